Context: an optimization exercise on an open-source flow, tuned for small area. The choices shown serve that exercise and are no tape-out recipe. RTL that was checked went through simulation tests only; none was proved equivalent to the original. Order is by start time. A run may have started before the one above it ended, and the first run may already hold edits. Some runs may be left out. An edit can pass the tests and still lose a function that they never use. The RTL of runs 1 to 3, 11, 13 and 14 was laid out without a check of its function. No activity file was given, so power comes from the tool's default toggle rates. No driver is modelled on the clock port, so clocking that relies on it looks cheaper here than on a real chip.

**flow/run.sh**
```bash
#!/bin/bash
# synth_recipe.tcl (not shown) runs the flow's synth.tcl, then flattens the netlist and writes it again
# the make line also repeats each setting of config.mk as NAME=value (left out here)
make -C /OpenROAD-flow-scripts/flow DESIGN_CONFIG=/design/flow/config.mk WORK_HOME=/design/flow/orfs CLKGATE_MAP_FILE= SYNTH_SCRIPT=/design/flow/synth_recipe.tcl finish
```
**flow/config.mk**
```make
export PLATFORM = sky130hd
export DESIGN_NAME = register_console_top
export DESIGN_NICKNAME = register_console_top
export VERILOG_FILES = /design/flow/design.v
export SDC_FILE = /design/flow/constraint.sdc
export NUM_CORES = 4
export LEC_CHECK = 0
export ABC_AREA = 1
export CAP_MARGIN = 20
export CORE_MARGIN = 2
export CORE_UTILIZATION = 60
export SLEW_MARGIN = 20
```
**flow/design.v**
```verilog
package regcon_pkg;
        typedef enum logic [2:0] {
                write    = 3'd0,
                read     = 3'd1,
                read_two = 3'd2,
                compare  = 3'd5,
                xor_op   = 3'd6,
                shift    = 3'd7
        } opcode_e;
        typedef logic [5-1:0] reg_addr_t;
        typedef logic [16-1:0] reg_word_t;
        typedef struct packed {
                logic                        pad;
                logic [4-1:0] amount;
        } shift_view_t;
        typedef union packed {
                reg_addr_t   addr;
                shift_view_t shift_view;
        } operand_u;
        typedef struct packed {
                opcode_e   opcode;
                reg_addr_t src_a;
                operand_u  src_b;
                reg_addr_t dest;
                reg_word_t data;
        } console_cmd_t;
        typedef struct packed {
                logic      valid;
                reg_word_t line1_word;
                reg_word_t line2_word;
        } display_req_t;
        typedef struct packed {
                logic      en;
                reg_addr_t addr;
                reg_word_t data;
        } reg_wr_t;
endpackage
`timescale 1ns/1ps
module register_console_top (
        input  logic                        clk,
        input  logic                        reset,
        input  logic                        rot,
        input  logic [4-1:0] bits,
        output logic [128-1:0]   line1,
        output logic [128-1:0]   line2
);
        localparam int P1 = 11;
        localparam int P2 = 22;
        localparam logic [3:0] CLR_N = 4'd11;
        logic       rot_prev;
        logic       busy;
        logic [2:0] fc;           
        logic [2:0] op;
        logic       cv, upd;      
        logic [4:0] A;            
        logic step, fstep, start, last;
        logic op_w, op_r, op_r2, op_c, op_x, op_s, writes;
        assign step  = rot & ~rot_prev;
        assign fstep = step & busy;
        assign start = step & ~busy & (bits[2:0] != 3'd3) & (bits[2:0] != 3'd4);
        assign op_w  = (op == 3'd0);
        assign op_r  = (op == 3'd1);
        assign op_r2 = (op == 3'd2);
        assign op_c  = (op == 3'd5);
        assign op_x  = (op == 3'd6);
        assign op_s  = (op == 3'd7);
        assign writes = ~(op_r | op_r2);
        always_comb begin
                case (op)
                        3'd1:    last = (fc == 3'd1);
                        3'd2:    last = (fc == 3'd3);
                        3'd7:    last = (fc == 3'd4);
                        default: last = (fc == 3'd5);
                endcase
        end
        always_ff @(posedge clk) begin
                if (reset) begin
                        rot_prev <= 1'b0;
                        busy     <= 1'b0;
                        cv       <= 1'b0;
                        upd      <= 1'b0;
                end else begin
                        rot_prev <= rot;
                        cv       <= fstep & last;
                        upd      <= cv;
                        if (start)
                                busy <= 1'b1;
                        else if (fstep & last)
                                busy <= 1'b0;
                end
        end
        logic a_lo, a_hi;
        always_comb begin
                if (op_w) begin
                        a_lo = (fc == 3'd0);
                        a_hi = (fc == 3'd1);
                end else if (op_s) begin
                        a_lo = (fc == 3'd0) | (fc == 3'd3);
                        a_hi = (fc == 3'd1) | (fc == 3'd4);
                end else begin
                        a_lo = ~fc[0];
                        a_hi = fc[0];
                end
        end
        always_ff @(posedge clk) begin
                if (start) begin
                        op <= bits[2:0];
                        fc <= 3'd0;
                end else if (fstep) begin
                        fc <= fc + 3'd1;
                end
                if (fstep & a_lo) A[3:0] <= bits;
                if (fstep & a_hi) A[4]   <= bits[0];
        end
        logic [31:0][15:0] ring;
        logic [4:0]  ptr;
        logic [3:0]  clr_cnt;
        logic        clr;
        logic        pv;          
        logic [4:0]  pp;          
        logic [15:0] pd;          
        logic [4:0]  q;           
        logic [15:0] ring_q;
        logic [4:0]  cdist;
        logic        q_ok;
        logic        hit;
        logic [15:0] rd;
        logic        wr_now;
        logic [15:0] res;
        logic        w0, w1, w2;
        assign q      = A + ptr;
        assign ring_q = ring[q];
        assign clr    = (clr_cnt != CLR_N);
        always_comb begin
                if (q >= 5'(P2))      cdist = q - 5'(P2);
                else if (q >= 5'(P1)) cdist = q - 5'(P1);
                else                  cdist = q;
        end
        assign q_ok = ({1'b0, clr_cnt} > cdist);
        assign hit = pv & (q == pp);
        assign rd  = hit ? pd : (q_ok ? ring_q : 16'd0);
        assign w0 = clr | (pv & (pp == 5'd31));
        assign w1 = clr | (pv & (pp == 5'(P1 - 1)));
        assign w2 = clr | (pv & (pp == 5'(P2 - 1)));
        assign wr_now = upd & writes;
        always_ff @(posedge clk) begin
                for (int i = 1; i < 32; i++) ring[i] <= ring[i-1];
                ring[0]  <= w0 ? pd : ring[31];
                ring[P1] <= w1 ? pd : ring[P1-1];
                ring[P2] <= w2 ? pd : ring[P2-1];
        end
        always_ff @(posedge clk) begin
                if (reset) begin
                        ptr     <= 5'd0;
                        clr_cnt <= 4'd0;
                        pv      <= 1'b0;
                        pd      <= 16'd0;
                end else begin
                        ptr <= ptr + 5'd1;
                        if (clr) clr_cnt <= clr_cnt + 4'd1;
                        if (wr_now) begin
                                pv <= 1'b1;
                                pd <= res;
                        end else if (w0 | w1 | w2) begin
                                pv <= 1'b0;
                        end
                end
                pp <= (wr_now ? q : pp) + 5'd1;
        end
        logic [15:0] T;
        logic [3:0]  amt;
        logic [3:0]  a_cur;
        logic        sh4, sh1, wdat;
        assign a_cur = (fstep & op_s & (fc == 3'd2)) ? bits : amt;
        assign wdat  = fstep & op_w & (fc >= 3'd2);
        assign sh4   = wdat | (a_cur[3:2] != 2'd0);
        assign sh1   = (a_cur[1:0] != 2'd0);
        always_ff @(posedge clk) begin
                if (reset)
                        amt <= 4'd0;
                else if (a_cur[3:2] != 2'd0)
                        amt <= a_cur - 4'd4;
                else if (a_cur[1:0] != 2'd0)
                        amt <= a_cur - 4'd1;
                else
                        amt <= a_cur;
        end
        always_ff @(posedge clk) begin
                if ((fc == 3'd2) & ~step)
                        T <= rd;
                else if (fstep & (op_c | op_x) & (fc == 3'd4))
                        T <= T ^ rd;
                else if (sh4)
                        T <= {wdat ? bits : 4'd0, T[15:4]};
                else if (sh1)
                        T <= {1'b0, T[15:1]};
        end
        assign res = op_c ? {15'd0, (T == 16'd0)} : T;
        logic [15:0] L1, L2;
        logic        LN;
        always_ff @(posedge clk) begin
                if (reset) begin
                        L1 <= 16'd0;
                        L2 <= 16'd0;
                        LN <= 1'b0;
                end else if (upd) begin
                        L1 <= op_r2 ? T : {11'd0, A};
                        L2 <= (op_r | op_r2) ? rd : res;
                        LN <= 1'b1;
                end
        end
        always_comb begin
                for (int i = 0; i < 16; i++) begin
                        line1[i*8 +: 8] = {2'b00, LN, LN, 3'b000, L1[i]};
                        line2[i*8 +: 8] = {2'b00, LN, LN, 3'b000, L2[i]};
                end
        end
endmodule
```
**flow/constraint.sdc**
```tcl
create_clock -name core_clock -period 6.0 [get_ports {clk}]
set_input_delay 1.2000 -clock core_clock [delete_from_list [all_inputs] [get_ports {clk}]]
set_output_delay 1.2000 -clock core_clock [all_outputs]
set_load 0.01 [all_outputs]
```
==> results of run 1 <==
-- stage by stage --
step / cells / utilization (%) / hold slack [ps] / area (um2)
after floorplan: 2988 / - / 323.1 / 23760
after global placement: 3253 / 61.52 / 329.4 / 23280
after detailed placement: 3253 / 61.52 / 332.7 / 23280
after CTS: 3357 / 66.59 / 331.4 / 25200
after global routing: 3357 / 66.59 / 348.8 / 25200
final: 3357 / 66.59 / 335.6 / 25200
-- per-layer routing --
layer	track usage, %	wire [um]	vias to the layer above
li1	-	-	8694
met1	37.62	25340	8430
met2	45.23	26490	549
met3	3.718	3405	110
met4	8.757	1341	0
met5	0	0	-
-- logic make-up after synthesis --
| logic type | share of synthesized area [%] |
|---|---|
| compound gates | 3.867 |
| flops | 53.84 |
| other cells | 0.01619 |
| simple gates | 27.90 |
| fa+ha+maj | 1.167 |
| xor+xnor | 0.3403 |
| mux | 0.7238 |
| buf+inv | 12.15 |
-- final cells by class --
class	instances	area, um2	area share (%)
sequential	611	12470	49.49
multi-input combinational	1881	8501	33.73
clock buffer	91	1759	6.980
timing repair buffer	122	1179	4.677
tap	511	639.4	2.537
inverter	128	488.0	1.936
clock inverter	13	162.7	0.6454
-- cell usage in the layout, fill, tap and decap left out, types with 4 or more instances in the layout --
cell type / count
buf_4: 19
nor3_1: 11
nand3_1: 512
mux2_2: 14
inv_2: 6
a31oi_1: 14
nand3_2: 5
inv_1: 118
clkinv_2: 7
clkdlybuf4s50_1: 101
nor2_4: 4
clkinv_1: 4
nor2_1: 87
ha_1: 19
a21oi_1: 91
o21ai_0: 49
o211ai_1: 7
nand2_1: 861
conb_1: 160
nand4_1: 7
clkbuf_8: 12
xnor2_1: 6
edfxtp_1: 24
clkbuf_16: 61
dfxtp_1: 586
clkbuf_1: 18
nand2_2: 8
-- worst paths after layout --
path	startpoint	end	slack, ps
worst max-delay path	A[0]	T[13]	1330
worst min-delay path	ring[77]	ring[93]	340
worst min register to register	ring[77]	ring[93]	340
worst max register to register	A[0]	T[13]	1330
-- flip-flops by register name (all words and copies together) (netlist names) --
register and cells:
busy 1, upd 1, op 3, LN 1, cv 1, L2 16
T 16, pp 5, amt 4, fc 3, rot_prev 1, L1 16
ptr 5, pd 16, clr_cnt 4, ring 512, A 5, pv 1
-- power groups by stage --
stage	Clock, mW	Sequential, mW	Combinational (mW)
floorplan	0	4.24	0.834
global placement	0	4.25	1.00
detailed placement	0	4.25	1.01
CTS	3.70	4.16	1.01
global route	3.86	4.16	1.13
finish	3.66	4.16	1.02
==> results.yml, run 1 <==
synth:
  synth_area_per_cell_um2: 8.188
  synth-async-reset-ratio_pct: 0
  ys.flop_type: "dfxtp_1"
  netlist_area_um2: 23160
  ys_ff_latch: 611
  yosysSeqAreaShare_pct: 53.84
  synth_edf_count: 24
  yosysTopAreaCell: "dfxtp_1"
  yosysMostFrequentCell: "nand2_1"
  synthesis.instances: 2829
  yosys_warnings: 1
  synthTopCellsByCount: "nand2_1, dfxtp_1, nand3_1"
  synth_area_leaders: "dfxtp_1, nand2_1, nand3_1"
  yosysTopAreaCellShare_pct: 50.73
  ys_types: 41
critical_path:
  slowest_delay_ps: 1090
  start_kind: "flop"
  critPathMostFrequentCell: "nand2_1"
  crit_fanout: 35
  required_ps: 6360
  criticalPathCategory: "reg2reg"
  ff2ff_path_depth: 22
  path_cells: "ha_4 -> fa_4 -> ha_1 -> inv_1 -> nor2_1 -> nand3_1 -> nand3_2 -> mux2i_1 -> nand2_1 -> o21ai_0 -> ha_1 -> inv_1 -> nor2_1 -> o211ai_1 -> a21boi_0 -> nand2_1 -> nor2_4 -> nand2_1 -> nand2_1 -> nand2_1 -> nand3_1 -> a21oi_1"
  path_delay_family: "adder cells"
  crit_buf_inv: 2
  end_kind: "flop"
  crit_cells: 22
  worst_path_max_delay_cell: "fa_4"
  arrival_ps: 5030
floorplan:
  die_h_um: 200.5
  dieArea_um2: 40200
  ios: 263
  rows: 71
  initial_core_util_pct: 61.21
  die_x_um: 200.5
  core_um2: 37840
timing:
  timing.final.crit_period_ps: 4675
  period_share_pct: 77.91
  skew_ps: 13.17
  fin_tns_setup_ps: 0
  report.final.slew_viol_count: 0
  slew-limit-headroom_pct: 24.24
  clock.fmax_ghz: 0.2139
  hold_violations: 0
  rsz0062_at_grt: "false"
  setup_viol: 0
  worst_slew_pin_slew_ps: 1136
  finalWorstSetupSlack_ps: 1325
clock_tree:
  cts_buffers: 59
  insertion_delay_ps: 610
  clkTransAtPathRegs_ps: 60
  cts_tree: "done"
  h-tree-depth: 2
  cts_root_buf: "clkbuf_16"
  cts_resized: 0
  clock-sinks: 611
  hold_buffers: 0
  post-cts-setup-buffer-count: 0
  cts_buffer_depth: 3
power:
  p_seq_share_pct: 47.1
  power.density_nw_per_um2: 350.7
  p_comb_share_pct: 11.5
  p_sw_share_pct: 25.87
  p_leak_nw: 10.52
  p_int_mw: 6.552
  pwr-share-clk_pct: 41.4
  p_total_mw: 8.838
  switchingPower_mw: 2.286
  ir_worst_vdd_uv: 253.0
placed_design:
  routabilityCongestion: 0.9250
  io_buffers: 102
  dp_slack_ps: 1412
  hpwl_um: 33690
grt:
  grt_pass1_vias: 16790
  overflow: 0
  grt_start_max_net_pins: 208
  track_usage_pct: 27.47
  grt_pass1_wl_um: 89950
  antenna_found_initial: 0
worst_hold_path:
  hold_class: "reg2reg"
  worstHoldPathCells: 0
detailed_routing:
  viasPerCell: 5.297
  via_count: 17780
  wl_per_cell_um: 16.85
  wl_um: 56580
  drt_iter0_drc: 1272
  drtPass1Iterations: 7
  drc_errors: 0
  ant_nets: 0
job:
  drv_cap: 0
cells_and_area:
  nFillCells: 3217
  diodes: 0
  nets: 2831
  drive_gt1_share_pct: 5.481
  area_growth_pct: 8.793
outcome:
  outcome: "no timing/DRC/antenna violations"
==> run 2: changes to the inputs <==
--- a/flow/config.mk
+++ b/flow/config.mk
@@ -9,4 +9,5 @@
 export CAP_MARGIN = 20
 export CORE_MARGIN = 2
 export CORE_UTILIZATION = 60
+export CTS_BUF_LIST = sky130_fd_sc_hd__clkbuf_4
 export SLEW_MARGIN = 20
==> run 2 against run 1 <==
Compared with the run above:
- worst setup slack improved by 34 ps
- via count increased by 2.5%
- sequential power about the same
- clock power decreased by 2%
- synthesized area unchanged
- utilization increased by 0.25 points
- sequential cell count unchanged
- register-to-register slack improved by 30 ps
- routed wire length increased by 1.1%
- largest power group unchanged
==> results.yml, run 2 <==
power:
  ir_worst_vdd_uv: 223.6
  p_seq_share_pct: 47.5
  p_int_mw: 6.364
  switchingPower_mw: 2.392
  p_leak_nw: 10.75
  p_comb_share_pct: 11.7
  pwr-share-clk_pct: 40.9
  power.density_nw_per_um2: 346.2
  p_sw_share_pct: 27.32
worst_hold_path:
  hold_class: "reg2reg"
timing:
  period_share_pct: 77.35
  setup_viol: 0
  slew-limit-headroom_pct: 26.82
  timing.final.crit_period_ps: 4641
  fin_tns_setup_ps: 0
  hold_violations: 0
  worst_slew_pin_slew_ps: 1094
  rsz0062_at_grt: "false"
  skew_ps: 47.13
  hold_slack_ps: 320.5
  clock.fmax_ghz: 0.2155
  report.final.slew_viol_count: 0
cells_and_area:
  largest_reg_flops: 512
  area_growth_pct: 9.198
  regMostFlops: "ring"
  drive_gt1_share_pct: 10.25
  nets: 2924
  final_common_cell: "nand2_1"
  final_cell_mix: "nand2_1, dfxtp_1, nand3_1"
clock_tree:
  clock-sinks: 611
  cts_resized: 0
  cts_root_buf: "clkbuf_4"
  post-cts-setup-buffer-count: 0
  cts_tree: "done"
  cts_buffers: 151
  insertion_delay_ps: 860
  h-tree-depth: 4
  clkTransAtPathRegs_ps: 70
  hold_buffers: 0
  cts_buffer_depth: 3
floorplan:
  core_um2: 37840
  dieArea_um2: 40200
  rows: 71
  die_h_um: 200.5
  ios: 263
  initial_core_util_pct: 61.21
  die_x_um: 200.5
detailed_routing:
  drc_errors: 0
  drt_iter0_drc: 1398
  met2_length_um: 26590
  m1WireLength_um: 25780
  dr.max_layer_used: "met4"
  viasPerCell: 5.183
  wl_um: 57170
  dr_wl_met3_um: 3695
  drtPass1Iterations: 5
  wl_per_cell_um: 16.25
  via_count: 18230
  ant_nets: 0
critical_path:
  ff2ff_path_depth: 22
  critPathLaunch: "A[0]"
  arrival_ps: 5240
  criticalPathCategory: "reg2reg"
  rrSetupSlack_ps: 1360
  r2r_end: "T[13]"
  reg2reg_from: "A[0]"
  crit_fanout: 35
  required_ps: 6600
  start_kind: "flop"
  crit_end: "T[13]"
  end_kind: "flop"
synth:
  synth-async-reset-ratio_pct: 0
  synth_area_leaders: "dfxtp_1, nand2_1, nand3_1"
  yosysTopAreaCell: "dfxtp_1"
  synth_area_per_cell_um2: 8.188
  ys_ff_latch: 611
  yosys_warnings: 1
  yosysSeqAreaShare_pct: 53.84
  netlist_area_um2: 23160
  ys_types: 41
  synthesis.instances: 2829
  yosysMostFrequentCell: "nand2_1"
  synth_edf_count: 24
  yosysTopAreaCellShare_pct: 50.73
  ys.flop_type: "dfxtp_1"
  synthTopCellsByCount: "nand2_1, dfxtp_1, nand3_1"
grt:
  track_usage_pct: 27.91
  grt_pass1_wl_um: 91290
  antenna_found_initial: 1
  grt_start_max_net_pins: 208
  grt_pass1_vias: 17490
  overflow: 0
outcome:
  outcome: "no timing/DRC/antenna violations"
job:
  drv_cap: 0
placed_design:
  hpwl_um: 33690
  routabilityCongestion: 0.9250
  io_buffers: 102
## run 2: metrics by stage
step / setup WS [ps] / std cells / util [%] / cell area (um2) / total power [mW]
6_report: 1359 / 3518 / 66.84 / 25300 / 8.756
5_1_grt: 936.1 / 3518 / 66.84 / 25300 / 9.153
4_1_cts: 1433 / 3516 / 66.78 / 25270 / 8.816
3_5_place_dp: 1412 / 3253 / 61.52 / 23280 / 5.258
3_3_place_gp: 1507 / 3253 / 61.52 / 23280 / 5.252
2_1_floorplan: 2078 / 2988 / - / 23760 / 5.073
## run 2: final cells by class
cell class	instances	area [um2]
inverters	128	488.0
clock inverters	42	334.1
diodes	1	2.502
repair buffers	123	1199
well taps	511	639.4
clock buffers	221	1659
flip-flops and latches	611	12470
fillers	3288	12550
multi-input cells	1881	8501
## run 2: worst min-delay path by stage
| stage | slack, ps | startpoint | end | depth (start not counted) |
|---|---|---|---|---|
| finish | 320 | ring[479] | ring[495] | 0 |
| global route | 330 | ring[294] | ring[310] | 0 |
| CTS | 320 | ring[46] | ring[62] | 0 |
| detailed placement | 330 | ring[303] | ring[319] | 0 |
| global placement | 330 | ring[414] | ring[430] | 0 |
| floorplan | 320 | ring[271] | ring[287] | 0 |
## run 2: power groups by stage
stage                     clock network (mW)  logic, mW  registers, mW
after global routing                    3.86       1.13           4.16
after floorplan                            0      0.834           4.24
after CTS                               3.64       1.01           4.16
final                                   3.58       1.02           4.16
after global placement                     0       1.00           4.25
after detailed placement                   0       1.01           4.25
## run 2: per-layer routing
metal / GRT usage (%) / vias to the layer above
li1: - / 8953
met1: 37.58 / 8608
met2: 44.95 / 581
met3: 5.536 / 91
met4: 9.762 / 0
met5: 0 / -
## run 2: cells by family (layout without fill, tap and decap cells)
kind of cell / after synthesis / in the layout / synth area share [%]
buffers and inverters: 496 / 514 / 12.15
multiplexers: 15 / 15 / 0.7238
other: 1 / 161 / 0.01619
flip-flops: 611 / 611 / 53.84
AO/OA/AOI/OAI: 169 / 169 / 3.867
XOR/XNOR: 9 / 9 / 0.3403
AND/OR/NAND/NOR: 1507 / 1507 / 27.90
adder cells (fa/ha/maj): 21 / 21 / 1.167
## run 2: critical path, cell delays in order (launching register included)
cell	delay, ps
edfxtp_1	440
ha_4	200
fa_4	1090
ha_1	250
inv_1	60
nor2_1	130
nand3_1	100
nand3_2	110
mux2i_1	80
nand2_1	70
o21ai_0	100
ha_1	340
inv_1	40
nor2_1	90
o211ai_1	80
a21boi_0	160
nand2_1	120
nor2_4	420
nand2_1	180
nand2_1	140
nand2_1	60
nand3_1	80
a21oi_1	70
==> run 3: changes to the inputs <==
--- a/flow/config.mk
+++ b/flow/config.mk
@@ -9,5 +9,6 @@
 export CAP_MARGIN = 20
 export CORE_MARGIN = 2
 export CORE_UTILIZATION = 60
-export CTS_BUF_LIST = sky130_fd_sc_hd__clkbuf_4
+export CTS_BUF_LIST = sky130_fd_sc_hd__clkbuf_2 sky130_fd_sc_hd__clkbuf_4 sky130_fd_sc_hd__clkbuf_8
+export CTS_CLUSTER_SIZE = 20
 export SLEW_MARGIN = 20
==> run 3 against run 2 <==
Compared with the run above:
- still clean on timing, DRC and antenna
- final area rose by 0.16%
- cell count is 2.7% lower
- register-to-register slack is essentially flat
- largest power group unchanged
==> results.yml, run 3 <==
cells_and_area:
  final_cell_mix: "nand2_1, dfxtp_1, nand3_1"
  area_growth_pct: 9.371
  nets: 2866
  drive_gt1_share_pct: 8.342
  fin_area_um2: 25340
  diodes: 0
  final_common_cell: "nand2_1"
  nFillCells: 3233
  fin_util_pct: 66.95
  regMostFlops: "ring"
  largest_reg_flops: 512
clock_tree:
  clkTransAtPathRegs_ps: 60
  cts_buffer_depth: 3
  cts_resized: 0
  h-tree-depth: 3
  post-cts-setup-buffer-count: 0
  cts_root_buf: "clkbuf_8"
  cts_tree: "done"
  hold_buffers: 0
  cts_buffers: 94
  clock-sinks: 611
  insertion_delay_ps: 690
synth:
  synthesis.instances: 2829
  yosysTopAreaCellShare_pct: 50.73
  netlist_area_um2: 23160
  synth_edf_count: 24
  yosysMostFrequentCell: "nand2_1"
  synth_area_leaders: "dfxtp_1, nand2_1, nand3_1"
  ys_ff_latch: 611
  synth-async-reset-ratio_pct: 0
  synthTopCellsByCount: "nand2_1, dfxtp_1, nand3_1"
  ys_types: 41
  synth_area_per_cell_um2: 8.188
  ys.flop_type: "dfxtp_1"
  yosys_warnings: 1
  yosysTopAreaCell: "dfxtp_1"
  yosysSeqAreaShare_pct: 53.84
power:
  p_leak_nw: 10.68
  ir_worst_vdd_uv: 258.6
  power.density_nw_per_um2: 349.6
timing:
  clock.fmax_ghz: 0.2150
  period_share_pct: 77.54
  timing.final.crit_period_ps: 4652
  worst_slew_pin_slew_ps: 1113
  setup_viol: 0
  skew_ps: 42.58
  rsz0062_at_grt: "false"
  hold_slack_ps: 324.5
  report.final.slew_viol_count: 0
  slew-limit-headroom_pct: 25.77
  hold_violations: 0
  fin_tns_setup_ps: 0
floorplan:
  die_h_um: 200.5
  rows: 71
  ios: 263
  die_x_um: 200.5
  initial_core_util_pct: 61.21
  dieArea_um2: 40200
  core_um2: 37840
placed_design:
  placed_cell_area_um2: 23280
  routabilityCongestion: 0.9250
  io_buffers: 102
  hpwl_um: 33690
outcome:
  outcome: "no timing/DRC/antenna violations"
detailed_routing:
  via_count: 17830
  drtPass1Iterations: 5
  drc_errors: 0
  wl_um: 56570
  drt_iter0_drc: 1430
  wl_per_cell_um: 16.52
  ant_nets: 0
  viasPerCell: 5.207
critical_path:
  critPathMostFrequentCell: "nand2_1"
  slowest_delay_ps: 1090
  criticalPathCategory: "reg2reg"
  end_kind: "flop"
  worst_path_max_delay_cell: "fa_4"
  crit_fanout: 35
  start_kind: "flop"
  arrival_ps: 5090
  required_ps: 6440
  path_cells: "ha_4 -> fa_4 -> ha_1 -> inv_1 -> nor2_1 -> nand3_1 -> nand3_2 -> mux2i_1 -> nand2_1 -> o21ai_0 -> ha_1 -> inv_1 -> nor2_1 -> o211ai_1 -> a21boi_0 -> nand2_1 -> nor2_4 -> nand2_1 -> nand2_1 -> nand2_1 -> nand3_1 -> a21oi_1"
worst_hold_path:
  hold_class: "reg2reg"
grt:
  antenna_found_initial: 0
  overflow: 0
  grt_pass1_vias: 16940
  grt_pass1_wl_um: 90470
  grt_start_max_net_pins: 208
  track_usage_pct: 27.63
job:
  drv_cap: 0
-- run 3: cell types whose count changed in the layout (fill, tap and decap cells not counted) --
cell / before / now
clkinv_1: 30 / 2
clkbuf_4: 221 / 32
clkbuf_8: 0 / 122
diode_2: 1 / 0
inv_2: 8 / 6
bufinv_16: 6 / 1
clkinvlp_4: 3 / 1
buf_12: 2 / 1
inv_8: 0 / 3
inv_4: 1 / 2
clkinv_2: 2 / 10
-- run 3: cells by family after synthesis --
family | synth area share (%)
AOI/OAI and AO/OA | 3.867
DFF | 53.84
other | 0.01619
buffers and inverters | 12.15
and+or+nand+nor | 27.90
muxes | 0.7238
adders and majority gates | 1.167
xor gates and xnor gates | 0.3403
-- run 3: final cells by class --
cell class | count | area, um2 | share of cell area, %
flip-flops and latches | 611 | 12470 | 49.23
multi-input cells | 1881 | 8501 | 33.55
clock buffers | 154 | 1919 | 7.576
repair buffers | 122 | 1179 | 4.652
well taps | 511 | 639.4 | 2.524
inverters | 128 | 488.0 | 1.926
clock inverters | 17 | 136.4 | 0.5383
-- run 3: worst max-delay path: cells and delay by family (launching register included) --
kind / cells / cell delay [ps]
adders and majority gates: 4 / 1890
AOI/OAI and AO/OA: 4 / 420
buffers and inverters: 2 / 100
muxes: 1 / 80
and+or+nand+nor: 11 / 1480
DFF: 1 / 440
-- run 3: worst paths after layout --
kind | startpoint | to | slack, ps | cells after the start
max | A[0] | T[13] | 1350 | 22
min | ring[469] | ring[485] | 320 | 0
max reg2reg | A[0] | T[13] | 1350 | 22
min reg2reg | ring[469] | ring[485] | 320 | 0
-- run 3: power by group --
| group | internal, mW | total, mW | switching [mW] |
|---|---|---|---|
| Clock | 2.07 | 3.68 | 1.60 |
| Combinational | 0.293 | 1.02 | 0.726 |
| Sequential | 4.13 | 4.16 | 0.0357 |
-- run 3: metrics by stage --
step / worst slack [ps] / power, mW / cells
6_report: 1348 / 8.857 / 3424
5_1_grt: 916.1 / 9.203 / 3424
4_1_cts: 1416 / 8.902 / 3424
3_5_place_dp: 1412 / 5.258 / 3253
3_3_place_gp: 1507 / 5.252 / 3253
2_1_floorplan: 2078 / 5.073 / 2988
-- run 3: per-layer routing --
| metal | wire length [um] | vias to the layer above | track usage (%) |
|---|---|---|---|
| met5 | 0 | - | 0 |
| met4 | 1320 | 0 | 10.00 |
| met3 | 3584 | 93 | 4.627 |
| met2 | 26150 | 590 | 44.42 |
| met1 | 25520 | 8370 | 37.70 |
| li1 | - | 8775 | - |
==> run 4: changes to the inputs <==
--- a/flow/design.v
+++ b/flow/design.v
@@ -120,7 +120,6 @@
         logic [4:0]  pp;          
         logic [15:0] pd;          
         logic [4:0]  q;           
-        logic [15:0] ring_q;
         logic [4:0]  cdist;
         logic        q_ok;
         logic        hit;
@@ -129,7 +128,6 @@
         logic [15:0] res;
         logic        w0, w1, w2;
         assign q      = A + ptr;
-        assign ring_q = ring[q];
         assign clr    = (clr_cnt != CLR_N);
         always_comb begin
                 if (q >= 5'(P2))      cdist = q - 5'(P2);
@@ -138,7 +136,25 @@
         end
         assign q_ok = ({1'b0, clr_cnt} > cdist);
         assign hit = pv & (q == pp);
-        assign rd  = hit ? pd : (q_ok ? ring_q : 16'd0);
+        logic [32:0]       rsel;
+        logic [32:0][15:0] rsrc;
+        logic [10:0][15:0] rd_n;
+        assign rsel = {hit, ({32{q_ok & ~hit}} & (32'd1 << q))};
+        assign rsrc = {pd, ring};
+        for (genvar g = 0; g < 11; g++) begin : g_rd
+                for (genvar b = 0; b < 16; b++) begin : g_bit
+                        rc_aoi222 u_aoi (
+                                .a1 (rsrc[3*g][b]),   .a2 (rsel[3*g]),
+                                .b1 (rsrc[3*g+1][b]), .b2 (rsel[3*g+1]),
+                                .c1 (rsrc[3*g+2][b]), .c2 (rsel[3*g+2]),
+                                .y  (rd_n[g][b])
+                        );
+                end
+        end
+        always_comb begin
+                rd = 16'd0;
+                for (int g = 0; g < 11; g++) rd = rd | ~rd_n[g];
+        end
         assign w0 = clr | (pv & (pp == 5'd31));
         assign w1 = clr | (pv & (pp == 5'(P1 - 1)));
         assign w2 = clr | (pv & (pp == 5'(P2 - 1)));
@@ -216,3 +232,9 @@
                 end
         end
 endmodule
+module rc_aoi222 (
+        input  logic a1, a2, b1, b2, c1, c2,
+        output logic y
+);
+        assign y = ~((a1 & a2) | (b1 & b2) | (c1 & c2));
+endmodule
==> flow/flow/run.sh (new file) <==
#!/bin/bash
# Standard ORFS layout with three changes: the tie cell is not split per load,
# ports are buffered with buf_1, and CTS inserts no dummy loads.
set -euo pipefail
bash standard.sh \
  SKIP_REPAIR_TIE_FANOUT=1 \
  "BUFFER_PORTS_ARGS=-buffer_cell sky130_fd_sc_hd__buf_1" \
  "CTS_ARGS=-sink_clustering_enable -repair_clock_nets -dont_use_dummy_load -buf_list {sky130_fd_sc_hd__clkbuf_8 sky130_fd_sc_hd__clkbuf_16} -sink_clustering_size 30 -sink_clustering_max_diameter 120" \
  finish > standard.log 2>&1
==> flow/standard.sh (new file) <==
#!/bin/bash
# synth_recipe.tcl (not shown) runs the flow's synth.tcl, then flattens the netlist and writes it again
# the make line also repeats each setting of config.mk as NAME=value (left out here)
make -C /OpenROAD-flow-scripts/flow DESIGN_CONFIG=/design/flow/config.mk WORK_HOME=/design/flow/orfs CLKGATE_MAP_FILE= SYNTH_SCRIPT=/design/flow/synth_recipe.tcl "${@:-finish}"
==> flow/config.mk (replaced) <==
export PLATFORM = sky130hd
export DESIGN_NAME = register_console_top
export DESIGN_NICKNAME = register_console_top
export VERILOG_FILES = /design/flow/design.v
export SDC_FILE = /design/flow/constraint.sdc
export NUM_CORES = 4
export LEC_CHECK = 0
export ABC_AREA = 0
export CAP_MARGIN = 20
export CORE_MARGIN = 2
export CORE_UTILIZATION = 60
export CTS_BUF_LIST = sky130_fd_sc_hd__clkbuf_8 sky130_fd_sc_hd__clkbuf_16
export CTS_CLUSTER_DIAMETER = 120
export CTS_CLUSTER_SIZE = 30
export SLEW_MARGIN = 20
export SYNTH_HIERARCHICAL = 1
export SYNTH_MINIMUM_KEEP_SIZE = 0
removed: flow/run.sh
==> run 4 against run 3 <==
Compared with the run above:
- critical path depth unchanged
- synthesized cell count is 41% lower
- critical path type unchanged
- routed wire length decreased by 3.6%
- clock skew increased by 45 ps
- clock power is 48% lower
- power decreased by 26%
==> results.yml, run 4 <==
critical_path:
  r2r_end: "T[10]"
  ff2ff_path_depth: 22
  end_kind: "flop"
  required_ps: 6360
  rrSetupSlack_ps: 260
  reg2reg_from: "A[0]"
  arrival_ps: 6100
  start_kind: "flop"
  crit_fanout: 9
  criticalPathCategory: "reg2reg"
worst_hold_path:
  hp-start: "ring[462]"
  hold_class: "reg2reg"
  worstHoldPathCells: 0
  hold_end: "ring[478]"
outcome:
  outcome: "no timing/DRC/antenna violations"
synth:
  synthTopCellsByCount: "dfxtp_1, buf_4, a222oi_1"
  synth_compound_area_share_pct: 14.74
  synth_area_per_cell_um2: 12.06
  synth_area_leaders: "dfxtp_1, a222oi_1, buf_4"
  synth_comb_area_leader: "compound AO/OA/AOI/OAI gates"
  synth-async-reset-ratio_pct: 0
  synthesis.instances: 1680
  ys_ff_latch: 611
  yosysTopAreaCell: "dfxtp_1"
  ys.flop_type: "dfxtp_1"
  yosysTopAreaCellShare_pct: 57.98
  synth_edf_count: 24
  yosysMostFrequentCell: "dfxtp_1"
  synth_xor_area_share_pct: 0.9939
  synthSimpleGateAreaFrac_pct: 7.544
  netlist_area_um2: 20270
  synthAdderAreaFrac_pct: 1.630
  yosysSeqAreaShare_pct: 61.53
  ys_types: 69
  yosys_warnings: 7
  synthMuxAreaShare_pct: 3.809
clock_tree:
  clock-sinks: 611
  hold_buffers: 0
  cts_buffer_depth: 3
  cts_root_buf: "clkbuf_16"
  h-tree-depth: 1
  cts_tree: "done"
  insertion_delay_ps: 590
  clkTransAtPathRegs_ps: 110
  cts_buffers: 24
power:
  ir_worst_vdd_uv: 268.0
  p_leak_nw: 7.561
  power.density_nw_per_um2: 315.2
cells_and_area:
  final_common_cell: "dfxtp_1"
  drive_gt1_share_pct: 12.52
  area_growth_pct: 2.179
  nFillCells: 2764
  fin_util_pct: 62.07
  regMostFlops: "ring"
  nets: 1647
  largest_reg_flops: 512
  final_cell_mix: "dfxtp_1, a222oi_1, buf_1"
floorplan:
  dieArea_um2: 35270
  die_h_um: 187.8
  ios: 263
  rows: 67
  core_um2: 33360
  die_x_um: 187.8
  initial_core_util_pct: 60.75
grt:
  grt_pass1_wl_um: 80820
  grt_pass1_vias: 12660
  antenna_found_initial: 1
  overflow: 0
  grt_start_max_net_pins: 161
  track_usage_pct: 30.04
timing:
  clock.fmax_ghz: 0.1741
  slew-limit-headroom_pct: 24.91
  skew_ps: 87.31
  fin_tns_setup_ps: 0
  setup_viol: 0
  worst_slew_pin_slew_ps: 1122
  report.final.slew_viol_count: 0
  hold_violations: 0
  timing.final.crit_period_ps: 5744
  period_share_pct: 95.73
detailed_routing:
  ant_nets: 0
  drtPass1Iterations: 13
  wl_um: 54520
  drc_errors: 0
  wl_per_cell_um: 26.44
  via_count: 13460
  drt_iter0_drc: 2246
  viasPerCell: 6.527
placed_design:
  hpwl_um: 37260
  io_buffers: 102
  routabilityCongestion: 0.9003
job:
  drv_cap: 0
## run 4: cell count changes in the layout (fill, tap and decap cells not counted), sizes merged, moves of 101 or more
cell and delta:
clkdlybuf4s50 -101, buf +153, nand2 -815, a222oi +176, conb -159, nand3 -479
clkbuf -129, inv -107
## run 4: worst max-delay path, stage by stage (launching register included)
cell and delay [ps]:
edfxtp_1 390, ha_1 250, fa_1 410, buf_4 160, nand3_1 130, nand3_1 140, nand2_1 350, o21ai_0 250
a32oi_1 270, ha_1 270, nor2b_1 140, o21a_1 160, o21a_1 210, o211ai_1 200, buf_4 230, nor3_2 160
buf_4 290, a222oi_1 330, nand4_1 210, nor3_2 530, mux2i_1 250, a22oi_1 90, o221a_1 170
## run 4: timing repair
item,4_1_cts,5_1_grt
endpoints found under the setup margin,1,28
gates resized for setup,1,20
gates cloned,0,0
setup buffers,0,1
pin swaps,0,10
## run 4: per-layer routing
metal  wire (um)  GRT usage, %  up-vias
met1       24710         45.83     6671
met2       23640         45.73      720
li1            -             -     5997
met4         994         5.966        0
met3        5174         4.230       71
met5           0             0        -
## run 4: power by group
part	switching [mW]	total [mW]	internal, mW	leakage [nW]
combinational	0.299	0.457	0.158	2.32
clock	1.18	1.90	0.723	0.296
sequential	0.0531	4.17	4.12	4.95
## run 4: how the worst max path moves through the flow
stage,startpoint,endpoint,slack [ps]
final,A[0],T[10],260
after detailed placement,A[0],T[10],-120
after global placement,A[0],T[10],-30
after floorplan,A[0],T[12],160
after CTS,A[0],T[11],2
after global routing,A[0],T[12],-2
## run 4: final cells by class
class	count	area, um2	area share [%]
Tap cell	448	560.5	2.707
Clock buffer	24	600.6	2.900
Multi-Input combinational cell	779	6042	29.17
Sequential cell	611	12470	60.23
Antenna cell	1	2.502	0.01208
Timing Repair Buffer	175	939.7	4.537
Inverter	24	90.09	0.4350
## run 4: Yosys stat by module (local to each module, per instance)
module	cells	area (um2)	times used
rc_aoi222	1	10.01	176
register_console_top	1504	18510	1
## run 4: cell families after synthesis
family,after synthesis
compound gates,367
mux,71
flops,611
buf+inv,290
simple gates,295
xor+xnor,19
other cells,1
fa+ha+maj,26
## run 4: through the flow
step           setup slack, ps  hold WS [ps]  instances  power, mW  cell area (um2)
4_1_cts                  1.813         312.7       2060      6.528            20600
5_1_grt                 -2.475         318.7       2061      6.729            20710
3_3_place_gp            -33.07         332.6       2036      4.698            19990
3_5_place_dp            -117.0         334.5       2036      4.703            19990
2_1_floorplan            163.3         330.5       1680      4.631            20270
6_report                 256.0         297.8       2062      6.528            20710
==> run 5: changes to the inputs <==
==> flow/run.sh (new file) <==
#!/bin/bash
# synth_recipe.tcl (not shown) runs the flow's synth.tcl, then flattens the netlist and writes it again
# the make line also repeats each setting of config.mk as NAME=value (left out here)
make -C /OpenROAD-flow-scripts/flow DESIGN_CONFIG=/design/flow/config.mk WORK_HOME=/design/flow/orfs CLKGATE_MAP_FILE= SYNTH_SCRIPT=/design/flow/synth_recipe.tcl finish
removed: flow/flow/run.sh
removed: flow/standard.sh
==> run 5 against run 4 <==
Compared with the run above:
- still clean
- clock power up 3%
- routed wire length fell by 3.7%
- worst setup slack got worse by 53 ps
- cell count up 7.9%
- critical path depth up 3
- worst hold slack improved by 44 ps
- via count up 1.0%
- first-iteration DRC count decreased by 10%
- highest routed layer unchanged
==> results.yml, run 5 <==
outcome:
  outcome: "no timing/DRC/antenna violations"
synth:
  yosysTopAreaCellShare_pct: 57.98
  ys_ff_latch: 611
  yosysTopAreaCell: "dfxtp_1"
  synth_comb_area_leader: "compound AO/OA/AOI/OAI gates"
  yosysSeqAreaShare_pct: 61.53
  synth_area_per_cell_um2: 12.06
  yosysMostFrequentCell: "dfxtp_1"
  synthTopCellsByCount: "dfxtp_1, buf_4, a222oi_1"
  synthesis.instances: 1680
  ys.flop_type: "dfxtp_1"
  synthSimpleGateAreaFrac_pct: 7.544
  synthAdderAreaFrac_pct: 1.630
  synth-async-reset-ratio_pct: 0
  synth_compound_area_share_pct: 14.74
  netlist_area_um2: 20270
  synthMuxAreaShare_pct: 3.809
  synth_xor_area_share_pct: 0.9939
  ys_types: 69
  synth_edf_count: 24
  synth_area_leaders: "dfxtp_1, a222oi_1, buf_4"
  yosys_warnings: 7
timing:
  finalWorstSetupSlack_ps: 202.8
  hold_violations: 0
  timing.final.crit_period_ps: 5797
  skew_ps: 26.85
  period_share_pct: 96.62
  report.final.slew_viol_count: 0
  setup_viol: 0
  slew-limit-headroom_pct: 24.98
  hold_slack_ps: 342.3
  clock.fmax_ghz: 0.1725
  worst_slew_pin_slew_ps: 1118
  rsz0062_at_grt: "true"
clock_tree:
  clkTransAtPathRegs_ps: 120
  hold_buffers: 0
  insertion_delay_ps: 590
  cts_buffer_depth: 3
  h-tree-depth: 1
  cts_root_buf: "clkbuf_16"
  cts_buffers: 24
  cts_tree: "done"
  clock-sinks: 611
floorplan:
  rows: 67
  initial_core_util_pct: 60.75
  core_um2: 33360
  die_x_um: 187.8
  ios: 263
  dieArea_um2: 35270
  die_h_um: 187.8
detailed_routing:
  drc_errors: 0
  viasPerCell: 6.112
  via_count: 13600
  wl_per_cell_um: 23.60
  drt_iter0_drc: 2014
  ant_nets: 0
  wl_um: 52510
  drtPass1Iterations: 7
power:
  p_leak_nw: 8.335
  ir_worst_vdd_uv: 254.5
  power.density_nw_per_um2: 299.0
cells_and_area:
  final_common_cell: "dfxtp_1"
  nFillCells: 2638
  regMostFlops: "ring"
  multi_input_area_um2: 6586
  area_growth_pct: 8.402
  regArea_um2: 12470
  final_cell_mix: "dfxtp_1, a222oi_1, conb_1"
  nets: 1805
  drive_gt1_share_pct: 10.64
  largest_reg_flops: 512
worst_hold_path:
  worstHoldPathCells: 0
  hold_class: "reg2reg"
critical_path:
  start_kind: "flop"
  criticalPathCategory: "reg2reg"
  ff2ff_path_depth: 25
  end_kind: "flop"
  arrival_ps: 6140
  required_ps: 6350
  crit_fanout: 9
grt:
  antenna_found_initial: 1
  grt_pass1_wl_um: 78430
  grt_start_max_net_pins: 68
  overflow: 0
  track_usage_pct: 28.97
  grt_pass1_vias: 12750
placed_design:
  routabilityCongestion: 0.8908
  io_buffers: 102
  dp_slack_ps: 77.18
  hpwl_um: 34500
job:
  drv_cap: 0
run 5: path summary, 6_finish.rpt:
path,startpoint,endpoint,slack (ps)
setup / recovery,A[0],T[11],200
hold / removal,ring[365],ring[381],340
setup reg to reg,A[0],T[11],200
hold reg to reg,ring[365],ring[381],340
run 5: per-layer routing:
metal / vias to the layer above / global-route usage [%] / wire (um)
li1: 6137 / - / -
met1: 6666 / 42.02 / 22720
met2: 685 / 44.86 / 23410
met3: 111 / 4.885 / 4806
met4: 0 / 8.207 / 1567
met5: - / 0 / 0
run 5: timing repair:
item | 4_1_cts | 5_1_grt
resized for setup | 0 | 14
setup buffers | 0 | 2
setup endpoints to repair | 0 | 28
run 5: cell type report:
cell class / instances / share of cell area (%)
antenna: 1 / 0.01139
tap: 448 / 2.551
sequential: 611 / 56.78
clock inverter: 5 / 0.2164
inverter: 24 / 0.4100
multi-input combinational: 938 / 29.98
clock buffer: 24 / 2.733
timing repair buffer: 174 / 7.323
run 5: report_power, final:
group / internal (mW) / switching, mW / total (mW)
logic: 0.164 / 0.295 / 0.459
registers: 4.12 / 0.0489 / 4.16
clock network: 0.740 / 1.21 / 1.95
total: 5.02 / 1.55 / 6.57
run 5: logic make-up after synthesis:
group | after synthesis
flip-flops | 611
AO/OA/AOI/OAI | 367
AND/OR/NAND/NOR | 295
buffers and inverters | 290
multiplexers | 71
adder cells (fa/ha/maj) | 26
XOR/XNOR | 19
other | 1
run 5: modules after synthesis (local to each module, per instance):
module | area, um2 | cells | flops+latches | times used
register_console_top | 18510 | 1504 | 611 | 1
rc_aoi222 | 10.01 | 1 | 0 | 176
run 5: critical path: stages (launching register included):
cell and delay (ps):
edfxtp_1 410, ha_1 250, fa_1 430, xor2_1 190
inv_1 80, ha_1 220, a21oi_1 180, nand2_1 90
a311oi_2 260, nand2b_1 150, a32oi_1 100, ha_1 300
nor2b_1 130, o21a_1 160, o21a_1 180, buf_4 140
o2111ai_2 240, nor2_1 270, buf_4 290, a222oi_1 360
nand4_1 200, nor3_2 310, buf_4 200, mux2i_1 180
a22oi_1 80, o221a_1 130
run 5: stage by stage:
| stage | power [mW] | utilization [%] | setup TNS, ps | std cells | cell area (um2) |
|---|---|---|---|---|---|
| 2_1_floorplan | 4.631 | - | 0 | 1839 | 20870 |
| 3_3_place_gp | 4.686 | 63.53 | 0 | 2192 | 21200 |
| 3_5_place_dp | 4.695 | 63.56 | 0 | 2193 | 21210 |
| 4_1_cts | 6.570 | 65.51 | 0 | 2222 | 21860 |
| 5_1_grt | 6.783 | 65.84 | -41.16 | 2224 | 21970 |
| 6_report | 6.570 | 65.85 | 0 | 2225 | 21970 |
==> run 6: changes to the inputs <==
--- a/flow/design.v
+++ b/flow/design.v
@@ -44,9 +44,7 @@
         output logic [128-1:0]   line1,
         output logic [128-1:0]   line2
 );
-        localparam int P1 = 11;
-        localparam int P2 = 22;
-        localparam logic [3:0] CLR_N = 4'd11;
+        localparam logic [3:0] CLR_N = 4'd8;
         logic       rot_prev;
         logic       busy;
         logic [2:0] fc;           
@@ -120,28 +118,28 @@
         logic [4:0]  pp;          
         logic [15:0] pd;          
         logic [4:0]  q;           
-        logic [4:0]  cdist;
+        logic        rok;         
         logic        q_ok;
         logic        hit;
-        logic [15:0] rd;
+        logic [15:0] rd;          
         logic        wr_now;
         logic [15:0] res;
-        logic        w0, w1, w2;
-        assign q      = A + ptr;
-        assign clr    = (clr_cnt != CLR_N);
-        always_comb begin
-                if (q >= 5'(P2))      cdist = q - 5'(P2);
-                else if (q >= 5'(P1)) cdist = q - 5'(P1);
-                else                  cdist = q;
-        end
-        assign q_ok = ({1'b0, clr_cnt} > cdist);
-        assign hit = pv & (q == pp);
-        logic [32:0]       rsel;
-        logic [32:0][15:0] rsrc;
-        logic [10:0][15:0] rd_n;
-        assign rsel = {hit, ({32{q_ok & ~hit}} & (32'd1 << q))};
-        assign rsrc = {pd, ring};
-        for (genvar g = 0; g < 11; g++) begin : g_rd
+        logic [3:0]  wp;
+        assign q    = A + ptr;
+        assign rok  = ~q[0];
+        assign clr  = (clr_cnt != CLR_N);
+        assign q_ok = ({1'b0, q[2:0]} < clr_cnt);
+        assign hit  = pv & (q == pp);
+        logic [16:0]       rsel;
+        logic [16:0][15:0] rsrc;
+        logic [5:0][15:0]  rd_n;
+        assign rsel[15:0] = {16{q_ok & ~hit}} & (16'd1 << q[4:1]);
+        assign rsel[16]   = hit;
+        for (genvar k = 0; k < 16; k++) begin : g_src
+                assign rsrc[k] = ring[2*k];
+        end
+        assign rsrc[16] = pd;
+        for (genvar g = 0; g < 5; g++) begin : g_rd
                 for (genvar b = 0; b < 16; b++) begin : g_bit
                         rc_aoi222 u_aoi (
                                 .a1 (rsrc[3*g][b]),   .a2 (rsel[3*g]),
@@ -151,19 +149,27 @@
                         );
                 end
         end
+        for (genvar b = 0; b < 16; b++) begin : g_rd5
+                rc_aoi22 u_aoi (
+                        .a1 (rsrc[15][b]), .a2 (rsel[15]),
+                        .b1 (rsrc[16][b]), .b2 (rsel[16]),
+                        .y  (rd_n[5][b])
+                );
+        end
         always_comb begin
                 rd = 16'd0;
-                for (int g = 0; g < 11; g++) rd = rd | ~rd_n[g];
-        end
-        assign w0 = clr | (pv & (pp == 5'd31));
-        assign w1 = clr | (pv & (pp == 5'(P1 - 1)));
-        assign w2 = clr | (pv & (pp == 5'(P2 - 1)));
+                for (int g = 0; g < 6; g++) rd = rd | ~rd_n[g];
+        end
+        for (genvar p = 0; p < 4; p++) begin : g_wp
+                assign wp[p] = clr | (pv & (pp == 5'(8*p + 31)));
+        end
         assign wr_now = upd & writes;
         always_ff @(posedge clk) begin
                 for (int i = 1; i < 32; i++) ring[i] <= ring[i-1];
-                ring[0]  <= w0 ? pd : ring[31];
-                ring[P1] <= w1 ? pd : ring[P1-1];
-                ring[P2] <= w2 ? pd : ring[P2-1];
+                ring[0]  <= wp[0] ? pd : ring[31];
+                ring[8]  <= wp[1] ? pd : ring[7];
+                ring[16] <= wp[2] ? pd : ring[15];
+                ring[24] <= wp[3] ? pd : ring[23];
         end
         always_ff @(posedge clk) begin
                 if (reset) begin
@@ -177,8 +183,9 @@
                         if (wr_now) begin
                                 pv <= 1'b1;
                                 pd <= res;
-                        end else if (w0 | w1 | w2) begin
-                                pv <= 1'b0;
+                        end else begin
+                                if (wp != 4'd0) pv <= 1'b0;
+                                if (cv & op_r2) pd <= rd;
                         end
                 end
                 pp <= (wr_now ? q : pp) + 5'd1;
@@ -186,29 +193,44 @@
         logic [15:0] T;
         logic [3:0]  amt;
         logic [3:0]  a_cur;
-        logic        sh4, sh1, wdat;
+        logic        xd;          
+        logic        tload, wdat, xop;
+        assign tload = (fc == 3'd2) & rok & ~(fstep & op_w);
+        assign wdat  = fstep & op_w & (fc >= 3'd2);
+        assign xop   = (fc == 3'd4) & rok & (op_c | op_x) & ~xd;
         assign a_cur = (fstep & op_s & (fc == 3'd2)) ? bits : amt;
-        assign wdat  = fstep & op_w & (fc >= 3'd2);
-        assign sh4   = wdat | (a_cur[3:2] != 2'd0);
-        assign sh1   = (a_cur[1:0] != 2'd0);
+        always_ff @(posedge clk) begin
+                if (start)
+                        xd <= 1'b0;
+                else if (xop)
+                        xd <= 1'b1;
+        end
         always_ff @(posedge clk) begin
                 if (reset)
                         amt <= 4'd0;
+                else if (tload)
+                        amt <= a_cur;
                 else if (a_cur[3:2] != 2'd0)
                         amt <= a_cur - 4'd4;
-                else if (a_cur[1:0] != 2'd0)
+                else if (a_cur[1])
+                        amt <= a_cur - 4'd2;
+                else if (a_cur[0])
                         amt <= a_cur - 4'd1;
                 else
                         amt <= a_cur;
         end
         always_ff @(posedge clk) begin
-                if ((fc == 3'd2) & ~step)
+                if (tload)
                         T <= rd;
-                else if (fstep & (op_c | op_x) & (fc == 3'd4))
+                else if (wdat)
+                        T <= {bits, T[15:4]};
+                else if (xop)
                         T <= T ^ rd;
-                else if (sh4)
-                        T <= {wdat ? bits : 4'd0, T[15:4]};
-                else if (sh1)
+                else if (a_cur[3:2] != 2'd0)
+                        T <= {4'd0, T[15:4]};
+                else if (a_cur[1])
+                        T <= {2'd0, T[15:2]};
+                else if (a_cur[0])
                         T <= {1'b0, T[15:1]};
         end
         assign res = op_c ? {15'd0, (T == 16'd0)} : T;
@@ -221,7 +243,10 @@
                         LN <= 1'b0;
                 end else if (upd) begin
                         L1 <= op_r2 ? T : {11'd0, A};
-                        L2 <= (op_r | op_r2) ? rd : res;
+                        if (op_r | op_r2)
+                                L2 <= rok ? rd : (op_r ? T : pd);
+                        else
+                                L2 <= res;
                         LN <= 1'b1;
                 end
         end
@@ -238,3 +263,9 @@
 );
         assign y = ~((a1 & a2) | (b1 & b2) | (c1 & c2));
 endmodule
+module rc_aoi22 (
+        input  logic a1, a2, b1, b2,
+        output logic y
+);
+        assign y = ~((a1 & a2) | (b1 & b2));
+endmodule
==> flow/flow/run.sh (new file) <==
#!/bin/bash
# Standard ORFS layout with three changes: the tie cell is not split per load,
# ports are buffered with buf_1, and CTS inserts no dummy loads.
set -euo pipefail
bash standard.sh \
  SKIP_REPAIR_TIE_FANOUT=1 \
  "BUFFER_PORTS_ARGS=-buffer_cell sky130_fd_sc_hd__buf_1" \
  "CTS_ARGS=-sink_clustering_enable -repair_clock_nets -dont_use_dummy_load -buf_list {sky130_fd_sc_hd__clkbuf_8 sky130_fd_sc_hd__clkbuf_16} -sink_clustering_size 30 -sink_clustering_max_diameter 120" \
  finish > standard.log 2>&1
==> flow/standard.sh (new file) <==
#!/bin/bash
# synth_recipe.tcl (not shown) runs the flow's synth.tcl, then flattens the netlist and writes it again
# the make line also repeats each setting of config.mk as NAME=value (left out here)
make -C /OpenROAD-flow-scripts/flow DESIGN_CONFIG=/design/flow/config.mk WORK_HOME=/design/flow/orfs CLKGATE_MAP_FILE= SYNTH_SCRIPT=/design/flow/synth_recipe.tcl "${@:-finish}"
removed: flow/run.sh
==> run 6 against run 5 <==
Compared with the run above:
- still clean
- non-clock buffer count down 37
- cell count down 13%
- critical path depth down 11
- sequential share of layout area up 6.9 points
- die area down 2.4%
- sequential power about the same
- power down 2.7%
- largest cell class unchanged
==> results.yml, run 6 <==
cells_and_area:
  final_common_cell: "dfxtp_1"
  multi_input_area_um2: 5228
  final_cell_mix: "dfxtp_1, buf_1, a222oi_1"
  nets: 1518
  layout.cells.non_filler: 1935
  area_growth_pct: -0.8037
  diodes: 0
  drive_gt1_share_pct: 8.038
  regMostFlops: "ring"
  fin_util_pct: 60.44
  nFillCells: 2722
  regArea_um2: 12490
  largest_reg_flops: 512
  fin_area_um2: 19610
critical_path:
  ff2ff_path_depth: 14
  crit_fanout: 10
  reg2reg_from: "A[0]"
  start_kind: "flop"
  path_cells: "ha_1 -> fa_1 -> xor2_1 -> ha_1 -> a21oi_1 -> o21ai_0 -> nor2_1 -> buf_4 -> a222oi_1 -> and4_1 -> nand3_1 -> xor2_1 -> o22ai_1 -> a221oi_1"
  critPathLaunch: "A[0]"
  r2r_end: "T[1]"
  rrSetupSlack_ps: 980
  worst_path_max_delay_cell: "nor2_1"
  required_ps: 6360
  end_kind: "flop"
  slowest_delay_ps: 840
  criticalPathCategory: "reg2reg"
  arrival_ps: 5380
clock_tree:
  cts_buffers: 24
  insertion_delay_ps: 570
  cts_root_buf: "clkbuf_16"
  h-tree-depth: 1
  clkTransAtPathRegs_ps: 120
  cts_tree: "done"
  post-cts-setup-buffer-count: 0
  cts_resized: 0
  cts_buffer_depth: 3
  hold_buffers: 0
  clock-sinks: 612
synth:
  synth_edf_count: 24
  yosysSeqAreaShare_pct: 63.18
  ys_ff_latch: 612
  synthesis.instances: 1615
  yosysTopAreaCellShare_pct: 59.53
  synth_area_leaders: "dfxtp_1, buf_4, a222oi_1"
  netlist_area_um2: 19770
  yosysMostFrequentCell: "dfxtp_1"
  ys.flop_type: "dfxtp_1"
  synthTopCellsByCount: "dfxtp_1, buf_4, a222oi_1"
  yosysTopAreaCell: "dfxtp_1"
  synth-async-reset-ratio_pct: 0
  ys_types: 77
  synth_area_per_cell_um2: 12.24
  yosys_warnings: 7
detailed_routing:
  viasPerCell: 5.924
  wl_um: 46370
  via_count: 11460
  drt_iter0_drc: 1481
  wl_per_cell_um: 23.96
  drc_errors: 0
  drtPass1Iterations: 7
  ant_nets: 0
floorplan:
  dieArea_um2: 34420
  die_x_um: 185.5
  rows: 66
  initial_core_util_pct: 60.93
  core_um2: 32450
  ios: 263
  die_h_um: 185.5
outcome:
  outcome: "no timing/DRC/antenna violations"
timing:
  timing.final.crit_period_ps: 5017
  fin_tns_setup_ps: 0
  slew-limit-headroom_pct: 29.29
  hold_slack_ps: 269.8
  setup_viol: 0
  report.final.slew_viol_count: 0
  rsz0062_at_grt: "false"
  period_share_pct: 83.62
  skew_ps: 52.34
  clock.fmax_ghz: 0.1993
  hold_violations: 0
  worst_slew_pin_slew_ps: 1054
grt:
  overflow: 0
  antenna_found_initial: 0
  track_usage_pct: 26.79
  grt_start_max_net_pins: 161
  grt_pass1_vias: 10620
  grt_pass1_wl_um: 68610
power:
  ir_worst_vdd_uv: 220.0
  power.density_nw_per_um2: 325.9
  p_leak_nw: 7.344
worst_hold_path:
  hp-start: "ring[316]"
  worstHoldPathCells: 0
  hold_class: "reg2reg"
  hold_end: "ring[332]"
job:
  drv_cap: 0
placed_design:
  routabilityCongestion: 0.8605
  hpwl_um: 30510
  io_buffers: 102
  place_inst: 1911
  placed_cell_area_um2: 19010
==> run 6: cell count changes after synthesis, sizes merged, moves of 14 or more <==
cell / change
a21oi: -23
a222oi: -95
a31oi: +14
mux2: +18
nor2: +16
nor3: -27
o211ai: +14
o21ai: -23
xnor2: +18
==> run 6: cell families after synthesis <==
logic type / Yosys count / share of synthesized area [%]
AO/OA/AOI/OAI: 280 / 11.69
adder cells (fa/ha/maj): 17 / 1.101
XOR/XNOR: 38 / 1.721
buffers and inverters: 308 / 10.55
flip-flops: 612 / 63.18
multiplexers: 84 / 4.676
other: 1 / 0.01897
AND/OR/NAND/NOR: 275 / 7.062
==> run 6: area by class of cell <==
type                    instances  share of cell area [%]
repair buffers                137                   3.298
multi-input cells             695                   26.65
well taps                     442                   2.820
inverters                      25                  0.4784
clock buffers                  24                   3.062
flip-flops and latches        612                   63.69
==> run 6: stage by stage <==
stage | setup slack, ps | total power [mW]
2_1_floorplan | 1609 | 4.584
3_3_place_gp | 1273 | 4.607
3_5_place_dp | 1231 | 4.611
4_1_cts | 1191 | 6.428
5_1_grt | 815.9 | 6.615
6_report | 982.5 | 6.392
==> run 6: how the worst max path moves through the flow <==
stage                 to  slack, ps  cells after the start
global placement    T[0]       1270                     14
CTS                 T[1]       1190                     14
finish              T[1]        980                     14
floorplan           T[1]       1610                     12
detailed placement  T[0]       1230                     14
global route        T[1]        820                     14
==> run 6: critical path: cells and delay by family, from the launching register on <==
family	cells	cell delay [ps]
AND/OR/NAND/NOR	3	1250
adder cells (fa/ha/maj)	3	1010
AO/OA/AOI/OAI	5	980
XOR/XNOR	2	760
flip-flops	1	440
buffers and inverters	1	340
==> run 6: report_power, final <==
part / leakage [nW] / internal [mW] / switching, mW / total (mW)
registers: 4.96 / 4.13 / 0.0553 / 4.18
logic: 2.09 / 0.103 / 0.241 / 0.344
clock network: 0.296 / 0.723 / 1.14 / 1.87
==> run 6: Yosys stat by module, one instance, submodules excluded <==
module	cells inside	flops+latches
register_console_top	1519	612
rc_aoi22	1	0
rc_aoi222	1	0
==> run 6: metal layers <==
layer / GRT usage [%] / vias to the layer above / part of all wire (%)
met3: 3.404 / 71 / 6.9
li1: - / 5304 / -
met4: 8.346 / 0 / 3.1
met1: 39.19 / 5635 / 46
met2: 41.57 / 453 / 44
met5: 0 / - / 0
==> run 7: changes to the inputs <==
==> flow/flow/run.sh (replaced) <==
#!/bin/bash
# Standard ORFS layout with these changes: the tie cell is not split per load,
# synthesis buffers are removed at floorplan, ports are buffered with buf_1,
# and CTS inserts no dummy loads.
set -euo pipefail
bash standard.sh \
  SKIP_REPAIR_TIE_FANOUT=1 \
  REMOVE_ABC_BUFFERS=1 \
  "BUFFER_PORTS_ARGS=-buffer_cell sky130_fd_sc_hd__buf_1" \
  "CTS_ARGS=-sink_clustering_enable -repair_clock_nets -dont_use_dummy_load -buf_list {sky130_fd_sc_hd__clkbuf_8 sky130_fd_sc_hd__clkbuf_16} -sink_clustering_size 24 -sink_clustering_max_diameter 90" \
  finish > standard.log 2>&1
--- a/flow/config.mk
+++ b/flow/config.mk
@@ -9,9 +9,7 @@
 export CAP_MARGIN = 20
 export CORE_MARGIN = 2
 export CORE_UTILIZATION = 60
-export CTS_BUF_LIST = sky130_fd_sc_hd__clkbuf_8 sky130_fd_sc_hd__clkbuf_16
-export CTS_CLUSTER_DIAMETER = 120
-export CTS_CLUSTER_SIZE = 30
+export GPL_TIMING_DRIVEN = 0
 export SLEW_MARGIN = 20
 export SYNTH_HIERARCHICAL = 1
 export SYNTH_MINIMUM_KEEP_SIZE = 0
==> run 7 against run 6 <==
Compared with the run above:
- worst hold slack better by 18 ps
- via count increased by 0.83%
- highest routed layer unchanged
- combinational power up 14%
- sequential share of layout area is 1.8 points lower
- register-to-register slack lost 240 ps
- critical endpoint is now T[13]
- synthesized cell count is the same
- sequential power about the same
- die area stayed put
- power rose by 3.6%
- global-route usage shrank 0.34 points
- maximum frequency fell by 4.6%
==> results.yml, run 7 <==
synth:
  synth_area_per_cell_um2: 12.24
  yosysTopAreaCellShare_pct: 59.53
  yosys_warnings: 7
  ys_ff_latch: 612
  synth_comb_area_leader: "compound AO/OA/AOI/OAI gates"
  synth-async-reset-ratio_pct: 0
  yosysTopAreaCell: "dfxtp_1"
  synthSimpleGateAreaFrac_pct: 7.062
  yosysMostFrequentCell: "dfxtp_1"
  ys.flop_type: "dfxtp_1"
  synth_compound_area_share_pct: 11.69
  ys_types: 77
  synthMuxAreaShare_pct: 4.676
  netlist_area_um2: 19770
  synthAdderAreaFrac_pct: 1.101
  synth_xor_area_share_pct: 1.721
  synthesis.instances: 1615
  synthTopCellsByCount: "dfxtp_1, buf_4, a222oi_1"
  synth_area_leaders: "dfxtp_1, buf_4, a222oi_1"
  synth_edf_count: 24
  yosysSeqAreaShare_pct: 63.18
floorplan:
  die_x_um: 185.5
  ios: 263
  dieArea_um2: 34420
  rows: 66
  initial_core_util_pct: 60.93
  die_h_um: 185.5
  core_um2: 32450
critical_path:
  start_kind: "flop"
  arrival_ps: 5600
  path_delay_family: "compound AO/OA/AOI/OAI gates"
  end_kind: "flop"
  critPathMostFrequentCell: "xnor2_1"
  required_ps: 6340
  worst_path_max_delay_cell: "o311ai_1"
  path_cells: "ha_2 -> fa_1 -> xor2_1 -> xnor2_1 -> nand4_1 -> o311ai_1 -> nor2_2 -> buf_8 -> a222oi_1 -> nand2_1 -> nor2_1 -> xnor2_1 -> a221oi_1 -> a22oi_1"
  crit_fanout: 9
  slowest_delay_ps: 960
  crit_buf_inv: 1
  criticalPathCategory: "reg2reg"
cells_and_area:
  nets: 1515
  final_common_cell: "dfxtp_1"
  fin_area_um2: 20200
  regMostFlops: "ring"
  diodes: 0
  area_growth_pct: 2.183
  largest_reg_flops: 512
  final_cell_mix: "dfxtp_1, buf_1, a222oi_1"
  drive_gt1_share_pct: 9.262
job:
  drv_cap: 0
timing:
  report.final.slew_viol_count: 0
  hold_slack_ps: 287.5
  period_share_pct: 87.66
  timing.final.crit_period_ps: 5260
  fin_tns_setup_ps: 0
  finalWorstSetupSlack_ps: 740.2
  rsz0062_at_grt: "false"
  worst_slew_pin_slew_ps: 1256
  slew-limit-headroom_pct: 16.26
  setup_viol: 0
  hold_violations: 0
  clock.fmax_ghz: 0.1901
  skew_ps: 69.81
placed_design:
  placed_cell_area_um2: 19460
  io_buffers: 102
  routabilityCongestion: 0.8669
  dp_slack_ps: 817.4
  hpwl_um: 29840
detailed_routing:
  dr_wl_met3_um: 3579
  m1WireLength_um: 20870
  viasPerCell: 5.982
  drt_iter0_drc: 1314
  via_count: 11560
  met2_length_um: 19510
  ant_nets: 0
  wl_um: 45530
  dr.max_layer_used: "met4"
  drtPass1Iterations: 6
  wl_per_cell_um: 23.57
  drc_errors: 0
grt:
  grt_pass1_wl_um: 67700
  overflow: 0
  grt_start_max_net_pins: 161
  grt_pass1_vias: 11040
  track_usage_pct: 26.46
  antenna_found_initial: 0
clock_tree:
  insertion_delay_ps: 610
  cts_tree: "done"
  cts_resized: 0
  cts_root_buf: "clkbuf_16"
  clkTransAtPathRegs_ps: 120
  hold_buffers: 0
  h-tree-depth: 1
  cts_buffer_depth: 3
  clock-sinks: 612
  post-cts-setup-buffer-count: 0
  cts_buffers: 29
worst_hold_path:
  hold_class: "reg2reg"
outcome:
  outcome: "no timing/DRC/antenna violations"
power:
  p_leak_nw: 7.500
  power.density_nw_per_um2: 327.7
  ir_worst_vdd_uv: 259.1
## run 7: cell types whose count changed in the layout (fill, tap and decap cells not counted), sizes merged
cell | before | now
buf | 136 | 129
clkbuf | 25 | 29
clkinv | 1 | 0
inv | 24 | 25
## run 7: final timing paths
path	startpoint	to	slack [ps]	depth (start not counted)
setup / recovery	A[0]	T[13]	740	14
hold / removal	ring[94]	ring[110]	290	0
setup reg to reg	A[0]	T[13]	740	14
hold reg to reg	ring[94]	ring[110]	290	0
## run 7: logic make-up after synthesis
logic type      Yosys count
mux                      84
fa+ha+maj                17
compound gates          280
xor+xnor                 38
other cells               1
simple gates            275
flops                   612
buf+inv                 308
## run 7: through the flow
step	utilization, %	instances	power [mW]
2_1_floorplan	-	1332	4.488
3_3_place_gp	57.67	1876	4.588
3_5_place_dp	59.97	1902	4.656
4_1_cts	62.21	1931	6.655
5_1_grt	62.26	1932	6.841
6_report	62.26	1932	6.621
## run 7: layout make-up
| cell class | count | area, um2 |
|---|---|---|
| Multi-Input combinational cell | 695 | 5386 |
| Timing Repair Buffer | 129 | 950.9 |
| Fill cell | 2538 | 12250 |
| Tap cell | 442 | 553.0 |
| Inverter | 25 | 93.84 |
| Clock buffer | 29 | 725.7 |
| Sequential cell | 612 | 12490 |
## run 7: Yosys stat by module (local to each module, per instance)
module / cells inside / cell area [um2] / flip-flops and latches / copies in the design
rc_aoi22: 1 / 12.51 / 0 / 16
rc_aoi222: 1 / 10.01 / 0 / 80
register_console_top: 1519 / 18770 / 612 / 1
## run 7: report_power, final
group	internal (mW)	switching, mW
Combinational	0.122	0.268
Sequential	4.12	0.0546
Clock	0.860	1.19
## run 7: layer usage
metal  vias to the layer above  global-route usage, %
li1                       5316                      -
met1                      5674                  39.04
met2                       482                  39.57
met3                        86                  4.070
met4                         0                  9.386
met5                         -                      0
## run 7: worst register-to-register path: stages, from the launching register on
cell and delay, ps:
edfxtp_1 410, ha_2 210, fa_1 410, xor2_1 630
xnor2_1 200, nand4_1 290, o311ai_1 970, nor2_2 370
buf_8 270, a222oi_1 400, nand2_1 150, nor2_1 270
xnor2_1 100, a221oi_1 250, a22oi_1 100
==> run 8: changes to the inputs <==
==> flow/flow/run.sh (replaced) <==
#!/bin/bash
# Standard ORFS layout with these changes: the tie cell is not split per load,
# synthesis buffers are removed at floorplan, ports are buffered with buf_1,
# and CTS inserts no dummy loads.
set -euo pipefail
bash standard.sh \
  SKIP_REPAIR_TIE_FANOUT=1 \
  REMOVE_ABC_BUFFERS=1 \
  "BUFFER_PORTS_ARGS=-buffer_cell sky130_fd_sc_hd__buf_1" \
  "CTS_ARGS=-sink_clustering_enable -repair_clock_nets -dont_use_dummy_load -buf_list {sky130_fd_sc_hd__clkbuf_8 sky130_fd_sc_hd__clkbuf_16} -sink_clustering_size 30 -sink_clustering_max_diameter 120" \
  finish > standard.log 2>&1
--- a/flow/config.mk
+++ b/flow/config.mk
@@ -6,10 +6,10 @@
 export NUM_CORES = 4
 export LEC_CHECK = 0
 export ABC_AREA = 0
-export CAP_MARGIN = 20
+export CAP_MARGIN = 5
 export CORE_MARGIN = 2
 export CORE_UTILIZATION = 60
 export GPL_TIMING_DRIVEN = 0
-export SLEW_MARGIN = 20
+export SLEW_MARGIN = 5
 export SYNTH_HIERARCHICAL = 1
 export SYNTH_MINIMUM_KEEP_SIZE = 0
==> run 8 against run 7 <==
Compared with the run above:
- register-to-register slack better by 340 ps
- largest cell class unchanged
- critical endpoint is now T[14]
- sequential power barely moved
- combinational power is 5.1% lower
- critical path depth is 1 lower
- routed wire length decreased by 1.2%
- utilization down 1.1 points
- final area fell by 1.7%
- clock-buffer cell count down 5
==> results.yml, run 8 <==
detailed_routing:
  viasPerCell: 5.994
  drc_errors: 0
  wl_um: 44990
  drtPass1Iterations: 6
  wl_per_cell_um: 23.42
  via_count: 11510
  ant_nets: 0
  drt_iter0_drc: 1202
timing:
  hold_slack_ps: 285.2
  skew_ps: 63.36
  fin_tns_setup_ps: 0
  timing.final.crit_period_ps: 4923
  slew-limit-headroom_pct: 17.30
  report.final.slew_viol_count: 0
  rsz0062_at_grt: "false"
  period_share_pct: 82.05
  setup_viol: 0
  hold_violations: 0
  worst_slew_pin_slew_ps: 1241
  clock.fmax_ghz: 0.2031
floorplan:
  die_h_um: 185.5
  dieArea_um2: 34420
  rows: 66
  ios: 263
  core_um2: 32450
  die_x_um: 185.5
  initial_core_util_pct: 60.93
synth:
  ys.flop_type: "dfxtp_1"
  yosysTopAreaCell: "dfxtp_1"
  ys_ff_latch: 612
  netlist_area_um2: 19770
  ys_types: 77
  synth-async-reset-ratio_pct: 0
  yosysSeqAreaShare_pct: 63.18
  synthesis.instances: 1615
  synth_edf_count: 24
  yosys_warnings: 7
  synth_area_leaders: "dfxtp_1, buf_4, a222oi_1"
  synth_area_per_cell_um2: 12.24
  yosysTopAreaCellShare_pct: 59.53
  synthTopCellsByCount: "dfxtp_1, buf_4, a222oi_1"
  yosysMostFrequentCell: "dfxtp_1"
placed_design:
  io_buffers: 102
  routabilityCongestion: 0.8669
  place_inst: 1896
  hpwl_um: 28490
critical_path:
  required_ps: 6380
  arrival_ps: 5310
  worst_path_max_delay_cell: "o211ai_1"
  end_kind: "flop"
  start_kind: "flop"
  criticalPathCategory: "reg2reg"
  path_delay_family: "compound AO/OA/AOI/OAI gates"
  crit_buf_inv: 0
  crit_fanout: 16
  slowest_delay_ps: 780
  path_cells: "ha_2 -> fa_1 -> xor2_1 -> xnor2_1 -> nand4_1 -> o211ai_1 -> nor2_4 -> a222oi_1 -> nand4_1 -> nor2_1 -> xnor2_1 -> a21boi_1 -> a222oi_1"
clock_tree:
  clkTransAtPathRegs_ps: 120
  clock-sinks: 612
  h-tree-depth: 1
  post-cts-setup-buffer-count: 0
  cts_tree: "done"
  cts_buffer_depth: 3
  cts_resized: 0
  cts_root_buf: "clkbuf_16"
  hold_buffers: 0
  insertion_delay_ps: 580
  cts_buffers: 24
worst_hold_path:
  hold_class: "reg2reg"
grt:
  busiest_layer: "met2"
  antenna_found_initial: 0
  overflow: 0
  grt_pass1_vias: 10880
  grt_start_max_net_pins: 161
  grtUsageMet1_pct: 38.22
  grt_use_met3_pct: 3.933
  grt_pass1_wl_um: 66440
  use_met2_pct: 38.81
  track_usage_pct: 26.12
power:
  p_total_mw: 6.416
  ir_worst_vdd_uv: 247.0
  p_leak_nw: 7.357
  power.density_nw_per_um2: 323.1
cells_and_area:
  drive_gt1_share_pct: 8.452
  final_common_cell: "dfxtp_1"
  layout.cells.non_filler: 1921
  area_growth_pct: 0.4111
  regMostFlops: "ring"
  final_cell_mix: "dfxtp_1, buf_1, a222oi_1"
  nFillCells: 2617
  largest_reg_flops: 512
  nets: 1504
  diodes: 0
outcome:
  outcome: "no timing/DRC/antenna violations"
job:
  drv_cap: 0
==> run 8: logic make-up after synthesis <==
| logic type | Yosys count | share of synthesized area, % |
|---|---|---|
| other cells | 1 | 0.01897 |
| fa+ha+maj | 17 | 1.101 |
| buf+inv | 308 | 10.55 |
| mux | 84 | 4.676 |
| xor+xnor | 38 | 1.721 |
| simple gates | 275 | 7.062 |
| compound gates | 280 | 11.69 |
| flops | 612 | 63.18 |
==> run 8: cell type report <==
type / instances / area [um2] / share of cell area (%)
flip-flops and latches: 612 / 12490 / 62.93
multi-input cells: 695 / 5359 / 26.99
repair buffers: 123 / 753.2 / 3.794
clock buffers: 24 / 600.6 / 3.025
well taps: 442 / 553.0 / 2.785
inverters: 25 / 93.84 / 0.4727
==> run 8: report_power, final <==
group	switching, mW	total, mW	internal (mW)	leakage [nW]
Combinational	0.260	0.371	0.111	2.10
Sequential	0.0529	4.18	4.13	4.96
Clock	1.14	1.87	0.722	0.296
==> run 8: final timing paths <==
kind	from	to	slack, ps	cells past startpoint
setup / recovery	A[0]	T[14]	1080	13
hold / removal	ring[158]	ring[174]	290	0
setup reg to reg	A[0]	T[14]	1080	13
hold reg to reg	ring[158]	ring[174]	290	0
==> run 8: layer usage <==
layer	vias up	part of all wire [%]
met1	5644	46
li1	5299	-
met4	0	4.5
met2	474	42
met5	-	0
met3	97	7.9
==> run 8: per-stage QoR <==
step	setup slack, ps	cell area, um2	utilization, %
after floorplan	396.2	17780	-
after global placement	-957.7	18720	57.67
after detailed placement	1083	19230	59.26
after CTS	1127	19830	61.11
after global routing	791.5	19850	61.18
final	1077	19850	61.18
==> run 8: worst register-to-register path: cells and delay by family (launching register included) <==
kind	cells	cell delay, ps
flops	1	400
compound gates	4	1620
fa+ha+maj	2	610
xor+xnor	3	950
simple gates	4	1200
==> run 8: modules after synthesis, one instance, submodules excluded <==
module                cells  flip-flops and latches  cell area [um2]
rc_aoi22                  1                       0            12.51
rc_aoi222                 1                       0            10.01
register_console_top   1519                     612            18770
==> run 9: changes to the inputs <==
==> flow/flow/run.sh (replaced) <==
#!/bin/bash
# Standard ORFS layout with three changes: the tie cell is not split per load,
# ports are buffered with buf_1, and CTS inserts no dummy loads.
set -euo pipefail
bash standard.sh \
  SKIP_REPAIR_TIE_FANOUT=1 \
  "BUFFER_PORTS_ARGS=-buffer_cell sky130_fd_sc_hd__buf_1" \
  "CTS_ARGS=-sink_clustering_enable -repair_clock_nets -dont_use_dummy_load -buf_list {sky130_fd_sc_hd__clkbuf_8 sky130_fd_sc_hd__clkbuf_16} -sink_clustering_size 30 -sink_clustering_max_diameter 120" \
  finish > standard.log 2>&1
--- a/flow/config.mk
+++ b/flow/config.mk
@@ -6,10 +6,10 @@
 export NUM_CORES = 4
 export LEC_CHECK = 0
 export ABC_AREA = 0
-export CAP_MARGIN = 5
+export CAP_MARGIN = 20
 export CORE_MARGIN = 2
-export CORE_UTILIZATION = 60
-export GPL_TIMING_DRIVEN = 0
-export SLEW_MARGIN = 5
+export CORE_UTILIZATION = 70
+export PLACE_DENSITY = 0.75
+export SLEW_MARGIN = 20
 export SYNTH_HIERARCHICAL = 1
 export SYNTH_MINIMUM_KEEP_SIZE = 0
==> run 9 against run 8 <==
Compared with the run above:
- utilization is 9.0 points higher
- global-route usage rose by 3.9 points
- non-clock buffer count grew 10
- cell count down 2.8%
- critical path depth up 1
- maximum frequency grew 2.7%
- critical path type unchanged
- worst setup slack better by 130 ps
- routed wire length fell by 1.2%
- die area fell by 14%
- first-iteration DRC count up 58%
- critical endpoint is now T[8]
- combinational power decreased by 8.6%
- final area shrank 1.8%
==> results.yml, run 9 <==
worst_hold_path:
  worstHoldPathCells: 0
  hold_end: "ring[77]"
  hold_class: "reg2reg"
  hp-start: "ring[61]"
critical_path:
  end_kind: "flop"
  rrSetupSlack_ps: 1210
  start_kind: "flop"
  r2r_end: "T[8]"
  criticalPathCategory: "reg2reg"
  reg2reg_from: "A[0]"
  required_ps: 6410
  crit_fanout: 10
  ff2ff_path_depth: 14
  arrival_ps: 5200
grt:
  overflow: 0
  grt_start_max_net_pins: 161
  grt_pass1_wl_um: 66830
  track_usage_pct: 30.01
  grt_pass1_vias: 10960
  antenna_found_initial: 1
clock_tree:
  hold_buffers: 0
  cts_buffer_depth: 3
  clock-sinks: 612
  insertion_delay_ps: 580
  cts_resized: 0
  cts_tree: "done"
  clkTransAtPathRegs_ps: 120
  post-cts-setup-buffer-count: 0
  h-tree-depth: 1
  cts_root_buf: "clkbuf_16"
  cts_buffers: 24
placed_design:
  placed_cell_area_um2: 18890
  io_buffers: 102
  routabilityCongestion: 0.8840
  hpwl_um: 28070
  place_inst: 1843
floorplan:
  die_x_um: 172.1
  core_um2: 27780
  rows: 61
  ios: 263
  dieArea_um2: 29610
  die_h_um: 172.1
  initial_core_util_pct: 71.17
cells_and_area:
  largest_reg_flops: 512
  regMostFlops: "ring"
  final_common_cell: "dfxtp_1"
  drive_gt1_share_pct: 7.790
  area_growth_pct: -1.430
  diodes: 0
  layout.cells.non_filler: 1867
  fin_area_um2: 19490
  final_cell_mix: "dfxtp_1, buf_1, a222oi_1"
  nets: 1514
  nFillCells: 2010
timing:
  hold_violations: 0
  clock.fmax_ghz: 0.2086
  setup_viol: 0
  period_share_pct: 79.88
  worst_slew_pin_slew_ps: 1149
  hold_slack_ps: 288.9
  timing.final.crit_period_ps: 4793
  slew-limit-headroom_pct: 23.23
  rsz0062_at_grt: "false"
  skew_ps: 57.77
  fin_tns_setup_ps: 0
  report.final.slew_viol_count: 0
synth:
  synthTopCellsByCount: "dfxtp_1, buf_4, a222oi_1"
  synth_edf_count: 24
  netlist_area_um2: 19770
  yosysTopAreaCellShare_pct: 59.53
  synth_area_leaders: "dfxtp_1, buf_4, a222oi_1"
  ys_ff_latch: 612
  yosysMostFrequentCell: "dfxtp_1"
  yosys_warnings: 7
  synth_area_per_cell_um2: 12.24
  synth-async-reset-ratio_pct: 0
  ys.flop_type: "dfxtp_1"
  yosysTopAreaCell: "dfxtp_1"
  synthesis.instances: 1615
  yosysSeqAreaShare_pct: 63.18
  ys_types: 77
power:
  power.density_nw_per_um2: 327.4
  ir_worst_vdd_uv: 316.5
  p_leak_nw: 7.317
detailed_routing:
  drt_iter0_drc: 1903
  wl_um: 44440
  ant_nets: 0
  wl_per_cell_um: 23.80
  viasPerCell: 6.189
  drtPass1Iterations: 10
  via_count: 11560
  drc_errors: 0
outcome:
  outcome: "no timing/DRC/antenna violations"
job:
  drv_cap: 0
-- run 9: cell counts after synthesis --
Identical to the previous run, type by type.
-- run 9: worst max-delay path, stage by stage, from the launching register on --
cell,delay (ps)
edfxtp_1,420
ha_1,240
fa_1,410
xor2_1,520
ha_1,350
a21oi_1,230
o21ai_0,220
nor2_1,840
buf_4,360
a222oi_1,130
and4_1,200
nand3_1,200
xnor2_1,150
o22ai_1,110
a221oi_2,240
-- run 9: how the worst max path moves through the flow --
stage / depth (start not counted) / startpoint / end
2_1_floorplan: 12 / A[0] / T[1]
3_3_place_gp: 14 / A[0] / T[4]
3_5_place_dp: 14 / A[0] / T[8]
4_1_cts: 14 / A[0] / T[8]
5_1_grt: 14 / A[0] / T[8]
6_report: 14 / A[0] / T[8]
-- run 9: area by class of cell --
type                            count  area, um2  share of cell area (%)
Tap cell                          378      473.0                   2.427
Multi-Input combinational cell    695       5214                   26.75
Timing Repair Buffer              133      616.8                   3.165
Inverter                           25      93.84                  0.4815
Sequential cell                   612      12490                   64.09
Clock buffer                       24      600.6                   3.081
-- run 9: per-stage QoR --
| step | utilization (%) | worst slack (ps) | power, mW |
|---|---|---|---|
| after global placement | 67.99 | 1471 | 4.592 |
| after global routing | 70.15 | 941.9 | 6.574 |
| after floorplan | - | 1609 | 4.584 |
| after detailed placement | 67.99 | 1322 | 4.600 |
| after CTS | 70.15 | 1290 | 6.392 |
| final | 70.15 | 1207 | 6.381 |
-- run 9: kinds of logic after synthesis --
kind of cell               synth area share, %
AOI/OAI and AO/OA                        11.69
adders and majority gates                1.101
other                                  0.01897
and+or+nand+nor                          7.062
DFF                                      63.18
buffers and inverters                    10.55
muxes                                    4.676
xor gates and xnor gates                 1.721
-- run 9: per-module statistics from Yosys (local to each module, per instance) --
module                cells inside  area, um2  flip-flops and latches  times used
rc_aoi222                        1      10.01                       0          80
rc_aoi22                         1      12.51                       0          16
register_console_top          1519      18770                     612           1
-- run 9: per-layer routing --
| metal | GRT usage [%] | wire length [um] |
|---|---|---|
| met1 | 43.46 | 19180 |
| met2 | 46.29 | 19970 |
| met3 | 5.356 | 4034 |
| met4 | 9.134 | 1250 |
| met5 | 0 | 0 |
-- run 9: where the power goes --
group	internal (mW)	switching, mW	total, mW
Combinational	0.102	0.237	0.339
Clock	0.723	1.14	1.86
Sequential	4.13	0.0528	4.18
==> run 10: changes to the inputs <==
--- a/flow/config.mk
+++ b/flow/config.mk
@@ -8,8 +8,7 @@
 export ABC_AREA = 0
 export CAP_MARGIN = 20
 export CORE_MARGIN = 2
-export CORE_UTILIZATION = 70
-export PLACE_DENSITY = 0.75
+export CORE_UTILIZATION = 50
 export SLEW_MARGIN = 20
 export SYNTH_HIERARCHICAL = 1
 export SYNTH_MINIMUM_KEEP_SIZE = 0
==> run 10 against run 9 <==
Compared with the run above:
- still clean on timing, DRC and antenna
- synthesized cell count unchanged
- sequential power about the same
- clock power barely moved
- via count barely moved
- non-clock buffer count rose by 2
- critical path type unchanged
- critical endpoint is now T[14]
- largest cell class unchanged
- highest routed layer is now met5
==> results.yml, run 10 <==
outcome:
  outcome: "no timing/DRC/antenna violations"
grt:
  grt_start_max_net_pins: 161
  antenna_found_initial: 1
  grt_pass1_wl_um: 72130
  overflow: 0
  grt_pass1_vias: 11340
  track_usage_pct: 23.28
timing:
  hold_violations: 0
  clock.fmax_ghz: 0.2146
  skew_ps: 53.86
  worst_slew_pin_slew_ps: 1186
  rsz0062_at_grt: "false"
  finalWorstSetupSlack_ps: 1340
  setup_viol: 0
  fin_tns_setup_ps: 0
  slew-limit-headroom_pct: 20.91
  period_share_pct: 77.67
  timing.final.crit_period_ps: 4660
  report.final.slew_viol_count: 0
detailed_routing:
  wl_per_cell_um: 24.17
  wl_um: 48550
  ant_nets: 0
  viasPerCell: 5.754
  drtPass1Iterations: 9
  via_count: 11560
  drt_iter0_drc: 1424
  drc_errors: 0
cells_and_area:
  drive_gt1_share_pct: 7.847
  nets: 1516
  final_cell_mix: "dfxtp_1, buf_1, a222oi_1"
  fin_util_pct: 50.75
  final_common_cell: "dfxtp_1"
  regMostFlops: "ring"
  area_growth_pct: -0.3354
  largest_reg_flops: 512
  layout.cells.non_filler: 2009
  diodes: 0
clock_tree:
  clock-sinks: 612
  cts_resized: 0
  hold_buffers: 0
  insertion_delay_ps: 590
  post-cts-setup-buffer-count: 0
  clkTransAtPathRegs_ps: 120
  cts_tree: "done"
  cts_buffers: 24
  cts_root_buf: "clkbuf_16"
  h-tree-depth: 1
  cts_buffer_depth: 3
floorplan:
  dieArea_um2: 41150
  rows: 72
  core_um2: 38830
  die_h_um: 202.9
  die_x_um: 202.9
  initial_core_util_pct: 50.92
  ios: 263
job:
  drv_cap: 0
critical_path:
  path_cells: "ha_1 -> fa_1 -> xor2_1 -> xnor2_1 -> nand4_1 -> o211ai_1 -> nor2_1 -> buf_4 -> a222oi_1 -> nand4_1 -> nor2_1 -> xnor2_1 -> a21boi_1 -> a222oi_1"
  path_delay_family: "simple AND/OR/NAND/NOR gates"
  start_kind: "flop"
  arrival_ps: 5060
  criticalPathCategory: "reg2reg"
  slowest_delay_ps: 610
  end_kind: "flop"
  required_ps: 6400
  crit_buf_inv: 1
  worst_path_max_delay_cell: "xor2_1"
  crit_fanout: 11
placed_design:
  dp_slack_ps: 1402
  hpwl_um: 32100
  io_buffers: 102
  place_inst: 1985
  routabilityCongestion: 0.8891
synth:
  yosysTopAreaCellShare_pct: 59.53
  ys.flop_type: "dfxtp_1"
  synthSimpleGateAreaFrac_pct: 7.062
  synth_comb_area_leader: "compound AO/OA/AOI/OAI gates"
  synthTopCellsByCount: "dfxtp_1, buf_4, a222oi_1"
  yosysMostFrequentCell: "dfxtp_1"
  synth-async-reset-ratio_pct: 0
  synthMuxAreaShare_pct: 4.676
  yosysTopAreaCell: "dfxtp_1"
  ys_ff_latch: 612
  yosys_warnings: 7
  netlist_area_um2: 19770
  ys_types: 77
  synth_area_leaders: "dfxtp_1, buf_4, a222oi_1"
  synth_xor_area_share_pct: 1.721
  yosysSeqAreaShare_pct: 63.18
  synth_edf_count: 24
  synthAdderAreaFrac_pct: 1.101
  synth_compound_area_share_pct: 11.69
  synth_area_per_cell_um2: 12.24
  synthesis.instances: 1615
worst_hold_path:
  hold_class: "reg2reg"
power:
  ir_worst_vdd_uv: 242.8
  p_leak_nw: 7.333
  power.density_nw_per_um2: 325.4
-- run 10: kinds of logic (layout without fill, tap and decap cells) --
kind of cell               Yosys count  after routing
DFF                                612            612
AOI/OAI and AO/OA                  280            280
other                                1              1
muxes                               84             84
buffers and inverters              308            184
xor gates and xnor gates            38             38
adders and majority gates           17             17
and+or+nand+nor                    275            275
-- run 10: Yosys stat by module, one instance, submodules excluded --
module,flip-flops and latches,copies in the design,cells inside
register_console_top,612,1,1519
rc_aoi222,0,80,1
rc_aoi22,0,16,1
-- run 10: worst register-to-register path: cells and delay by family, from the launching register on --
family	cells	cell delay [ps]
flops	1	410
compound gates	4	1090
xor+xnor	3	970
fa+ha+maj	2	640
buf+inv	1	270
simple gates	4	1100
-- run 10: per-layer routing --
layer / vias to the layer above / wire, um / global-route usage (%)
met1: 5585 / 20580 / 31.35
met4: 2 / 2056 / 9.854
met5: - / 7 / 0
li1: 5292 / - / -
met2: 560 / 21880 / 37.15
met3: 121 / 4024 / 4.013
-- run 10: path summary, 6_finish.rpt --
kind	startpoint	slack [ps]	end	cells past startpoint
worst min-delay path	ring[60]	270	ring[76]	0
worst min register to register	ring[60]	270	ring[76]	0
worst max register to register	A[0]	1340	T[14]	14
worst max-delay path	A[0]	1340	T[14]	14
-- run 10: metrics by stage --
stage / hold WS, ps / power (mW) / cell area [um2]
2_1_floorplan: 309.6 / 4.584 / 19770
3_3_place_gp: 309.7 / 4.602 / 19090
3_5_place_dp: 312.1 / 4.611 / 19090
5_1_grt: 284.2 / 6.630 / 19710
6_report: 268.8 / 6.412 / 19710
4_1_cts: 277.7 / 6.434 / 19690
-- run 10: final cells by class --
cell class | count | area [um2]
Clock buffer | 24 | 600.6
Fill cell | 3403 | 19120
Inverter | 25 | 93.84
Sequential cell | 612 | 12490
Timing Repair Buffer | 135 | 631.9
Multi-Input combinational cell | 695 | 5240
Tap cell | 518 | 648.1
-- run 10: power by group --
group	leakage, nW	internal, mW	switching, mW
registers	4.96	4.13	0.0560
clock network	0.296	0.723	1.16
logic	2.08	0.102	0.242
total	7.33	4.95	1.46
==> run 11: changes to the inputs <==
--- a/flow/design.v
+++ b/flow/design.v
@@ -44,13 +44,13 @@
         output logic [128-1:0]   line1,
         output logic [128-1:0]   line2
 );
-        localparam logic [3:0] CLR_N = 4'd8;
         logic       rot_prev;
         logic       busy;
         logic [2:0] fc;           
         logic [2:0] op;
         logic       cv, upd;      
         logic [4:0] A;            
+        logic [15:0] T;           
         logic step, fstep, start, last;
         logic op_w, op_r, op_r2, op_c, op_x, op_s, writes;
         assign step  = rot & ~rot_prev;
@@ -112,7 +112,7 @@
         end
         logic [31:0][15:0] ring;
         logic [4:0]  ptr;
-        logic [3:0]  clr_cnt;
+        logic        cleared;     
         logic        clr;
         logic        pv;          
         logic [4:0]  pp;          
@@ -123,23 +123,26 @@
         logic        hit;
         logic [15:0] rd;          
         logic        wr_now;
-        logic [15:0] res;
-        logic [3:0]  wp;
+                logic [3:0]  wp;
         assign q    = A + ptr;
         assign rok  = ~q[0];
-        assign clr  = (clr_cnt != CLR_N);
-        assign q_ok = ({1'b0, q[2:0]} < clr_cnt);
+        assign clr  = ~cleared;
+        assign q_ok = cleared | ({2'b00, q[2:0]} < ptr);
         assign hit  = pv & (q == pp);
-        logic [16:0]       rsel;
-        logic [16:0][15:0] rsrc;
+        logic [17:0]       rsel;
+        logic [17:0][15:0] rsrc;
         logic [5:0][15:0]  rd_n;
-        assign rsel[15:0] = {16{q_ok & ~hit}} & (16'd1 << q[4:1]);
-        assign rsel[16]   = hit;
+        logic              sel_t;
+        assign sel_t      = upd & (writes | (op_r & ~rok));
+        assign rsel[15:0] = {16{~sel_t & rok & q_ok & ~hit}} & (16'd1 << q[4:1]);
+        assign rsel[16]   = ~sel_t & ((rok & hit) | (upd & op_r2 & ~rok));
+        assign rsel[17]   = sel_t;
         for (genvar k = 0; k < 16; k++) begin : g_src
                 assign rsrc[k] = ring[2*k];
         end
         assign rsrc[16] = pd;
-        for (genvar g = 0; g < 5; g++) begin : g_rd
+        assign rsrc[17] = T;
+        for (genvar g = 0; g < 6; g++) begin : g_rd
                 for (genvar b = 0; b < 16; b++) begin : g_bit
                         rc_aoi222 u_aoi (
                                 .a1 (rsrc[3*g][b]),   .a2 (rsel[3*g]),
@@ -149,13 +152,6 @@
                         );
                 end
         end
-        for (genvar b = 0; b < 16; b++) begin : g_rd5
-                rc_aoi22 u_aoi (
-                        .a1 (rsrc[15][b]), .a2 (rsel[15]),
-                        .b1 (rsrc[16][b]), .b2 (rsel[16]),
-                        .y  (rd_n[5][b])
-                );
-        end
         always_comb begin
                 rd = 16'd0;
                 for (int g = 0; g < 6; g++) rd = rd | ~rd_n[g];
@@ -174,15 +170,15 @@
         always_ff @(posedge clk) begin
                 if (reset) begin
                         ptr     <= 5'd0;
-                        clr_cnt <= 4'd0;
+                        cleared <= 1'b0;
                         pv      <= 1'b0;
                         pd      <= 16'd0;
                 end else begin
                         ptr <= ptr + 5'd1;
-                        if (clr) clr_cnt <= clr_cnt + 4'd1;
+                        if (ptr == 5'd7) cleared <= 1'b1;
                         if (wr_now) begin
                                 pv <= 1'b1;
-                                pd <= res;
+                                pd <= rd;
                         end else begin
                                 if (wp != 4'd0) pv <= 1'b0;
                                 if (cv & op_r2) pd <= rd;
@@ -190,7 +186,6 @@
                 end
                 pp <= (wr_now ? q : pp) + 5'd1;
         end
-        logic [15:0] T;
         logic [3:0]  amt;
         logic [3:0]  a_cur;
         logic        xd;          
@@ -211,29 +206,28 @@
                 else if (tload)
                         amt <= a_cur;
                 else if (a_cur[3:2] != 2'd0)
-                        amt <= a_cur - 4'd4;
-                else if (a_cur[1])
-                        amt <= a_cur - 4'd2;
-                else if (a_cur[0])
-                        amt <= a_cur - 4'd1;
+                        amt <= {a_cur[3:2] - 2'd1, a_cur[1:0]};
                 else
-                        amt <= a_cur;
-        end
-        always_ff @(posedge clk) begin
-                if (tload)
-                        T <= rd;
-                else if (wdat)
-                        T <= {bits, T[15:4]};
-                else if (xop)
-                        T <= T ^ rd;
-                else if (a_cur[3:2] != 2'd0)
-                        T <= {4'd0, T[15:4]};
-                else if (a_cur[1])
-                        T <= {2'd0, T[15:2]};
-                else if (a_cur[0])
-                        T <= {1'b0, T[15:1]};
-        end
-        assign res = op_c ? {15'd0, (T == 16'd0)} : T;
+                        amt <= {3'd0, a_cur[1] & a_cur[0]};
+        end
+        always_ff @(posedge clk) begin
+                T <= T_next;
+        end
+        logic s_ld, s_x, s_c, s_4, s_2, s_1, s_h;
+        logic [15:0] T_next;
+        assign s_ld = tload;
+        assign s_x  = xop;
+        assign s_c  = cv & op_c;
+        assign s_4  = wdat | (~tload & (a_cur[3:2] != 2'd0));
+        assign s_2  = ~tload & (a_cur[3:2] == 2'd0) & a_cur[1];
+        assign s_1  = ~tload & (a_cur[3:1] == 3'd0) & a_cur[0];
+        assign s_h  = ~(s_ld | s_x | s_c | s_4 | s_2 | s_1);
+        assign T_next = ({16{s_ld | s_x}} & (rd ^ (T & {16{s_x}})))
+                      | ({16{s_4}} & {bits & {4{wdat}}, T[15:4]})
+                      | ({16{s_2}} & {2'd0, T[15:2]})
+                      | ({16{s_1}} & {1'b0, T[15:1]})
+                      | ({16{s_c}} & {15'd0, (T == 16'd0)})
+                      | ({16{s_h}} & T);
         logic [15:0] L1, L2;
         logic        LN;
         always_ff @(posedge clk) begin
@@ -243,10 +237,7 @@
                         LN <= 1'b0;
                 end else if (upd) begin
                         L1 <= op_r2 ? T : {11'd0, A};
-                        if (op_r | op_r2)
-                                L2 <= rok ? rd : (op_r ? T : pd);
-                        else
-                                L2 <= res;
+                        L2 <= rd;
                         LN <= 1'b1;
                 end
         end
@@ -263,9 +254,3 @@
 );
         assign y = ~((a1 & a2) | (b1 & b2) | (c1 & c2));
 endmodule
-module rc_aoi22 (
-        input  logic a1, a2, b1, b2,
-        output logic y
-);
-        assign y = ~((a1 & a2) | (b1 & b2));
-endmodule
==> flow/flow/run.sh (replaced) <==
#!/bin/bash
# Standard ORFS layout with three changes: the tie cell is not split per load,
# ports are buffered with buf_1, and CTS inserts no dummy loads.
set -euo pipefail
bash standard.sh \
  SKIP_REPAIR_TIE_FANOUT=1 \
  "BUFFER_PORTS_ARGS=-buffer_cell sky130_fd_sc_hd__buf_1" \
  "CTS_ARGS=-sink_clustering_enable -repair_clock_nets -dont_use_dummy_load -buf_list {sky130_fd_sc_hd__clkbuf_8 sky130_fd_sc_hd__clkbuf_16} -sink_clustering_size 26 -sink_clustering_max_diameter 100" \
  finish > standard.log 2>&1
--- a/flow/config.mk
+++ b/flow/config.mk
@@ -6,9 +6,9 @@
 export NUM_CORES = 4
 export LEC_CHECK = 0
 export ABC_AREA = 0
-export CAP_MARGIN = 20
+export CAP_MARGIN = 10
 export CORE_MARGIN = 2
-export CORE_UTILIZATION = 50
-export SLEW_MARGIN = 20
+export CORE_UTILIZATION = 60
+export SLEW_MARGIN = 10
 export SYNTH_HIERARCHICAL = 1
 export SYNTH_MINIMUM_KEEP_SIZE = 0
==> run 11 against run 10 <==
Compared with the run above:
- global-route usage is 2.0 points higher
- worst setup slack worse by 370 ps
- synthesized area is 4.2% lower
- via count is 9.4% lower
- routed wire length is 13% lower
- critical endpoint is now T[14]
- still clean on timing, DRC and antenna
- register-to-register slack worse by 370 ps
- sequential cell count is 3 lower
- combinational power is 15% higher
- critical path depth is 4 higher
- clock-buffer cell count is 3 higher
- sequential share of layout area is 1.2 points higher
==> results.yml, run 11 <==
floorplan:
  ios: 263
  rows: 65
  die_h_um: 181.7
  dieArea_um2: 33020
  initial_core_util_pct: 60.52
  die_x_um: 181.7
  core_um2: 31310
power:
  p_sw_share_pct: 24.39
  ir_worst_vdd_uv: 311.6
  power.density_nw_per_um2: 355.2
  p_int_mw: 5.102
  pwr-share-clk_pct: 29.1
  p_leak_nw: 7.092
  switchingPower_mw: 1.645
  p_comb_share_pct: 5.9
  p_seq_share_pct: 65.0
clock_tree:
  cts_buffers: 27
  cts_buffer_depth: 3
  insertion_delay_ps: 590
  cts_resized: 0
  post-cts-setup-buffer-count: 0
  clkTransAtPathRegs_ps: 110
  clock-sinks: 609
  hold_buffers: 0
  cts_root_buf: "clkbuf_16"
  h-tree-depth: 1
  cts_tree: "done"
timing:
  worst_slew_pin_slew_ps: 1220
  hold_slack_ps: 299.6
  hold_violations: 0
  timing.final.crit_period_ps: 5033
  fin_tns_setup_ps: 0
  skew_ps: 75.29
  period_share_pct: 83.88
  setup_viol: 0
  rsz0062_at_grt: "false"
  slew-limit-headroom_pct: 18.07
  clock.fmax_ghz: 0.1987
  report.final.slew_viol_count: 0
synth:
  synth_edf_count: 8
  synth-async-reset-ratio_pct: 0
  yosysTopAreaCell: "dfxtp_1"
  synth_area_per_cell_um2: 12.54
  yosys_warnings: 7
  synth_area_leaders: "dfxtp_1, buf_4, a222oi_1"
  ys_types: 68
  yosysSeqAreaShare_pct: 64.76
  synthTopCellsByCount: "dfxtp_1, buf_4, a222oi_1"
  ys.flop_type: "dfxtp_1"
  ys_ff_latch: 609
  synthesis.instances: 1511
  yosysTopAreaCellShare_pct: 63.50
  netlist_area_um2: 18950
  yosysMostFrequentCell: "dfxtp_1"
detailed_routing:
  dr.max_layer_used: "met4"
  drt_iter0_drc: 1153
  wl_per_cell_um: 23.42
  viasPerCell: 5.796
  m1WireLength_um: 19430
  dr_wl_met3_um: 2376
  ant_nets: 0
  drtPass1Iterations: 7
  via_count: 10470
  drc_errors: 0
  wl_um: 42320
  met2_length_um: 19230
grt:
  antenna_found_initial: 0
  overflow: 0
  grt_pass1_vias: 10120
  grt_pass1_wl_um: 63140
  track_usage_pct: 25.28
  grt_start_max_net_pins: 161
cells_and_area:
  diodes: 0
  nets: 1429
  drive_gt1_share_pct: 12.46
  largest_reg_flops: 512
  final_cell_mix: "dfxtp_1, buf_1, a222oi_1"
  regMostFlops: "ring"
  final_common_cell: "dfxtp_1"
  area_growth_pct: 0.2445
job:
  drv_cap: 0
critical_path:
  start_kind: "flop"
  end_kind: "flop"
  criticalPathCategory: "reg2reg"
  arrival_ps: 5480
  required_ps: 6450
  crit_fanout: 9
outcome:
  outcome: "no timing/DRC/antenna violations"
placed_design:
  io_buffers: 102
  hpwl_um: 26670
  routabilityCongestion: 0.8305
worst_hold_path:
  hold_class: "reg2reg"
[run 11: changes by cell type in the layout (fill, tap and decap cells not counted), moves of 17 or more]
cell	delta
nor2_1	+20
nand3_1	-28
mux2_2	+57
a211oi_1	+24
mux2_1	-59
o211ai_1	-18
a221o_1	+17
[run 11: per-layer routing]
layer | up-vias | global-route usage [%]
li1 | 4942 | -
met1 | 5137 | 36.57
met2 | 323 | 40.14
met3 | 71 | 2.728
met4 | 0 | 7.902
met5 | - | 0
[run 11: per-module statistics from Yosys (local to each module, per instance)]
module	cells inside	times used
rc_aoi222	1	96
register_console_top	1415	1
[run 11: cell type report]
class / instances / area (um2)
Sequential cell: 609 / 12270
Clock buffer: 27 / 675.6
Timing Repair Buffer: 140 / 669.4
Tap cell: 402 / 503.0
Inverter: 15 / 56.30
Multi-Input combinational cell: 614 / 4817
Fill cell: 2550 / 12320
[run 11: metrics by stage]
stage / util, % / total power, mW / area, um2 / std cells / setup WS [ps]
2_1_floorplan: - / 4.781 / 18950 / 1511 / 1213
3_3_place_gp: 58.51 / 4.861 / 18320 / 1780 / 1053
3_5_place_dp: 58.51 / 4.867 / 18320 / 1780 / 992.5
4_1_cts: 60.66 / 6.773 / 18990 / 1807 / 985.3
5_1_grt: 60.66 / 6.977 / 18990 / 1807 / 572.7
6_report: 60.66 / 6.747 / 18990 / 1807 / 967.0
[run 11: cells by family (layout without fill, tap and decap cells)]
logic type               count (synthesis)  count (layout)  share of synthesized area, %
AO/OA/AOI/OAI                          224             224                         10.42
multiplexers                            77              77                         4.497
AND/OR/NAND/NOR                        262             262                         7.026
XOR/XNOR                                35              35                         1.697
other                                    1               1                       0.01979
buffers and inverters                  288             182                         10.55
flip-flops                             609             609                         64.76
adder cells (fa/ha/maj)                 15              15                         1.030
[run 11: power by group through the flow]
stage	combinational, mW	sequential, mW	clock [mW]
5_1_grt	0.435	4.40	2.14
3_5_place_dp	0.391	4.48	0
6_report	0.395	4.39	1.96
2_1_floorplan	0.486	4.29	0
3_3_place_gp	0.386	4.48	0
4_1_cts	0.393	4.38	2.00
[run 11: path summary, 6_finish.rpt]
| kind | slack, ps | startpoint | cells after the start | endpoint |
|---|---|---|---|---|
| setup / recovery | 970 | ptr[0] | 18 | T[14] |
| hold reg to reg | 300 | ring[159] | 0 | ring[175] |
| setup reg to reg | 970 | ptr[0] | 18 | T[14] |
| hold / removal | 300 | ring[159] | 0 | ring[175] |
[run 11: critical path, stage by stage (launching register included)]
cell      delay [ps]
dfxtp_1          410
ha_1             200
inv_1             60
fa_1             570
inv_1             90
ha_1             270
nor2b_1          120
o21ai_0          130
nand2b_1         110
a311oi_4         300
nand2_2          230
nor4_2           980
buf_4            380
a222oi_1         130
nand4_1          130
nor2_1            90
xnor2_1          130
a221o_1          330
a221o_1          250
==> run 12: changes to the inputs <==
--- a/flow/design.v
+++ b/flow/design.v
@@ -206,9 +206,13 @@
                 else if (tload)
                         amt <= a_cur;
                 else if (a_cur[3:2] != 2'd0)
-                        amt <= {a_cur[3:2] - 2'd1, a_cur[1:0]};
+                        amt <= a_cur - 4'd4;
+                else if (a_cur[1])
+                        amt <= a_cur - 4'd2;
+                else if (a_cur[0])
+                        amt <= a_cur - 4'd1;
                 else
-                        amt <= {3'd0, a_cur[1] & a_cur[0]};
+                        amt <= a_cur;
         end
         always_ff @(posedge clk) begin
                 T <= T_next;
==> flow/flow/run.sh (replaced) <==
#!/bin/bash
# Standard ORFS layout with three changes: the tie cell is not split per load,
# ports are buffered with buf_1, and CTS inserts no dummy loads.
set -euo pipefail
bash standard.sh \
  SKIP_REPAIR_TIE_FANOUT=1 \
  "BUFFER_PORTS_ARGS=-buffer_cell sky130_fd_sc_hd__buf_1" \
  "CTS_ARGS=-sink_clustering_enable -repair_clock_nets -dont_use_dummy_load -buf_list {sky130_fd_sc_hd__clkbuf_8 sky130_fd_sc_hd__clkbuf_16} -sink_clustering_size 30 -sink_clustering_max_diameter 120" \
  finish > standard.log 2>&1
--- a/flow/config.mk
+++ b/flow/config.mk
@@ -6,9 +6,12 @@
 export NUM_CORES = 4
 export LEC_CHECK = 0
 export ABC_AREA = 0
-export CAP_MARGIN = 10
+export CAP_MARGIN = 20
 export CORE_MARGIN = 2
 export CORE_UTILIZATION = 60
-export SLEW_MARGIN = 10
+export CTS_BUF_LIST = sky130_fd_sc_hd__clkbuf_8 sky130_fd_sc_hd__clkbuf_16
+export CTS_CLUSTER_DIAMETER = 120
+export CTS_CLUSTER_SIZE = 30
+export SLEW_MARGIN = 20
 export SYNTH_HIERARCHICAL = 1
 export SYNTH_MINIMUM_KEEP_SIZE = 0
==> run 12 against run 11 <==
Compared with the run above:
- non-clock buffer count shrank 8
- maximum frequency hardly changed
- register-to-register slack about the same
- final area is 0.42% lower
- worst hold slack worse by 37 ps
- synthesized area increased by 0.26%
- die area increased by 0.25%
- combinational power down 3%
- cell count fell by 0.17%
- critical path type unchanged
- largest cell class unchanged
==> results.yml, run 12 <==
critical_path:
  worst_path_max_delay_cell: "nor3_2"
  ff2ff_path_depth: 15
  arrival_ps: 5480
  criticalPathCategory: "reg2reg"
  r2r_end: "T[13]"
  end_kind: "flop"
  rrSetupSlack_ps: 960
  critPathMostFrequentCell: "ha_1"
  crit_fanout: 9
  reg2reg_from: "A[0]"
  path_cells: "ha_1 -> fa_1 -> xor2_1 -> ha_1 -> o21a_1 -> o211ai_1 -> or4b_1 -> nor3_2 -> buf_4 -> a222oi_1 -> nand4_1 -> nor2_1 -> a32oi_1 -> o21ai_0 -> a211o_1"
  slowest_delay_ps: 710
  start_kind: "flop"
  required_ps: 6440
grt:
  track_usage_pct: 25.13
  grt_use_met3_pct: 2.627
  use_met2_pct: 40.86
  grt_pass1_wl_um: 63070
  busiest_layer: "met2"
  antenna_found_initial: 0
  grt_start_max_net_pins: 161
  overflow: 0
  grt_pass1_vias: 10030
  grtUsageMet1_pct: 36.00
cells_and_area:
  area_growth_pct: -0.4346
  multi_input_area_um2: 4831
  regArea_um2: 12270
  final_common_cell: "dfxtp_1"
  regMostFlops: "ring"
  nFillCells: 2578
  drive_gt1_share_pct: 12.13
  final_cell_mix: "dfxtp_1, buf_1, a222oi_1"
  diodes: 0
  nets: 1425
  largest_reg_flops: 512
timing:
  rsz0062_at_grt: "false"
  report.final.slew_viol_count: 0
  period_share_pct: 83.94
  skew_ps: 91.76
  slew-limit-headroom_pct: 25.67
  hold_violations: 0
  fin_tns_setup_ps: 0
  timing.final.crit_period_ps: 5036
  worst_slew_pin_slew_ps: 1115
  setup_viol: 0
  clock.fmax_ghz: 0.1986
  finalWorstSetupSlack_ps: 963.7
floorplan:
  die_x_um: 181.9
  core_um2: 31390
  die_h_um: 181.9
  ios: 263
  dieArea_um2: 33100
  rows: 65
  initial_core_util_pct: 60.51
worst_hold_path:
  hold_class: "reg2reg"
  hp-start: "ring[60]"
  worstHoldPathCells: 0
  hold_end: "ring[76]"
detailed_routing:
  drtPass1Iterations: 7
  via_count: 10510
  viasPerCell: 5.825
  drt_iter0_drc: 1233
  drc_errors: 0
  wl_um: 42150
  ant_nets: 0
  wl_per_cell_um: 23.37
clock_tree:
  h-tree-depth: 1
  cts_buffers: 24
  hold_buffers: 0
  cts_resized: 0
  clock-sinks: 609
  cts_tree: "done"
  cts_buffer_depth: 3
  insertion_delay_ps: 580
  clkTransAtPathRegs_ps: 110
  cts_root_buf: "clkbuf_16"
  post-cts-setup-buffer-count: 0
synth:
  ys_types: 76
  yosysTopAreaCell: "dfxtp_1"
  yosysTopAreaCellShare_pct: 63.33
  ys_ff_latch: 609
  yosysMostFrequentCell: "dfxtp_1"
  synth_area_leaders: "dfxtp_1, buf_4, a222oi_1"
  yosysSeqAreaShare_pct: 64.60
  synth-async-reset-ratio_pct: 0
  synth_edf_count: 8
  synthesis.instances: 1516
  yosys_warnings: 7
  synth_area_per_cell_um2: 12.53
  ys.flop_type: "dfxtp_1"
  synthTopCellsByCount: "dfxtp_1, buf_4, a222oi_1"
  netlist_area_um2: 19000
placed_design:
  routabilityCongestion: 0.8354
  hpwl_um: 26890
  io_buffers: 102
  dp_slack_ps: 1081
power:
  ir_worst_vdd_uv: 240.3
  p_leak_nw: 7.054
  power.density_nw_per_um2: 349.1
job:
  drv_cap: 0
outcome:
  outcome: "no timing/DRC/antenna violations"
run 12: cell types whose count changed after synthesis, moves of 10 or more:
| cell | before | now |
|---|---|---|
| inv_1 | 15 | 26 |
| a221o_1 | 17 | 1 |
| clkbuf_1 | 18 | 29 |
| o21ai_0 | 11 | 40 |
| nand2_1 | 57 | 32 |
| xnor2_1 | 27 | 11 |
| o2111ai_2 | 0 | 10 |
| nor4_1 | 19 | 2 |
| nor2_1 | 87 | 71 |
| a22oi_1 | 0 | 11 |
| nor3_1 | 6 | 24 |
run 12: area by class of cell:
| cell class | instances | share of cell area [%] |
|---|---|---|
| Clock buffer | 24 | 3.175 |
| Sequential cell | 609 | 64.89 |
| Timing Repair Buffer | 132 | 3.222 |
| Multi-Input combinational cell | 611 | 25.54 |
| Inverter | 26 | 0.5160 |
| Tap cell | 402 | 2.659 |
run 12: per-module statistics from Yosys, one instance, submodules excluded:
| module | area [um2] | flops+latches |
|---|---|---|
| register_console_top | 18040 | 609 |
| rc_aoi222 | 10.01 | 0 |
run 12: kinds of logic (layout without fill, tap and decap cells):
kind of cell             count (synthesis)  in the layout  share of synthesized area (%)
flip-flops                             609            609                          64.60
XOR/XNOR                                20             20                         0.9945
AO/OA/AOI/OAI                          263            263                          11.60
adder cells (fa/ha/maj)                 15             15                          1.014
multiplexers                            74             74                          4.321
other                                    1              1                        0.01974
AND/OR/NAND/NOR                        238            238                          6.876
buffers and inverters                  296            182                          10.58
run 12: power by group:
group | total (mW) | internal [mW] | switching [mW]
Sequential | 4.36 | 4.14 | 0.223
Combinational | 0.385 | 0.159 | 0.226
Clock | 1.86 | 0.723 | 1.14
run 12: metal layers:
metal | share of wire (%) | vias to the layer above
li1 | - | 4979
met1 | 46 | 5101
met2 | 45 | 368
met3 | 6.5 | 61
met4 | 2.6 | 0
met5 | 0 | -
run 12: worst max path at each step:
stage / from / end / slack, ps / cells past startpoint
after floorplan: A[0] / T[0] / 1410 / 14
after global placement: A[0] / T[13] / 1190 / 15
after detailed placement: A[0] / T[13] / 1080 / 15
after CTS: A[0] / T[13] / 1070 / 15
after global routing: A[0] / T[13] / 790 / 15
final: A[0] / T[13] / 960 / 15
run 12: critical path: cells and delay by family, from the launching register on:
family                   cells  cell delay [ps]
adder cells (fa/ha/maj)      3             1030
AND/OR/NAND/NOR              4             1500
buffers and inverters        1              350
XOR/XNOR                     1              540
flip-flops                   1              410
AO/OA/AOI/OAI                6             1090
run 12: per-stage QoR:
stage	std cells	hold WS (ps)	power, mW	util (%)	area, um2
3_3_place_gp	1780	309.8	4.817	58.32	18310
4_1_cts	1804	269.8	6.632	60.25	18910
3_5_place_dp	1780	312.1	4.828	58.34	18310
5_1_grt	1804	263.0	6.822	60.25	18910
2_1_floorplan	1516	309.6	4.732	-	19000
6_report	1804	262.4	6.602	60.25	18910
==> run 13: changes to the inputs <==
--- a/flow/design.v
+++ b/flow/design.v
@@ -206,13 +206,9 @@
                 else if (tload)
                         amt <= a_cur;
                 else if (a_cur[3:2] != 2'd0)
-                        amt <= a_cur - 4'd4;
-                else if (a_cur[1])
-                        amt <= a_cur - 4'd2;
-                else if (a_cur[0])
-                        amt <= a_cur - 4'd1;
+                        amt <= {a_cur[3:2] - 2'd1, a_cur[1:0]};
                 else
-                        amt <= a_cur;
+                        amt <= {3'd0, a_cur[1] & a_cur[0]};
         end
         always_ff @(posedge clk) begin
                 T <= T_next;
==> flow/flow/run.sh (replaced) <==
#!/bin/bash
# Standard ORFS layout with three changes: the tie cell is not split per load,
# ports are buffered with buf_1, and CTS inserts no dummy loads.
set -euo pipefail
bash standard.sh \
  SKIP_REPAIR_TIE_FANOUT=1 \
  "BUFFER_PORTS_ARGS=-buffer_cell sky130_fd_sc_hd__buf_1" \
  "CTS_ARGS=-sink_clustering_enable -repair_clock_nets -dont_use_dummy_load -buf_list {sky130_fd_sc_hd__clkbuf_8 sky130_fd_sc_hd__clkbuf_16} -sink_clustering_size 34 -sink_clustering_max_diameter 130" \
  finish > standard.log 2>&1
--- a/flow/config.mk
+++ b/flow/config.mk
@@ -9,9 +9,6 @@
 export CAP_MARGIN = 20
 export CORE_MARGIN = 2
 export CORE_UTILIZATION = 60
-export CTS_BUF_LIST = sky130_fd_sc_hd__clkbuf_8 sky130_fd_sc_hd__clkbuf_16
-export CTS_CLUSTER_DIAMETER = 120
-export CTS_CLUSTER_SIZE = 30
 export SLEW_MARGIN = 20
 export SYNTH_HIERARCHICAL = 1
 export SYNTH_MINIMUM_KEEP_SIZE = 0
==> run 13 against run 12 <==
Compared with the run above:
- cell count shrank 0.11%
- final area shrank 0.31%
- worst hold slack gained 61 ps
- maximum frequency shrank 1.4%
- synthesized cell count shrank 0.33%
- clock-buffer cell count shrank 3
- sequential share of layout area grew 0.20 points
==> results.yml, run 13 <==
clock_tree:
  cts_resized: 0
  clock-sinks: 609
  cts_root_buf: "clkbuf_16"
  hold_buffers: 0
  cts_buffer_depth: 3
  h-tree-depth: 1
  insertion_delay_ps: 570
  cts_tree: "done"
  clkTransAtPathRegs_ps: 120
  post-cts-setup-buffer-count: 0
  cts_buffers: 21
critical_path:
  path_cells: "ha_1 -> inv_1 -> fa_1 -> inv_1 -> ha_1 -> nor2b_1 -> o21ai_0 -> nand2b_1 -> a311oi_4 -> nand2_2 -> nor4_2 -> buf_4 -> a222oi_1 -> nand2_1 -> nor2_1 -> xnor2_1 -> a221o_1 -> a221oi_1 -> nand2_1"
  required_ps: 6440
  reg2reg_from: "ptr[0]"
  r2r_end: "T[1]"
  worst_path_max_delay_cell: "nor4_2"
  arrival_ps: 5550
  slowest_delay_ps: 1010
  crit_fanout: 9
  crit_buf_inv: 3
  end_kind: "flop"
  ff2ff_path_depth: 19
  start_kind: "flop"
  path_delay_family: "simple AND/OR/NAND/NOR gates"
  rrSetupSlack_ps: 890
  criticalPathCategory: "reg2reg"
synth:
  yosysTopAreaCellShare_pct: 63.50
  yosysTopAreaCell: "dfxtp_1"
  synthTopCellsByCount: "dfxtp_1, buf_4, a222oi_1"
  ys.flop_type: "dfxtp_1"
  netlist_area_um2: 18950
  yosysSeqAreaShare_pct: 64.76
  synth_area_per_cell_um2: 12.54
  synth-async-reset-ratio_pct: 0
  ys_ff_latch: 609
  synthesis.instances: 1511
  yosys_warnings: 7
  yosysMostFrequentCell: "dfxtp_1"
  synth_area_leaders: "dfxtp_1, buf_4, a222oi_1"
  ys_types: 68
  synth_edf_count: 8
floorplan:
  die_h_um: 181.7
  ios: 263
  initial_core_util_pct: 60.52
  die_x_um: 181.7
  core_um2: 31310
  dieArea_um2: 33020
  rows: 65
worst_hold_path:
  hp-start: "ring[276]"
  hold_class: "reg2reg"
  worstHoldPathCells: 0
  hold_end: "ring[292]"
cells_and_area:
  nets: 1424
  final_cell_mix: "dfxtp_1, buf_1, a222oi_1"
  area_growth_pct: -0.4886
  final_common_cell: "dfxtp_1"
  layout.cells.non_filler: 1802
  diodes: 0
  regMostFlops: "ring"
  largest_reg_flops: 512
  drive_gt1_share_pct: 12.14
detailed_routing:
  wl_um: 42320
  wl_per_cell_um: 23.49
  ant_nets: 0
  viasPerCell: 5.797
  via_count: 10450
  drt_iter0_drc: 1165
  drtPass1Iterations: 6
  drc_errors: 0
power:
  ir_worst_vdd_uv: 254.9
  p_leak_nw: 7.025
  power.density_nw_per_um2: 347.1
timing:
  fin_tns_setup_ps: 0
  hold_violations: 0
  report.final.slew_viol_count: 0
  clock.fmax_ghz: 0.1957
  rsz0062_at_grt: "false"
  hold_slack_ps: 323.3
  slew-limit-headroom_pct: 22.34
  timing.final.crit_period_ps: 5109
  worst_slew_pin_slew_ps: 1165
  period_share_pct: 85.15
  skew_ps: 28.57
  setup_viol: 0
grt:
  antenna_found_initial: 0
  overflow: 0
  track_usage_pct: 25.23
  grt_pass1_wl_um: 62710
  grt_pass1_vias: 9924
  grt_start_max_net_pins: 161
outcome:
  outcome: "no timing/DRC/antenna violations"
job:
  drv_cap: 0
placed_design:
  io_buffers: 102
  hpwl_um: 26710
  routabilityCongestion: 0.8305
  place_inst: 1781
## run 13: cell count changes after synthesis, moves of 16 or more
| cell | before | now |
|---|---|---|
| o21ai_0 | 40 | 11 |
| nand2_1 | 32 | 57 |
| nor3_1 | 24 | 6 |
| nor4_1 | 2 | 19 |
| a221o_1 | 1 | 17 |
| nor2_1 | 71 | 87 |
| xnor2_1 | 11 | 27 |
## run 13: report_power, final
part           total, mW  leakage [nW]  internal (mW)  switching, mW
Clock               1.76         0.259          0.639           1.12
Sequential          4.39          4.92           4.14          0.247
Combinational      0.397          1.84          0.156          0.241
Total               6.55          7.02           4.94           1.61
## run 13: final cells by class
class | instances | area [um2]
Clock buffer | 21 | 525.5
Fill cell | 2538 | 12460
Inverter | 15 | 56.30
Multi-Input combinational cell | 614 | 4817
Sequential cell | 609 | 12270
Tap cell | 402 | 503.0
Timing Repair Buffer | 141 | 680.7
## run 13: worst register-to-register path: cells and delay by family, from the launching register on
| family | cells | cell delay (ps) |
|---|---|---|
| simple gates | 7 | 1740 |
| compound gates | 5 | 1110 |
| fa+ha+maj | 3 | 1060 |
| buf+inv | 3 | 550 |
| flops | 1 | 430 |
| xor+xnor | 1 | 130 |
## run 13: through the flow
| step | util (%) | instance area [um2] | power [mW] | worst slack, ps |
|---|---|---|---|---|
| 2_1_floorplan | - | 18950 | 4.781 | 1213 |
| 3_3_place_gp | 58.51 | 18320 | 4.861 | 1053 |
| 5_1_grt | 60.22 | 18860 | 6.761 | 512.4 |
| 4_1_cts | 60.22 | 18860 | 6.571 | 949.8 |
| 3_5_place_dp | 58.54 | 18330 | 4.869 | 968.3 |
| 6_report | 60.22 | 18860 | 6.545 | 890.8 |
## run 13: how the worst max path moves through the flow
| stage | from | endpoint | slack, ps | depth (start not counted) |
|---|---|---|---|---|
| after floorplan | ptr[0] | T[5] | 1210 | 18 |
| after detailed placement | ptr[0] | T[4] | 970 | 19 |
| after global placement | ptr[0] | T[14] | 1050 | 18 |
| after CTS | ptr[0] | T[4] | 950 | 19 |
| final | ptr[0] | T[1] | 890 | 19 |
| after global routing | ptr[0] | T[2] | 510 | 18 |
## run 13: per-layer routing
metal	up-vias	global-route usage, %	wire length, um
met5	-	0	0
met4	0	6.829	1126
met3	63	2.788	2470
met2	341	40.58	19410
met1	5107	36.43	19320
li1	4935	-	-
## run 13: cell families after synthesis
family	count (synthesis)	synth area share (%)
compound gates	224	10.42
fa+ha+maj	15	1.030
buf+inv	288	10.55
other cells	1	0.01979
simple gates	262	7.026
xor+xnor	35	1.697
flops	609	64.76
mux	77	4.497
## run 13: Yosys stat by module (local to each module, per instance)
module,area (um2),times used,cells inside
register_console_top,17990,1,1415
rc_aoi222,10.01,96,1
==> run 14: changes to the inputs <==
--- a/flow/design.v
+++ b/flow/design.v
@@ -205,24 +205,28 @@
                         amt <= 4'd0;
                 else if (tload)
                         amt <= a_cur;
-                else if (a_cur[3:2] != 2'd0)
-                        amt <= {a_cur[3:2] - 2'd1, a_cur[1:0]};
+                else if (a_cur[3])
+                        amt <= {1'b0, a_cur[2:0]};
+                else if (a_cur[2])
+                        amt <= {2'b00, a_cur[1:0]};
                 else
-                        amt <= {3'd0, a_cur[1] & a_cur[0]};
+                        amt <= {3'b000, a_cur[1] & a_cur[0]};
         end
         always_ff @(posedge clk) begin
                 T <= T_next;
         end
-        logic s_ld, s_x, s_c, s_4, s_2, s_1, s_h;
+        logic s_ld, s_x, s_c, s_8, s_4, s_2, s_1, s_h;
         logic [15:0] T_next;
         assign s_ld = tload;
         assign s_x  = xop;
         assign s_c  = cv & op_c;
-        assign s_4  = wdat | (~tload & (a_cur[3:2] != 2'd0));
+        assign s_8  = ~tload & a_cur[3];
+        assign s_4  = wdat | (~tload & (a_cur[3:2] == 2'b01));
         assign s_2  = ~tload & (a_cur[3:2] == 2'd0) & a_cur[1];
         assign s_1  = ~tload & (a_cur[3:1] == 3'd0) & a_cur[0];
-        assign s_h  = ~(s_ld | s_x | s_c | s_4 | s_2 | s_1);
+        assign s_h  = ~(s_ld | s_x | s_c | s_8 | s_4 | s_2 | s_1);
         assign T_next = ({16{s_ld | s_x}} & (rd ^ (T & {16{s_x}})))
+                      | ({16{s_8}} & {8'd0, T[15:8]})
                       | ({16{s_4}} & {bits & {4{wdat}}, T[15:4]})
                       | ({16{s_2}} & {2'd0, T[15:2]})
                       | ({16{s_1}} & {1'b0, T[15:1]})
==> flow/flow/run.sh (replaced) <==
#!/bin/bash
# Standard ORFS layout with three changes: the tie cell is not split per load,
# ports are buffered with buf_1, and CTS inserts no dummy loads.
set -euo pipefail
bash standard.sh \
  SKIP_REPAIR_TIE_FANOUT=1 \
  "BUFFER_PORTS_ARGS=-buffer_cell sky130_fd_sc_hd__buf_1" \
  "CTS_ARGS=-sink_clustering_enable -repair_clock_nets -dont_use_dummy_load -buf_list {sky130_fd_sc_hd__clkbuf_8 sky130_fd_sc_hd__clkbuf_16} -sink_clustering_size 30 -sink_clustering_max_diameter 120" \
  finish > standard.log 2>&1
==> run 14 against run 13 <==
Compared with the run above:
- combinational power barely moved
- cell count fell by 0.55%
- sequential power barely moved
- sequential share of layout area rose by 0.57 points
- global-route usage rose by 0.40 points
- critical path type unchanged
- critical endpoint is now T[11]
- largest power group unchanged
- highest routed layer unchanged
==> results.yml, run 14 <==
detailed_routing:
  dr.max_layer_used: "met4"
  viasPerCell: 5.925
  ant_nets: 0
  met2_length_um: 18560
  m1WireLength_um: 19610
  wl_um: 43060
  wl_per_cell_um: 24.03
  drt_iter0_drc: 1366
  drc_errors: 0
  via_count: 10620
  drtPass1Iterations: 7
  dr_wl_met3_um: 3614
synth:
  synth_area_per_cell_um2: 12.45
  netlist_area_um2: 18870
  yosysMostFrequentCell: "dfxtp_1"
  synth-async-reset-ratio_pct: 0
  synthesis.instances: 1515
  yosysTopAreaCell: "dfxtp_1"
  synthTopCellsByCount: "dfxtp_1, buf_4, nor2_1"
  synth_edf_count: 8
  yosysTopAreaCellShare_pct: 63.78
  ys.flop_type: "dfxtp_1"
  yosys_warnings: 7
  ys_ff_latch: 609
  yosysSeqAreaShare_pct: 65.05
  synth_area_leaders: "dfxtp_1, buf_4, a222oi_1"
  ys_types: 63
clock_tree:
  cts_resized: 0
  post-cts-setup-buffer-count: 0
  clkTransAtPathRegs_ps: 110
  clock-sinks: 609
  cts_buffers: 24
  cts_buffer_depth: 3
  h-tree-depth: 1
  hold_buffers: 0
  cts_tree: "done"
  insertion_delay_ps: 570
  cts_root_buf: "clkbuf_16"
power:
  power.density_nw_per_um2: 355.6
  p_leak_nw: 7.023
  p_total_mw: 6.646
  ir_worst_vdd_uv: 337.4
floorplan:
  initial_core_util_pct: 61.35
  dieArea_um2: 32880
  die_x_um: 181.3
  core_um2: 30750
  ios: 263
  die_h_um: 181.3
  rows: 64
critical_path:
  ff2ff_path_depth: 18
  r2r_end: "T[11]"
  end_kind: "flop"
  criticalPathCategory: "reg2reg"
  arrival_ps: 5250
  start_kind: "flop"
  required_ps: 6450
  rrSetupSlack_ps: 1210
  crit_fanout: 16
  reg2reg_from: "A[0]"
timing:
  worst_slew_pin_slew_ps: 1140
  period_share_pct: 79.91
  slew-limit-headroom_pct: 23.74
  report.final.slew_viol_count: 0
  timing.final.crit_period_ps: 4795
  setup_viol: 0
  clock.fmax_ghz: 0.2086
  fin_tns_setup_ps: 0
  skew_ps: 50.43
  hold_violations: 0
  rsz0062_at_grt: "false"
job:
  drv_cap: 0
grt:
  overflow: 0
  grt_pass1_wl_um: 63280
  track_usage_pct: 25.63
  antenna_found_initial: 0
  grt_pass1_vias: 9777
  grt_start_max_net_pins: 161
cells_and_area:
  final_cell_mix: "dfxtp_1, nor2_1, buf_1"
  nets: 1419
  regMostFlops: "ring"
  final_common_cell: "dfxtp_1"
  drive_gt1_share_pct: 10.24
  fin_area_um2: 18690
  diodes: 0
  largest_reg_flops: 512
  area_growth_pct: -0.9154
  nFillCells: 2470
placed_design:
  io_buffers: 102
  hpwl_um: 26260
  routabilityCongestion: 0.8407
  placed_cell_area_um2: 18090
worst_hold_path:
  hold_end: "ring[48]"
  hp-start: "ring[32]"
  worstHoldPathCells: 0
  hold_class: "reg2reg"
outcome:
  outcome: "no timing/DRC/antenna violations"
## run 14: changes by cell type in the layout (fill, tap and decap cells not counted), sizes merged, moves of 8 or more
| cell | change |
|---|---|
| a221o | +11 |
| nor2 | +22 |
| nor4 | -16 |
| xnor2 | -9 |
| buf | -8 |
| a221oi | -8 |
## run 14: cells by family after synthesis
kind of cell | synth area share, %
buf+inv | 10.45
other cells | 0.01988
simple gates | 6.579
compound gates | 10.72
fa+ha+maj | 1.021
flops | 65.05
mux | 4.483
xor+xnor | 1.678
## run 14: Yosys stat by module, one instance, submodules excluded
module	cells	flip-flops and latches	cell area [um2]
rc_aoi222	1	0	10.01
register_console_top	1419	609	17900
## run 14: where the power goes
group	switching, mW	internal, mW	total (mW)	leakage [nW]
combinational	0.219	0.175	0.394	1.81
sequential	0.255	4.14	4.40	4.92
clock	1.13	0.722	1.86	0.296
## run 14: final cells by class
type	instances	area [um2]	share of cell area [%]
Sequential cell	609	12270	65.66
Multi-Input combinational cell	619	4666	24.96
Timing Repair Buffer	133	616.8	3.300
Clock buffer	24	600.6	3.213
Tap cell	396	495.5	2.651
Inverter	11	41.29	0.2209
## run 14: critical path: stages (launching register included)
cell and delay, ps:
edfxtp_1 420, ha_1 250, fa_1 420, xnor2_1 500, inv_1 160, ha_1 300, o21ai_0 80, nand2b_1 80
a31oi_1 130, nand3_1 190, nor2_1 70, buf_4 240, a222oi_1 450, nand4_1 160, nor2_1 370, xor2_1 180
o22ai_1 90, a221o_1 290, a221o_2 290
## run 14: layer usage
layer,GRT usage [%],vias up
li1,-,4939
met1,37.84,5149
met2,38.41,453
met3,4.858,77
met4,7.447,0
met5,0,-
## run 14: worst max-delay path by stage
stage,depth (start not counted),from,endpoint,slack (ps)
detailed placement,18,A[0],T[11],1260
global route,18,A[0],T[5],800
global placement,18,A[0],T[11],1360
floorplan,17,A[0],T[7],1570
CTS,18,A[0],T[11],1230
finish,18,A[0],T[11],1210
## run 14: through the flow
step	utilization, %	hold slack (ps)	setup slack, ps	cells
2_1_floorplan	-	309.6	1573	1515
3_3_place_gp	58.84	309.7	1356	1768
3_5_place_dp	58.84	312.1	1261	1768
4_1_cts	60.79	303.5	1226	1792
5_1_grt	60.79	302.3	799.5	1792
6_report	60.79	301.8	1205	1792
==> run 15: changes to the inputs <==
--- a/flow/design.v
+++ b/flow/design.v
@@ -160,12 +160,24 @@
                 assign wp[p] = clr | (pv & (pp == 5'(8*p + 31)));
         end
         assign wr_now = upd & writes;
+        logic [3:0][15:0] port_d;
+        for (genvar p = 0; p < 4; p++) begin : g_port
+                logic wp_n;
+                assign wp_n = ~wp[p];
+                for (genvar b = 0; b < 16; b++) begin : g_bit
+                        rc_ao22 u_ao (
+                                .a1 (pd[b]),                    .a2 (wp[p]),
+                                .b1 (ring[(8*p + 31) % 32][b]), .b2 (wp_n),
+                                .y  (port_d[p][b])
+                        );
+                end
+        end
         always_ff @(posedge clk) begin
                 for (int i = 1; i < 32; i++) ring[i] <= ring[i-1];
-                ring[0]  <= wp[0] ? pd : ring[31];
-                ring[8]  <= wp[1] ? pd : ring[7];
-                ring[16] <= wp[2] ? pd : ring[15];
-                ring[24] <= wp[3] ? pd : ring[23];
+                ring[0]  <= port_d[0];
+                ring[8]  <= port_d[1];
+                ring[16] <= port_d[2];
+                ring[24] <= port_d[3];
         end
         always_ff @(posedge clk) begin
                 if (reset) begin
@@ -258,3 +270,9 @@
 );
         assign y = ~((a1 & a2) | (b1 & b2) | (c1 & c2));
 endmodule
+module rc_ao22 (
+        input  logic a1, a2, b1, b2,
+        output logic y
+);
+        assign y = (a1 & a2) | (b1 & b2);
+endmodule
==> run 15 against run 14 <==
Compared with the run above:
- still clean
- routed wire length is 1.5% higher
- worst setup slack worse by 270 ps
- utilization is 0.052 points higher
- synthesized area is 0.98% lower
- synthesized cell count is 0.59% higher
- clock-buffer cell count stayed put
- combinational power is 2% lower
- sequential power hardly changed
- cell count is 0.84% higher
- sequential cell count stayed put
- largest cell class unchanged
- highest routed layer unchanged
==> results.yml, run 15 <==
synth:
  netlist_area_um2: 18680
  yosysMostFrequentCell: "dfxtp_1"
  synth_area_leaders: "dfxtp_1, buf_4, a222oi_1"
  synth_area_per_cell_um2: 12.26
  yosysTopAreaCellShare_pct: 64.41
  ys_types: 61
  yosysSeqAreaShare_pct: 65.69
  ys_ff_latch: 609
  yosysTopAreaCell: "dfxtp_1"
  synth-async-reset-ratio_pct: 0
  synthesis.instances: 1524
  ys.flop_type: "dfxtp_1"
  synthTopCellsByCount: "dfxtp_1, buf_4, a222oi_1"
  synth_edf_count: 8
  yosys_warnings: 7
timing:
  clock.fmax_ghz: 0.1975
  fin_tns_setup_ps: 0
  hold_slack_ps: 301.0
  hold_violations: 0
  report.final.slew_viol_count: 0
  timing.final.crit_period_ps: 5064
  skew_ps: 77.40
  setup_viol: 0
  finalWorstSetupSlack_ps: 936.2
  rsz0062_at_grt: "false"
  worst_slew_pin_slew_ps: 1179
  period_share_pct: 84.40
  slew-limit-headroom_pct: 21.11
critical_path:
  required_ps: 6450
  crit_fanout: 9
  arrival_ps: 5510
  end_kind: "flop"
  start_kind: "flop"
  criticalPathCategory: "reg2reg"
detailed_routing:
  drt_iter0_drc: 1294
  drtPass1Iterations: 9
  wl_um: 43700
  ant_nets: 0
  viasPerCell: 5.975
  wl_per_cell_um: 24.18
  via_count: 10800
  drc_errors: 0
cells_and_area:
  area_growth_pct: -0.3684
  largest_reg_flops: 512
  final_common_cell: "dfxtp_1"
  layout.cells.non_filler: 1807
  nets: 1434
  diodes: 0
  final_cell_mix: "dfxtp_1, buf_1, a222oi_1"
  drive_gt1_share_pct: 6.095
  regMostFlops: "ring"
worst_hold_path:
  hold_class: "reg2reg"
grt:
  antenna_found_initial: 0
  grt_start_max_net_pins: 161
  grt_pass1_vias: 10260
  track_usage_pct: 26.21
  grt_pass1_wl_um: 65210
  overflow: 0
clock_tree:
  h-tree-depth: 1
  cts_buffers: 24
  cts_buffer_depth: 3
  post-cts-setup-buffer-count: 0
  clkTransAtPathRegs_ps: 110
  cts_resized: 0
  hold_buffers: 0
  clock-sinks: 609
  insertion_delay_ps: 580
  cts_root_buf: "clkbuf_16"
  cts_tree: "done"
floorplan:
  core_um2: 30590
  dieArea_um2: 32560
  die_x_um: 180.5
  rows: 64
  die_h_um: 180.5
  ios: 263
  initial_core_util_pct: 61.07
power:
  ir_worst_vdd_uv: 268.5
  p_leak_nw: 6.825
  power.density_nw_per_um2: 355.0
  p_total_mw: 6.607
placed_design:
  io_buffers: 102
  routabilityCongestion: 0.8655
  place_inst: 1783
  dp_slack_ps: 1076
  hpwl_um: 27710
outcome:
  outcome: "no timing/DRC/antenna violations"
job:
  drv_cap: 0
==> run 15: cell types whose count changed after synthesis, sizes merged, moves of 8 or more <==
cell	previous run	this run
mux2	68	4
a22o	1	64
a221o	28	2
nor2	110	87
nor3	9	26
a22oi	1	16
a21oi	23	35
inv	11	19
==> run 15: cells by family after synthesis <==
family / share of synthesized area, %
buf+inv: 10.46
mux: 1.045
flops: 65.69
compound gates: 13.50
fa+ha+maj: 1.032
other cells: 0.02007
xor+xnor: 1.507
simple gates: 6.752
==> run 15: power breakdown <==
part           total, mW  internal, mW  switching [mW]
Clock               1.85         0.722            1.13
Combinational      0.387         0.160           0.227
Sequential          4.37          4.13           0.234
==> run 15: layout make-up <==
cell class / count / area [um2]
fillers: 2480 / 11980
clock buffers: 24 / 600.6
flip-flops and latches: 609 / 12270
well taps: 396 / 495.5
inverters: 19 / 71.32
repair buffers: 132 / 609.3
multi-input cells: 627 / 4561
==> run 15: path summary, 6_finish.rpt <==
kind         startpoint        end  slack (ps)  depth (start not counted)
min reg2reg   ring[190]  ring[206]         300                          0
min           ring[190]  ring[206]         300                          0
max reg2reg        A[0]       T[0]         940                         17
max                A[0]       T[0]         940                         17
==> run 15: worst max-delay path: stages, from the launching register on <==
cell       delay, ps
edfxtp_1         410
ha_1             250
fa_1             640
ha_1             280
nor2b_1          130
o21ai_0          140
a2111oi_0        120
nor3_1           340
nand3_1          280
nor3_2           970
buf_4            360
a222oi_1         110
nand2_1          100
nor2_1           100
xnor2_1          140
a221o_1          320
a221oi_1         210
nand2_1           80
==> run 15: layer usage <==
| layer | GRT usage [%] | share of wire (%) |
|---|---|---|
| met5 | 0 | 0 |
| met4 | 7.452 | 2.8 |
| met3 | 5.315 | 8.8 |
| met2 | 39.30 | 43 |
| met1 | 38.56 | 45 |
==> run 15: metrics by stage <==
stage                     utilization [%]  instance area (um2)
after global placement              58.88                18010
after floorplan                         -                18680
after global routing                60.84                18610
after detailed placement            58.88                18010
final                               60.84                18610
after CTS                           60.84                18610
==> run 15: per-module statistics from Yosys, one instance, submodules excluded <==
module,flip-flops and latches,area (um2),cells
register_console_top,609,17160,1364
rc_aoi222,0,10.01,1
rc_ao22,0,8.758,1
==> run 16: changes to the inputs <==
==> flow/flow/run.sh (replaced) <==
#!/bin/bash
# Standard ORFS layout with three changes: the tie cell is not split per load,
# ports are buffered with buf_1, and CTS inserts no dummy loads.
set -euo pipefail
GPL_KEEP_OVERFLOW=0 bash standard.sh \
  SKIP_REPAIR_TIE_FANOUT=1 \
  "BUFFER_PORTS_ARGS=-buffer_cell sky130_fd_sc_hd__buf_1" \
  "CTS_ARGS=-sink_clustering_enable -repair_clock_nets -dont_use_dummy_load -buf_list {sky130_fd_sc_hd__clkbuf_8 sky130_fd_sc_hd__clkbuf_16} -sink_clustering_size 30 -sink_clustering_max_diameter 120" \
  finish > standard.log 2>&1
==> run 16 against run 15 <==
Compared with the run above:
- sequential power hardly changed
- sequential share of layout area is 0.76 points lower
- worst hold slack worse by 49 ps
- still clean on timing, DRC and antenna
- die area stayed put
- via count is 1.0% higher
- sequential cell count stayed put
- largest power group unchanged
- first-iteration DRC count is 1.7% lower
==> results.yml, run 16 <==
outcome:
  outcome: "no timing/DRC/antenna violations"
clock_tree:
  insertion_delay_ps: 580
  cts_resized: 0
  cts_tree: "done"
  cts_buffer_depth: 3
  post-cts-setup-buffer-count: 0
  cts_buffers: 24
  h-tree-depth: 1
  hold_buffers: 0
  clkTransAtPathRegs_ps: 120
  cts_root_buf: "clkbuf_16"
  clock-sinks: 609
grt:
  grt_pass1_vias: 10510
  track_usage_pct: 26.48
  grt_pass1_wl_um: 66140
  overflow: 0
  grt_start_max_net_pins: 161
  antenna_found_initial: 0
timing:
  rsz0062_at_grt: "false"
  skew_ps: 74.55
  timing.final.crit_period_ps: 5074
  clock.fmax_ghz: 0.1971
  hold_slack_ps: 252.1
  finalWorstSetupSlack_ps: 925.9
  slew-limit-headroom_pct: 20.03
  worst_slew_pin_slew_ps: 1197
  period_share_pct: 84.57
  report.final.slew_viol_count: 0
  hold_violations: 0
  setup_viol: 0
synth:
  synthSimpleGateAreaFrac_pct: 6.752
  ys_ff_latch: 609
  yosysSeqAreaShare_pct: 65.69
  synth_area_leaders: "dfxtp_1, buf_4, a222oi_1"
  synth_xor_area_share_pct: 1.507
  synthesis.instances: 1524
  yosysTopAreaCell: "dfxtp_1"
  synth_area_per_cell_um2: 12.26
  synthAdderAreaFrac_pct: 1.031
  ys.flop_type: "dfxtp_1"
  synthMuxAreaShare_pct: 1.045
  ys_types: 61
  netlist_area_um2: 18680
  synth_compound_area_share_pct: 13.50
  yosysTopAreaCellShare_pct: 64.41
  synth-async-reset-ratio_pct: 0
  synth_edf_count: 8
  synthTopCellsByCount: "dfxtp_1, buf_4, a222oi_1"
  yosys_warnings: 7
  synth_comb_area_leader: "compound AO/OA/AOI/OAI gates"
  yosysMostFrequentCell: "dfxtp_1"
power:
  ir_worst_vdd_uv: 312.4
  switchingPower_mw: 1.612
  p_int_mw: 5.020
  pwr-share-clk_pct: 28.1
  p_comb_share_pct: 5.9
  power.density_nw_per_um2: 352.1
  p_sw_share_pct: 24.30
  p_seq_share_pct: 66.0
  p_leak_nw: 6.910
  p_total_mw: 6.632
floorplan:
  core_um2: 30590
  die_h_um: 180.5
  dieArea_um2: 32560
  ios: 263
  die_x_um: 180.5
  rows: 64
  initial_core_util_pct: 61.07
cells_and_area:
  regMostFlops: "ring"
  nFillCells: 2454
  final_cell_mix: "dfxtp_1, buf_1, a222oi_1"
  area_growth_pct: 0.8104
  final_common_cell: "dfxtp_1"
  diodes: 0
  nets: 1439
  largest_reg_flops: 512
  drive_gt1_share_pct: 7.203
critical_path:
  start_kind: "flop"
  path_cells: "ha_1 -> fa_1 -> xnor2_1 -> inv_1 -> ha_1 -> o21ai_0 -> a2111oi_0 -> nor3_1 -> nand2_1 -> nor3_2 -> buf_4 -> a222oi_1 -> nand4_1 -> nor2_1 -> xor2_1 -> o221ai_1 -> a221o_1"
  worst_path_max_delay_cell: "xnor2_1"
  slowest_delay_ps: 490
  crit_fanout: 8
  r2r_end: "T[14]"
  critPathMostFrequentCell: "ha_1"
  end_kind: "flop"
  ff2ff_path_depth: 17
  critPathLaunch: "A[0]"
  criticalPathCategory: "reg2reg"
  arrival_ps: 5470
  rrSetupSlack_ps: 930
  required_ps: 6390
  reg2reg_from: "A[0]"
placed_design:
  hpwl_um: 30060
  io_buffers: 102
  dp_slack_ps: 1049
  routabilityCongestion: 0.8502
detailed_routing:
  via_count: 10910
  ant_nets: 0
  drc_errors: 0
  drtPass1Iterations: 7
  drt_iter0_drc: 1272
  wl_per_cell_um: 24.32
  wl_um: 44070
  viasPerCell: 6.021
worst_hold_path:
  worstHoldPathCells: 0
  hp-start: "ring[84]"
  hold_end: "ring[100]"
  hold_class: "reg2reg"
job:
  drv_cap: 0
run 16: cell counts after synthesis:
No cell type changed its count.
run 16: cells by family after synthesis:
logic type	Yosys count
DFF	609
AOI/OAI and AO/OA	306
buffers and inverters	288
and+or+nand+nor	257
xor gates and xnor gates	29
muxes	19
adders and majority gates	15
other	1
run 16: worst max path at each step:
stage	endpoint	slack, ps
finish	T[14]	930
global route	T[14]	600
CTS	T[14]	1000
detailed placement	T[1]	1050
global placement	T[0]	-1100
floorplan	T[0]	1470
run 16: per-module statistics from Yosys (local to each module, per instance):
module / flops+latches / copies in the design / cells inside
rc_ao22: 0 / 64 / 1
register_console_top: 609 / 1 / 1364
rc_aoi222: 0 / 96 / 1
run 16: metal layers:
layer	up-vias	part of all wire [%]	track usage, %
met3	112	8.2	3.840
met5	-	0	0
met1	5242	46	39.50
met2	497	42	38.85
met4	0	4.3	10.55
li1	5059	-	-
run 16: stage by stage:
step / utilization [%] / std cells / area, um2 / TNS (ps)
after detailed placement: 59.58 / 1788 / 18230 / 0
final: 61.56 / 1812 / 18830 / 0
after global placement: 57.79 / 1753 / 17680 / -36210
after floorplan: - / 1524 / 18680 / 0
after CTS: 61.54 / 1812 / 18830 / 0
after global routing: 61.56 / 1812 / 18830 / 0
run 16: worst max-delay path: cells and delay by family, from the launching register on:
kind / cells / cell delay [ps]
fa+ha+maj: 3 / 960
compound gates: 5 / 1210
simple gates: 5 / 1190
buf+inv: 2 / 430
xor+xnor: 2 / 700
flops: 1 / 410
run 16: final cells by class:
cell class / instances / area (um2) / share of cell area [%]
clock buffer: 24 / 600.6 / 3.189
inverter: 19 / 71.32 / 0.3787
multi-input combinational: 627 / 4592 / 24.38
sequential: 609 / 12280 / 65.19
tap: 396 / 495.5 / 2.631
timing repair buffer: 137 / 795.8 / 4.226
run 16: power by group through the flow:
stage / combinational (mW) / clock [mW] / sequential (mW)
final: 0.393 / 1.86 / 4.38
after global routing: 0.437 / 2.02 / 4.39
after CTS: 0.388 / 1.90 / 4.37
after detailed placement: 0.386 / 0 / 4.46
after global placement: 0.362 / 0 / 4.46
after floorplan: 0.450 / 0 / 4.29
==> run 17: changes to the inputs <==
==> flow/flow/run.sh (replaced) <==
#!/bin/bash
# Standard ORFS layout with three changes: the tie cell is not split per load,
# ports are buffered with buf_1, and CTS inserts no dummy loads.
set -euo pipefail
bash standard.sh \
  SKIP_REPAIR_TIE_FANOUT=1 \
  RECOVER_POWER=100 \
  MATCH_CELL_FOOTPRINT=0 \
  "BUFFER_PORTS_ARGS=-buffer_cell sky130_fd_sc_hd__buf_1" \
  "CTS_ARGS=-sink_clustering_enable -repair_clock_nets -dont_use_dummy_load -buf_list {sky130_fd_sc_hd__clkbuf_8 sky130_fd_sc_hd__clkbuf_16} -sink_clustering_size 30 -sink_clustering_max_diameter 120" \
  finish > standard.log 2>&1
==> run 17 against run 16 <==
Compared with the run above:
- the layout now fails its checks (capacitance limit, slew limit)
- sequential power about the same
- maximum frequency is 5.1% lower
- clock power barely moved
- critical endpoint is now T[11]
==> results.yml, run 17 <==
outcome:
  outcome: "failed layout checks"
  violatedChecks: "capacitance limit, slew limit"
synth:
  synth_area_per_cell_um2: 12.26
  yosysTopAreaCellShare_pct: 64.41
  ys.flop_type: "dfxtp_1"
  synth_edf_count: 8
  synthesis.instances: 1524
  yosysMostFrequentCell: "dfxtp_1"
  yosysSeqAreaShare_pct: 65.69
  synth-async-reset-ratio_pct: 0
  synth_area_leaders: "dfxtp_1, buf_4, a222oi_1"
  ys_ff_latch: 609
  netlist_area_um2: 18680
  yosysTopAreaCell: "dfxtp_1"
  synthTopCellsByCount: "dfxtp_1, buf_4, a222oi_1"
  ys_types: 61
  yosys_warnings: 7
cells_and_area:
  final_common_cell: "dfxtp_1"
  nets: 1434
  largest_reg_flops: 512
  drive_gt1_share_pct: 5.103
  area_growth_pct: -0.6360
  layout.cells.non_filler: 1807
  final_cell_mix: "dfxtp_1, a222oi_1, buf_1"
  regMostFlops: "ring"
  diodes: 0
critical_path:
  end_kind: "flop"
  required_ps: 6470
  slowest_delay_ps: 1110
  criticalPathCategory: "reg2reg"
  start_kind: "flop"
  worst_path_max_delay_cell: "nor3_1"
  crit_buf_inv: 3
  crit_fanout: 9
  arrival_ps: 5810
  path_delay_family: "simple AND/OR/NAND/NOR gates"
  path_cells: "ha_1 -> fa_1 -> xnor2_1 -> clkbuf_1 -> inv_1 -> ha_1 -> o21ai_0 -> a2111oi_0 -> nor3_1 -> nand2_1 -> nor3_1 -> buf_4 -> a222oi_1 -> nand4_1 -> nor2_1 -> a32oi_1 -> o21ai_0 -> a221oi_1 -> nand2_1"
detailed_routing:
  wl_um: 43690
  drt_iter0_drc: 1358
  ant_nets: 0
  viasPerCell: 5.963
  wl_per_cell_um: 24.18
  drc_errors: 0
  via_count: 10780
  drtPass1Iterations: 10
timing:
  rsz0062_at_grt: "false"
  finalWorstSetupSlack_ps: 655.6
  clock.fmax_ghz: 0.1871
  skew_ps: 72.58
  hold_violations: 0
  setup_viol: 0
  period_share_pct: 89.07
  worst_slew_pin_slew_ps: 3558
  slew-limit-headroom_pct: -137.2
  fin_tns_setup_ps: 0
  timing.final.crit_period_ps: 5344
  report.final.slew_viol_count: 95
grt:
  grt_start_max_net_pins: 161
  antenna_found_initial: 0
  overflow: 0
  grt_pass1_wl_um: 65210
  grt_pass1_vias: 10260
  track_usage_pct: 26.21
power:
  ir_worst_vdd_uv: 268.2
  power.density_nw_per_um2: 355.4
  p_leak_nw: 6.796
placed_design:
  routabilityCongestion: 0.8655
  place_inst: 1783
  hpwl_um: 27710
  io_buffers: 102
  dp_slack_ps: 1076
clock_tree:
  cts_buffers: 24
  clock-sinks: 609
  post-cts-setup-buffer-count: 0
  cts_root_buf: "clkbuf_16"
  h-tree-depth: 1
  cts_buffer_depth: 3
  cts_resized: 0
  insertion_delay_ps: 570
  hold_buffers: 0
  cts_tree: "done"
  clkTransAtPathRegs_ps: 110
floorplan:
  die_x_um: 180.5
  die_h_um: 180.5
  initial_core_util_pct: 61.07
  rows: 64
  ios: 263
  core_um2: 30590
  dieArea_um2: 32560
job:
  drv_cap: 4
worst_hold_path:
  hold_class: "reg2reg"
run 17: cell type report:
| cell class | instances | area (um2) |
|---|---|---|
| sequential | 609 | 12270 |
| fill | 2484 | 12030 |
| multi-input combinational | 627 | 4542 |
| clock buffer | 24 | 600.6 |
| timing repair buffer | 132 | 579.3 |
| tap | 396 | 495.5 |
| inverter | 19 | 71.32 |
run 17: cell families after synthesis:
family	count (synthesis)	synth area share (%)
AND/OR/NAND/NOR	257	6.752
other	1	0.02007
multiplexers	19	1.045
flip-flops	609	65.69
adder cells (fa/ha/maj)	15	1.032
XOR/XNOR	29	1.507
buffers and inverters	288	10.46
AO/OA/AOI/OAI	306	13.50
run 17: power by group:
group          internal [mW]  switching (mW)  leakage [nW]
combinational          0.158           0.225          1.58
sequential              4.13           0.233          4.92
clock                  0.722            1.13         0.296
run 17: per-stage QoR:
stage	utilization, %	total power, mW	cell area (um2)	hold WS (ps)
finish	60.68	6.597	18560	306.1
global placement	58.88	4.835	18010	309.5
floorplan	-	4.737	18680	309.6
global route	60.68	6.838	18560	303.7
CTS	60.84	6.634	18610	309.6
detailed placement	58.88	4.839	18010	312.1
run 17: final timing paths:
| kind | start | end | slack [ps] | depth (start not counted) |
|---|---|---|---|---|
| worst min-delay path | ring[190] | ring[206] | 310 | 0 |
| worst min register to register | ring[190] | ring[206] | 310 | 0 |
| worst max register to register | A[0] | T[11] | 660 | 19 |
| worst max-delay path | A[0] | T[11] | 660 | 19 |
run 17: modules after synthesis, one instance, submodules excluded:
module                copies in the design  flip-flops and latches
rc_ao22                                 64                       0
rc_aoi222                               96                       0
register_console_top                     1                     609
run 17: worst register-to-register path, cell delays in order, from the launching register on:
cell       delay, ps
edfxtp_1         400
ha_1             250
fa_1             410
xnor2_1          170
clkbuf_1         270
inv_1            130
ha_1             280
o21ai_0           70
a2111oi_0        120
nor3_1           340
nand2_1          300
nor3_1          1110
buf_4            390
a222oi_1         140
nand4_1          120
nor2_1           110
a32oi_1          220
o21ai_0          120
a221oi_1         240
nand2_1           70
run 17: metal layers:
| metal | global-route usage (%) | routed length [um] | up-vias |
|---|---|---|---|
| li1 | - | - | 5048 |
| met1 | 38.56 | 19690 | 5188 |
| met2 | 39.30 | 18830 | 465 |
| met3 | 5.315 | 3940 | 74 |
| met4 | 7.452 | 1233 | 0 |
| met5 | 0 | 0 | - |
==> run 18: changes to the inputs <==
--- a/flow/flow/run.sh
+++ b/flow/flow/run.sh
@@ -4,8 +4,6 @@
 set -euo pipefail
 bash standard.sh \
   SKIP_REPAIR_TIE_FANOUT=1 \
-  RECOVER_POWER=100 \
-  MATCH_CELL_FOOTPRINT=0 \
   "BUFFER_PORTS_ARGS=-buffer_cell sky130_fd_sc_hd__buf_1" \
   "CTS_ARGS=-sink_clustering_enable -repair_clock_nets -dont_use_dummy_load -buf_list {sky130_fd_sc_hd__clkbuf_8 sky130_fd_sc_hd__clkbuf_16} -sink_clustering_size 30 -sink_clustering_max_diameter 120" \
   finish > standard.log 2>&1
--- a/flow/config.mk
+++ b/flow/config.mk
@@ -8,7 +8,8 @@
 export ABC_AREA = 0
 export CAP_MARGIN = 20
 export CORE_MARGIN = 2
-export CORE_UTILIZATION = 60
+export CORE_UTILIZATION = 70
+export PLACE_DENSITY = 0.75
 export SLEW_MARGIN = 20
 export SYNTH_HIERARCHICAL = 1
 export SYNTH_MINIMUM_KEEP_SIZE = 0
==> run 18 against run 17 <==
Compared with the run above:
- now clean on timing, DRC and antenna
- synthesized cell count did not move
- worst hold slack got worse by 5.2 ps
- non-clock buffer count fell by 3
- first-iteration DRC count rose by 16%
- maximum frequency rose by 2.0%
- power fell by 0.28%
- final area fell by 0.38%
- routed wire length fell by 3.8%
==> results.yml, run 18 <==
synth:
  ys_types: 61
  synth_area_leaders: "dfxtp_1, buf_4, a222oi_1"
  ys_ff_latch: 609
  synth_area_per_cell_um2: 12.26
  synth-async-reset-ratio_pct: 0
  yosys_warnings: 7
  synthTopCellsByCount: "dfxtp_1, buf_4, a222oi_1"
  yosysMostFrequentCell: "dfxtp_1"
  synth_edf_count: 8
  synthesis.instances: 1524
  yosysTopAreaCell: "dfxtp_1"
  yosysSeqAreaShare_pct: 65.69
  netlist_area_um2: 18680
  yosysTopAreaCellShare_pct: 64.41
  ys.flop_type: "dfxtp_1"
timing:
  worst_slew_pin_slew_ps: 1207
  rsz0062_at_grt: "false"
  slew-limit-headroom_pct: 19.25
  report.final.slew_viol_count: 0
  hold_violations: 0
  timing.final.crit_period_ps: 5240
  period_share_pct: 87.33
  setup_viol: 0
  fin_tns_setup_ps: 0
  hold_slack_ps: 301.0
  clock.fmax_ghz: 0.1908
  skew_ps: 90.15
placed_design:
  hpwl_um: 26670
  io_buffers: 102
  routabilityCongestion: 0.9223
  placed_cell_area_um2: 17890
grt:
  grt_use_met3_pct: 4.892
  grtUsageMet1_pct: 41.14
  grt_start_max_net_pins: 161
  track_usage_pct: 29.02
  overflow: 0
  grt_pass1_vias: 10390
  use_met2_pct: 45.68
  antenna_found_initial: 1
  busiest_layer: "met2"
  grt_pass1_wl_um: 62510
power:
  ir_worst_vdd_uv: 302.6
  p_sw_share_pct: 23.77
  p_seq_share_pct: 66.3
  switchingPower_mw: 1.564
  pwr-share-clk_pct: 27.9
  p_leak_nw: 6.811
  p_int_mw: 5.015
  p_comb_share_pct: 5.8
  power.density_nw_per_um2: 355.8
  p_total_mw: 6.579
cells_and_area:
  diodes: 0
  nets: 1431
  drive_gt1_share_pct: 5.895
  largest_reg_flops: 512
  fin_util_pct: 70.76
  final_common_cell: "dfxtp_1"
  fin_area_um2: 18490
  final_cell_mix: "dfxtp_1, buf_1, a222oi_1"
  regMostFlops: "ring"
  area_growth_pct: -1.011
clock_tree:
  cts_root_buf: "clkbuf_16"
  cts_buffers: 24
  insertion_delay_ps: 570
  cts_buffer_depth: 3
  cts_resized: 0
  clock-sinks: 609
  clkTransAtPathRegs_ps: 110
  h-tree-depth: 1
  hold_buffers: 0
  cts_tree: "done"
  post-cts-setup-buffer-count: 0
detailed_routing:
  wl_um: 42020
  via_count: 11110
  wl_per_cell_um: 24.11
  ant_nets: 0
  viasPerCell: 6.371
  drtPass1Iterations: 19
  drt_iter0_drc: 1579
  drc_errors: 0
job:
  drv_cap: 0
outcome:
  outcome: "no timing/DRC/antenna violations"
floorplan:
  dieArea_um2: 28010
  ios: 263
  die_x_um: 167.4
  die_h_um: 167.4
  initial_core_util_pct: 71.48
  rows: 59
  core_um2: 26130
critical_path:
  start_kind: "flop"
  criticalPathCategory: "reg2reg"
  end_kind: "flop"
  required_ps: 6430
  crit_fanout: 10
  arrival_ps: 5670
worst_hold_path:
  hold_class: "reg2reg"
[run 18: cell counts after synthesis]
Identical to the previous run, type by type.
[run 18: worst max-delay path: stages, from the launching register on]
cell,delay (ps)
dfxtp_1,350
ha_1,230
fa_1,420
xnor2_1,470
inv_1,160
ha_1,300
o21ai_0,80
a2111oi_0,120
nor3_1,340
nand2_1,290
nor3_2,990
buf_4,320
a222oi_1,90
and4_1,200
nand3_1,140
xnor2_1,160
o221ai_1,150
a221oi_1,250
nand2_1,80
[run 18: final timing paths]
check	from	endpoint	slack (ps)	cells after the start
hold reg to reg	ring[348]	ring[364]	300	0
setup reg to reg	ptr[0]	T[8]	760	18
hold / removal	ring[348]	ring[364]	300	0
setup / recovery	ptr[0]	T[8]	760	18
[run 18: power groups by stage]
stage	clock network (mW)	logic, mW	registers [mW]
6_report	1.84	0.383	4.36
5_1_grt	1.99	0.421	4.37
4_1_cts	1.85	0.376	4.35
3_5_place_dp	0	0.373	4.44
3_3_place_gp	0	0.363	4.44
2_1_floorplan	0	0.450	4.29
[run 18: per-layer routing]
metal  share of wire (%)  routed length (um)  up-vias
li1                    -                   -     5040
met1                  43               17980     5380
met2                  44               18640      574
met3                 9.0                3773      109
met4                 3.8                1613        2
met5               0.031                  13        -
[run 18: cell families after synthesis]
logic type	after synthesis	synth area share, %
adder cells (fa/ha/maj)	15	1.032
AO/OA/AOI/OAI	306	13.50
multiplexers	19	1.045
flip-flops	609	65.69
XOR/XNOR	29	1.507
buffers and inverters	288	10.46
AND/OR/NAND/NOR	257	6.752
other	1	0.02007
[run 18: layout make-up]
class / instances / area, um2
repair buffers: 129 / 586.8
multi-input cells: 627 / 4539
inverters: 19 / 71.32
clock buffers: 24 / 600.6
well taps: 335 / 419.2
fillers: 1873 / 7641
flip-flops and latches: 609 / 12270
[run 18: Yosys stat by module, one instance, submodules excluded]
module | flip-flops and latches | area, um2 | cells inside | copies in the design
rc_ao22 | 0 | 8.758 | 1 | 64
rc_aoi222 | 0 | 10.01 | 1 | 96
register_console_top | 609 | 17160 | 1364 | 1
[run 18: stage by stage]
| stage | std cells | setup slack, ps |
|---|---|---|
| floorplan | 1524 | 1466 |
| global placement | 1719 | 1012 |
| detailed placement | 1719 | 918.4 |
| CTS | 1743 | 938.2 |
| global route | 1743 | 519.2 |
| finish | 1743 | 760.0 |
==> run 19: changes to the inputs <==
==> flow/flow/run.sh (replaced) <==
#!/bin/bash
# Standard ORFS layout with three changes: the tie cell is not split per load,
# ports are buffered with buf_1, and CTS inserts no dummy loads.
set -euo pipefail
bash standard.sh \
  SKIP_REPAIR_TIE_FANOUT=1 \
  "BUFFER_PORTS_ARGS=-buffer_cell sky130_fd_sc_hd__buf_1" \
  "CTS_ARGS=-sink_clustering_enable -repair_clock_nets -dont_use_dummy_load -buf_list {sky130_fd_sc_hd__clkbuf_8 sky130_fd_sc_hd__clkbuf_16} -sink_clustering_size 32 -sink_clustering_max_diameter 120" \
  finish > standard.log 2>&1
--- a/flow/config.mk
+++ b/flow/config.mk
@@ -8,8 +8,7 @@
 export ABC_AREA = 0
 export CAP_MARGIN = 20
 export CORE_MARGIN = 2
-export CORE_UTILIZATION = 70
-export PLACE_DENSITY = 0.75
+export CORE_UTILIZATION = 60
 export SLEW_MARGIN = 20
 export SYNTH_HIERARCHICAL = 1
 export SYNTH_MINIMUM_KEEP_SIZE = 0
==> run 19 against run 18 <==
Compared with the run above:
- still clean on timing, DRC and antenna
- critical path depth fell by 1
- clock skew decreased by 5.4 ps
- sequential cell count is the same
- via count shrank 1.6%
- synthesized area unchanged
- die area rose by 16%
- final area rose by 0.51%
- combinational power increased by 1%
- worst setup slack improved by 260 ps
- register-to-register slack better by 260 ps
- critical endpoint is now T[0]
==> results.yml, run 19 <==
critical_path:
  arrival_ps: 5450
  criticalPathCategory: "reg2reg"
  start_kind: "flop"
  end_kind: "flop"
  crit_fanout: 9
  required_ps: 6460
detailed_routing:
  dr_wl_met3_um: 3848
  met2_length_um: 18830
  ant_nets: 0
  drt_iter0_drc: 1354
  dr.max_layer_used: "met4"
  wl_per_cell_um: 24.31
  via_count: 10930
  drtPass1Iterations: 8
  viasPerCell: 6.053
  wl_um: 43900
  drc_errors: 0
  m1WireLength_um: 19880
timing:
  skew_ps: 84.79
  clock.fmax_ghz: 0.2006
  slew-limit-headroom_pct: 20.59
  timing.final.crit_period_ps: 4985
  period_share_pct: 83.08
  hold_violations: 0
  rsz0062_at_grt: "false"
  worst_slew_pin_slew_ps: 1187
  fin_tns_setup_ps: 0
  setup_viol: 0
  report.final.slew_viol_count: 0
clock_tree:
  cts_buffer_depth: 3
  clkTransAtPathRegs_ps: 120
  hold_buffers: 0
  cts_tree: "done"
  cts_root_buf: "clkbuf_16"
  cts_resized: 0
  clock-sinks: 609
  cts_buffers: 23
  insertion_delay_ps: 570
  h-tree-depth: 1
  post-cts-setup-buffer-count: 0
grt:
  grt_pass1_wl_um: 65520
  grt_pass1_vias: 10340
  grt_start_max_net_pins: 161
  track_usage_pct: 26.33
  antenna_found_initial: 0
  overflow: 0
cells_and_area:
  diodes: 0
  drive_gt1_share_pct: 6.028
  multi_input_area_um2: 4561
  final_common_cell: "dfxtp_1"
  nFillCells: 2481
  area_growth_pct: -0.5022
  regArea_um2: 12270
  nets: 1433
  final_cell_mix: "dfxtp_1, buf_1, a222oi_1"
  largest_reg_flops: 512
  regMostFlops: "ring"
synth:
  yosys_warnings: 7
  synth_area_per_cell_um2: 12.26
  synthesis.instances: 1524
  synthTopCellsByCount: "dfxtp_1, buf_4, a222oi_1"
  ys_types: 61
  synth_edf_count: 8
  yosysSeqAreaShare_pct: 65.69
  yosysMostFrequentCell: "dfxtp_1"
  netlist_area_um2: 18680
  ys_ff_latch: 609
  yosysTopAreaCellShare_pct: 64.41
  synth_area_leaders: "dfxtp_1, buf_4, a222oi_1"
  yosysTopAreaCell: "dfxtp_1"
  ys.flop_type: "dfxtp_1"
  synth-async-reset-ratio_pct: 0
floorplan:
  ios: 263
  rows: 64
  die_x_um: 180.5
  core_um2: 30590
  initial_core_util_pct: 61.07
  die_h_um: 180.5
  dieArea_um2: 32560
job:
  drv_cap: 0
outcome:
  outcome: "no timing/DRC/antenna violations"
power:
  power.density_nw_per_um2: 354.1
  ir_worst_vdd_uv: 268.0
  p_total_mw: 6.582
  p_leak_nw: 6.812
placed_design:
  io_buffers: 102
  routabilityCongestion: 0.8655
  hpwl_um: 27710
worst_hold_path:
  hold_class: "reg2reg"
-- run 19: cell counts after synthesis --
No cell type changed its count.
-- run 19: per-layer routing --
layer | up-vias | global-route usage [%]
met1 | 5299 | 38.67
met3 | 91 | 5.437
met4 | 0 | 7.677
met5 | - | 0
met2 | 494 | 39.42
li1 | 5048 | -
-- run 19: per-module statistics from Yosys, one instance, submodules excluded --
module                cell area [um2]  cells inside
rc_ao22                         8.758             1
rc_aoi222                       10.01             1
register_console_top            17160          1364
-- run 19: area by class of cell --
| cell class | instances | share of cell area [%] |
|---|---|---|
| repair buffers | 132 | 3.278 |
| multi-input cells | 627 | 24.54 |
| flip-flops and latches | 609 | 66.04 |
| well taps | 396 | 2.666 |
| inverters | 19 | 0.3837 |
| clock buffers | 23 | 3.097 |
-- run 19: per-stage QoR --
| stage | setup slack, ps | std cells | hold WS [ps] | utilization [%] | cell area, um2 |
|---|---|---|---|---|---|
| after floorplan | 1466 | 1524 | 309.6 | - | 18680 |
| after CTS | 1067 | 1806 | 323.9 | 60.76 | 18590 |
| final | 1015 | 1806 | 318.8 | 60.76 | 18590 |
| after global routing | 683.6 | 1806 | 325.7 | 60.76 | 18590 |
| after global placement | 1159 | 1783 | 309.5 | 58.88 | 18010 |
| after detailed placement | 1076 | 1783 | 312.1 | 58.88 | 18010 |
-- run 19: power by group --
group / switching (mW) / leakage, nW / internal (mW)
Clock: 1.13 / 0.283 / 0.693
Sequential: 0.234 / 4.92 / 4.13
Combinational: 0.227 / 1.61 / 0.160
Total: 1.59 / 6.81 / 4.99
-- run 19: cells by family (layout without fill, tap and decap cells) --
kind of cell,after synthesis,count (layout),synth area share (%)
AND/OR/NAND/NOR,257,257,6.752
flip-flops,609,609,65.69
adder cells (fa/ha/maj),15,15,1.032
buffers and inverters,288,174,10.46
other,1,1,0.02007
multiplexers,19,19,1.045
XOR/XNOR,29,29,1.507
AO/OA/AOI/OAI,306,306,13.50
-- run 19: worst paths after layout --
check | cells past startpoint | slack [ps] | end | from
setup reg to reg | 17 | 1020 | T[0] | A[0]
setup / recovery | 17 | 1020 | T[0] | A[0]
hold / removal | 0 | 320 | ring[206] | ring[190]
hold reg to reg | 0 | 320 | ring[206] | ring[190]
-- run 19: critical path, cell delays in order, from the launching register on --
cell	delay, ps
edfxtp_1	410
ha_1	250
fa_1	640
ha_1	270
nor2b_1	130
o21ai_0	130
a2111oi_0	120
nor3_1	340
nand3_1	280
nor3_2	910
buf_4	350
a222oi_1	110
nand2_1	100
nor2_1	100
xnor2_1	140
a221o_1	320
a221oi_1	210
nand2_1	80
==> run 20: changes to the inputs <==
--- a/flow/design.v
+++ b/flow/design.v
@@ -206,6 +206,8 @@
         assign wdat  = fstep & op_w & (fc >= 3'd2);
         assign xop   = (fc == 3'd4) & rok & (op_c | op_x) & ~xd;
         assign a_cur = (fstep & op_s & (fc == 3'd2)) ? bits : amt;
+        logic ld15;
+        assign ld15 = tload & (a_cur == 4'd15);
         always_ff @(posedge clk) begin
                 if (start)
                         xd <= 1'b0;
@@ -216,31 +218,28 @@
                 if (reset)
                         amt <= 4'd0;
                 else if (tload)
-                        amt <= a_cur;
-                else if (a_cur[3])
-                        amt <= {1'b0, a_cur[2:0]};
-                else if (a_cur[2])
-                        amt <= {2'b00, a_cur[1:0]};
+                        amt <= ld15 ? 4'd0 : a_cur;
+                else if (a_cur[3:2] != 2'd0)
+                        amt <= {a_cur[3:2] - 2'd1, a_cur[1:0]};
+                else if (a_cur[1:0] != 2'd0)
+                        amt <= {2'b00, a_cur[1:0] - 2'd1};
                 else
-                        amt <= {3'b000, a_cur[1] & a_cur[0]};
+                        amt <= 4'd0;
         end
         always_ff @(posedge clk) begin
                 T <= T_next;
         end
-        logic s_ld, s_x, s_c, s_8, s_4, s_2, s_1, s_h;
+        logic s_ld, s_x, s_c, s_4, s_1, s_h;
         logic [15:0] T_next;
-        assign s_ld = tload;
+        assign s_ld = tload & ~ld15;
         assign s_x  = xop;
         assign s_c  = cv & op_c;
-        assign s_8  = ~tload & a_cur[3];
-        assign s_4  = wdat | (~tload & (a_cur[3:2] == 2'b01));
-        assign s_2  = ~tload & (a_cur[3:2] == 2'd0) & a_cur[1];
-        assign s_1  = ~tload & (a_cur[3:1] == 3'd0) & a_cur[0];
-        assign s_h  = ~(s_ld | s_x | s_c | s_8 | s_4 | s_2 | s_1);
+        assign s_4  = wdat | (~tload & (a_cur[3:2] != 2'd0));
+        assign s_1  = ~tload & (a_cur[3:2] == 2'd0) & (a_cur[1:0] != 2'd0);
+        assign s_h  = ~(tload | s_x | s_c | s_4 | s_1);
         assign T_next = ({16{s_ld | s_x}} & (rd ^ (T & {16{s_x}})))
-                      | ({16{s_8}} & {8'd0, T[15:8]})
+                      | ({16{ld15}} & {15'd0, rd[15]})
                       | ({16{s_4}} & {bits & {4{wdat}}, T[15:4]})
-                      | ({16{s_2}} & {2'd0, T[15:2]})
                       | ({16{s_1}} & {1'b0, T[15:1]})
                       | ({16{s_c}} & {15'd0, (T == 16'd0)})
                       | ({16{s_h}} & T);
==> flow/flow/run.sh (replaced) <==
#!/bin/bash
# Standard ORFS layout with three changes: the tie cell is not split per load,
# ports are buffered with buf_1, and CTS inserts no dummy loads.
set -euo pipefail
bash standard.sh \
  SKIP_REPAIR_TIE_FANOUT=1 \
  "BUFFER_PORTS_ARGS=-buffer_cell sky130_fd_sc_hd__buf_1" \
  "CTS_ARGS=-sink_clustering_enable -repair_clock_nets -dont_use_dummy_load -buf_list {sky130_fd_sc_hd__clkbuf_8 sky130_fd_sc_hd__clkbuf_16} -sink_clustering_size 30 -sink_clustering_max_diameter 120" \
  finish > standard.log 2>&1
==> run 20 against run 19 <==
Compared with the run above:
- cell count down 0.66%
- maximum frequency down 0.84%
- final area decreased by 0.31%
- critical path type unchanged
==> results.yml, run 20 <==
power:
  p_sw_share_pct: 22.48
  p_comb_share_pct: 4.6
  p_int_mw: 4.907
  p_leak_nw: 6.966
  switchingPower_mw: 1.423
  pwr-share-clk_pct: 29.5
  p_total_mw: 6.330
  p_seq_share_pct: 65.8
  ir_worst_vdd_uv: 320.5
  power.density_nw_per_um2: 341.6
cells_and_area:
  nFillCells: 2468
  final_cell_mix: "dfxtp_1, a222oi_1, buf_1"
  area_growth_pct: 0.1080
  regArea_um2: 12270
  diodes: 0
  multi_input_area_um2: 4382
  final_common_cell: "dfxtp_1"
  drive_gt1_share_pct: 6.795
  fin_util_pct: 60.73
  regMostFlops: "ring"
  largest_reg_flops: 512
  nets: 1421
grt:
  grtUsageMet1_pct: 39.17
  track_usage_pct: 26.15
  grt_use_met3_pct: 2.350
  antenna_found_initial: 0
  use_met2_pct: 41.04
  grt_pass1_wl_um: 64850
  grt_pass1_vias: 10190
  overflow: 0
  grt_start_max_net_pins: 161
  busiest_layer: "met2"
critical_path:
  reg2reg_from: "A[0]"
  crit_fanout: 10
  end_kind: "flop"
  required_ps: 6450
  arrival_ps: 5470
  crit_end: "T[5]"
  r2r_end: "T[5]"
  worst_path_max_delay_cell: "nor3_2"
  slowest_delay_ps: 870
  path_cells: "ha_1 -> fa_1 -> ha_1 -> nor2b_1 -> o21ai_0 -> nand2b_1 -> a311oi_1 -> nand3_1 -> nor3_2 -> buf_4 -> a222oi_1 -> nand2_1 -> nor2_1 -> xnor2_1 -> a222oi_1 -> nand2_1"
  start_kind: "flop"
  criticalPathCategory: "reg2reg"
  ff2ff_path_depth: 16
  rrSetupSlack_ps: 970
  critPathLaunch: "A[0]"
synth:
  ys_types: 60
  synthesis.instances: 1495
  synth_edf_count: 8
  synth-async-reset-ratio_pct: 0
  yosys_warnings: 7
  netlist_area_um2: 18510
  yosysSeqAreaShare_pct: 66.30
  synth_area_leaders: "dfxtp_1, buf_4, a222oi_1"
  synthTopCellsByCount: "dfxtp_1, buf_4, a222oi_1"
  ys.flop_type: "dfxtp_1"
  yosysMostFrequentCell: "dfxtp_1"
  ys_ff_latch: 609
  yosysTopAreaCell: "dfxtp_1"
  synth_area_per_cell_um2: 12.38
  yosysTopAreaCellShare_pct: 65.00
outcome:
  outcome: "no timing/DRC/antenna violations"
clock_tree:
  post-cts-setup-buffer-count: 0
  cts_buffer_depth: 3
  clkTransAtPathRegs_ps: 110
  clock-sinks: 609
  hold_buffers: 0
  cts_root_buf: "clkbuf_16"
  cts_buffers: 24
  h-tree-depth: 1
  cts_tree: "done"
  insertion_delay_ps: 560
  cts_resized: 0
floorplan:
  core_um2: 30510
  die_x_um: 179.6
  initial_core_util_pct: 60.67
  die_h_um: 179.6
  rows: 64
  dieArea_um2: 32270
  ios: 263
timing:
  rsz0062_at_grt: "false"
  slew-limit-headroom_pct: 26.68
  clock.fmax_ghz: 0.1989
  fin_tns_setup_ps: 0
  worst_slew_pin_slew_ps: 1096
  period_share_pct: 83.78
  finalWorstSetupSlack_ps: 973.4
  setup_viol: 0
  hold_violations: 0
  hold_slack_ps: 274.2
  timing.final.crit_period_ps: 5027
  skew_ps: 50.71
  report.final.slew_viol_count: 0
detailed_routing:
  drt_iter0_drc: 1305
  wl_um: 43350
  viasPerCell: 5.978
  drc_errors: 0
  ant_nets: 0
  drtPass1Iterations: 7
  wl_per_cell_um: 24.16
  via_count: 10730
worst_hold_path:
  hold_class: "reg2reg"
  hp-start: "ring[147]"
  worstHoldPathCells: 0
placed_design:
  dp_slack_ps: 1126
  hpwl_um: 27050
  routabilityCongestion: 0.8523
  io_buffers: 102
job:
  drv_cap: 0
## run 20: changes by cell type in the layout (fill, tap and decap cells not counted), moves of 4 or more
cell | previous run | this run
inv_1 | 19 | 33
nand3_1 | 34 | 23
a222oi_1 | 98 | 107
a221oi_1 | 8 | 0
nor3_4 | 6 | 0
xnor2_1 | 16 | 22
nor4_2 | 0 | 5
o22ai_1 | 7 | 2
buf_4 | 30 | 34
nor3_1 | 10 | 6
o21ai_1 | 4 | 0
## run 20: power groups by stage
| stage | Clock, mW | Sequential (mW) | Combinational [mW] |
|---|---|---|---|
| after floorplan | 0 | 4.22 | 0.293 |
| after global placement | 0 | 4.26 | 0.283 |
| after detailed placement | 0 | 4.26 | 0.288 |
| after CTS | 1.90 | 4.17 | 0.290 |
| after global routing | 2.03 | 4.18 | 0.322 |
| final | 1.87 | 4.17 | 0.293 |
## run 20: worst max-delay path, delay by kind of cell (launching register included)
kind            cells  cell delay [ps]
simple gates        7             1700
flops               1              410
xor+xnor            1              130
compound gates      4              980
fa+ha+maj           3             1300
buf+inv             1              380
## run 20: logic make-up after synthesis
group	count (synthesis)	synth area share [%]
AOI/OAI and AO/OA	296	13.49
xor gates and xnor gates	30	1.420
adders and majority gates	14	0.9870
buffers and inverters	291	10.67
DFF	609	66.30
muxes	15	0.8247
other	1	0.02026
and+or+nand+nor	239	6.287
## run 20: final cells by class
| class | instances | share of cell area [%] |
|---|---|---|
| repair buffers | 137 | 3.525 |
| flip-flops and latches | 609 | 66.24 |
| inverters | 33 | 0.6685 |
| multi-input cells | 595 | 23.65 |
| well taps | 396 | 2.674 |
| clock buffers | 24 | 3.241 |
## run 20: worst min-delay path by stage
stage / endpoint / slack [ps]
after floorplan: ring[100] / 310
after global placement: ring[101] / 310
after detailed placement: ring[448] / 310
after CTS: ring[163] / 280
after global routing: ring[163] / 280
final: ring[163] / 270
## run 20: routing by layer
layer,part of all wire (%),vias up
li1,-,4958
met1,46,5228
met2,45,472
met3,7.2,67
met4,2.4,0
met5,0,-
## run 20: Yosys stat by module (local to each module, per instance)
module                flip-flops and latches  cells inside  copies in the design  area, um2
rc_aoi222                                  0             1                    96      10.01
rc_ao22                                    0             1                    64      8.758
register_console_top                     609          1335                     1      16990
## run 20: per-stage QoR
stage	cells	instance area [um2]
detailed placement	1769	17910
floorplan	1495	18510
finish	1794	18530
CTS	1793	18520
global placement	1769	17910
global route	1794	18530
==> run 21: changes to the inputs <==
--- a/flow/config.mk
+++ b/flow/config.mk
@@ -8,7 +8,8 @@
 export ABC_AREA = 0
 export CAP_MARGIN = 20
 export CORE_MARGIN = 2
-export CORE_UTILIZATION = 60
+export CORE_UTILIZATION = 70
+export PLACE_DENSITY = 0.75
 export SLEW_MARGIN = 20
 export SYNTH_HIERARCHICAL = 1
 export SYNTH_MINIMUM_KEEP_SIZE = 0
==> run 21 against run 20 <==
Compared with the run above:
- still clean
- register-to-register slack gained 40 ps
- cell count shrank 3.5%
- worst setup slack gained 37 ps
- via count grew 2.0%
- die area shrank 14%
- first-iteration DRC count grew 10%
- sequential share of layout area grew 0.39 points
- sequential power is essentially flat
- maximum frequency grew 0.74%
- synthesized cell count is the same
- critical path type unchanged
- largest cell class unchanged
==> results.yml, run 21 <==
outcome:
  outcome: "no timing/DRC/antenna violations"
power:
  p_int_mw: 4.906
  p_comb_share_pct: 4.6
  p_total_mw: 6.302
  switchingPower_mw: 1.396
  pwr-share-clk_pct: 29.4
  power.density_nw_per_um2: 342.1
  p_leak_nw: 6.950
  ir_worst_vdd_uv: 360.2
  p_sw_share_pct: 22.16
  p_seq_share_pct: 66.0
placed_design:
  placed_cell_area_um2: 17820
  routabilityCongestion: 0.8543
  dp_slack_ps: 1212
  hpwl_um: 26200
  io_buffers: 102
critical_path:
  end_kind: "flop"
  worst_path_max_delay_cell: "nor3_2"
  critPathLaunch: "A[0]"
  arrival_ps: 5430
  criticalPathCategory: "reg2reg"
  crit_buf_inv: 1
  slowest_delay_ps: 850
  path_delay_family: "simple AND/OR/NAND/NOR gates"
  start_kind: "flop"
  reg2reg_from: "A[0]"
  required_ps: 6440
  path_cells: "ha_1 -> fa_1 -> ha_1 -> nor2b_1 -> o21ai_0 -> nand2b_1 -> a311oi_1 -> nand3_1 -> nor3_2 -> buf_4 -> a222oi_1 -> nand4_1 -> nor2_1 -> xnor2_1 -> a222oi_1 -> nand2_1"
  crit_fanout: 9
timing:
  fin_tns_setup_ps: 0
  timing.final.crit_period_ps: 4990
  hold_slack_ps: 288.7
  rsz0062_at_grt: "false"
  report.final.slew_viol_count: 0
  clock.fmax_ghz: 0.2004
  finalWorstSetupSlack_ps: 1010
  worst_slew_pin_slew_ps: 1104
  setup_viol: 0
  hold_violations: 0
  slew-limit-headroom_pct: 25.83
  skew_ps: 49.33
  period_share_pct: 83.16
clock_tree:
  post-cts-setup-buffer-count: 0
  cts_root_buf: "clkbuf_16"
  clock-sinks: 609
  cts_buffers: 24
  cts_buffer_depth: 3
  cts_tree: "done"
  cts_resized: 0
  clkTransAtPathRegs_ps: 110
  insertion_delay_ps: 580
  hold_buffers: 0
  h-tree-depth: 1
worst_hold_path:
  hp-start: "ring[469]"
  hold_class: "reg2reg"
detailed_routing:
  wl_per_cell_um: 24.58
  drt_iter0_drc: 1440
  drc_errors: 0
  viasPerCell: 6.319
  ant_nets: 0
  via_count: 10940
  drtPass1Iterations: 8
  wl_um: 42560
cells_and_area:
  largest_reg_flops: 512
  area_growth_pct: -0.4733
  nFillCells: 1834
  nets: 1419
  final_cell_mix: "dfxtp_1, a222oi_1, buf_1"
  drive_gt1_share_pct: 6.519
  regMostFlops: "ring"
  final_common_cell: "dfxtp_1"
  fin_area_um2: 18420
  diodes: 0
floorplan:
  ios: 263
  die_h_um: 166.6
  die_x_um: 166.6
  rows: 59
  initial_core_util_pct: 71.23
  dieArea_um2: 27760
  core_um2: 25980
synth:
  synth_area_per_cell_um2: 12.38
  synth_edf_count: 8
  synth-async-reset-ratio_pct: 0
  yosysTopAreaCell: "dfxtp_1"
  netlist_area_um2: 18510
  synth_area_leaders: "dfxtp_1, buf_4, a222oi_1"
  ys_ff_latch: 609
  ys_types: 60
  synthesis.instances: 1495
  yosysMostFrequentCell: "dfxtp_1"
  yosysTopAreaCellShare_pct: 65.00
  yosysSeqAreaShare_pct: 66.30
  yosys_warnings: 7
  ys.flop_type: "dfxtp_1"
  synthTopCellsByCount: "dfxtp_1, buf_4, a222oi_1"
grt:
  grt_start_max_net_pins: 161
  grt_pass1_wl_um: 64120
  antenna_found_initial: 0
  track_usage_pct: 30.10
  overflow: 0
  grt_pass1_vias: 10560
job:
  drv_cap: 0
==> run 21: cell counts after synthesis <==
Identical to the previous run, type by type.
==> run 21: per-module statistics from Yosys, one instance, submodules excluded <==
module | copies in the design | flip-flops and latches | cell area (um2) | cells
rc_ao22 | 64 | 0 | 8.758 | 1
register_console_top | 1 | 609 | 16990 | 1335
rc_aoi222 | 96 | 0 | 10.01 | 1
==> run 21: power by group through the flow <==
stage,logic (mW),clock network [mW],registers (mW)
3_5_place_dp,0.284,0,4.25
3_3_place_gp,0.277,0,4.25
5_1_grt,0.318,2.00,4.17
6_report,0.289,1.86,4.16
2_1_floorplan,0.293,0,4.22
4_1_cts,0.285,1.87,4.16
==> run 21: stage by stage <==
step	std cells	utilization, %
4_1_cts	1731	70.89
2_1_floorplan	1495	-
6_report	1731	70.89
3_5_place_dp	1707	68.58
5_1_grt	1731	70.89
3_3_place_gp	1707	68.58
==> run 21: cells by family after synthesis <==
kind of cell / synth area share [%]
compound gates: 13.49
xor+xnor: 1.420
fa+ha+maj: 0.9870
buf+inv: 10.67
flops: 66.30
mux: 0.8247
other cells: 0.02026
simple gates: 6.287
==> run 21: path summary, 6_finish.rpt <==
check,depth (start not counted),slack [ps],endpoint
setup / recovery,16,1010,T[6]
hold / removal,0,290,ring[485]
setup reg to reg,16,1010,T[6]
hold reg to reg,0,290,ring[485]
==> run 21: final cells by class <==
cell class,instances,area [um2],share of cell area (%)
sequential,609,12270,66.63
multi-input combinational,595,4372,23.73
timing repair buffer,135,631.9,3.430
clock buffer,24,600.6,3.260
tap,335,419.2,2.275
inverter,33,123.9,0.6724
==> run 21: per-layer routing <==
| layer | wire, um | global-route usage (%) | up-vias |
|---|---|---|---|
| met4 | 1386 | 10.64 | 0 |
| met2 | 18820 | 46.73 | 581 |
| met3 | 4451 | 6.298 | 89 |
| met5 | 0 | 0 | - |
| met1 | 17900 | 42.25 | 5297 |
| li1 | - | - | 4971 |
==> run 22: changes to the inputs <==
==> flow/flow/run.sh (replaced) <==
#!/bin/bash
# Standard ORFS layout with three changes: the tie cell is not split per load,
# ports are buffered with buf_1, and CTS inserts no dummy loads.
set -euo pipefail
bash standard.sh \
  SKIP_REPAIR_TIE_FANOUT=1 \
  "BUFFER_PORTS_ARGS=-buffer_cell sky130_fd_sc_hd__buf_1" \
  "CTS_ARGS=-sink_clustering_enable -repair_clock_nets -dont_use_dummy_load -buf_list {sky130_fd_sc_hd__clkbuf_8 sky130_fd_sc_hd__clkbuf_16} -root_buf sky130_fd_sc_hd__clkbuf_8 -tree_buf sky130_fd_sc_hd__clkbuf_8 -sink_clustering_buffer sky130_fd_sc_hd__clkbuf_16 -sink_clustering_size 30 -sink_clustering_max_diameter 120" \
  finish > standard.log 2>&1
==> run 22 against run 21 <==
Compared with the run above:
- still clean
- cell count unchanged
- maximum frequency up 0.17%
- routed wire length about the same
- sequential share of layout area up 0.12 points
- critical path depth unchanged
- utilization down 0.13 points
- register-to-register slack about the same
- power down 0.84%
- sequential cell count unchanged
- synthesized area unchanged
- die area unchanged
- worst setup slack better by 8.7 ps
- critical endpoint unchanged
==> results.yml, run 22 <==
synth:
  ys_types: 60
  yosys_warnings: 7
  synth_edf_count: 8
  yosysTopAreaCell: "dfxtp_1"
  yosysTopAreaCellShare_pct: 65.00
  synthTopCellsByCount: "dfxtp_1, buf_4, a222oi_1"
  synth-async-reset-ratio_pct: 0
  ys.flop_type: "dfxtp_1"
  yosysMostFrequentCell: "dfxtp_1"
  netlist_area_um2: 18510
  ys_ff_latch: 609
  synthesis.instances: 1495
  synth_area_per_cell_um2: 12.38
  synth_area_leaders: "dfxtp_1, buf_4, a222oi_1"
  yosysSeqAreaShare_pct: 66.30
clock_tree:
  clock-sinks: 609
  cts_resized: 0
  cts_buffer_depth: 3
  hold_buffers: 0
  h-tree-depth: 1
  insertion_delay_ps: 690
  post-cts-setup-buffer-count: 0
  clkTransAtPathRegs_ps: 110
  cts_root_buf: "clkbuf_8"
  cts_buffers: 24
  cts_tree: "done"
timing:
  setup_viol: 0
  finalWorstSetupSlack_ps: 1019
  clock.fmax_ghz: 0.2008
  report.final.slew_viol_count: 0
  slew-limit-headroom_pct: 25.69
  fin_tns_setup_ps: 0
  period_share_pct: 83.02
  worst_slew_pin_slew_ps: 1106
  rsz0062_at_grt: "false"
  skew_ps: 77.54
  timing.final.crit_period_ps: 4981
  hold_violations: 0
floorplan:
  die_x_um: 166.6
  die_h_um: 166.6
  initial_core_util_pct: 71.23
  ios: 263
  core_um2: 25980
  rows: 59
  dieArea_um2: 27760
grt:
  track_usage_pct: 30.11
  grt_pass1_vias: 10540
  grt_pass1_wl_um: 64110
  antenna_found_initial: 0
  grt_start_max_net_pins: 161
  overflow: 0
critical_path:
  rrSetupSlack_ps: 1020
  reg2reg_from: "A[0]"
  crit_fanout: 9
  required_ps: 6510
  end_kind: "flop"
  path_cells: "ha_1 -> fa_1 -> ha_1 -> nor2b_1 -> o21ai_0 -> nand2b_1 -> a311oi_1 -> nand3_1 -> nor3_2 -> buf_4 -> a222oi_1 -> nand4_1 -> nor2_1 -> xnor2_1 -> a222oi_1 -> nand2_1"
  arrival_ps: 5490
  slowest_delay_ps: 820
  ff2ff_path_depth: 16
  r2r_end: "T[6]"
  worst_path_max_delay_cell: "nor3_2"
  criticalPathCategory: "reg2reg"
  start_kind: "flop"
detailed_routing:
  wl_per_cell_um: 24.60
  via_count: 11010
  drt_iter0_drc: 1475
  drc_errors: 0
  drtPass1Iterations: 9
  viasPerCell: 6.362
  wl_um: 42580
  ant_nets: 0
placed_design:
  io_buffers: 102
  hpwl_um: 26200
  routabilityCongestion: 0.8543
  dp_slack_ps: 1212
power:
  p_leak_nw: 6.935
  power.density_nw_per_um2: 339.9
  ir_worst_vdd_uv: 359.2
cells_and_area:
  regMostFlops: "ring"
  nFillCells: 1837
  area_growth_pct: -0.6559
  drive_gt1_share_pct: 6.519
  final_cell_mix: "dfxtp_1, a222oi_1, buf_1"
  largest_reg_flops: 512
  final_common_cell: "dfxtp_1"
  nets: 1419
  regArea_um2: 12270
  diodes: 0
  multi_input_area_um2: 4372
outcome:
  outcome: "no timing/DRC/antenna violations"
worst_hold_path:
  hp-start: "ring[439]"
  worstHoldPathCells: 0
  hold_class: "reg2reg"
  hold_end: "ring[455]"
job:
  drv_cap: 0
-- run 22: cell counts after synthesis --
Identical to the previous run, type by type.
-- run 22: how the worst max path moves through the flow --
stage,to,startpoint,cells after the start,slack [ps]
4_1_cts,T[6],A[0],15,1110
3_5_place_dp,T[0],A[0],17,1210
3_3_place_gp,T[0],A[0],17,1350
6_report,T[6],A[0],16,1020
2_1_floorplan,T[11],A[0],16,1290
5_1_grt,T[11],A[0],15,680
-- run 22: report_power, final --
group	switching, mW	leakage (nW)	total, mW	internal, mW
Sequential	0.0656	4.92	4.16	4.09
Combinational	0.198	1.74	0.289	0.0907
Clock	1.13	0.280	1.80	0.669
-- run 22: stage by stage --
stage	hold WS, ps	power, mW	std cells	instance area [um2]	util, %
global route	284.5	6.431	1731	18390	70.76
floorplan	309.6	4.516	1495	18510	-
global placement	309.7	4.527	1707	17820	68.58
CTS	281.4	6.259	1731	18390	70.76
detailed placement	312.1	4.534	1707	17820	68.58
finish	280.5	6.250	1731	18390	70.76
-- run 22: critical path: cells and delay by family, from the launching register on --
family,cells,cell delay [ps]
simple gates,7,1610
xor+xnor,1,140
buf+inv,1,330
compound gates,4,1020
fa+ha+maj,3,1290
flops,1,410
-- run 22: per-module statistics from Yosys, one instance, submodules excluded --
module | times used | flops+latches
register_console_top | 1 | 609
rc_aoi222 | 96 | 0
rc_ao22 | 64 | 0
-- run 22: cell families after synthesis --
family | share of synthesized area [%]
compound gates | 13.49
xor+xnor | 1.420
fa+ha+maj | 0.9870
buf+inv | 10.67
flops | 66.30
mux | 0.8247
other cells | 0.02026
simple gates | 6.287
-- run 22: final cells by class --
| cell class | count | area share, % |
|---|---|---|
| Tap cell | 335 | 2.280 |
| Clock buffer | 24 | 3.082 |
| Inverter | 33 | 0.6737 |
| Multi-Input combinational cell | 595 | 23.78 |
| Timing Repair Buffer | 135 | 3.436 |
| Sequential cell | 609 | 66.75 |
-- run 22: routing by layer --
layer / global-route usage, % / part of all wire [%] / wire length, um / up-vias
li1: - / - / - / 4961
met1: 42.59 / 42 / 17990 / 5358
met2: 46.68 / 44 / 18860 / 608
met3: 5.989 / 10 / 4374 / 86
met4: 10.49 / 3.2 / 1351 / 0
met5: 0 / 0 / 0 / -

separate check: timing with driven ports:
No port has a modelled driver above. Below, the same layouts with a new extraction and two added sets of constraints. Step 1 sets driving cells, clkbuf_16 on the clock port and buf_2 on the other inputs (assumed; they add their load-dependent delay and slew). Step 2 moves the port delays by t, midway between the first and last clock arrival at a register: inputs arrive t later, outputs are due t later. That takes back most of the time a late clock gives input paths. Slacks: ideal / step 1 / step 2; pairs: ideal / step 1.
| run | shift t [ns] | slack for setup (ns) | latest minus earliest clock arrival (ns) | worst register clock-pin slew, ns | worst data-port slew with drivers (ns) |
|---|---|---|---|---|---|
| run 1 | 0.663 | 1.325 / 1.325 / 1.325 | 0.014 / 0.015 | 0.07 / 0.07 | 0.03 |
| run 2 | 0.879 | 1.359 / 1.359 / 1.359 | 0.053 / 0.053 | 0.08 / 0.08 | 0.03 |
| run 3 | 0.718 | 1.348 / 1.348 / 1.348 | 0.043 / 0.042 | 0.07 / 0.07 | 0.03 |
| run 4 | 0.601 | 0.256 / 0.256 / 0.256 | 0.089 / 0.088 | 0.12 / 0.12 | 0.03 |
| run 5 | 0.621 | 0.203 / 0.203 / 0.203 | 0.027 / 0.027 | 0.12 / 0.12 | 0.03 |
| run 6 | 0.601 | 0.983 / 0.983 / 0.983 | 0.060 / 0.059 | 0.12 / 0.12 | 0.03 |
| run 7 | 0.627 | 0.740 / 0.740 / 0.740 | 0.072 / 0.071 | 0.12 / 0.12 | 0.03 |
| run 8 | 0.602 | 1.077 / 1.077 / 1.077 | 0.064 / 0.064 | 0.12 / 0.12 | 0.03 |
| run 9 | 0.604 | 1.207 / 1.207 / 1.207 | 0.058 / 0.058 | 0.12 / 0.12 | 0.03 |
| run 10 | 0.616 | 1.340 / 1.340 / 1.340 | 0.054 / 0.054 | 0.12 / 0.12 | 0.04 |
| run 11 | 0.603 | 0.967 / 0.967 / 0.967 | 0.076 / 0.076 | 0.11 / 0.11 | 0.06 |
| run 12 | 0.586 | 0.964 / 0.964 / 0.964 | 0.105 / 0.105 | 0.12 / 0.12 | 0.03 |
| run 13 | 0.601 | 0.891 / 0.891 / 0.891 | 0.033 / 0.033 | 0.12 / 0.12 | 0.06 |
| run 14 | 0.599 | 1.205 / 1.205 / 1.205 | 0.053 / 0.053 | 0.12 / 0.12 | 0.03 |
| run 15 | 0.591 | 0.936 / 0.936 / 0.936 | 0.080 / 0.080 | 0.12 / 0.12 | 0.03 |
| run 16 | 0.594 | 0.926 / 0.926 / 0.926 | 0.075 / 0.075 | 0.12 / 0.12 | 0.03 |
| run 17 | 0.587 | 0.656 / 0.656 / 0.656 | 0.073 / 0.074 | 0.11 / 0.11 | 0.03 |
| run 18 | 0.581 | 0.760 / 0.760 / 0.760 | 0.090 / 0.091 | 0.11 / 0.11 | 0.03 |
| run 19 | 0.579 | 1.015 / 1.015 / 1.015 | 0.086 / 0.085 | 0.12 / 0.12 | 0.03 |
| run 20 | 0.595 | 0.973 / 0.973 / 0.973 | 0.060 / 0.061 | 0.12 / 0.12 | 0.03 |
| run 21 | 0.609 | 1.010 / 1.010 / 1.010 | 0.054 / 0.054 | 0.12 / 0.12 | 0.03 |
| run 22 | 0.700 | 1.019 / 1.019 / 1.019 | 0.081 / 0.081 | 0.12 / 0.12 | 0.03 |
